From an optimization exercise on the open Yosys and OpenROAD flow, aimed at small area and a short achievable clock period; shortcuts taken in it are not production practice. RTL that was checked went through simulation tests only; none was proved equivalent to the original. Order is by start time. A run may have started before the one above it ended, and the first run may already hold edits. Some runs may be left out. An edit can pass the tests and still lose a function that they never use. No functional check of the RTL was part of runs 2 to 5 and 11 to 14. Power is estimated from default activity; no workload was simulated.

### design/flow/design.v
package message_extractor_pkg;
    typedef logic [63:0]  beat_t;        
    typedef logic [2:0]   empty_t;       
    typedef logic [255:0] msg_data_t;
    typedef logic [31:0]  byte_mask_t;   
    typedef logic [15:0]  msg_len_t;     
    typedef enum logic [1:0] {
        BYTE_SKIP = 2'd0,                
        BYTE_CUR  = 2'd1,                
        BYTE_NEXT = 2'd2                 
    } byte_class_e;
    typedef logic [15:0] beat_class_t;
endpackage
`timescale 1ns/1ps
module message_extractor (
    input  logic                              clk,
    input  logic                              reset_n,
    input  logic                              in_valid,
    input  logic                              in_startofpacket,
    input  logic                              in_endofpacket,
    input  message_extractor_pkg::beat_t      in_data,
    input  message_extractor_pkg::empty_t     in_empty,
    output logic                              out_valid,
    output message_extractor_pkg::msg_data_t  out_data,
    output message_extractor_pkg::byte_mask_t out_bytemask
);
    logic        pkt_active;         
    logic [15:0] cnt;                
    logic [5:0]  pay;                
    logic        pend;               
    logic        hdr_fresh;          
    logic [2:0]  lp;
    logic [5:0]  len_q;              
    logic [2:0]  d_q;                
    logic [63:0]  raw1;              
    logic [55:0]  raw2;              
    logic [127:0] acc;               
    logic        accept;
    logic        first_beat;
    assign first_beat = !pkt_active;
    assign accept     = in_valid && (in_startofpacket == first_beat);
    logic [7:0]  len_byte;
    logic [5:0]  len_eff;
    logic [2:0]  d_eff;
    logic [5:0]  p_eff;              
    logic        cnt_nz;
    logic        more_msgs;
    assign len_byte  = raw1[8*(7-lp) +: 8];
    assign cnt_nz    = |cnt;
    assign more_msgs = |cnt[15:1];
    assign len_eff   = hdr_fresh ? len_byte[5:0] : len_q;
    assign d_eff     = hdr_fresh ? 3'(3'd7 - lp - len_byte[2:0]) : d_q;
    always_comb begin
        if (!hdr_fresh)
            p_eff = pay;
        else if (cnt_nz)
            p_eff = len_byte[5:0] + {3'd0, lp} - 6'd7;
        else
            p_eff = '0;
    end
    logic        ends;
    logic [2:0]  e;
    logic        msg_done;
    assign ends     = (p_eff != '0) && (p_eff <= 6'd8);
    assign e        = 3'(p_eff - 6'd1);
    assign msg_done = accept && !first_beat && ends &&
                      (!in_endofpacket || (in_empty <= ~e));
    logic [15:0] n_cnt;
    logic [5:0]  n_pay;
    logic        n_pend;
    logic        n_hdr;
    logic [2:0]  n_lp;
    always_comb begin
        n_cnt  = cnt;
        n_pay  = '0;
        n_pend = 1'b0;
        n_hdr  = 1'b0;
        n_lp   = lp;
        if (p_eff > 6'd8) begin
            n_pay = p_eff - 6'd8;
        end else if (pend) begin
            n_hdr = 1'b1;
            n_lp  = 3'd0;
            n_cnt = cnt - 16'd1;
        end else if (more_msgs) begin
            if (p_eff <= 6'd6) begin
                n_hdr = 1'b1;
                n_lp  = 3'(p_eff + 6'd1);
                n_cnt = cnt - 16'd1;
            end else if (p_eff == 6'd7) begin
                n_pend = 1'b1;
            end
        end
    end
    always_ff @(posedge clk) begin
        if (!reset_n) begin
            pkt_active <= 1'b0;
        end else if (accept) begin
            pkt_active <= !in_endofpacket;
        end
    end
    always_ff @(posedge clk) begin
        if (accept) begin
            len_q <= len_eff;
            d_q   <= d_eff;
            if (first_beat) begin
                cnt       <= in_data[63:48];
                pay       <= '0;
                pend      <= 1'b0;
                hdr_fresh <= 1'b1;
                lp        <= 3'd3;
            end else begin
                cnt       <= n_cnt;
                pay       <= n_pay;
                pend      <= n_pend;
                hdr_fresh <= n_hdr;
                lp        <= n_lp;
            end
        end
    end
    logic [63:0] v_prev;
    logic [63:0] v_cur;
    assign v_prev = 64'({raw2, raw1} >> {d_eff, 3'b000});
    assign v_cur  = 64'({raw1[55:0], in_data} >> {d_eff, 3'b000});
    always_ff @(posedge clk) begin
        if (accept) begin
            raw1 <= in_data;
            raw2 <= raw1[55:0];
            acc  <= {acc[63:0], v_prev};
        end
    end
    logic [31:0]  mask;
    logic [255:0] data_mask;
    always_comb begin
        for (int k = 0; k < 32; k++) begin
            mask[k]              = (6'(k) < len_eff);
            data_mask[8*k +: 8]  = {8{mask[k]}};
        end
    end
    always_ff @(posedge clk) begin
        if (!reset_n) begin
            out_valid    <= 1'b0;
            out_data     <= '0;
            out_bytemask <= '0;
        end else begin
            out_valid <= msg_done;
            if (msg_done) begin
                out_data     <= {acc, v_prev, v_cur} & data_mask;
                out_bytemask <= mask;
            end
        end
    end
endmodule
### design/flow/run.sh
#!/bin/bash
# synth_recipe.tcl (not shown) runs the flow's synth.tcl, then flattens the netlist and writes it again
# the make line also repeats each setting of config.mk as NAME=value (left out here)
make -C /OpenROAD-flow-scripts/flow DESIGN_CONFIG=/design/flow/config.mk WORK_HOME=/design/flow/orfs CLKGATE_MAP_FILE= SYNTH_SCRIPT=/design/flow/synth_recipe.tcl finish
### design/flow/config.mk
export PLATFORM = sky130hd
export DESIGN_NAME = message_extractor
export DESIGN_NICKNAME = message_extractor
export VERILOG_FILES = /design/flow/design.v
export SDC_FILE = /design/flow/constraint.sdc
export NUM_CORES = 4
export LEC_CHECK = 0
export CAP_MARGIN = 20
export CORE_MARGIN = 2
export CORE_UTILIZATION = 30
export SLEW_MARGIN = 20
### design/flow/constraint.sdc
create_clock -name core_clock -period 18.0 [get_ports {clk}]
set_input_delay 3.6000 -clock core_clock [delete_from_list [all_inputs] [get_ports {clk}]]
set_output_delay 3.6000 -clock core_clock [all_outputs]
set_load 0.01 [all_outputs]
==> out/results.txt, run 1 <==
The flow ran to the end and the layout has no timing, DRC or antenna violations. For this design the total switching power over the nets is 0.00113 W. Timing analysis after detailed placement gives a worst setup slack of 10.13 ns. The critical path crosses 11 cells after its start point.

For this configuration, the core starts out at a cell density of 30.1%. The logs give 1 for the number of warnings printed during yosys synthesis and 19,900 for the via count. TritonCTS built the clock tree. Buffers inserted during clock tree synthesis total 61. The number of buffers and inverters on the critical path is 4.

Grouping stages by cell kind, the critical path spends the most delay in buffers and inverters. Filler cell count: 8,413. In this run switching power makes up 31.7% of total power. CTS placed an instance of clkbuf_16 at the clock tree root.

The initial antenna violation count was 3. The met3 capacity usage during global routing is 4.02%, and the power density of the placed cells is 111 nW/um^2. At the worst endpoint, the required time is 18.53 ns. The cell with the biggest individual delay on the critical path was buf_4. The peak-usage layer in the global routing report is met2. The clock network is responsible for 36.1% of the overall power. Detailed-route DRC error count: 0. In this run the cell area of the synthesized design comes to 25,600 sq um. The die boundary width is 296 um. The highest cell delay on the worst timing path is 0.89 ns. A synthesized cell averages 10.7 sq um.

For the combinational cell fraction of total power, the log shows 21.6%. The clock arrives with 0.0256 ns of skew. For the worst flop-to-flop path, the logic depth is 19. Detailed placement ended at an HPWL of 67.8 mm. Async set-reset flop share out of synthesis: 0%. The buffer depth of the longest clock path came out at 3.

The maximum resistive drop on vdd was 0.0000811 V; the hold buffer count at cts was 0. Setup slack on the critical path of the routed design comes to 10.72 ns. For this run, global-route usage on met1 was measured as 28.5%. In the routed layout, each cell is associated on average with a via count of 5.16. The path class of the tightest hold or removal check is flop to flop. The top achievable clock speed is 0.137 GHz. Tracing the worst setup path back leads to its startpoint at in_startofpacket.

CTS built an H-tree with a depth of 2. The count of pins on the block boundary was 361. The met2 capacity usage during global routing is 30.9%, and the portion of the post-synthesis area used by sequential elements is 56.0%. The post-CTS setup buffer count is 0, and the number of search-and-repair iterations in the first detailed-routing pass is 6. The count of cell types in the netlist was 63; the core area was 84,900 sq um.

The part of the cycle the worst path needs was 40.4%. Entering global routing, the biggest net connects 143 pins. The highest fanout seen on the critical path came out at 109.

For the post-synthesis cell count, the log shows 2,392. The die is 296 um tall. The number of failing hold endpoints at the final stage is 0. Relative to the synthesized area, the layout overhead comes to 25.8%. STA puts the critical path data arrival time at 7.81 ns.

The number of flops mapped to enable cells by yosys came out at 284. Summed over all cells, the static leakage comes to 12.3 nW. The logs give 2,237 for the number of DRC markers in iteration 0 and 18,200 for the via count of the first global-routing pass. The worst hold path was traced through 0 stages. The total number of nets in the final design came out at 2,744.

The most instantiated flip-flop cell in the synthesis netlist was dfxtp_1. The tools report the headroom to the max-slew limit as 25.0%. The remaining antenna violation count is 0. Setup repair after global routing left no endpoint under its margin. Of the cells placed in the final design, the portion with a size suffix greater than 1 is 7.83%. The logs give 0.849 for the last weighted congestion value of the routability-driven placer and 0.00244 W for the design internal power. The count of buffers added on input and output ports is 360. For the number of nets produced by synthesis, the log shows 2,480.

The final routed wire length divided by cell count was 23.8 um; the number of maximum-capacitance constraint violations was 0. Global routing used 20.2% of the available tracks. The tools report the number of gates given a new drive strength after cts as 0.

The worst setup path is launched from a primary input. The worst path in the final design needs a cycle of 7.28 ns, including I/O delays and setup. For the worst-skew pair, the clock arrives at the later sink with an insertion delay of 0.66 ns. After clock tree synthesis, the clock-pin slew on the worst setup and hold paths is 0.06 ns. In this run the most critical hold path is launched from acc[3]$_DFFE_PP_. The floorplan step defined a die boundary enclosing 87,600 sq um.

The tools report the routed wire length as 91.7 mm. The signal on the critical path passes through clkdlybuf4s50_1 -> xor2_1 -> and2_4 -> nand3_1 -> a21oi_1 -> o2111ai_4 -> buf_4 -> buf_4 -> buf_4 -> nand3_1 -> o41ai_2. For this run the aggregate overflow at the end of global routing stands at 0.

The tools report the number of max-slew violations in the final report as 0. The critical register-to-register path startpoint is lp[1]$_SDFFCE_PN1P_. Among the stages of the critical path, the cell type that occurs most often is buf_4.

The total of flip-flops plus latches after synthesis was 574; the first-pass GRT wire length was 129 mm. Setup violations remaining at the end of the flow were counted as 0. Adding up every negative setup slack in the final design gives 0 ns.

At the pin with the least slew margin, the transition time is 1.13 ns. The floorplan has 107 rows. Per report_power, the sequential group accounts for 42.3% of the total. STA classifies the critical path endpoint as a flop. By startpoint and endpoint, the worst setup path is classified as primary input to flop. For the total clock sinks, the log shows 574.
## registers in the layout, indices dropped and copies added (netlist names), 3 cells and up
signal / cells
acc: 128
cnt: 16
d_q: 3
len_q: 6
lp: 3
out_bytemask: 32
out_data: 256
pay: 6
raw1: 64
raw2: 56
## cell type report
| class | count | area [sq um] | share of cell area (%) |
|---|---|---|---|
| tap | 1144 | 1430 | 4.45 |
| sequential | 574 | 14300 | 44.6 |
| clock buffer | 94 | 1830 | 5.70 |
| multi-input combinational | 1608 | 10400 | 32.4 |
| clock inverter | 21 | 214 | 0.665 |
| inverter | 25 | 96.3 | 0.299 |
| timing repair buffer | 386 | 3840 | 11.9 |
| antenna | 1 | 2.50 | 0.00778 |
## power by group through the flow
| stage | combinational [W] | clock, W | sequential [W] |
|---|---|---|---|
| floorplan | 0.000468 | 0 | 0.00153 |
| global placement | 0.000758 | 0 | 0.00153 |
| detailed placement | 0.000762 | 0 | 0.00153 |
| CTS | 0.000764 | 0.00131 | 0.00151 |
| global route | 0.000815 | 0.00136 | 0.00151 |
| finish | 0.000771 | 0.00129 | 0.00151 |
## metrics by stage
stage	cell area [sq um]	util, %	cells	hold WS, ns	power [W]
detailed placement	30100	35.5	3737	0.434	0.00230
floorplan	25600	-	2392	0.426	0.00199
global placement	30100	35.5	3736	0.430	0.00229
global route	32200	37.9	3853	0.450	0.00369
CTS	32200	37.9	3852	0.443	0.00358
finish	32200	37.9	3853	0.440	0.00357
## kinds of logic (layout without fill, tap and decap cells)
logic type / Yosys count / count (layout) / synth area share [%]
AND/OR/NAND/NOR: 889 / 889 / 15.7
flip-flops: 574 / 574 / 56.0
AO/OA/AOI/OAI: 395 / 395 / 11.5
multiplexers: 287 / 287 / 11.8
buffers and inverters: 210 / 526 / 3.50
XOR/XNOR: 21 / 21 / 0.719
adder cells (fa/ha/maj): 16 / 16 / 0.842
other: 0 / 1 / 0
## Yosys cell counts (5+ instances only)
library cell    n  area (sq um)
a31o_2         25           219
edfxtp_1      284          8530
inv_1          23          86.3
o21ai_0        77           385
buf_6           5          56.3
a211oi_1       26           195
xor2_1          8          70.1
buf_1          50           188
a311oi_1        8          70.1
a22o_1         41           359
o41ai_1        11          96.3
xnor2_1        13           114
nand2_1       356          1340
and2_1         16           100
mux4_2          8           180
nand2b_1       31           194
nor3_1          7          35.0
buf_2          52           260
o41ai_2        23           374
mux2i_1       272          2720
a21oi_1        89           445
a21o_1          8          60.1
dfxtp_1       290          5810
and3_1         18           113
nand3_1       320          1600
o21ai_1        11          55.1
ha_1           14           175
nor2_1        117           439
o31ai_1        49           368
clkbuf_1       77           289
## routing by layer
metal  share of wire, %  up-vias  wire [um]
met4                3.4        0       3110
met2                 45      832      41100
met3                7.5      118       6840
li1                   -     9269          -
met1                 44     9646      40700
met5                  0        -          0
## worst paths after layout
kind                                     to  slack (ns)
setup reg to reg  out_data[58]$_SDFFE_PN0P_       10.92
setup / recovery  out_data[58]$_SDFFE_PN0P_       10.72
hold / removal            acc[67]$_DFFE_PP_        0.44
hold reg to reg           acc[67]$_DFFE_PP_        0.44
## cells in the final DEF (no fill, tap or decap), types with 12 or more instances in the layout
master / n
clkbuf_1: 18
a31o_2: 25
nand3_1: 320
nand2_1: 356
clkinv_2: 12
and2_1: 15
clkbuf_16: 64
dfxtp_1: 290
o21ai_0: 77
and3_1: 18
xnor2_1: 13
mux2i_1: 271
o41ai_2: 24
clkdlybuf4s50_1: 359
buf_4: 23
a21oi_1: 87
clkbuf_8: 13
edfxtp_1: 284
nor2_1: 117
a211oi_1: 26
inv_1: 22
a22o_1: 41
ha_1: 14
nand2b_1: 31
o31ai_1: 49
==> run 2, diff against run 1 <==
--- a/design/flow/design.v
+++ b/design/flow/design.v
@@ -133,7 +133,7 @@
     logic [255:0] data_mask;
     always_comb begin
         for (int k = 0; k < 32; k++) begin
-            mask[k]              = (6'(k) < len_eff);
+            mask[k]              = (k < 8) || (6'(k) < len_eff);
             data_mask[8*k +: 8]  = {8{mask[k]}};
         end
     end
==> design/flow/flow/run.sh (new file) <==
#!/bin/bash
# Standard ORFS layout, with a setup margin for repair_timing (pushes paths well
# below the 18 ns clock) and minimum-size port buffers.
set -euo pipefail
bash standard.sh "SETUP_SLACK_MARGIN=11" "BUFFER_PORTS_ARGS=-buffer_cell sky130_fd_sc_hd__buf_1" finish > make_flow.log 2>&1
==> design/flow/standard.sh (new file) <==
#!/bin/bash
# synth_recipe.tcl (not shown) runs the flow's synth.tcl, then flattens the netlist and writes it again
# the make line also repeats each setting of config.mk as NAME=value (left out here)
make -C /OpenROAD-flow-scripts/flow DESIGN_CONFIG=/design/flow/config.mk WORK_HOME=/design/flow/orfs CLKGATE_MAP_FILE= SYNTH_SCRIPT=/design/flow/synth_recipe.tcl "${@:-finish}"
removed: design/flow/run.sh
==> run 2 against run 1 <==
Synthesized area fell by 1.5%. Global-route usage decreased by 0.71 points. Critical path depth up 9. Highest routed layer unchanged. Worst setup slack better by 0.59 ns. Still clean. First-iteration DRC count shrank 15%. Synthesized cell count shrank 14%. Cell area fell by 8.1%. Flip-flop and latch count down 7. Register-to-register slack gained 0.39 ns. Sequential share of layout area up 3.4 points. Sequential power hardly changed. Critical path type is now flop to flop.
==> out/results.txt, run 2 <==
The critical register-to-register path startpoint was lp[2]$_SDFFCE_PN0P_. The filler cell count was 8,296 (-1.4%); the via count was 18,900 (-4.8%). The count of cell types in the netlist is 64 (+1.6%), and the layout cell share with drive strength beyond 1 is 9.92% (+2.1 points). The tools report the routed wire length as 86.6 mm (-5.6%). The cell with the most instances after synthesis is edfxtp_1. The type of the setup path with the least slack was flop to flop. The number of flops mapped to enable cells by yosys was 284 (unchanged).

The total of flip-flops plus latches after synthesis came out at 567 (-1.2%). The worst hold path terminates at acc[95]$_DFFE_PP_. Number of standard cells in the layout, taps in and fillers out: 3,474 (-9.8%). By count the netlist is led by edfxtp_1, dfxtp_1, nand2_1. First-pass GRT wire length: 124 mm (-4.1%). The largest registers in the layout are out_data: 256 flops, acc: 128 flops, raw1: 64 flops.

Final critical-path required period: 6.69 ns (-0.586 ns). The logs give 2,145 (-14%) for the number of nets produced by synthesis and 7 (+4) for the initial antenna violation count. The tools report the number of DRC markers in iteration 0 as 1,899 (-15%). Ranked by total cell area, the synthesized netlist is headed by edfxtp_1, dfxtp_1, mux2i_1, a32o_1, mux4_2. Portion of the post-synthesis area used by sequential elements: 56.4% (+0.31 points). The logs give 149 (+4.2%) for the largest net degree at the start of global routing and 1 (unchanged) for the number of warnings printed during yosys synthesis. The worst clock skew was 0.0246 ns (-0.000973 ns). The static leakage is 10.5 nW (-15%).

TritonCTS built the clock tree. The worst hold path begins at acc[31]$_DFFE_PP_. For the count of pins on the block boundary, the log shows 361 (unchanged). The remaining antenna violation count is 0 (unchanged). The logs give 30.2% (+0.060 points) for the starting density of the core and 24.3% (-0.65 points) for the headroom to the max-slew limit. The source-to-sink clock delay at the later pin of the worst-skew pair was 0.61 ns (-0.05 ns); the area overhead of the layout relative to synthesis was 17.4%. The number of failing setup endpoints in the final timing report was 0 (unchanged); the hold buffer count at cts was 0 (unchanged).

The part of the cycle the worst path needs is 37.2% (-3.3 points). The endpoint identified for the worst register-to-register timing path is out_data[160]$_SDFFE_PN0P_. The area share of the largest cell type after synthesis was 33.9% (+0.52 points); the synthesized area divided by synthesized cell count was 12.2 sq um (+15%). The count of input and output buffers is 360 (unchanged), and the flip-flop count of the largest register after layout is 256 (unchanged).

Overall routing resource usage: 19.5% (-0.71 points). HPWL after detailed placement: 61.8 mm (-8.9%). The number of gates given a new drive strength after cts was 0 (unchanged). The maximum resistive drop on vdd was 0.0000633 V (-22%).

For the post-CTS setup buffer count, the log shows 0 (unchanged). The CTS buffer count was 67 (+9.8%). The maximum level of the CTS H-tree came out at 3 (+1).

The register-to-register setup slack is 11.31 ns (+0.39 ns), and the die boundary width is 294 um (-0.75%). The number of max-slew violations in the final report is 0 (unchanged), and the final routed wire length divided by cell count is 24.9 um (+4.7%). The run finished with no timing, DRC or antenna violations. The tools report the top achievable clock speed as 0.149 GHz (+8.8%).

The core area came out at 83,400 sq um (-1.7%). The synthesized design spends more area on one cell type than any other, namely edfxtp_1. The async set-reset flop share out of synthesis came out at 0% (unchanged).

The detailed-route DRC error count came out at 0 (unchanged). The number of maximum-capacitance constraint violations was 0 (unchanged). The worst setup path is launched from a flop. The number of failing hold endpoints at the final stage was 0 (unchanged); the power density of the placed cells was 123 nW/um^2 (+11%).

The transition at the pin with the smallest max-transition slack was 1.14 ns (+0.00980 ns); the area enclosed by the die boundary was 86,300 sq um (-1.5%). Clock transition at the registers of the reported paths: 0.06 ns (about the same). Setup repair after global routing left no endpoint under its margin. The via count of the first global-routing pass is 17,700 (-3.0%). In the layout the commonest cells are buf_1, edfxtp_1, dfxtp_1, nand2_1, mux2i_1. Required time of the critical path: 18.55 ns (+0.02 ns). The most used flip-flop cell after synthesis is edfxtp_1. The buffer depth of the longest clock path is 3 (unchanged), and the area of the mapped netlist is 25,200 sq um (-1.5%). The number of search-and-repair iterations in the first detailed-routing pass was 5 (-1); the vertical die dimension was 294 um (-0.75%). The tools report the post-synthesis cell count as 2,057 (-14%). The highest fanout seen on the critical path was 84 (-23%); the post-route setup TNS was 0 ns (unchanged).

The class of the worst hold path was flop to flop. The total clock sinks was 567 (-1.2%); the worst hold path depth was 0 (unchanged). The via density per instance was 5.44 (+5.6%); the total number of nets in the final design was 2,426 (-12%). The cell sitting at the root of the clock tree is a clkbuf_16. The last weighted congestion value of the routability-driven placer is 0.833 (-1.9%).

The path depth of the worst reg2reg path was 20 (+1). Residual overflow from global routing: 0 (unchanged). The most common cell after layout, fill and taps aside was buf_1.

The tools report the sort of element at the end of the critical path as a flop. The tools report the placement row count as 106 (-0.93%). The run gives 3,349 (-10%) as the total placed cells including tap cells. out_data holds more flip-flops than any other register.

Signal arrival time at the worst endpoint: 7.24 ns (-0.57 ns).
-- run 2: cell types whose count changed in the layout (fill, tap and decap cells not counted), moves of 44 or more --
cell             before  now
a21oi_1              87   39
mux2i_1             271  227
nand3_1             320   31
a311oi_1              8   57
a31oi_1               3   73
nand2_1             356  273
o21ai_0              77   15
a32o_1                0  147
mux4_2                8   58
clkdlybuf4s50_1     359    0
buf_1                 0  360
-- run 2: metal layers --
layer	global-route usage [%]	routed length, um
met5	0	0
met4	7.13	2870
met3	5.18	7420
met2	28.7	37700
met1	27.4	38500
-- run 2: final cells by class --
cell class	instances	area (sq um)	area share, %
well taps	1080	1350	4.57
repair buffers	394	1630	5.50
diodes	4	10.0	0.0338
flip-flops and latches	567	14200	48.0
clock inverters	33	372	1.26
inverters	43	166	0.563
multi-input cells	1265	10000	33.9
clock buffers	88	1830	6.18
-- run 2: how the worst max path moves through the flow --
| stage | start | end | slack, ns |
|---|---|---|---|
| finish | lp[2]$_SDFFCE_PN0P_ | out_data[160]$_SDFFE_PN0P_ | 11.31 |
| detailed placement | in_empty[1] | out_data[160]$_SDFFE_PN0P_ | 10.45 |
| CTS | lp[2]$_SDFFCE_PN0P_ | out_data[160]$_SDFFE_PN0P_ | 11.04 |
| global placement | in_empty[1] | out_data[168]$_SDFFE_PN0P_ | 10.48 |
| floorplan | in_startofpacket | out_data[107]$_SDFFE_PN0P_ | 10.91 |
| global route | lp[2]$_SDFFCE_PN0P_ | out_data[232]$_SDFFE_PN0P_ | 11.03 |
-- run 2: logic make-up after synthesis --
logic type                 synth area share (%)
buffers and inverters                      4.10
xor gates and xnor gates                  0.661
and+or+nand+nor                            8.35
muxes                                      15.2
DFF                                        56.4
adders and majority gates                 0.855
AOI/OAI and AO/OA                          14.5
-- run 2: worst max-delay path, cell delays in order, from the launching register on --
cell	delay (ns)
edfxtp_1	0.77
mux4_2	0.41
mux2i_1	0.53
ha_1	0.31
fa_1	0.46
nor2_1	0.12
a21oi_1	0.08
ha_1	0.36
inv_1	0.05
ha_1	0.28
nor2b_1	0.13
o21a_1	0.16
o211ai_1	0.15
and3_1	0.28
and3_2	0.21
buf_4	0.67
nand4_1	0.17
buf_4	0.27
clkinv_2	0.25
buf_6	0.55
a32o_1	0.28
-- run 2: power breakdown --
| part | total, W | switching (W) | internal, W |
|---|---|---|---|
| combinational | 0.000776 | 0.000545 | 0.000231 |
| clock | 0.00137 | 0.000558 | 0.000809 |
| sequential | 0.00149 | 0.0000398 | 0.00145 |
| total | 0.00363 | 0.00114 | 0.00249 |
-- run 2: metrics by stage --
step,power [W],instance area (sq um),setup slack [ns],hold slack (ns),util (%)
detailed placement,0.00229,27400,10.45,0.434,32.8
CTS,0.00366,29600,11.04,0.449,35.4
finish,0.00363,29600,11.31,0.447,35.5
global route,0.00378,29600,11.03,0.456,35.5
global placement,0.00229,27400,10.48,0.435,32.8
floorplan,0.00200,25300,10.91,0.426,-
==> run 3, diff against run 2 <==
==> design/flow/flow/run.sh (replaced) <==
#!/bin/bash
# Standard ORFS layout, with a setup margin for repair_timing (pushes paths well
# below the 18 ns clock) and minimum-size port buffers.
set -euo pipefail
bash standard.sh "SETUP_SLACK_MARGIN=12.5" "BUFFER_PORTS_ARGS=-buffer_cell sky130_fd_sc_hd__buf_1" finish > make_flow.log 2>&1
==> run 3 against run 2 <==
Die area stayed put. Count of clock-buffer cells in the layout is 2 higher. Critical endpoint is now out_data[57]$_SDFFE_PN0P_. Register-to-register slack better by 1.5 ns. Synthesized cell count stayed put. Wire length is 5.2% higher.
==> out/results.txt, run 3 <==
The flip-flop count of the largest register after layout came out at 256 (unchanged). In the final layout, the registers with the most flip-flops are out_data: 256 flops, acc: 128 flops, raw1: 64 flops. The post-route setup TNS was 0 ns (unchanged). The most instantiated flip-flop cell in the synthesis netlist was edfxtp_1.

The root buffer cell chosen for the clock tree is clkbuf_16. The type of the setup path with the least slack is primary input to flop. The run gives 2,145 (unchanged) as the number of nets produced by synthesis.

The starting density of the core is 30.2% (unchanged), and the total of flip-flops plus latches after synthesis is 567 (unchanged). The logs give 10.8 nW (+2.9%) for the static leakage and 128 mm (+3.5%) for the first-pass GRT wire length. Highest fanout seen on the critical path: 18 (-79%). The maximum level of the CTS H-tree came out at 3 (unchanged).

The largest net degree at the start of global routing is 85 (-43%). The tools report the worst clock skew as 0.0223 ns (-0.00237 ns). The total clock sinks came out at 567 (unchanged). The post-detailed-placement cell area came out at 27,400 sq um (about the same). The portion of the post-synthesis area used by sequential elements is 56.4% (unchanged). The tools report the HPWL after detailed placement as 62.8 mm (+1.7%).

TritonCTS built the clock tree. The top achievable clock speed came out at 0.183 GHz (+22%). The tools report the area enclosed by the die boundary as 86,300 sq um (unchanged). The logs give 0.0000718 V (+13%) for the maximum resistive drop on vdd and 5 (unchanged) for the number of search-and-repair iterations in the first detailed-routing pass.

The total number of nets in the final design is 2,456 (+1.2%). The layout cell share with drive strength beyond 1 was 11.5% (+1.6 points); the count of pins on the block boundary was 361 (unchanged). The top cell types in the final layout, fill and taps aside, are buf_1, edfxtp_1, dfxtp_1, nand2_1, mux2i_1.

The number of failing hold endpoints at the final stage is 0 (unchanged). The overall routing resource usage came out at 20.4% (+0.85 points). The tools report the sort of element at the end of the critical path as a flop. Power density of the placed cells: 122 nW/um^2 (-0.93%). The logs give 1 (unchanged) for the number of warnings printed during yosys synthesis and 0 (unchanged) for the detailed-route DRC error count.

The source-to-sink clock delay at the later pin of the worst-skew pair came out at 0.60 ns (about the same). The final cell area excluding filler cells is 30,300 sq um (+2.4%), and the number of DRC markers in iteration 0 is 1,749 (-7.9%). Setup repair after global routing could not meet its margin everywhere.

The residual overflow from global routing was 0 (unchanged). The area share of the largest cell type after synthesis works out to 33.9% (unchanged). The via count came out at 19,300 (+2.1%).

The number of max-slew violations in the final report is 0 (unchanged). The most common cell in the synthesized netlist is edfxtp_1. The min-delay analysis places its worst path in the category flop to flop.

The post-synthesis cell count was 2,057 (unchanged); the clock transition at the registers of the reported paths was 0.07 ns (about the same). Count of cell types in the netlist: 64 (unchanged). The most common cell after layout, fill and taps aside is buf_1. Final routed wire length divided by cell count: 26.0 um (+4.3%).

The logs give 0 (unchanged) for the number of maximum-capacitance constraint violations and 0 (unchanged) for the remaining antenna violation count. The via density per instance was 5.51 (+1.3%); the number of flops mapped to enable cells by yosys was 284 (unchanged). From synthesis to final layout, the design area changed by 20.3%. The tools report the CTS buffer count as 66 (-1.5%).

The initial antenna violation count was 5 (-2); the area of the mapped netlist was 25,200 sq um (unchanged). Signal arrival time at the worst endpoint: 5.90 ns (-1.34 ns). The routed wire length is 91.1 mm (+5.2%), and the placement row count is 106 (unchanged). The tools report the number of failing setup endpoints in the final timing report as 0 (unchanged). After synthesis, the cell types taking the most area are edfxtp_1, dfxtp_1, mux2i_1, a32o_1, mux4_2. The count of input and output buffers is 360 (unchanged).

The run gives 21.0% (-3.3 points) as the headroom to the max-slew limit. The synthesized area divided by synthesized cell count is 12.2 sq um (unchanged). Part of the cycle the worst path needs: 30.4% (-6.7 points). The synthesized design spends more area on one cell type than any other, namely edfxtp_1. The async set-reset flop share out of synthesis works out to 0% (unchanged). The commonest cells after synthesis are edfxtp_1, dfxtp_1, nand2_1.

STA classifies the critical path startpoint as a primary input. The run gives 17,900 (+1.5%) as the via count of the first global-routing pass. The last weighted congestion value of the routability-driven placer is 0.833 (about the same).

The vertical die dimension works out to 294 um (unchanged). The final critical-path required period is 5.48 ns (-1.21 ns), and the required time of the critical path is 18.42 ns (-0.13 ns). The logs give 83,400 sq um (unchanged) for the core area and 36.3% (+0.86 points) for the final core utilization.

Register containing the most flip-flops in the final layout: out_data. The run finished with no timing, DRC or antenna violations. Die boundary width: 294 um (unchanged). For the buffer depth of the longest clock path, the log shows 3 (unchanged).

The transition at the pin with the smallest max-transition slack was 1.19 ns (+0.0500 ns).
==> run 3: cell type report <==
cell class	instances	area, sq um
tap	1080	1350
sequential	567	14200
inverter	43	195
timing repair buffer	419	2120
fill	8280	53100
clock inverter	30	389
antenna	4	10.0
multi-input combinational	1270	10100
timing repair inverter	1	11.3
clock buffer	90	1880
==> run 3: repair_timing <==
item	4_1_cts	5_1_grt
setup buffers	12	5
pin swaps	6	4
hold buffers	0	0
resized for setup	44	15
endpoints found under the setup margin	430	322
gates cloned	11	2
==> run 3: path summary, 6_finish.rpt <==
check	from	to	slack (ns)	cells past startpoint
worst min register to register	acc[19]$_DFFE_PP_	acc[83]$_DFFE_PP_	0.45	0
worst max-delay path	in_empty[1]	out_data[57]$_SDFFE_PN0P_	12.52	12
worst max register to register	lp[0]$_SDFFCE_PN1P_	out_data[57]$_SDFFE_PN0P_	12.77	17
worst min-delay path	acc[19]$_DFFE_PP_	acc[83]$_DFFE_PP_	0.45	0
==> run 3: stage by stage <==
| step | std cells | total power [W] | hold WS, ns | setup WS [ns] |
|---|---|---|---|---|
| 6_report | 3504 | 0.00369 | 0.450 | 12.52 |
| 5_1_grt | 3501 | 0.00383 | 0.463 | 12.45 |
| 4_1_cts | 3493 | 0.00370 | 0.447 | 12.51 |
| 3_5_place_dp | 3350 | 0.00230 | 0.432 | 10.49 |
| 3_3_place_gp | 3350 | 0.00229 | 0.431 | 10.46 |
| 2_1_floorplan | 2057 | 0.00201 | 0.426 | 10.91 |
==> run 3: layer usage <==
metal | GRT usage (%) | share of wire, % | vias up
met1 | 28.6 | 44 | 9722
met4 | 6.01 | 2.5 | 0
met3 | 4.35 | 8.7 | 85
li1 | - | - | 8622
met2 | 31.4 | 45 | 883
met5 | 0 | 0 | -
==> run 3: where the power goes <==
part / switching (W) / total [W] / internal [W]
logic: 0.000562 / 0.000802 / 0.000239
clock network: 0.000555 / 0.00140 / 0.000840
registers: 0.0000403 / 0.00149 / 0.00145
==> run 3: worst max-delay path, stage by stage <==
cell and delay, ns:
buf_1 0.07, ha_1 0.29, nor2b_1 0.14, o21a_1 0.16, o211ai_1 0.26, and3_4 0.26, buf_4 0.12, nand3_4 0.12
nor3_4 0.18, buf_4 0.21, bufbuf_16 0.37, a311oi_1 0.11
==> run 3: kinds of logic (layout without fill, tap and decap cells) <==
group	after synthesis	count (layout)	synth area share, %
flip-flops	567	567	56.4
adder cells (fa/ha/maj)	16	16	0.855
buffers and inverters	225	583	4.10
multiplexers	305	305	15.2
AND/OR/NAND/NOR	481	485	8.35
AO/OA/AOI/OAI	444	445	14.5
other	0	4	0
XOR/XNOR	19	19	0.661
==> run 4, diff against run 3 <==
--- a/design/flow/design.v
+++ b/design/flow/design.v
@@ -30,6 +30,7 @@
     logic        pend;               
     logic        hdr_fresh;          
     logic [2:0]  lp;
+    logic [5:0]  len_r;
     logic [5:0]  len_q;              
     logic [2:0]  d_q;                
     logic [63:0]  raw1;              
@@ -39,32 +40,27 @@
     logic        first_beat;
     assign first_beat = !pkt_active;
     assign accept     = in_valid && (in_startofpacket == first_beat);
-    logic [7:0]  len_byte;
     logic [5:0]  len_eff;
     logic [2:0]  d_eff;
     logic [5:0]  p_eff;              
-    logic        cnt_nz;
     logic        more_msgs;
-    assign len_byte  = raw1[8*(7-lp) +: 8];
-    assign cnt_nz    = |cnt;
     assign more_msgs = |cnt[15:1];
-    assign len_eff   = hdr_fresh ? len_byte[5:0] : len_q;
-    assign d_eff     = hdr_fresh ? 3'(3'd7 - lp - len_byte[2:0]) : d_q;
-    always_comb begin
-        if (!hdr_fresh)
-            p_eff = pay;
-        else if (cnt_nz)
-            p_eff = len_byte[5:0] + {3'd0, lp} - 6'd7;
-        else
-            p_eff = '0;
-    end
+    assign len_eff   = hdr_fresh ? len_r : len_q;
+    assign d_eff     = hdr_fresh ? 3'(3'd7 - lp - len_r[2:0]) : d_q;
+    assign p_eff     = hdr_fresh ? 6'(len_r + {3'd0, lp} - 6'd7) : pay;
     logic        ends;
     logic [2:0]  e;
+    logic [7:0]  end_ok;
     logic        msg_done;
-    assign ends     = (p_eff != '0) && (p_eff <= 6'd8);
-    assign e        = 3'(p_eff - 6'd1);
-    assign msg_done = accept && !first_beat && ends &&
-                      (!in_endofpacket || (in_empty <= ~e));
+    assign ends = (p_eff != '0) && (p_eff <= 6'd8);
+    assign e    = 3'(p_eff - 6'd1);
+    always_comb begin
+        for (int k = 0; k < 8; k++) begin
+            end_ok[k] = (4'(k) + {1'b0, e}) <= 4'd7;
+        end
+    end
+    assign msg_done = in_valid && !in_startofpacket && pkt_active && ends &&
+                      (!in_endofpacket || end_ok[in_empty]);
     logic [15:0] n_cnt;
     logic [5:0]  n_pay;
     logic        n_pend;
@@ -107,14 +103,16 @@
                 cnt       <= in_data[63:48];
                 pay       <= '0;
                 pend      <= 1'b0;
-                hdr_fresh <= 1'b1;
+                hdr_fresh <= |in_data[63:48];
                 lp        <= 3'd3;
+                len_r     <= in_data[37:32];
             end else begin
                 cnt       <= n_cnt;
                 pay       <= n_pay;
                 pend      <= n_pend;
                 hdr_fresh <= n_hdr;
                 lp        <= n_lp;
+                len_r     <= 6'(in_data[8*(7-n_lp) +: 8]);
             end
         end
     end
==> design/flow/flow/run.sh (replaced) <==
#!/bin/bash
# Standard ORFS layout, with a setup margin for repair_timing (pushes paths well
# below the 18 ns clock) and minimum-size port buffers.
set -euo pipefail
bash standard.sh "SETUP_SLACK_MARGIN=13" "BUFFER_PORTS_ARGS=-buffer_cell sky130_fd_sc_hd__buf_1" finish > make_flow.log 2>&1
==> run 4 against run 3 <==
Flip-flop and latch count rose by 6. Clock power barely moved. Worst setup slack improved by 0.36 ns. Combinational power fell by 18%. Largest power group unchanged. Highest routed layer is now met5.
==> out/results.txt, run 4 <==
The flow ran to the end and the layout has no timing, DRC or antenna violations. The worst hold path depth was 0 (unchanged). The startpoint identified for the worst hold timing path is acc[20]$_DFFE_PP_. The tools report the area enclosed by the die boundary as 88,800 sq um (+3.0%).

The worst setup path is of the primary input to flop kind. The count of input and output buffers is 360 (unchanged), and the number of failing hold endpoints at the final stage is 0 (unchanged). The number of DRC markers in iteration 0 was 1,922 (+9.9%).

Routed wire length: 99.0 mm (+8.7%). The die boundary width is 298 um (+1.5%). The power dissipated by switching net loads is 0.00109 W (-5.7%), and the starting density of the core is 30.4% (+0.18 points). Summed over all instances, the cell type with the most area after synthesis is edfxtp_1.

CTS buffer count: 67 (+1.5%). In this run the worst hold path is classified as flop to flop. The library cell used most frequently in the layout, excluding fill and tap cells, is nand2_1. The count of pins on the block boundary was 361 (unchanged); the path depth of the worst reg2reg path was 12 (-5). The HPWL after detailed placement was 67.9 mm (+8.0%); the static leakage was 12.6 nW (+17%). Share of total power consumed by net switching: 30.4% (-0.97 points). The combinational cell fraction of total power was 18.4% (-3.3 points); the register-to-register setup slack was 13.16 ns (+0.39 ns). The number of max-slew violations in the final report came out at 0 (unchanged).

The remaining antenna violation count was 0 (unchanged); the area overhead of the layout relative to synthesis was 24.6%. The path with the worst hold slack has its endpoint at acc[84]$_DFFE_PP_. Clock root buffer: clkbuf_16.

The logs give 55.4% (-0.94 points) for the portion of the post-synthesis area used by sequential elements and 1 (unchanged) for the number of warnings printed during yosys synthesis. The part of the cycle the worst path needs is 28.4% (-2.0 points), and the via count is 20,600 (+6.8%). Synthesized area divided by synthesized cell count: 10.7 sq um (-13%). The cell with the most instances after synthesis is nand2_1. The area of the mapped netlist was 25,900 sq um (+3.0%).

The commonest cells after synthesis are nand2_1, edfxtp_1, dfxtp_1. The sequential fraction of design power was 42.3% (+1.9 points). The worst clock skew is 0.0368 ns (+0.0145 ns).

The layout cell share with drive strength beyond 1 was 12.2% (+0.67 points). The design internal power came out at 0.00250 W (-1.3%). The logs give 107 (+0.94%) for the placement row count and 18.55 ns (+0.13 ns) for the required time of the critical path. Largest net degree at the start of global routing: 201 (+140%). Post-detailed-placement cell area: 28,400 sq um (+3.7%). The core area is 85,400 sq um (+2.4%), and the signal arrival time at the worst endpoint is 5.67 ns (-0.23 ns).

The buffer depth of the longest clock path came out at 3 (unchanged). The register with the most flip-flops in the final layout is out_data. For the detailed-route DRC error count, the log shows 0 (unchanged). The clock share of power was 39.3% (+1.5 points). The post-route setup TNS is 0 ns (unchanged), and the number of failing setup endpoints in the final timing report is 0 (unchanged). Power density of the placed cells: 111 nW/um^2 (-8.8%). The final routed wire length divided by cell count came out at 24.8 um (-4.7%). The vertical die dimension was 298 um (+1.5%).

The area share of the largest cell type after synthesis was 33.6% (-0.29 points). In the final layout, the registers with the most flip-flops are out_data: 256 flops, acc: 128 flops, raw1: 64 flops. The clock transition at the registers of the reported paths is 0.06 ns (about the same).

The number of search-and-repair iterations in the first detailed-routing pass was 5 (unchanged). Setup repair after global routing could not meet its margin everywhere. In the layout the commonest cells are nand2_1, buf_1, edfxtp_1, dfxtp_1, mux2i_1. For the initial antenna violation count, the log shows 11 (+6).

The post-synthesis cell count was 2,433 (+18%); the maximum level of the CTS H-tree was 3 (unchanged). TritonCTS built the clock tree. After synthesis, the cell types taking the most area are edfxtp_1, dfxtp_1, mux2i_1, nand2_1, nor2b_1.

The tools report the count of cell types in the netlist as 72 (+13%). Residual overflow from global routing: 0 (unchanged). The first-pass GRT wire length was 138 mm (+7.5%). In this run the critical register-to-register path is captured at out_data[103]$_SDFFE_PN0P_. Via count of the first global-routing pass: 19,100 (+6.5%). The final cell area excluding filler cells was 32,300 sq um (+6.7%); the highest fanout seen on the critical path was 7 (-11).

The via density per instance is 5.16 (-6.3%), and the maximum resistive drop on vdd is 0.0000593 V (-18%). The number of flops mapped to enable cells by yosys is 290 (+2.1%). The most used flip-flop cell after synthesis is edfxtp_1. The headroom to the max-slew limit came out at 33.8% (+13 points). The total clock sinks was 573 (+1.1%); the final critical-path required period was 5.12 ns (-0.361 ns). The tools report the number of maximum-capacitance constraint violations as 0 (unchanged).

The critical register-to-register path startpoint was len_r[0]$_DFFE_PP_. The last weighted congestion value of the routability-driven placer was 0.892 (+7.1%). Source-to-sink clock delay at the later pin of the worst-skew pair: 0.64 ns (+0.04 ns). The flip-flop count of the largest register after layout came out at 256 (unchanged).

The run gives 2,881 (+17%) as the total number of nets in the final design. The top achievable clock speed is 0.195 GHz (+7.0%), and the transition at the pin with the smallest max-transition slack is 0.987 ns (-0.198 ns). The number of nets produced by synthesis is 2,523 (+18%), and the total of flip-flops plus latches after synthesis is 573 (+1.1%). The overall routing resource usage is 21.1% (+0.72 points), and the async set-reset flop share out of synthesis is 0% (unchanged).

Sort of element at the end of the critical path: a flop. The final core utilization is 37.9% (+1.5 points). The tools report the filler cell count as 8,578 (+3.6%). The worst setup path is launched from a primary input.
run 4: cell types whose count changed after synthesis, sizes merged, moves of 62 or more:
cell    delta
nand3     +62
nand2    +197
a31oi     -70
a21boi    +87
a32o     -145
nor2b    +106
a22oi     +88
o211a     +67
run 4: kinds of logic (layout without fill, tap and decap cells):
kind of cell / Yosys count / after routing / synth area share [%]
and+or+nand+nor: 899 / 900 / 15.7
DFF: 573 / 573 / 55.4
AOI/OAI and AO/OA: 471 / 474 / 14.0
muxes: 256 / 256 / 9.93
buffers and inverters: 198 / 607 / 3.44
adders and majority gates: 18 / 18 / 0.926
xor gates and xnor gates: 18 / 18 / 0.608
other: 0 / 7 / 0
run 4: power groups by stage:
stage	combinational [W]	clock (W)	sequential (W)
after floorplan	0.000411	0	0.00152
after global placement	0.000622	0	0.00154
after detailed placement	0.000621	0	0.00154
after CTS	0.000641	0.00143	0.00152
after global routing	0.000708	0.00148	0.00152
final	0.000661	0.00141	0.00152
run 4: stage by stage:
step | setup slack (ns) | hold WS (ns) | std cells | total power [W]
after detailed placement | 10.97 | 0.432 | 3788 | 0.00216
final | 12.88 | 0.429 | 3997 | 0.00359
after global routing | 12.87 | 0.445 | 3994 | 0.00371
after floorplan | 10.53 | 0.426 | 2433 | 0.00193
after CTS | 12.93 | 0.432 | 3958 | 0.00359
after global placement | 10.98 | 0.436 | 3788 | 0.00216
run 4: what timing repair did:
action                                 in CTS  in global routing
setup buffers                              30                 23
endpoints found under the hold margin       0                  0
hold buffers                                0                  0
pin swaps                                  18                 14
gates cloned                               16                  9
resized for setup                          59                 43
setup endpoints to repair                 502                340
run 4: layout make-up:
type                       count  area (sq um)  area share [%]
clock inverter                35           422            1.30
tap                         1144          1430            4.43
multi-input combinational   1666         11200            34.5
clock buffer                  89          1860            5.76
sequential                   573         14400            44.5
timing repair buffer         457          2950            9.12
antenna                        7          17.5          0.0542
inverter                      26           106           0.329
run 4: worst max path at each step:
| stage | start | to | cells after the start |
|---|---|---|---|
| global placement | in_startofpacket | acc[73]$_DFFE_PP_ | 6 |
| detailed placement | in_startofpacket | acc[76]$_DFFE_PP_ | 6 |
| floorplan | in_startofpacket | cnt[0]$_DFFE_PP_ | 3 |
| finish | in_empty[0] | out_data[102]$_SDFFE_PN0P_ | 9 |
| CTS | in_empty[0] | out_data[102]$_SDFFE_PN0P_ | 9 |
| global route | in_empty[0] | out_data[102]$_SDFFE_PN0P_ | 9 |
run 4: layer usage:
layer  wire length, um  track usage (%)  up-vias
met5                26                0        -
met4              2490             6.53        4
met3              7370             3.91      101
met2             46400             33.9      885
met1             42800             28.6    10200
li1                  -                -     9467
run 4: worst max-delay path: stages:
cell      delay [ns]
buf_8           0.10
o21ai_4         0.13
a21oi_2         0.07
o22ai_2         0.21
a21boi_4        0.09
or4b_4          0.61
o21bai_4        0.27
or3_4           0.44
a21boi_1        0.13
==> run 5, diff against run 4 <==
==> design/flow/flow/run.sh (replaced) <==
#!/bin/bash
# Standard ORFS layout, with a setup margin for repair_timing (pushes paths well
# below the 18 ns clock) and minimum-size port buffers.
set -euo pipefail
bash standard.sh "SETUP_SLACK_MARGIN=13" "BUFFER_PORTS_ARGS=-buffer_cell sky130_fd_sc_hd__buf_1" "CTS_BUF_LIST=sky130_fd_sc_hd__clkbuf_4 sky130_fd_sc_hd__clkbuf_8" finish > make_flow.log 2>&1
==> run 5 against run 4 <==
Sequential share of layout area is 1.5 points higher. Largest power group unchanged. Global-route usage down 0.21 points. Highest routed layer unchanged. Core utilization decreased by 1.2 points. Via count decreased by 0.74%. Cell area is 3.2% lower. Worst setup slack better by 0.080 ns. Clock power is 8% lower.
==> out/results.txt, run 5 <==
The run finished with no timing, DRC or antenna violations. The die boundary width is 298 um (unchanged). The largest total area in the synthesized netlist belongs to edfxtp_1.

The total clock sinks came out at 573 (unchanged). The largest individual stage delay along the critical path comes from the cell or4b_4. The layout cell share with drive strength beyond 1 is 12.1% (-0.094 points), and the number of DRC markers in iteration 0 is 1,743 (-9.3%). The run gives 0 (unchanged) as the number of max-slew violations in the final report. The filler cell count was 8,684 (+1.2%); the post-synthesis cell count was 2,433 (unchanged). The highest fanout seen on the critical path is 6 (-1), and the total placed cells including tap cells is 3,788 (unchanged).

Area overhead of the layout relative to synthesis: 20.7%. For the HPWL after detailed placement, the log shows 67.9 mm (unchanged). The via count is 20,500 (-0.74%). The transition at the pin with the smallest max-transition slack came out at 1.00 ns (+0.0168 ns). The run gives 55.4% (unchanged) as the portion of the post-synthesis area used by sequential elements. Sort of element at the end of the critical path: a flop.

The headroom to the max-slew limit was 32.7% (-1.1 points); the highest cell delay on the worst timing path was 0.64 ns (+0.03 ns). The logs give 3 (unchanged) for the maximum level of the CTS H-tree and 96.9 mm (-2.2%) for the routed wire length. The logs give 12.96 ns (+0.0797 ns) for the worst setup slack after layout and 4,010 (+0.33%) for the number of standard cells in the layout, taps in and fillers out. The run gives 0 (unchanged) as the detailed-route DRC error count. The hold path startpoint was acc[20]$_DFFE_PP_. The worst hold path depth is 0 (unchanged). The static leakage came out at 12.2 nW (-2.8%). TritonCTS built the clock tree.

Startpoint class of the critical path: a primary input. The via count of the first global-routing pass was 19,200 (+0.64%); the synthesized area divided by synthesized cell count was 10.7 sq um (unchanged). The overall routing resource usage was 20.9% (-0.21 points); the area share of the largest cell type after synthesis was 33.6% (unchanged). The tools report the top achievable clock speed as 0.198 GHz (+1.6%).

The number of warnings printed during yosys synthesis came out at 1 (unchanged). Setup repair after global routing could not meet its margin everywhere. The start point of the critical path is in_startofpacket. The power density of the placed cells came out at 111 nW/um^2 (-0.30%).

The clock root buffer was clkbuf_8. The count of cell types in the netlist was 72 (unchanged); the core area was 85,400 sq um (unchanged). The total of flip-flops plus latches after synthesis was 573 (unchanged).

Type of the setup path with the least slack: primary input to flop. The tools report the area of the mapped netlist as 25,900 sq um (unchanged). The final routed wire length divided by cell count is 24.2 um (-2.5%), and the number of nets produced by synthesis is 2,523 (unchanged). The placement row count is 107 (unchanged), and the clock transition at the registers of the reported paths is 0.06 ns (about the same). For the worst clock skew, the log shows 0.0531 ns (+0.0163 ns).

The run gives 0 (unchanged) as the residual overflow from global routing. The signal on the critical path passes through buf_1 -> nand3b_1 -> a41o_4 -> or4b_4 -> o21bai_4 -> or3_4 -> a21boi_1. The most common cell in the synthesized netlist is nand2_1. The part of the cycle the worst path needs is 28.0% (-0.44 points), and the starting density of the core is 30.4% (unchanged). The required time of the critical path came out at 18.64 ns (+0.09 ns). The worst hold path belongs to the class flop to flop.

For the source-to-sink clock delay at the later pin of the worst-skew pair, the log shows 0.72 ns (+0.08 ns). out_data holds more flip-flops than any other register. The buffer depth of the longest clock path came out at 3 (unchanged). The largest net degree at the start of global routing is 201 (unchanged). The path depth of the worst reg2reg path works out to 12 (unchanged). Remaining antenna violation count: 0 (unchanged). Hold buffer count at cts: 0 (unchanged). In the layout the commonest cells are nand2_1, buf_1, edfxtp_1, dfxtp_1, mux2i_1. The area enclosed by the die boundary is 88,800 sq um (unchanged). The run gives 10.97 ns (unchanged) as the minimum setup slack after placement. The vertical die dimension was 298 um (unchanged); the final critical-path required period was 5.04 ns (-0.0797 ns).

The logs give 137 mm (-0.87%) for the first-pass GRT wire length and 99 (+48%) for the CTS buffer count. In the final layout, the registers with the most flip-flops are out_data: 256 flops, acc: 128 flops, raw1: 64 flops. The number of flops mapped to enable cells by yosys was 290 (unchanged).

The number of failing hold endpoints at the final stage is 0 (unchanged). The most used flip-flop cell after synthesis is edfxtp_1. The startpoint identified for the worst register-to-register timing path is len_r[0]$_DFFE_PP_.

Sorting the synthesized cells by how often they occur yields nand2_1, edfxtp_1, dfxtp_1. The number of maximum-capacitance constraint violations was 0 (unchanged). The flip-flop count of the largest register after layout was 256 (unchanged); the last weighted congestion value of the routability-driven placer was 0.892 (unchanged). The post-route setup TNS was 0 ns (unchanged). The logs give 0.0000553 V (-6.7%) for the maximum resistive drop on vdd and 2,865 (-0.56%) for the total number of nets in the final design. Sorting the synthesized cells by area gives the leading types as edfxtp_1, dfxtp_1, mux2i_1, nand2_1, nor2b_1. The count of pins on the block boundary was 361 (unchanged); the number of search-and-repair iterations in the first detailed-routing pass was 6 (+1). The count of input and output buffers works out to 360 (unchanged).

Initial antenna violation count: 12 (+1). The via density per instance came out at 5.11 (-1.1%). The run gives 5.68 ns (about the same) as the signal arrival time at the worst endpoint.

The number of failing setup endpoints in the final timing report was 0 (unchanged); the async set-reset flop share out of synthesis was 0% (unchanged). Leaving out fill and tap cells, the most frequent cell in the layout is nand2_1.
[run 5: cell counts after synthesis]
No cell type changed its count.
[run 5: kinds of logic (layout without fill, tap and decap cells)]
kind of cell | Yosys count | count (layout) | share of synthesized area [%]
buffers and inverters | 198 | 622 | 3.44
AOI/OAI and AO/OA | 471 | 473 | 14.0
other | 0 | 6 | 0
DFF | 573 | 573 | 55.4
adders and majority gates | 18 | 18 | 0.926
muxes | 256 | 256 | 9.93
and+or+nand+nor | 899 | 900 | 15.7
xor gates and xnor gates | 18 | 18 | 0.608
[run 5: critical path, delay by kind of cell]
| family | cells | cell delay, ns |
|---|---|---|
| compound gates | 3 | 0.68 |
| simple gates | 3 | 1.28 |
| buf+inv | 1 | 0.09 |
[run 5: metal layers]
| layer | vias up | GRT usage [%] | wire [um] |
|---|---|---|---|
| met3 | 135 | 4.45 | 7200 |
| met2 | 867 | 33.4 | 44800 |
| met4 | 8 | 6.33 | 2620 |
| li1 | 9441 | - | - |
| met1 | 10000 | 28.2 | 42200 |
| met5 | - | 0 | 53 |
[run 5: power breakdown]
part           leakage [nW]  switching [W]  internal (W)
clock                  1.17       0.000561      0.000742
combinational          6.08       0.000455      0.000189
sequential             5.00      0.0000463       0.00147
[run 5: area by class of cell]
type | instances | area (sq um) | area share, %
Antenna cell | 6 | 15.0 | 0.0480
Clock buffer | 156 | 1890 | 6.04
Clock inverter | 30 | 300 | 0.959
Inverter | 26 | 106 | 0.340
Multi-Input combinational cell | 1665 | 11000 | 35.2
Sequential cell | 573 | 14400 | 45.9
Tap cell | 1144 | 1430 | 4.57
Timing Repair Buffer | 410 | 2160 | 6.89
[run 5: final timing paths]
check	endpoint	slack [ns]
max	out_data[102]$_SDFFE_PN0P_	12.96
min reg2reg	acc[84]$_DFFE_PP_	0.43
min	acc[84]$_DFFE_PP_	0.43
max reg2reg	out_data[103]$_SDFFE_PN0P_	13.22
[run 5: per-stage QoR]
| stage | hold slack [ns] | power (W) | instance area [sq um] | util (%) |
|---|---|---|---|---|
| 6_report | 0.432 | 0.00346 | 31300 | 36.6 |
| 5_1_grt | 0.438 | 0.00360 | 31300 | 36.6 |
| 4_1_cts | 0.422 | 0.00348 | 31100 | 36.4 |
| 3_5_place_dp | 0.432 | 0.00216 | 28400 | 33.2 |
| 3_3_place_gp | 0.436 | 0.00216 | 28400 | 33.2 |
| 2_1_floorplan | 0.426 | 0.00193 | 26300 | - |
[run 5: repair_timing]
item | CTS | global route
pin swaps | 6 | 3
gates resized for setup | 43 | 14
endpoints found under the hold margin | 0 | 0
setup buffers | 13 | 5
cloned | 8 | 4
endpoints found under the setup margin | 493 | 278
==> run 6, diff against run 5 <==
--- a/design/flow/design.v
+++ b/design/flow/design.v
@@ -30,9 +30,7 @@
     logic        pend;               
     logic        hdr_fresh;          
     logic [2:0]  lp;
-    logic [5:0]  len_r;
     logic [5:0]  len_q;              
-    logic [2:0]  d_q;                
     logic [63:0]  raw1;              
     logic [55:0]  raw2;              
     logic [127:0] acc;               
@@ -45,9 +43,9 @@
     logic [5:0]  p_eff;              
     logic        more_msgs;
     assign more_msgs = |cnt[15:1];
-    assign len_eff   = hdr_fresh ? len_r : len_q;
-    assign d_eff     = hdr_fresh ? 3'(3'd7 - lp - len_r[2:0]) : d_q;
-    assign p_eff     = hdr_fresh ? 6'(len_r + {3'd0, lp} - 6'd7) : pay;
+    assign len_eff   = hdr_fresh ? pay : len_q;
+    assign p_eff     = hdr_fresh ? 6'(pay + {3'd0, lp} - 6'd7) : pay;
+    assign d_eff     = 3'(-p_eff[2:0]);
     logic        ends;
     logic [2:0]  e;
     logic [7:0]  end_ok;
@@ -98,21 +96,18 @@
     always_ff @(posedge clk) begin
         if (accept) begin
             len_q <= len_eff;
-            d_q   <= d_eff;
             if (first_beat) begin
                 cnt       <= in_data[63:48];
-                pay       <= '0;
+                pay       <= (|in_data[63:48]) ? in_data[37:32] : 6'd0;
                 pend      <= 1'b0;
                 hdr_fresh <= |in_data[63:48];
                 lp        <= 3'd3;
-                len_r     <= in_data[37:32];
             end else begin
                 cnt       <= n_cnt;
-                pay       <= n_pay;
+                pay       <= n_hdr ? 6'(in_data[8*(7-n_lp) +: 8]) : n_pay;
                 pend      <= n_pend;
                 hdr_fresh <= n_hdr;
                 lp        <= n_lp;
-                len_r     <= 6'(in_data[8*(7-n_lp) +: 8]);
             end
         end
     end
==> run 6 against run 5 <==
Still clean on timing, DRC and antenna. Clock skew is 0.018 ns lower. Sequential share of layout area is 1.0 points higher. Fmax is 0.37% lower. Count of clock-buffer cells in the layout down 14. Cell area fell by 4.0%. Flip-flop and latch count decreased by 9. Hold slack better by 0.0094 ns. Synthesized cell count down 15%. Combinational power is 16% higher.
==> out/results.txt, run 6 <==
In the synthesized netlist the dominant register cell turns out to be dfxtp_1. The signal arrival time at the worst endpoint is 5.61 ns (-0.07 ns). The portion of the post-synthesis area used by sequential elements was 56.6% (+1.2 points); the path depth of the worst reg2reg path was 20 (+8). The most common cell after layout, fill and taps aside was mux2i_1. Via count: 18,800 (-8.4%). The highest fanout seen on the critical path was 20 (+14); the overall routing resource usage was 20.4% (-0.46 points). Summed over all instances, the cell type with the most area after synthesis is edfxtp_1. The async set-reset flop share out of synthesis was 0% (unchanged). The number of failing setup endpoints in the final timing report is 0 (unchanged), and the last weighted congestion value of the routability-driven placer is 0.892 (about the same). The run gives 361 (unchanged) as the count of pins on the block boundary.

The total number of nets in the final design came out at 2,526 (-12%). The tools report the final cell area excluding filler cells as 30,100 sq um (-4.0%). The final core utilization is 36.6% (-0.045 points). The maximum resistive drop on vdd was 0.0000522 V (-5.5%). The number of diodes is 0 (-6). TritonCTS built the clock tree. The count of cell types in the netlist is 68 (-5.6%), and the area of the mapped netlist is 24,900 sq um (-4.0%). The logs give 5 (-1) for the number of search-and-repair iterations in the first detailed-routing pass and 0 ns (unchanged) for the post-route setup TNS. The highest cell delay on the worst timing path was 0.30 ns (-0.34 ns). The synthesized area divided by synthesized cell count is 12.0 sq um (+12%), and the final critical-path required period is 5.06 ns (+0.0188 ns).

Die boundary width: 292 um (-2.0%). The start point of the critical path is in_valid. The vertical die dimension was 292 um (-2.0%); the number of flops mapped to enable cells by yosys was 281 (-3.1%). The flow ran to the end and the layout has no timing, DRC or antenna violations. Grouping stages by cell kind, the critical path spends the most delay in buffers and inverters. After synthesis, the most frequently instantiated cells are mux2i_1, nor2_1, dfxtp_1. The tools report the static leakage as 11.0 nW (-10%). Flip-flop count of the largest register after layout: 256 (unchanged).

The transition at the pin with the smallest max-transition slack is 1.13 ns (+0.129 ns). The largest registers in the layout are out_data: 256 flops, acc: 128 flops, raw1: 64 flops. The library cell appearing most often on the critical path is buf_4. The worst register-to-register path ends at out_data[211]$_SDFFE_PN0P_. The core area came out at 82,100 sq um (-3.9%). The tools report the post-detailed-placement cell area as 27,300 sq um (-3.6%). The source-to-sink clock delay at the later pin of the worst-skew pair came out at 0.70 ns (-0.02 ns). The part of the cycle the worst path needs came out at 28.1% (+0.10 points).

By instance count, the leading cell after synthesis is mux2i_1. The first-pass GRT wire length was 129 mm (-5.9%); the area overhead of the layout relative to synthesis was 20.7% (about the same). Register-to-register setup slack: 13.21 ns (about the same).

The tightest min-delay check is of the flop to flop type. The number of nets produced by synthesis came out at 2,161 (-14%). Residual overflow from global routing: 0 (unchanged). The total of flip-flops plus latches after synthesis is 564 (-1.6%).

The signal on the critical path passes through clkbuf_2 -> nand2_1 -> a311oi_4 -> buf_6 -> o211ai_1 -> buf_4 -> buf_4 -> buf_4 -> buf_4 -> clkbuf_16 -> a22oi_1 -> nor2_1. The top achievable clock speed was 0.198 GHz (-0.37%); the layout cell share with drive strength beyond 1 was 15.3% (+3.2 points). The starting density of the core was 30.3% (-0.046 points); the maximum level of the CTS H-tree was 3 (unchanged). The register containing the most flip-flops in the final layout was out_data. Setup repair after global routing could not meet its margin everywhere. The worst register-to-register path begins at pay[0]$_DFFE_PP_.

Following the worst setup path forward leads to its endpoint at out_data[211]$_SDFFE_PN0P_. The number of maximum-capacitance constraint violations was 0 (unchanged). The worst setup slack after layout is 12.94 ns (-0.0188 ns). Clock root buffer: clkbuf_8. The routed wire length was 92.2 mm (-4.8%); the post-synthesis cell count was 2,077 (-15%). CTS buffer count: 95 (-4.0%). The tools report the placement row count as 105 (-1.9%).

For the headroom to the max-slew limit, the log shows 24.4% (-8.2 points). The hold path startpoint is acc[12]$_DFFE_PP_. For the total clock sinks, the log shows 564 (-1.6%).

The filler cell count is 8,036 (-7.5%). The critical path is of the primary input to flop type. For this design, the slowest cell found on the critical path is a311oi_4. For the buffer depth of the longest clock path, the log shows 3 (unchanged). Cell depth of the worst setup path: 12 (+5).

The worst setup path is captured at a flop. The clock transition at the registers of the reported paths works out to 0.06 ns (about the same). The worst clock skew is 0.0350 ns (-0.0180 ns). The detailed-route DRC error count was 0 (unchanged). The logs give 0 (unchanged) for the remaining antenna violation count and 63.3 mm (-6.7%) for the HPWL after detailed placement. The number of failing hold endpoints at the final stage came out at 0 (unchanged). The via count of the first global-routing pass came out at 18,300 (-4.8%).

The run gives 0.442 ns (+0.00943 ns) as the final hold slack. The count of input and output buffers came out at 360 (unchanged). The run gives 18.55 ns (-0.09 ns) as the required time of the critical path.

STA classifies the critical path startpoint as a primary input. For the number of warnings printed during yosys synthesis, the log shows 1 (unchanged). Leaving out fill and tap cells, the most frequent cells in the layout are mux2i_1, buf_1, nor2_1, edfxtp_1, dfxtp_1. The area share of the largest cell type after synthesis works out to 33.9% (+0.32 points). The final routed wire length divided by cell count is 25.7 um (+6.2%). The power density of the placed cells is 115 nW/um^2 (+3.9%), and the via density per instance is 5.22 (+2.2%). The number of DRC markers in iteration 0 was 1,466 (-16%); the largest net degree at the start of global routing was 149 (-26%). For the area enclosed by the die boundary, the log shows 85,300 sq um (-4.0%). After synthesis, the cell types taking the most area are edfxtp_1, dfxtp_1, mux2i_1, a22oi_1, nor2_1. The logs give 1 (-11) for the initial antenna violation count and 11.17 ns (+0.202 ns) for the minimum setup slack after placement.

The number of max-slew violations in the final report was 0 (unchanged). Hold buffer count at cts: 0 (unchanged). The count of buffer and inverter cells on the critical path works out to 7 (+6).
[run 6: worst min-delay path by stage]
| stage | endpoint | slack [ns] | cells past startpoint |
|---|---|---|---|
| 2_1_floorplan | acc[100]$_DFFE_PP_ | 0.43 | 0 |
| 6_report | acc[76]$_DFFE_PP_ | 0.44 | 0 |
| 4_1_cts | acc[113]$_DFFE_PP_ | 0.44 | 0 |
| 5_1_grt | acc[115]$_DFFE_PP_ | 0.46 | 0 |
| 3_3_place_gp | acc[118]$_DFFE_PP_ | 0.43 | 0 |
| 3_5_place_dp | acc[66]$_DFFE_PP_ | 0.43 | 0 |
[run 6: logic make-up (layout without fill, tap and decap cells)]
family | Yosys count | count (layout) | share of synthesized area (%)
AO/OA/AOI/OAI | 376 | 378 | 11.3
XOR/XNOR | 18 | 18 | 0.633
adder cells (fa/ha/maj) | 12 | 12 | 0.633
buffers and inverters | 167 | 609 | 2.82
flip-flops | 564 | 564 | 56.6
multiplexers | 460 | 460 | 19.6
AND/OR/NAND/NOR | 480 | 481 | 8.43
[run 6: layout make-up]
class	instances	area [sq um]	share of cell area [%]
multi-input combinational	1349	10400	34.6
sequential	564	14100	46.9
clock inverter	35	320	1.07
inverter	19	110	0.366
tap	1070	1340	4.45
timing repair buffer	412	2070	6.89
clock buffer	142	1700	5.67
timing repair inverter	1	11.3	0.0375
[run 6: worst reg2reg max path, delay by kind of cell, from the launching register on]
| kind | cells | cell delay (ns) |
|---|---|---|
| buffers and inverters | 7 | 1.21 |
| adders and majority gates | 4 | 1.16 |
| AOI/OAI and AO/OA | 5 | 0.91 |
| and+or+nand+nor | 4 | 0.87 |
| DFF | 1 | 0.50 |
[run 6: power by group]
| part | internal (W) | switching (W) | total, W |
|---|---|---|---|
| Sequential | 0.00145 | 0.0000383 | 0.00149 |
| Clock | 0.000682 | 0.000537 | 0.00122 |
| Combinational | 0.000251 | 0.000496 | 0.000747 |
[run 6: metal layers]
metal / vias to the layer above / routed length [um] / part of all wire [%] / track usage [%]
met2: 704 / 43200 / 47 / 33.1
met3: 134 / 5730 / 6.2 / 3.83
li1: 8524 / - / - / -
met1: 9388 / 40400 / 44 / 27.5
met5: - / 0 / 0 / 0
met4: 0 / 2840 / 3.1 / 6.39
[run 6: timing repair]
action | in CTS | in global routing
endpoints found under the setup margin | 577 | 325
cloned | 8 | 7
setup buffers | 8 | 11
pin swaps | 8 | 8
gates resized for setup | 34 | 21
[run 6: per-stage QoR]
step           std cells  total power, W
2_1_floorplan       2077         0.00195
3_3_place_gp        3381         0.00224
3_5_place_dp        3381         0.00225
4_1_cts             3574         0.00348
5_1_grt             3592         0.00359
6_report            3592         0.00345
==> run 7, diff against run 6 <==
==> design/flow/flow/run.sh (replaced) <==
#!/bin/bash
# Standard ORFS layout, with a setup margin for repair_timing (pushes paths well
# below the 18 ns clock) and minimum-size port buffers.
set -euo pipefail
bash standard.sh "SETUP_SLACK_MARGIN=13" "BUFFER_PORTS_ARGS=-buffer_cell sky130_fd_sc_hd__buf_1" "CTS_ARGS=-sink_clustering_enable -repair_clock_nets -sink_clustering_size 24 -sink_clustering_max_diameter 120 -dont_use_dummy_load -buf_list {sky130_fd_sc_hd__clkbuf_8 sky130_fd_sc_hd__clkbuf_16}" finish > make_flow.log 2>&1
==> run 7 against run 6 <==
Still clean on timing, DRC and antenna. First-iteration DRC count up 3.0%. Hold slack worse by 0.016 ns. Via count down 2.5%. Largest cell class unchanged. Highest routed layer unchanged.
==> out/results.txt, run 7 <==
The tools report the maximum level of the CTS H-tree as 1 (-2). The share of total power consumed by net switching works out to 32.2% (+1.2 points). The clock share of power was 23.3% (-12 points).

The run gives 0 (unchanged) as the residual overflow from global routing. The remaining antenna violation count came out at 0 (unchanged). On the critical path, the stage with the largest delay is an instance of clkbuf_8. TritonCTS built the clock tree. Most instantiated flip-flop cell in the synthesis netlist: dfxtp_1. The maximum resistive drop on vdd came out at 0.0000567 V (+8.5%).

The CTS buffer count was 28 (-71%); the via count was 18,300 (-2.5%). The highest cell delay on the worst timing path came out at 0.59 ns (+0.29 ns). The logs give 0 ns (unchanged) for the post-route setup TNS and 0 (unchanged) for the number of failing hold endpoints at the final stage. The tools report the count of cell types in the netlist as 68 (unchanged). Sorting the synthesized cells by area gives the leading types as edfxtp_1, dfxtp_1, mux2i_1, a22oi_1, nor2_1. The count of input and output buffers is 360 (unchanged). The combinational cell fraction of total power came out at 25.7% (+4.1 points).

Setup repair after global routing could not meet its margin everywhere. The power dissipated by switching net loads is 0.000939 W (-12%). The top cell types in the final layout, fill and taps aside, are mux2i_1, buf_1, nor2_1, dfxtp_1, edfxtp_1. The run gives 2,463 (-2.5%) as the total number of nets in the final design. The largest area contributor in the synthesized netlist is edfxtp_1. The worst setup path is launched from a primary input.

Post-synthesis cell count: 2,077 (unchanged). Top achievable clock speed: 0.199 GHz (+0.40%). The area share of the largest cell type after synthesis was 33.9% (unchanged); the static leakage was 10.3 nW (-6.7%). The number of DRC markers in iteration 0 is 1,510 (+3.0%). The largest registers in the layout are out_data: 256 flops, acc: 128 flops, raw1: 64 flops.

The flip-flop count of the largest register after layout is 256 (unchanged), and the routed wire length is 90.4 mm (-1.9%). The worst clock skew came out at 0.0417 ns (+0.00666 ns). The vertical die dimension is 292 um (unchanged), and the final hold slack is 0.426 ns (-0.0161 ns). The first-pass GRT wire length came out at 127 mm (-1.2%). The highest fanout seen on the critical path is 71 (+250%). The sequential fraction of design power is 51.0% (+7.9 points).

The synthesized area divided by synthesized cell count was 12.0 sq um (unchanged). The run gives 7 (+2) as the number of search-and-repair iterations in the first detailed-routing pass. The run gives 4 (+3) as the initial antenna violation count.

The area of the mapped netlist was 24,900 sq um (unchanged); the placement row count was 105 (unchanged). The area used by sequential logic in the layout is 14,100 sq um (about the same). Sort of element at the end of the critical path: a flop.

The via count of the first global-routing pass is 17,800 (-3.1%), and the starting density of the core is 30.3% (unchanged). The tools report the required time of the critical path as 18.23 ns (-0.32 ns). Power density of the placed cells: 101 nW/um^2 (-12%).

The number of warnings printed during yosys synthesis was 1 (unchanged). Overall routing resource usage: 20.1% (-0.27 points). The HPWL after detailed placement is 63.3 mm (unchanged), and the largest net degree at the start of global routing is 101 (-32%). The number of nets produced by synthesis is 2,161 (unchanged), and the multi-input gate area in the final layout is 10,400 sq um (about the same).

The area enclosed by the die boundary is 85,300 sq um (unchanged). The part of the cycle the worst path needs is 28.0% (-0.11 points), and the detailed-route DRC error count is 0 (unchanged). The most common cell in the synthesized netlist is mux2i_1.

The via density per instance was 5.30 (+1.6%); the count of buffer and inverter cells on the critical path was 2 (-5). For the headroom to the max-slew limit, the log shows 24.0% (-0.40 points). The min-delay analysis places its worst path in the category flop to flop. The signal arrival time at the worst endpoint was 5.27 ns (-0.34 ns). The portion of the post-synthesis area used by sequential elements was 56.6% (unchanged). The cell family contributing the most delay on the critical path is buffers and inverters. The run gives 0.00198 W (-17%) as the design internal power.

The count of pins on the block boundary was 361 (unchanged); the clock transition at the registers of the reported paths was 0.10 ns (+0.04 ns). The register containing the most flip-flops in the final layout is out_data. Filler cell count: 8,109 (+0.91%).

The buffer depth of the longest clock path is 3 (unchanged). Leaving out fill and tap cells, the most frequent cell in the layout is mux2i_1. The total clock sinks was 564 (unchanged); the total of flip-flops plus latches after synthesis was 564 (unchanged).

The layout cell share with drive strength beyond 1 was 10.2% (-5.1 points); the core area was 82,100 sq um (unchanged). The run gives 0 (unchanged) as the number of max-slew violations in the final report. The async set-reset flop share out of synthesis is 0% (unchanged), and the final routed wire length divided by cell count is 26.2 um (+2.2%). The transition at the pin with the smallest max-transition slack was 1.14 ns (+0.00598 ns). The final critical-path required period was 5.04 ns (-0.0199 ns); the number of flops mapped to enable cells by yosys was 281 (unchanged).

The tools report the source-to-sink clock delay at the later pin of the worst-skew pair as 0.61 ns (-0.09 ns). Last weighted congestion value of the routability-driven placer: 0.892 (unchanged). The tree is rooted in a clkbuf_16.

Walking the worst path, the cells encountered are buf_1 -> xor2_1 -> and2_4 -> clkbuf_8. The run gives 0 (unchanged) as the number of maximum-capacitance constraint violations. The run finished with no timing, DRC or antenna violations.

The die boundary width came out at 292 um (unchanged). Type of the setup path with the least slack: primary input to flop. The number of failing setup endpoints in the final timing report was 0 (unchanged); the area overhead of the layout relative to synthesis was 15.5%. By count the netlist is led by mux2i_1, nor2_1, dfxtp_1.
## run 7: area by class of cell
cell class / count / share of cell area (%)
clock buffer: 28 / 2.44
timing repair inverter: 1 / 0.0304
sequential: 564 / 49.0
multi-input combinational: 1349 / 36.2
antenna: 3 / 0.0261
timing repair buffer: 416 / 7.32
inverter: 19 / 0.348
tap: 1070 / 4.65
## run 7: metrics by stage
step / cell area (sq um) / total power, W / utilization (%) / setup slack (ns) / std cells
final: 28800 / 0.00292 / 35.0 / 12.96 / 3450
after global routing: 28800 / 0.00303 / 35.0 / 12.89 / 3448
after CTS: 28500 / 0.00294 / 34.7 / 12.98 / 3435
after detailed placement: 27300 / 0.00225 / 33.3 / 11.17 / 3381
after global placement: 27300 / 0.00224 / 33.3 / 11.25 / 3381
after floorplan: 25300 / 0.00195 / - / 10.59 / 2077
## run 7: kinds of logic (layout without fill, tap and decap cells)
family | count (synthesis) | in the layout | synth area share (%)
AO/OA/AOI/OAI | 376 | 378 | 11.3
XOR/XNOR | 18 | 18 | 0.633
adder cells (fa/ha/maj) | 12 | 12 | 0.633
buffers and inverters | 167 | 464 | 2.82
flip-flops | 564 | 564 | 56.6
multiplexers | 460 | 460 | 19.6
other | 0 | 3 | 0
AND/OR/NAND/NOR | 480 | 481 | 8.43
## run 7: repair_timing
item,in CTS,in global routing
cloned,10,2
endpoints found under the setup margin,574,451
pin swaps,9,6
setup buffers,16,10
hold buffers,0,0
gates resized for setup,31,21
## run 7: final timing paths
path                                         from  slack [ns]                         end  cells after the start
worst max register to register   pay[0]$_DFFE_PP_       13.16  out_data[130]$_SDFFE_PN0P_                     20
worst min-delay path            acc[12]$_DFFE_PP_        0.43           acc[76]$_DFFE_PP_                      0
worst max-delay path             in_startofpacket       12.96           acc[56]$_DFFE_PP_                      4
worst min register to register  acc[12]$_DFFE_PP_        0.43           acc[76]$_DFFE_PP_                      0
## run 7: power by group through the flow
stage          Combinational (W)  Clock, W  Sequential (W)
5_1_grt                 0.000796  0.000738         0.00149
2_1_floorplan           0.000451         0         0.00150
3_5_place_dp            0.000730         0         0.00152
3_3_place_gp            0.000723         0         0.00151
6_report                0.000750  0.000680         0.00149
4_1_cts                 0.000754  0.000700         0.00149
## run 7: routing by layer
layer  global-route usage (%)  part of all wire (%)  vias to the layer above
met2                     32.4                    46                      677
li1                         -                     -                     8315
met4                     7.07                   3.7                        0
met3                     3.88                   6.9                      103
met5                        0                     0                        -
met1                     27.1                    43                     9195
==> run 8, diff against run 7 <==
==> design/flow/flow/run.sh (replaced) <==
#!/bin/bash
# Standard ORFS layout, with a setup margin for repair_timing (pushes paths well
# below the 18 ns clock) and minimum-size port buffers.
set -euo pipefail
bash standard.sh "SETUP_SLACK_MARGIN=13" "BUFFER_PORTS_ARGS=-buffer_cell sky130_fd_sc_hd__buf_1" "CTS_ARGS=-sink_clustering_enable -repair_clock_nets -sink_clustering_size 24 -sink_clustering_max_diameter 120 -dont_use_dummy_load -buf_list {sky130_fd_sc_hd__clkbuf_8 sky130_fd_sc_hd__clkbuf_16}" "CORE_UTILIZATION=50" finish > make_flow.log 2>&1
==> run 8 against run 7 <==
Still clean on timing, DRC and antenna. Register-to-register slack got worse by 0.02 ns. Synthesized cell count stayed put. Sequential share of layout area about the same. Clock skew up 0.037 ns. Die area down 40%. Global-route usage increased by 9.4 points. Sequential power hardly changed. Critical endpoint is now out_bytemask[8]$_SDFFE_PN0P_. Largest cell class unchanged. Highest routed layer unchanged.
==> out/results.txt, run 8 <==
The buffer depth of the longest clock path was 3 (unchanged); the headroom to the max-slew limit was 29.4% (+5.4 points). The total number of nets in the final design is 2,481 (+0.73%). The maximum level of the CTS H-tree is 1 (unchanged). The logs give 0.62 ns (about the same) for the source-to-sink clock delay at the later pin of the worst-skew pair and 58.6% (+24 points) for the final core utilization. Highest fanout seen on the critical path: 10 (-86%). The count of cell types in the netlist was 68 (unchanged). Leaving out fill and tap cells, the most frequent cells in the layout are mux2i_1, buf_1, nor2_1, dfxtp_1, edfxtp_1.

The part of the cycle the worst path needs is 27.8% (-0.18 points). The post-synthesis cell count was 2,077 (unchanged); the number of flops mapped to enable cells by yosys was 281 (unchanged). The clock share of power is 23.1% (-0.2 points).

Among all flip-flop cells after synthesis, the most frequent one is dfxtp_1. The library cell used most frequently in the layout, excluding fill and tap cells, is mux2i_1. The logs give 564 (unchanged) for the total clock sinks and 0 (unchanged) for the number of max-slew violations in the final report. The clock transition at the registers of the reported paths works out to 0.10 ns (about the same). The power density of the placed cells works out to 99.6 nW/um^2 (-1.8%). The critical path in this run is classified as primary input to flop. For the number of failing setup endpoints in the final timing report, the log shows 0 (unchanged). The transition at the pin with the smallest max-transition slack works out to 1.06 ns (-0.0806 ns).

The signal arrival time at the worst endpoint was 5.48 ns (+0.21 ns). The post-detailed-placement cell area came out at 26,800 sq um (-1.9%). Area share of the largest cell type after synthesis: 33.9% (unchanged). The via density per instance was 6.00 (+13%); the power dissipated by switching net loads was 0.000890 W (-5.3%). The run gives 361 (unchanged) as the count of pins on the block boundary.

Via count of the first global-routing pass: 17,100 (-3.7%). The vertical die dimension is 227 um (-22%), and the final hold slack is 0.417 ns (-0.00868 ns). Largest net degree at the start of global routing: 178 (+76%).

The largest total area in the synthesized netlist belongs to edfxtp_1. The area of the mapped netlist came out at 24,900 sq um (unchanged). The last weighted congestion value of the routability-driven placer is 0.875 (-1.9%). The design internal power is 0.00197 W (-0.19%), and the residual overflow from global routing is 0 (unchanged). The sort of element at the end of the critical path was a flop. The post-route setup TNS came out at 0 ns (unchanged). The tools report the HPWL after detailed placement as 53.7 mm (-15%). CTS placed an instance of clkbuf_16 at the clock tree root.

The start point of the critical path was in_empty[0]. TritonCTS built the clock tree. For the number of search-and-repair iterations in the first detailed-routing pass, the log shows 5 (-2).

mux2i_1 is the most common cell in the netlist. Total of flip-flops plus latches after synthesis: 564 (unchanged). The register containing the most flip-flops in the final layout is out_data. For the area used by sequential logic in the layout, the log shows 14,100 sq um (unchanged).

Setup repair after global routing could not meet its margin everywhere. The largest registers in the layout are out_data: 256 flops, acc: 128 flops, raw1: 64 flops. The flow ran to the end and the layout has no timing, DRC or antenna violations. The die boundary width was 227 um (-22%). The number of nets produced by synthesis is 2,161 (unchanged), and the number of DRC markers in iteration 0 is 1,628 (+7.8%). The tools report the required time of the critical path as 18.48 ns (+0.25 ns). The initial antenna violation count came out at 0 (-4). The via count was 18,400 (+0.36%). The layout cell share with drive strength beyond 1 was 12.1% (+1.9 points).

The run gives 4,167 (-49%) as the filler cell count. The CTS buffer count is 27 (-3.6%), and the area overhead of the layout relative to synthesis is 15.5% (about the same). The area enclosed by the die boundary was 51,600 sq um (-40%); the path depth of the worst reg2reg path was 20 (unchanged). The sequential fraction of design power was 52.0% (+1.0 points). The tools report the number of diodes as 0 (-3).

Sorting the synthesized cells by area gives the leading types as edfxtp_1, dfxtp_1, mux2i_1, a22oi_1, nor2_1. The logs give 79.1 mm (-13%) for the routed wire length and 28,800 sq um (about the same) for the final cell area excluding filler cells. The detailed-route DRC error count is 0 (unchanged), and the flip-flop count of the largest register after layout is 256 (unchanged). The multi-input gate area in the final layout was 10,500 sq um (+1.1%). The critical register-to-register path startpoint is pay[0]$_DFFE_PP_. The share of total power consumed by net switching works out to 31.1% (-1.1 points).

The tools report the worst clock skew as 0.0786 ns (+0.0369 ns). The placement row count is 81 (-23%), and the static leakage is 10.5 nW (+2.2%). The run gives 56.6% (unchanged) as the portion of the post-synthesis area used by sequential elements.

The synthesized area divided by synthesized cell count is 12.0 sq um (unchanged), and the final critical-path required period is 5.00 ns (-0.0326 ns). Hold path startpoint: acc[4]$_DFFE_PP_. The async set-reset flop share out of synthesis was 0% (unchanged); the starting density of the core was 50.8% (+20 points). The number of maximum-capacitance constraint violations came out at 0 (unchanged).

The count of input and output buffers is 360 (unchanged). For the core area, the log shows 49,100 sq um (-40%). The worst hold path depth works out to 0 (unchanged). The min-delay analysis places its worst path in the category flop to flop. The combinational cell fraction of total power was 24.9% (-0.8 points); the first-pass GRT wire length was 114 mm (-11%). The worst setup path is launched from a primary input.

The remaining antenna violation count was 0 (unchanged). For the top achievable clock speed, the log shows 0.200 GHz (+0.65%). In the synthesized netlist, the cells that appear most often are mux2i_1, nor2_1, dfxtp_1. The final routed wire length divided by cell count is 25.8 um (-1.4%), and the number of failing hold endpoints at the final stage is 0 (unchanged). The logs give 0.0000721 V (+27%) for the maximum resistive drop on vdd and 29.6% (+9.4 points) for the overall routing resource usage.

The number of warnings printed during yosys synthesis is 1 (unchanged).
-- run 8: path summary, 6_finish.rpt --
check | slack [ns] | end
worst min-delay path | 0.42 | acc[68]$_DFFE_PP_
worst max-delay path | 13.00 | out_bytemask[8]$_SDFFE_PN0P_
worst min register to register | 0.42 | acc[68]$_DFFE_PP_
worst max register to register | 13.14 | out_bytemask[8]$_SDFFE_PN0P_
-- run 8: worst max-delay path, stage by stage --
cell and delay [ns]:
clkbuf_2 0.11, a31oi_4 0.08, o211ai_1 0.21, a22oi_2 0.13, o211ai_1 0.42, buf_4 0.24
buf_6 0.22, a21oi_4 0.05, buf_12 0.15, buf_4 0.14, a21oi_2 0.09, nor2_1 0.04
-- run 8: final cells by class --
| type | count | share of cell area [%] |
|---|---|---|
| Timing Repair Buffer | 436 | 8.84 |
| Tap cell | 664 | 2.89 |
| Inverter | 19 | 0.309 |
| Sequential cell | 564 | 49.0 |
| Clock buffer | 27 | 2.35 |
| Multi-Input combinational cell | 1349 | 36.6 |
-- run 8: cells by family after synthesis --
logic type,Yosys count,share of synthesized area [%]
DFF,564,56.6
muxes,460,19.6
AOI/OAI and AO/OA,376,11.3
buffers and inverters,167,2.82
xor gates and xnor gates,18,0.633
and+or+nand+nor,480,8.43
adders and majority gates,12,0.633
-- run 8: per-layer routing --
metal | share of wire, % | vias up | track usage [%]
met1 | 45 | 9201 | 44.2
met5 | 0 | - | 0
met3 | 6.4 | 70 | 3.15
met4 | 1.8 | 0 | 5.02
li1 | - | 8360 | -
met2 | 47 | 724 | 47.3
-- run 8: stage by stage --
step | power, W | instances | setup WS [ns]
after floorplan | 0.00195 | 2077 | 10.59
final | 0.00286 | 3059 | 13.00
after global placement | 0.00219 | 2977 | 11.09
after detailed placement | 0.00219 | 2977 | 11.07
after CTS | 0.00286 | 3038 | 13.00
after global routing | 0.00296 | 3059 | 12.90
-- run 8: power groups by stage --
stage,clock (W),combinational (W),sequential (W)
6_report,0.000662,0.000713,0.00149
5_1_grt,0.000715,0.000746,0.00150
4_1_cts,0.000674,0.000695,0.00149
3_5_place_dp,0,0.000673,0.00152
3_3_place_gp,0,0.000670,0.00151
2_1_floorplan,0,0.000451,0.00150
-- run 8: repair_timing --
item                       4_1_cts  5_1_grt
gates cloned                    15        5
hold buffers                     0        0
pin swaps                       12        5
setup endpoints to repair      489      244
resized for setup               57       32
setup buffers                   19       15
==> run 9, diff against run 8 <==
==> design/flow/flow/run.sh (replaced) <==
#!/bin/bash
# Standard ORFS layout, with a setup margin for repair_timing (pushes paths well
# below the 18 ns clock) and minimum-size port buffers.
set -euo pipefail
bash standard.sh "SETUP_SLACK_MARGIN=13.4" "BUFFER_PORTS_ARGS=-buffer_cell sky130_fd_sc_hd__buf_1" "CTS_ARGS=-sink_clustering_enable -repair_clock_nets -sink_clustering_size 24 -sink_clustering_max_diameter 120 -dont_use_dummy_load -buf_list {sky130_fd_sc_hd__clkbuf_8 sky130_fd_sc_hd__clkbuf_16}" finish > make_flow.log 2>&1
==> run 9 against run 8 <==
Still clean on timing, DRC and antenna. Clock power grew 7.3%. Worst setup slack gained 0.042 ns. Non-clock buffer count grew 317. Core utilization shrank 13 points. Hold slack gained 0.017 ns. First-iteration DRC count shrank 0.12%. Critical path depth is the same. Synthesized area is the same. Die area grew 65%. Combinational power grew 12%. Fmax grew 0.84%. Global-route usage shrank 7.3 points. Critical path type unchanged. Largest cell class unchanged.
==> out/results.txt, run 9 <==
The flow ran to the end and the layout has no timing, DRC or antenna violations. The final hold slack came out at 0.434 ns (+0.0173 ns). The area enclosed by the die boundary is 85,300 sq um (+65%). The largest registers in the layout are out_data: 256 flops, acc: 128 flops, raw1: 64 flops. The count of input and output buffers came out at 360 (unchanged).

The routed wire length is 103 mm (+30%). The CTS buffer count came out at 29 (+7.4%). The number of warnings printed during yosys synthesis is 1 (unchanged), and the source-to-sink clock delay at the later pin of the worst-skew pair is 0.62 ns (about the same). The tools report the largest net degree at the start of global routing as 117 (-34%). Leaving out fill and tap cells, the most frequent cells in the layout are mux2i_1, buf_6, edfxtp_1, nor2_1.

The overall routing resource usage was 22.3% (-7.3 points). Vertical die dimension: 292 um (+29%). For the number of failing hold endpoints at the final stage, the log shows 0 (unchanged). The remaining antenna violation count is 0 (unchanged), and the die boundary width is 292 um (+29%). The transition at the pin with the smallest max-transition slack was 1.04 ns (-0.0218 ns); the signal arrival time at the worst endpoint was 5.51 ns (+0.03 ns). The root buffer cell chosen for the clock tree is clkbuf_16.

The run gives 0.869 (-0.69%) as the last weighted congestion value of the routability-driven placer. The highest fanout seen on the critical path works out to 8 (-2). More flip-flops sit in one register than any other, and that register is out_data. The cell with the most instances after synthesis is mux2i_1. Post-synthesis cell count: 2,077 (unchanged). The logs give 9 (+9) for the initial antenna violation count and 0 (unchanged) for the residual overflow from global routing. The portion of the post-synthesis area used by sequential elements is 56.6% (unchanged), and the number of maximum-capacitance constraint violations is 0 (unchanged). The via count of the first global-routing pass was 19,900 (+17%). Synthesized area divided by synthesized cell count: 12.0 sq um (unchanged). Area share of the largest cell type after synthesis: 33.9% (unchanged).

Most instantiated flip-flop cell in the synthesis netlist: dfxtp_1. The number of flops mapped to enable cells by yosys was 281 (unchanged); the power density of the placed cells was 80.7 nW/um^2 (-19%). The logs give 7,093 (+70%) for the filler cell count and 68 (unchanged) for the count of cell types in the netlist. The buffer depth of the longest clock path was 3 (unchanged); the total clock sinks was 564 (unchanged). STA classifies the critical path startpoint as a primary input.

The clock transition at the registers of the reported paths is 0.10 ns (about the same). For the number of standard cells in the layout, taps in and fillers out, the log shows 3,791 (+24%). The detailed-route DRC error count was 0 (unchanged); the maximum level of the CTS H-tree was 1 (unchanged). The placement row count is 105 (+30%).

The number of search-and-repair iterations in the first detailed-routing pass was 5 (unchanged); the part of the cycle the worst path needs was 27.6% (-0.23 points). The headroom to the max-slew limit was 30.9% (+1.5 points); the via density per instance was 5.36 (-11%). The library cell used most frequently in the layout, excluding fill and tap cells, is mux2i_1.

The total placed cells including tap cells came out at 3,379 (+14%). TritonCTS built the clock tree. The number of max-slew violations in the final report was 0 (unchanged); the final critical-path required period was 4.96 ns (-0.0416 ns). Number of failing setup endpoints in the final timing report: 0 (unchanged). Of all cell types, the one taking the most synthesized area is edfxtp_1. The area of the mapped netlist was 24,900 sq um (unchanged); the HPWL after detailed placement was 61.3 mm (+14%). For the starting density of the core, the log shows 30.3% (-20 points). Relative to the synthesized area, the layout overhead comes to 49.1%. The core area came out at 82,100 sq um (+67%). Setup repair after global routing could not meet its margin everywhere. Yosys attributes the largest share of cell area to edfxtp_1, dfxtp_1, mux2i_1, a22oi_1, nor2_1. The number of nets produced by synthesis came out at 2,161 (unchanged). The class of the worst hold path was flop to flop. For the hold buffer count at cts, the log shows 0 (unchanged). The tools report the first-pass GRT wire length as 141 mm (+24%).

The static leakage was 14.6 nW (+40%). The layout cell share with drive strength beyond 1 is 52.4% (+40 points). The logs give 1,626 (-0.12%) for the number of DRC markers in iteration 0 and 361 (unchanged) for the count of pins on the block boundary. STA classifies the critical path endpoint as a flop. For the total number of nets in the final design, the log shows 2,804 (+13%).

The run gives 0.0000770 V (+6.8%) as the maximum resistive drop on vdd. After synthesis, the most frequently instantiated cells are mux2i_1, nor2_1, dfxtp_1. The worst clock skew was 0.0414 ns (-0.0372 ns); the total of flip-flops plus latches after synthesis was 564 (unchanged). The async set-reset flop share out of synthesis is 0% (unchanged). The final routed wire length divided by cell count is 27.2 um (+5.2%). The type of the setup path with the least slack is primary input to flop.

The tools report the post-route setup TNS as 0 ns (unchanged). The flip-flop count of the largest register after layout works out to 256 (unchanged). The tools report the required time of the critical path as 18.55 ns (+0.07 ns). The via count is 20,300 (+11%). The top achievable clock speed came out at 0.202 GHz (+0.84%).
run 9: cell counts after synthesis:
No cell type changed its count.
run 9: cells by family after synthesis:
kind of cell | count (synthesis) | synth area share, %
compound gates | 376 | 11.3
xor+xnor | 18 | 0.633
fa+ha+maj | 12 | 0.633
buf+inv | 167 | 2.82
flops | 564 | 56.6
mux | 460 | 19.6
simple gates | 480 | 8.43
run 9: cell type report:
cell class | instances | area [sq um] | area share (%)
clock buffer | 29 | 726 | 1.96
antenna | 3 | 7.51 | 0.0202
sequential | 564 | 14500 | 39.1
timing repair buffer | 753 | 8580 | 23.1
tap | 1070 | 1340 | 3.61
multi-input combinational | 1353 | 11900 | 31.9
inverter | 19 | 88.8 | 0.239
run 9: power breakdown:
part	total, W	switching, W	internal [W]
sequential	0.00149	0.0000447	0.00144
clock	0.000710	0.000423	0.000287
combinational	0.000798	0.000509	0.000289
run 9: worst max-delay path: stages:
cell and delay (ns):
buf_6 0.10, a31oi_4 0.15, o211ai_1 0.13, a22oi_2 0.20, o211ai_1 0.17, clkbuf_16 0.22
buf_16 0.16, buf_16 0.17, a21oi_4 0.22, clkbuf_16 0.20, a22oi_2 0.05, nor2_1 0.12
run 9: worst paths after layout:
check	from	to	slack, ns	cells after the start
setup / recovery	in_empty[1]	out_data[102]$_SDFFE_PN0P_	13.04	12
hold / removal	acc[10]$_DFFE_PP_	acc[74]$_DFFE_PP_	0.43	0
setup reg to reg	lp[0]$_SDFFCE_PN1P_	out_data[227]$_SDFFE_PN0P_	13.24	20
hold reg to reg	acc[10]$_DFFE_PP_	acc[74]$_DFFE_PP_	0.43	0
run 9: metal layers:
| layer | GRT usage, % | routed length [um] | vias to the layer above | share of wire (%) |
|---|---|---|---|---|
| met1 | 29.4 | 42100 | 10200 | 41 |
| met2 | 37.4 | 49600 | 880 | 48 |
| met3 | 4.29 | 7910 | 181 | 7.7 |
| li1 | - | - | 9037 | - |
| met5 | 0 | 83 | - | 0.081 |
| met4 | 5.86 | 3360 | 12 | 3.3 |
run 9: repair_timing:
item,in CTS,in global routing
setup buffers,221,86
pin swaps,87,73
hold endpoints to repair,0,0
setup endpoints to repair,891,683
gates cloned,59,14
gates resized for setup,1175,192
run 9: metrics by stage:
stage / total power, W / util (%) / instance area (sq um) / worst slack, ns
floorplan: 0.00196 / - / 25800 / 10.59
finish: 0.00300 / 45.2 / 37100 / 13.04
global placement: 0.00223 / 33.7 / 27600 / 11.48
global route: 0.00310 / 45.2 / 37100 / 12.97
CTS: 0.00299 / 43.0 / 35300 / 13.12
detailed placement: 0.00224 / 33.7 / 27600 / 11.49
==> run 10, diff against run 9 <==
==> design/flow/flow/run.sh (replaced) <==
#!/bin/bash
# Standard ORFS layout, with a setup margin for repair_timing (pushes paths well
# below the 18 ns clock) and minimum-size port buffers.
set -euo pipefail
bash standard.sh "SETUP_SLACK_MARGIN=12.6" "BUFFER_PORTS_ARGS=-buffer_cell sky130_fd_sc_hd__buf_1" "CTS_ARGS=-sink_clustering_enable -repair_clock_nets -sink_clustering_size 24 -sink_clustering_max_diameter 120 -dont_use_dummy_load -buf_list {sky130_fd_sc_hd__clkbuf_8 sky130_fd_sc_hd__clkbuf_16}" finish > make_flow.log 2>&1
==> run 10 against run 9 <==
Still clean. Register-to-register slack lost 0.44 ns. Clock skew grew 0.022 ns. Total power shrank 3.4%. Largest cell class unchanged. Largest power group unchanged. Highest routed layer unchanged.
==> out/results.txt, run 10 <==
Compound-cell area share of the yosys netlist: 11.3% (unchanged). The placement row count came out at 105 (unchanged). The async set-reset flop share out of synthesis was 0% (unchanged).

The run gives 16,600 (-17%) as the via count of the first global-routing pass. The most instantiated flip-flop cell in the synthesis netlist was dfxtp_1. The signal arrival time at the worst endpoint was 5.54 ns (+0.03 ns). The library cell used most frequently in the layout, excluding fill and tap cells, is mux2i_1. The largest registers in the layout are out_data: 256 flops, acc: 128 flops, raw1: 64 flops. The transition at the pin with the smallest max-transition slack is 1.08 ns (+0.0440 ns).

The maximum resistive drop on vdd came out at 0.0000677 V (-12%). The final critical-path required period was 5.32 ns (+0.354 ns); the layout cell share with drive strength beyond 1 was 7.89% (-44 points). The number of DRC markers in iteration 0 is 1,474 (-9.3%).

The logs give 0.62 ns (about the same) for the source-to-sink clock delay at the later pin of the worst-skew pair and 5 (unchanged) for the number of search-and-repair iterations in the first detailed-routing pass. The tools report the area enclosed by the die boundary as 85,300 sq um (unchanged). The wire length the detailed router placed on met1 is 37.6 mm (-11%). The run gives 2,430 (-13%) as the total number of nets in the final design. The tools report the headroom to the max-slew limit as 27.9% (-2.9 points).

The final routed wire length divided by cell count came out at 24.2 um (-11%). The register containing the most flip-flops in the final layout is out_data. Ranked by instance count, the synthesized netlist is headed by mux2i_1, nor2_1, dfxtp_1. The count of input and output buffers was 360 (unchanged). The tools report the number of nets produced by synthesis as 2,161 (unchanged). The endpoint of the most critical register-to-register path was out_data[26]$_SDFFE_PN0P_. The class of the worst hold path is flop to flop. The top cell types in the final layout, fill and taps aside, are mux2i_1, buf_1, nor2_1, dfxtp_1, edfxtp_1.

The cell family with the largest share of critical-path delay was buffers and inverters. Number of max-slew violations in the final report: 0 (unchanged). The tools report the worst clock skew as 0.0638 ns (+0.0224 ns). The tools report the static leakage as 10.0 nW (-32%). Via density per instance: 5.17 (-3.6%). The hold path startpoint was acc[13]$_DFFE_PP_.

For the last weighted congestion value of the routability-driven placer, the log shows 0.848 (-2.4%). The tools report the area of the mapped netlist as 24,900 sq um (unchanged). Vertical die dimension: 292 um (unchanged). The startpoint class of the critical path is a primary input. In this run the critical register-to-register path is launched from lp[0]$_SDFFCE_PN1P_. The final core utilization is 34.3% (-11 points).

The clock root buffer is clkbuf_16. The remaining antenna violation count is 0 (unchanged), and the flip-flop count of the largest register after layout is 256 (unchanged). The path depth of the worst reg2reg path was 16 (-20%).

Post-route setup TNS: 0 ns (unchanged). The logs give 564 (unchanged) for the total clock sinks and 12.80 ns (-0.44 ns) for the register-to-register setup slack. The post-detailed-placement cell area is 27,200 sq um (-1.7%), and the routed wire length is 82.7 mm (-20%).

The post-synthesis cell count was 2,077 (unchanged); the multiplexer share of the synthesized area was 19.6% (unchanged). The power density of the placed cells came out at 103 nW/um^2 (+27%). The flow ran to the end and the layout has no timing, DRC or antenna violations. Area overhead of the layout relative to synthesis: 13.1%. The starting density of the core was 30.3% (unchanged); the initial antenna violation count was 8 (-1). For the CTS buffer count, the log shows 29 (unchanged).

The tools report the hold buffer count at cts as 0 (unchanged). TritonCTS built the clock tree. The run gives 28,200 sq um (-24%) as the final cell area excluding filler cells. By area, the combinational part of the netlist is dominated by multiplexers. Setup repair after global routing could not meet its margin everywhere.

The highest cell delay on the worst timing path is 0.59 ns (+0.37 ns), and the buffer depth of the longest clock path is 3 (unchanged). The run gives 1 (unchanged) as the maximum level of the CTS H-tree. The run gives 174 (+49%) as the largest net degree at the start of global routing.

The via count is 17,700 (-13%), and the worst hold path depth is 0 (unchanged). The number of flops mapped to enable cells by yosys is 281 (unchanged). Cell with the most instances after synthesis: mux2i_1.

Die boundary width: 292 um (unchanged). The clock transition at the registers of the reported paths is 0.09 ns (about the same), and the count of pins on the block boundary is 361 (unchanged). The number of failing setup endpoints in the final timing report came out at 0 (unchanged). The count of buffer and inverter cells on the critical path is 2 (-3). Sorting the synthesized cells by area gives the leading types as edfxtp_1, dfxtp_1, mux2i_1, a22oi_1, nor2_1. Adder-cell share of the synthesized area: 0.633% (unchanged). The highest fanout seen on the critical path came out at 173 (+165).

The total of flip-flops plus latches after synthesis was 564 (unchanged); the core area was 82,100 sq um (unchanged). The overall routing resource usage was 18.8% (-3.5 points); the count of cell types in the netlist was 68 (unchanged). The logs give 60.1 mm (-2.1%) for the HPWL after detailed placement and 0 (unchanged) for the detailed-route DRC error count. The synthesized area divided by synthesized cell count is 12.0 sq um (unchanged).

Residual overflow from global routing: 0 (unchanged). For the first-pass GRT wire length, the log shows 119 mm (-16%). The number of maximum-capacitance constraint violations is 0 (unchanged). The end point of the most critical hold path was acc[77]$_DFFE_PP_.

The amount of wire on met3 after detailed routing is 6.31 mm (-20%). The run gives 37.0 mm (-25%) as the wire length on met2. The area share of the largest cell type after synthesis is 33.9% (unchanged), and the number of warnings printed during yosys synthesis is 1 (unchanged). Required time of the critical path: 18.22 ns (-0.33 ns). The tools report the top achievable clock speed as 0.188 GHz (-6.7%). Of all cell types, the one taking the most synthesized area is edfxtp_1. Traced cell by cell, the critical path runs through buf_1 -> xor2_1 -> and2_4 -> buf_16.

The detailed router used layers up to and including met5. The number of failing hold endpoints at the final stage is 0 (unchanged), and the portion of the post-synthesis area used by sequential elements is 56.6% (unchanged). STA classifies the critical path endpoint as a flop. The critical path is of the primary input to flop type. The simple-gate share of the synthesized area was 8.43% (unchanged); the xor and xnor fraction of the mapped netlist area was 0.633% (unchanged). Part of the cycle the worst path needs: 29.5% (+2.0 points). Among all stages on the critical path, the largest delay is contributed by and2_4.
-- run 10: cell type report --
class | instances | area [sq um]
multi-input combinational | 1346 | 10200
antenna | 1 | 2.50
tap | 1070 | 1340
clock buffer | 29 | 726
sequential | 564 | 14100
fill | 8176 | 53900
timing repair buffer | 386 | 1730
inverter | 19 | 88.8
-- run 10: how the worst max path moves through the flow --
stage                                   start                         end  slack (ns)  cells after the start
final                        in_startofpacket           acc[97]$_DFFE_PP_       12.68                      4
after global routing      lp[0]$_SDFFCE_PN1P_   out_data[25]$_SDFFE_PN0P_       12.55                     17
after CTS                             reset_n   out_data[67]$_SDFFE_PN0P_       12.62                      6
after detailed placement          in_empty[0]  out_data[231]$_SDFFE_PN0P_       11.29                     10
after global placement            in_empty[0]  out_data[228]$_SDFFE_PN0P_       11.31                     10
after floorplan              in_startofpacket            cnt[0]$_DFFE_PP_       10.59                      3
-- run 10: timing repair --
action / in CTS / in global routing
cloned: 2 / 0
setup buffers: 3 / 2
endpoints found under the setup margin: 305 / 275
pin swaps: 3 / 1
resized for setup: 15 / 14
-- run 10: kinds of logic (layout without fill, tap and decap cells) --
logic type               after synthesis  after routing
other                                  0              1
flip-flops                           564            564
AND/OR/NAND/NOR                      480            480
XOR/XNOR                              18             18
buffers and inverters                167            434
adder cells (fa/ha/maj)               12             12
multiplexers                         460            460
AO/OA/AOI/OAI                        376            376
-- run 10: per-layer routing --
metal  global-route usage (%)  vias to the layer above
met1                     26.8                     8735
met4                     3.85                       10
li1                         -                     8264
met2                     29.2                      587
met5                        0                        -
met3                     4.16                       68
-- run 10: metrics by stage --
step	cells	total power [W]	worst slack, ns	hold WS (ns)
after floorplan	2077	0.00195	10.59	0.427
after global placement	3378	0.00222	11.31	0.431
after detailed placement	3378	0.00222	11.29	0.434
after CTS	3412	0.00292	12.62	0.422
after global routing	3414	0.00301	12.55	0.428
final	3415	0.00290	12.68	0.415
-- run 10: power breakdown --
group	internal (W)	leakage, nW	switching (W)
clock	0.000286	0.357	0.000409
combinational	0.000250	4.75	0.000464
sequential	0.00145	4.91	0.0000389
==> run 11, diff against run 10 <==
--- a/design/flow/design.v
+++ b/design/flow/design.v
@@ -130,17 +130,17 @@
             data_mask[8*k +: 8]  = {8{mask[k]}};
         end
     end
+    logic         ld;
+    logic         hold;
+    logic [255:0] ld_mask;
+    logic [31:0]  ld_bmask;
+    assign ld       = reset_n && msg_done;
+    assign hold     = reset_n && !msg_done;
+    assign ld_mask  = data_mask & {256{ld}};
+    assign ld_bmask = mask & {32{ld}};
     always_ff @(posedge clk) begin
-        if (!reset_n) begin
-            out_valid    <= 1'b0;
-            out_data     <= '0;
-            out_bytemask <= '0;
-        end else begin
-            out_valid <= msg_done;
-            if (msg_done) begin
-                out_data     <= {acc, v_prev, v_cur} & data_mask;
-                out_bytemask <= mask;
-            end
-        end
+        out_valid    <= ld;
+        out_data     <= ({acc, v_prev, v_cur} & ld_mask) | (out_data & {256{hold}});
+        out_bytemask <= ld_bmask | (out_bytemask & {32{hold}});
     end
 endmodule
==> design/flow/flow/run.sh (replaced) <==
#!/bin/bash
# Standard ORFS layout, with a setup margin for repair_timing (pushes paths well
# below the 18 ns clock) and minimum-size port buffers.
set -euo pipefail
bash standard.sh "SETUP_SLACK_MARGIN=13" "BUFFER_PORTS_ARGS=-buffer_cell sky130_fd_sc_hd__buf_1" "CTS_ARGS=-sink_clustering_enable -repair_clock_nets -sink_clustering_size 24 -sink_clustering_max_diameter 120 -dont_use_dummy_load -buf_list {sky130_fd_sc_hd__clkbuf_8 sky130_fd_sc_hd__clkbuf_16}" finish > make_flow.log 2>&1
==> run 11 against run 10 <==
Synthesized cell count grew 1.3%. Fmax grew 4.0%. Register-to-register slack gained 0.32 ns. Sequential share of layout area shrank 1.7 points. Via count grew 5.0%. Global-route usage grew 1.1 points. Wire length grew 11%. Total power grew 0.36%. Worst setup slack gained 0.21 ns. Critical path depth grew 8. Critical path type unchanged. Critical endpoint is now out_data[215]$_DFF_P_.
==> out/results.txt, run 11 <==
The total of flip-flops plus latches after synthesis works out to 571 (+1.2%). Sorting the synthesized cells by how often they occur yields nand2_1, dfxtp_1, mux2i_1. The placement row count was 104 (-0.95%); the headroom to the max-slew limit was 26.1% (-1.8 points). The run gives 83,600 sq um (-2.0%) as the area enclosed by the die boundary. The sequential fraction of design power was 51.5% (about the same). For this run, the leading register cell type out of synthesis is dfxtp_1. The number of failing setup endpoints in the final timing report is 0 (unchanged). The run finished with no timing, DRC or antenna violations.

For the maximum level of the CTS H-tree, the log shows 1 (unchanged). The number of search-and-repair iterations in the first detailed-routing pass was 5 (unchanged); the area share of the largest cell type after synthesis was 34.6% (+0.70 points). The async set-reset flop share out of synthesis was 0% (unchanged); the final critical-path required period was 5.11 ns (-0.207 ns).

Setup repair after global routing could not meet its margin everywhere. The worst hold path belongs to the class flop to flop. The first-pass GRT wire length was 122 mm (+2.9%). The count of input and output buffers came out at 360 (unchanged).

Buffer depth of the longest clock path: 3 (unchanged). For the residual overflow from global routing, the log shows 0 (unchanged). The logs give 19.9% (+1.1 points) for the overall routing resource usage and 0.0000641 V (-5.3%) for the maximum resistive drop on vdd. The critical path in this run is classified as primary input to flop. The logs give 18.57 ns (+0.35 ns) for the required time of the critical path and 6 (-2) for the initial antenna violation count. The tools report the largest net degree at the start of global routing as 168 (-3.4%). Transition at the pin with the smallest max-transition slack: 1.10 ns (+0.0153 ns).

The total placed cells including tap cells was 3,411 (+0.98%); the share of total power consumed by net switching was 32.9% (+1.4 points). The HPWL after detailed placement is 61.0 mm (+1.5%). Of all cell types, the one taking the most synthesized area is edfxtp_1. The synthesized area divided by synthesized cell count came out at 11.6 sq um (-3.2%). The number of max-slew violations in the final report was 0 (unchanged).

The startpoint class of the critical path was a primary input. The logs give 1 (unchanged) for the number of warnings printed during yosys synthesis and 0 (unchanged) for the hold buffer count at cts. The run gives 23.8% (-0.2 points) as the clock share of power. The logs give 0 (unchanged) for the detailed-route DRC error count and 0 (unchanged) for the number of maximum-capacitance constraint violations. Relative to the synthesized area, the layout overhead comes to 20.7%. The clock transition at the registers of the reported paths was 0.10 ns (about the same); the highest fanout seen on the critical path was 7 (-96%). For the total number of nets in the final design, the log shows 2,544 (+4.7%). Combinational cell fraction of total power: 24.7% (about the same). The power density of the placed cells was 98.7 nW/um^2 (-4.0%); the number of DRC markers in iteration 0 was 1,758 (+19%). Yosys instantiated no cell more often than nand2_1. The worst setup path is captured at a flop. The area of the mapped netlist is 24,400 sq um (-2.0%), and the power dissipated by switching net loads is 0.000957 W (+5.0%).

TritonCTS built the clock tree. The number of standard cells in the layout, taps in and fillers out is 3,520 (+3.1%), and the via density per instance is 5.27 (+1.9%). Remaining antenna violation count: 0 (unchanged).

The layout cell share with drive strength beyond 1 is 10.1% (+2.2 points), and the number of nets produced by synthesis is 2,189 (+1.3%). For the total clock sinks, the log shows 571 (+1.2%). Leaving out fill and tap cells, the most frequent cells in the layout are nand2_1, buf_1, dfxtp_1, mux2i_1, edfxtp_1.

The vertical die dimension was 289 um (-1.0%). Last weighted congestion value of the routability-driven placer: 0.856 (+0.90%). The flip-flop count of the largest register after layout works out to 256 (unchanged). The top achievable clock speed is 0.196 GHz (+4.0%).

Via count of the first global-routing pass: 17,300 (+4.0%). For the starting density of the core, the log shows 30.3% (-0.039 points). The part of the cycle the worst path needs is 28.4% (-1.1 points), and the portion of the post-synthesis area used by sequential elements is 58.4% (+1.7 points).

In the final layout, the registers with the most flip-flops are out_data: 256 flops, acc: 128 flops, raw1: 64 flops. The post-synthesis cell count is 2,103 (+1.3%). The number of flops mapped to enable cells by yosys was 281 (unchanged); the post-detailed-placement cell area was 27,000 sq um (-0.53%).

The CTS buffer count is 28 (-3.4%), and the final routed wire length divided by cell count is 26.0 um (+7.6%). The logs give 91.7 mm (+11%) for the routed wire length and 80,500 sq um (-1.9%) for the core area. The run gives 0.00195 W (-1.8%) as the design internal power. The die boundary width came out at 289 um (-1.0%). The count of pins on the block boundary is 361 (unchanged), and the source-to-sink clock delay at the later pin of the worst-skew pair is 0.61 ns (about the same).

The final cell area excluding filler cells is 29,500 sq um (+4.6%). The post-route setup TNS was 0 ns (unchanged). The worst clock skew is 0.0373 ns (-0.0264 ns), and the final core utilization is 36.6% (+2.3 points).

Overall power: 0.00291 W (+0.36%). In the post-synthesis netlist, the biggest area contributors are edfxtp_1, dfxtp_1, mux2i_1, nand2_1, a22o_1. The run gives 11.0 nW (+9.9%) as the static leakage. Most common cell after layout, fill and taps aside: nand2_1. More flip-flops sit in one register than any other, and that register is out_data.

The via count was 18,600 (+5.0%). The tree is rooted in a clkbuf_16. The count of cell types in the netlist is 70 (+2.9%), and the signal arrival time at the worst endpoint is 5.68 ns (+0.14 ns).

The tools report the number of failing hold endpoints at the final stage as 0 (unchanged).
[run 11: repair_timing]
item	4_1_cts	5_1_grt
setup buffers	23	10
pin swaps	7	29
cloned	10	34
gates resized for setup	32	58
setup endpoints to repair	383	416
[run 11: path summary, 6_finish.rpt]
path	start	end	slack, ns	cells past startpoint
max reg2reg	pay[0]$_DFFE_PP_	out_data[215]$_DFF_P_	13.12	22
min	acc[58]$_DFFE_PP_	acc[122]$_DFFE_PP_	0.43	0
min reg2reg	acc[58]$_DFFE_PP_	acc[122]$_DFFE_PP_	0.43	0
max	in_empty[1]	out_data[215]$_DFF_P_	12.89	12
[run 11: metal layers]
layer | global-route usage (%) | up-vias | wire [um]
met5 | 0 | - | 13
met1 | 27.4 | 9166 | 38700
met3 | 4.82 | 110 | 7880
met2 | 29.8 | 779 | 41500
met4 | 8.29 | 2 | 3600
li1 | - | 8493 | -
[run 11: per-stage QoR]
stage	hold WS [ns]	worst slack, ns
4_1_cts	0.433	12.93
3_5_place_dp	0.435	10.70
5_1_grt	0.431	12.85
2_1_floorplan	0.427	10.59
3_3_place_gp	0.433	10.72
6_report	0.427	12.89
[run 11: cell type report]
type	instances	area, sq um
Tap cell	1060	1330
Timing Repair inverter	1	16.3
Multi-Input combinational cell	1373	9930
Sequential cell	571	14200
Inverter	23	133
Clock buffer	28	701
Fill cell	7901	51100
Timing Repair Buffer	460	3090
Antenna cell	4	10.0
[run 11: power by group through the flow]
stage / sequential [W] / clock (W) / combinational [W]
finish: 0.00150 / 0.000691 / 0.000718
global route: 0.00151 / 0.000749 / 0.000767
CTS: 0.00150 / 0.000708 / 0.000692
detailed placement: 0.00153 / 0 / 0.000675
global placement: 0.00153 / 0 / 0.000675
floorplan: 0.00152 / 0 / 0.000432
[run 11: cell families (layout without fill, tap and decap cells)]
group / count (synthesis) / count (layout) / share of synthesized area (%)
compound gates: 389 / 390 / 12.9
xor+xnor: 19 / 19 / 0.682
fa+ha+maj: 14 / 14 / 0.749
buf+inv: 160 / 512 / 2.73
flops: 571 / 571 / 58.4
mux: 326 / 326 / 14.0
other cells: 0 / 4 / 0
simple gates: 624 / 624 / 10.6
[run 11: critical path: stages]
cell	delay (ns)
buf_8	0.10
nand2b_4	0.14
a21oi_4	0.19
a2bb2oi_4	0.21
o21ai_4	0.10
a211oi_4	0.30
buf_12	0.20
buf_16	0.14
nand2_8	0.08
a21oi_4	0.26
clkbuf_16	0.21
a22o_1	0.11
==> run 12, diff against run 11 <==
==> design/flow/flow/run.sh (replaced) <==
#!/bin/bash
# Standard ORFS layout, with a setup margin for repair_timing (pushes paths well
# below the 18 ns clock) and minimum-size port buffers.
set -euo pipefail
bash standard.sh "SETUP_SLACK_MARGIN=12.8" "BUFFER_PORTS_ARGS=-buffer_cell sky130_fd_sc_hd__buf_1" "CTS_ARGS=-sink_clustering_enable -repair_clock_nets -sink_clustering_size 24 -sink_clustering_max_diameter 120 -dont_use_dummy_load -buf_list {sky130_fd_sc_hd__clkbuf_8 sky130_fd_sc_hd__clkbuf_16}" finish > make_flow.log 2>&1
==> run 12 against run 11 <==
Cell count down 1.6%. Flip-flop and latch count unchanged. Critical endpoint is now out_data[140]$_DFF_P_. Sequential power about the same. Largest cell class unchanged. Critical path depth down 1. Critical path type unchanged. Total power down 0.18%. Synthesized area unchanged.
==> out/results.txt, run 12 <==
For the number of nets produced by synthesis, the log shows 2,189 (unchanged). Ranked by instance count, the synthesized netlist is headed by nand2_1, dfxtp_1, mux2i_1. The logs give 26,900 sq um (-0.55%) for the post-detailed-placement cell area and 571 (unchanged) for the total clock sinks. The area share of the largest cell type after synthesis was 34.6% (unchanged). In the final layout, the registers with the most flip-flops are out_data: 256 flops, acc: 128 flops, raw1: 64 flops. The last weighted congestion value of the routability-driven placer came out at 0.844 (-1.4%). The total of flip-flops plus latches after synthesis is 571 (unchanged).

The run gives 117 mm (-4.2%) as the first-pass GRT wire length. The highest cell delay on the worst timing path works out to 0.27 ns (-0.03 ns). TritonCTS built the clock tree. The cell with the biggest individual delay on the critical path is a211oi_4. STA classifies the critical path endpoint as a flop.

The count of buffer and inverter cells on the critical path works out to 4 (unchanged). The worst clock skew was 0.0548 ns (+0.0175 ns). The logs give 0.63 ns (+0.02 ns) for the source-to-sink clock delay at the later pin of the worst-skew pair and 0 ns (unchanged) for the post-route setup TNS. The critical path in this run is classified as primary input to flop.

The part of the cycle the worst path needs works out to 28.5% (+0.13 points). The static leakage was 10.5 nW (-4.9%). The via count is 18,000 (-3.0%), and the via density per instance is 5.20 (-1.4%).

The number of failing hold endpoints at the final stage was 0 (unchanged). Compared with the post-synthesis result, the final layout area differs by 15.8%. The overall routing resource usage came out at 19.1% (-0.81 points). For the signal arrival time at the worst endpoint, the log shows 5.65 ns (-0.03 ns).

The run gives 2,487 (-2.2%) as the total number of nets in the final design. The startpoint class of the critical path was a primary input. The vertical die dimension was 289 um (unchanged); the count of cell types in the netlist was 70 (unchanged).

Setup repair after global routing could not meet its margin everywhere. The highest fanout seen on the critical path is 25 (+18). The layout cell share with drive strength beyond 1 was 6.54% (-3.6 points); the post-synthesis cell count was 2,103 (unchanged). The cell with the most instances after synthesis is nand2_1. The class of the worst hold path is flop to flop. The CTS buffer count came out at 30 (+7.1%). The via count of the first global-routing pass is 16,700 (-3.3%), and the clock transition at the registers of the reported paths is 0.09 ns (about the same). The most numerous cell type found on the critical path is clkbuf_16.

For the buffer depth of the longest clock path, the log shows 3 (unchanged). Ranked by flip-flop count, first place goes to out_data. Power density of the placed cells: 103 nW/um^2 (+4.1%). The area enclosed by the die boundary was 83,600 sq um (unchanged); the top achievable clock speed was 0.195 GHz (-0.45%). Filler cell count: 8,025 (+1.6%). Core area: 80,500 sq um (unchanged). The final routed wire length divided by cell count works out to 24.6 um (-5.5%).

The cell family with the largest share of critical-path delay was compound AO/OA/AOI/OAI gates. After synthesis, the cell types taking the most area are edfxtp_1, dfxtp_1, mux2i_1, nand2_1, a22o_1. The count of input and output buffers was 360 (unchanged). The signal on the critical path passes through buf_1 -> nand2b_4 -> a21oi_2 -> a2bb2oi_2 -> o31ai_4 -> a211oi_4 -> buf_12 -> nor2_4 -> clkbuf_16 -> clkbuf_16 -> a22o_1. The hold buffer count at cts was 0 (unchanged); the headroom to the max-slew limit was 26.6% (+0.47 points). The run gives 30.3% (unchanged) as the starting density of the core.

The transition at the pin with the smallest max-transition slack is 1.10 ns (+0.00452 ns). The final critical-path required period is 5.13 ns (+0.0229 ns). The logs give 0 (unchanged) for the residual overflow from global routing and 85.2 mm (-7.0%) for the routed wire length. Number of maximum-capacitance constraint violations: 0 (unchanged). The maximum level of the CTS H-tree was 1 (unchanged); the number of DRC markers in iteration 0 was 1,770 (+0.68%).

The run gives 0.0000509 V (-21%) as the maximum resistive drop on vdd. For this run, the leading register cell type out of synthesis is dfxtp_1. The tools report the number of warnings printed during yosys synthesis as 1 (unchanged).

The flip-flop count of the largest register after layout works out to 256 (unchanged). The portion of the post-synthesis area used by sequential elements was 58.4% (unchanged). The number of failing setup endpoints in the final timing report was 0 (unchanged). The run gives 0 (unchanged) as the number of max-slew violations in the final report.

The run finished with no timing, DRC or antenna violations. The tools report the final cell area excluding filler cells as 28,200 sq um (-4.1%). Summed over all instances, the cell type with the most area after synthesis is edfxtp_1. The required time of the critical path was 18.51 ns (-0.06 ns); the number of flops mapped to enable cells by yosys was 281 (unchanged). CTS placed an instance of clkbuf_16 at the clock tree root. The placement row count is 104 (unchanged). The largest net degree at the start of global routing was 170 (+1.2%). The HPWL after detailed placement is 59.9 mm (-1.8%).

The most common cell after layout, fill and taps aside was nand2_1. Die boundary width: 289 um (unchanged). The async set-reset flop share out of synthesis came out at 0% (unchanged). The tools report the remaining antenna violation count as 0 (unchanged). The run gives 361 (unchanged) as the count of pins on the block boundary.

The detailed-route DRC error count was 0 (unchanged). The run gives 14,200 sq um (unchanged) as the area used by sequential logic in the layout. The initial antenna violation count is 10 (+4). The logs give 9720 sq um (-2.1%) for the multi-input gate area in the final layout and 0.418 ns (-0.00872 ns) for the final hold slack.

The logs give 5 (unchanged) for the number of search-and-repair iterations in the first detailed-routing pass and 24,400 sq um (unchanged) for the area of the mapped netlist. In the layout the commonest cells are nand2_1, buf_1, dfxtp_1, mux2i_1, edfxtp_1. Synthesized area divided by synthesized cell count: 11.6 sq um (unchanged).
-- run 12: cells by family after synthesis --
| kind of cell | synth area share (%) |
|---|---|
| AND/OR/NAND/NOR | 10.6 |
| flip-flops | 58.4 |
| AO/OA/AOI/OAI | 12.9 |
| multiplexers | 14.0 |
| buffers and inverters | 2.73 |
| XOR/XNOR | 0.682 |
| adder cells (fa/ha/maj) | 0.749 |
-- run 12: layer usage --
| layer | GRT usage (%) | routed length [um] | vias up |
|---|---|---|---|
| met5 | 0 | 62 | - |
| met4 | 5.63 | 2580 | 10 |
| met3 | 4.49 | 7470 | 94 |
| met2 | 28.7 | 37200 | 727 |
| met1 | 27.2 | 37900 | 8791 |
| li1 | - | - | 8377 |
-- run 12: worst paths after layout --
path,start,endpoint,slack (ns),depth (start not counted)
setup / recovery,in_empty[1],out_data[140]$_DFF_P_,12.87,11
hold / removal,acc[61]$_DFFE_PP_,acc[125]$_DFFE_PP_,0.42,0
setup reg to reg,hdr_fresh$_DFFE_PP_,acc[54]$_DFFE_PP_,13.11,9
hold reg to reg,acc[61]$_DFFE_PP_,acc[125]$_DFFE_PP_,0.42,0
-- run 12: metrics by stage --
step                      setup slack, ns  total power (W)  cells  utilization, %
final                               12.87          0.00290   3464            35.1
after global routing                12.79          0.00302   3461            35.1
after CTS                           12.80          0.00292   3449            34.7
after detailed placement            11.02          0.00220   3408            33.4
after global placement              10.98          0.00220   3408            33.4
after floorplan                     10.59          0.00194   2103               -
-- run 12: layout make-up --
cell class                 count  share of cell area, %
sequential                   571                   50.4
multi-input combinational   1372                   34.4
antenna                        5                 0.0443
inverter                      23                  0.430
tap                         1060                   4.70
timing repair buffer         403                   7.32
clock buffer                  30                   2.66
-- run 12: timing repair --
item                                    4_1_cts  5_1_grt
resized for setup                            23        9
setup buffers                                 7        4
endpoints found under the setup margin      289      199
pin swaps                                     1        2
gates cloned                                  4        6
-- run 12: power by group --
part	total [W]	switching [W]	leakage (nW)	internal, W
sequential	0.00150	0.0000380	4.97	0.00146
clock	0.000717	0.000421	0.370	0.000296
combinational	0.000686	0.000488	5.12	0.000198
total	0.00290	0.000947	10.5	0.00195
-- run 12: worst register-to-register path: cells and delay by family (launching register included) --
kind / cells / cell delay [ns]
flops: 1 / 0.90
fa+ha+maj: 1 / 0.33
mux: 1 / 0.38
buf+inv: 3 / 1.96
compound gates: 2 / 0.73
simple gates: 2 / 0.27
==> run 13, diff against run 12 <==
==> design/flow/design.v (replaced) <==
package message_extractor_pkg;
    typedef logic [63:0]  beat_t;        
    typedef logic [2:0]   empty_t;       
    typedef logic [255:0] msg_data_t;
    typedef logic [31:0]  byte_mask_t;   
    typedef logic [15:0]  msg_len_t;     
    typedef enum logic [1:0] {
        BYTE_SKIP = 2'd0,                
        BYTE_CUR  = 2'd1,                
        BYTE_NEXT = 2'd2                 
    } byte_class_e;
    typedef logic [15:0] beat_class_t;
endpackage
`timescale 1ns/1ps
module message_extractor (
    input  logic                              clk,
    input  logic                              reset_n,
    input  logic                              in_valid,
    input  logic                              in_startofpacket,
    input  logic                              in_endofpacket,
    input  message_extractor_pkg::beat_t      in_data,
    input  message_extractor_pkg::empty_t     in_empty,
    output logic                              out_valid,
    output message_extractor_pkg::msg_data_t  out_data,
    output message_extractor_pkg::byte_mask_t out_bytemask
);
    logic        pkt_active;         
    logic [15:0] cnt;                
    logic [5:0]  pay;                
    logic        pend;               
    logic [5:0]  len_q;              
    logic        end_nxt;            
    logic [7:0]  end_ok;             
    logic [63:0]  raw1;              
    logic [55:0]  raw2;              
    logic [127:0] acc;               
    logic        accept;
    logic        first_beat;
    logic        msg_done;
    assign first_beat = !pkt_active;
    assign accept     = in_valid && (in_startofpacket == first_beat);
    assign msg_done   = in_valid && !in_startofpacket && pkt_active && end_nxt &&
                        (!in_endofpacket || end_ok[in_empty]);
    logic        more_msgs;
    logic [15:0] n_cnt;
    logic [5:0]  n_pay;
    logic        n_pend;
    logic        lo_here;
    logic [2:0]  lo_pos;
    logic [5:0]  len_in;
    assign more_msgs = |cnt[15:1];
    always_comb begin
        n_cnt   = cnt;
        n_pay   = '0;
        n_pend  = 1'b0;
        lo_here = 1'b0;
        lo_pos  = 3'd0;
        if (first_beat) begin
            n_cnt   = in_data[63:48];
            lo_here = |in_data[63:48];
            lo_pos  = 3'd3;
        end else if (pay > 6'd8) begin
            n_pay = pay - 6'd8;
        end else if (pend) begin
            lo_here = 1'b1;
            n_cnt   = cnt - 16'd1;
        end else if (more_msgs) begin
            if (pay <= 6'd6) begin
                lo_here = 1'b1;
                lo_pos  = 3'(pay + 6'd1);
                n_cnt   = cnt - 16'd1;
            end else if (pay == 6'd7) begin
                n_pend = 1'b1;
            end
        end
        len_in = 6'(in_data[8*(7-lo_pos) +: 8]);
        if (lo_here) begin
            n_pay = 6'(len_in + {3'd0, lo_pos} - 6'd7);
        end
    end
    logic       n_end;
    logic [7:0] n_ok;
    always_comb begin
        n_end = (n_pay != '0) && (n_pay <= 6'd8);
        for (int k = 0; k < 8; k++) begin
            n_ok[k] = (6'(k) + n_pay) <= 6'd8;
        end
    end
    always_ff @(posedge clk) begin
        if (!reset_n) begin
            pkt_active <= 1'b0;
        end else if (accept) begin
            pkt_active <= !in_endofpacket;
        end
    end
    always_ff @(posedge clk) begin
        if (accept) begin
            cnt     <= n_cnt;
            pay     <= n_pay;
            pend    <= n_pend;
            end_nxt <= n_end;
            end_ok  <= n_ok;
            if (lo_here) begin
                len_q <= len_in;
            end
        end
    end
    logic [2:0]  d;
    logic [63:0] v_prev;
    logic [63:0] v_cur;
    assign d      = 3'(-pay[2:0]);
    assign v_prev = 64'({raw2, raw1} >> {d, 3'b000});
    assign v_cur  = 64'({raw1[55:0], in_data} >> {d, 3'b000});
    always_ff @(posedge clk) begin
        if (accept) begin
            raw1 <= in_data;
            raw2 <= raw1[55:0];
            acc  <= {acc[63:0], v_prev};
        end
    end
    logic [31:0]  mask;
    logic [255:0] data_mask;
    always_comb begin
        for (int k = 0; k < 32; k++) begin
            mask[k]              = (k < 8) || (6'(k) < len_q);
            data_mask[8*k +: 8]  = {8{mask[k]}};
        end
    end
    logic         ld;
    logic         hold;
    logic [255:0] ld_mask;
    logic [31:0]  ld_bmask;
    assign ld       = reset_n && msg_done;
    assign hold     = reset_n && !msg_done;
    assign ld_mask  = data_mask & {256{ld}};
    assign ld_bmask = mask & {32{ld}};
    always_ff @(posedge clk) begin
        out_valid    <= ld;
        out_data     <= ({acc, v_prev, v_cur} & ld_mask) | (out_data & {256{hold}});
        out_bytemask <= ld_bmask | (out_bytemask & {32{hold}});
    end
endmodule
==> design/flow/flow/run.sh (replaced) <==
#!/bin/bash
# Standard ORFS layout, with a setup margin for repair_timing (pushes paths well
# below the 18 ns clock) and minimum-size port buffers.
set -euo pipefail
bash standard.sh "SETUP_SLACK_MARGIN=13" "BUFFER_PORTS_ARGS=-buffer_cell sky130_fd_sc_hd__buf_1" "CTS_ARGS=-sink_clustering_enable -repair_clock_nets -sink_clustering_size 24 -sink_clustering_max_diameter 120 -dont_use_dummy_load -buf_list {sky130_fd_sc_hd__clkbuf_8 sky130_fd_sc_hd__clkbuf_16}" finish > make_flow.log 2>&1
==> run 13 against run 12 <==
Count of clock-buffer cells in the layout is 1 lower. Critical path depth is 1 higher. Clock skew grew 0.041 ns. Worst setup slack lost 0.61 ns. Synthesized area increased by 1.5%. Critical endpoint is now end_ok[5]$_DFFE_PP_. Largest power group unchanged.
==> out/results.txt, run 13 <==
The area share of the largest cell type after synthesis works out to 34.7% (+0.084 points). More flip-flops sit in one register than any other, and that register is out_data. For the CTS buffer count, the log shows 29 (-3.3%). The worst setup path is launched from a primary input. The tools report the buffer depth of the longest clock path as 3 (unchanged). Final cell area excluding filler cells: 32,400 sq um (+15%). The commonest cells after synthesis are nand2_1, dfxtp_1, edfxtp_1. TritonCTS built the clock tree. The count of cell types in the netlist was 75 (+7.1%). The run gives 1 (unchanged) as the number of warnings printed during yosys synthesis. The tools report the post-route setup TNS as 0 ns (unchanged).

The power density of the placed cells was 88.5 nW/um^2 (-14%). The run finished with no timing, DRC or antenna violations. The combinational family with the most area after synthesis is compound AO/OA/AOI/OAI gates. Last weighted congestion value of the routability-driven placer: 0.860 (+1.9%).

The worst setup path is captured at a flop. The run gives 7.35 mm (-1.6%) as the amount of wire on met3 after detailed routing. The number of maximum-capacitance constraint violations was 0 (unchanged).

The tools report the starting density of the core as 30.3% (about the same). The class of the worst hold path is flop to flop. The largest registers in the layout are out_data: 256 flops, acc: 128 flops, raw1: 64 flops. The HPWL after detailed placement was 63.0 mm (+5.3%). The final critical-path required period was 5.74 ns (+0.609 ns). Start point of the critical path: in_data[54]. The design internal power was 0.00198 W (+1.2%). The count of input and output buffers is 360 (unchanged), and the layout cell share with drive strength beyond 1 is 23.3% (+17 points). For the top achievable clock speed, the log shows 0.174 GHz (-11%). The logs give 2,667 (+7.2%) for the total number of nets in the final design and 167 (-1.8%) for the largest net degree at the start of global routing. The tools report the portion of the post-synthesis area used by sequential elements as 58.1% (-0.28 points). Signal arrival time at the worst endpoint: 6.15 ns (+0.50 ns). The tools report the clock root buffer as clkbuf_16. The headroom to the max-slew limit is 21.6% (-5.0 points), and the sequential fraction of design power is 52.4% (+0.7 points). The number of failing setup endpoints in the final timing report is 0 (unchanged), and the final routed wire length divided by cell count is 26.6 um (+8.3%). The hold buffer count at cts was 0 (unchanged).

The logs give 23.1% (-0.5 points) for the combinational cell fraction of total power and 2,009 (+14%) for the number of DRC markers in iteration 0. The path depth of the worst reg2reg path is 18 (+9), and the area enclosed by the die boundary is 84,900 sq um (+1.5%). Detailed-route DRC error count: 0 (unchanged). The most instantiated flip-flop cell in the synthesis netlist was dfxtp_1. The initial antenna violation count is 6 (-4), and the via density per instance is 5.44 (+4.7%). The via count is 19,900 (+10%). The number of max-slew violations in the final report was 0 (unchanged); the final hold slack was 0.426 ns (+0.00765 ns). The area overhead of the layout relative to synthesis works out to 30.8%.

The overall routing resource usage was 20.8% (+1.8 points). The first-pass GRT wire length is 131 mm (+12%), and the total placed cells including tap cells is 3,452 (+1.3%). The async set-reset flop share out of synthesis works out to 0% (unchanged). Cell with the most instances after synthesis: nand2_1. For the static leakage, the log shows 11.8 nW (+13%).

The top cell types in the final layout, fill and taps aside, are nand2_1, buf_1, dfxtp_1, edfxtp_1, a22o_1. The placement row count came out at 105 (+0.96%). Residual overflow from global routing: 0 (unchanged). The clock transition at the registers of the reported paths was 0.11 ns (+0.02 ns). The highest fanout seen on the critical path works out to 6 (-76%). Setup repair after global routing could not meet its margin everywhere.

The endpoint of the most critical register-to-register path was end_ok[5]$_DFFE_PP_. Register-to-register setup slack: 12.61 ns (-0.50 ns). Maximum level of the CTS H-tree: 1 (unchanged). The via count of the first global-routing pass was 17,900 (+7.3%); the part of the cycle the worst path needs was 31.9% (+3.4 points).

The flip-flop count of the largest register after layout was 256 (unchanged); the post-synthesis cell count was 2,147 (+2.1%). The share of total power consumed by net switching was 31.0% (-1.6 points); the count of pins on the block boundary was 361 (unchanged). The type of the setup path with the least slack is primary input to flop. Synthesized area divided by synthesized cell count: 11.5 sq um (-0.55%).

For the clock share of power, the log shows 24.5% (-0.2 points). The wire length on met2 came out at 45.9 mm (+23%). The number of flops mapped to enable cells by yosys is 286 (+1.8%).

The number of standard cells in the layout, taps in and fillers out is 3,650 (+5.4%). The xor and xnor fraction of the mapped netlist area was 0.707% (+0.025 points); the multiplexer share of the synthesized area was 11.5% (-2.5 points). The die boundary width is 291 um (+0.75%), and the remaining antenna violation count is 0 (unchanged). The number of nets produced by synthesis came out at 2,233 (+2.0%). The number of failing hold endpoints at the final stage is 0 (unchanged), and the area of the mapped netlist is 24,800 sq um (+1.5%). For the routed wire length, the log shows 97.3 mm (+14%).

Largest area contributor in the synthesized netlist: edfxtp_1. The maximum resistive drop on vdd was 0.0000811 V (+59%). The required time of the critical path is 18.41 ns (-0.10 ns). The adder-cell share of the synthesized area was 0.738% (-0.011 points); the power dissipated by switching net loads was 0.000888 W (-6.2%).

The logs give 40.1 mm (+6.0%) for the wire length the detailed router placed on met1 and 27,400 sq um (+2.0%) for the post-detailed-placement cell area. The number of search-and-repair iterations in the first detailed-routing pass is 6 (+1), and the vertical die dimension is 291 um (+0.75%). The highest metal layer with signal wires was met5. Most common cell after layout, fill and taps aside: nand2_1. The source-to-sink clock delay at the later pin of the worst-skew pair was 0.63 ns (about the same). Core area: 81,800 sq um (+1.6%). The compound-cell area share of the yosys netlist came out at 14.7% (+1.8 points). In the post-synthesis netlist, the biggest area contributors are edfxtp_1, dfxtp_1, nand2_1, mux4_2, a22o_1. The startpoint identified for the worst register-to-register timing path is pay[0]$_DFFE_PP_.

The transition at the pin with the smallest max-transition slack is 1.16 ns (+0.0631 ns). The total of flip-flops plus latches after synthesis works out to 576 (+0.88%). The simple-gate share of the synthesized area is 11.5% (+0.90 points). For the worst clock skew, the log shows 0.0963 ns (+0.0415 ns).

Total clock sinks: 576 (+0.88%). The tools report the critical path capture point as end_ok[5]$_DFFE_PP_.
==> run 13: logic make-up after synthesis <==
family          count (synthesis)
fa+ha+maj                      14
flops                         576
xor+xnor                       20
compound gates                487
simple gates                  668
buf+inv                       174
mux                           208
==> run 13: power by group through the flow <==
stage	registers, W	clock network [W]	logic (W)
5_1_grt	0.00151	0.000760	0.000707
3_5_place_dp	0.00153	0	0.000558
3_3_place_gp	0.00153	0	0.000557
4_1_cts	0.00150	0.000717	0.000619
6_report	0.00150	0.000702	0.000663
2_1_floorplan	0.00152	0	0.000375
==> run 13: repair_timing <==
| action | 4_1_cts | 5_1_grt |
|---|---|---|
| setup endpoints to repair | 555 | 331 |
| gates cloned | 29 | 32 |
| gates resized for setup | 232 | 242 |
| setup buffers | 84 | 23 |
| pin swaps | 62 | 91 |
==> run 13: worst max-delay path: stages <==
cell	delay, ns
buf_2	0.19
nor4_2	0.27
nand4_1	0.18
nor4_4	0.37
or2_4	0.20
nor2_1	0.06
a211o_4	0.39
ha_4	0.20
a21oi_2	0.15
and3_1	0.19
mux2i_1	0.08
o32ai_1	0.28
==> run 13: worst min path at each step <==
stage / end / from / cells after the start
2_1_floorplan: acc[104]$_DFFE_PP_ / acc[40]$_DFFE_PP_ / 0
3_3_place_gp: out_data[97]$_DFF_P_ / out_data[97]$_DFF_P_ / 2
3_5_place_dp: out_data[110]$_DFF_P_ / out_data[110]$_DFF_P_ / 2
4_1_cts: acc[93]$_DFFE_PP_ / acc[29]$_DFFE_PP_ / 0
5_1_grt: acc[97]$_DFFE_PP_ / acc[33]$_DFFE_PP_ / 0
6_report: acc[93]$_DFFE_PP_ / acc[29]$_DFFE_PP_ / 0
==> run 13: cell type report <==
type	instances	area [sq um]
clock buffers	29	726
flip-flops and latches	576	14400
multi-input cells	1404	11300
repair inverters	3	21.3
diodes	1	2.50
fillers	7837	49500
inverters	24	121
repair buffers	543	4480
well taps	1070	1340
==> run 13: through the flow <==
stage,worst slack [ns],power [W],util (%)
6_report,12.26,0.00287,39.6
2_1_floorplan,9.81,0.00189,-
3_3_place_gp,10.85,0.00208,33.5
5_1_grt,12.20,0.00297,39.6
3_5_place_dp,10.85,0.00209,33.5
4_1_cts,12.36,0.00283,37.2
==> run 13: layer usage <==
metal,GRT usage (%),vias to the layer above
met3,3.32,128
li1,-,8854
met4,6.37,10
met2,34.5,880
met1,28.0,9984
met5,0,-
==> run 14, diff against run 13 <==
==> design/flow/design.v: back to that of run 11 <==
==> design/flow/flow/run.sh (replaced) <==
#!/bin/bash
# Standard ORFS layout, with a setup margin for repair_timing (pushes paths well
# below the 18 ns clock) and minimum-size port buffers.
set -euo pipefail
bash standard.sh "SETUP_SLACK_MARGIN=12.9" "BUFFER_PORTS_ARGS=-buffer_cell sky130_fd_sc_hd__buf_1" "CTS_ARGS=-sink_clustering_enable -repair_clock_nets -sink_clustering_size 24 -sink_clustering_max_diameter 120 -dont_use_dummy_load -buf_list {sky130_fd_sc_hd__clkbuf_8 sky130_fd_sc_hd__clkbuf_16}" "GPL_TIMING_DRIVEN=1" finish > make_flow.log 2>&1
==> run 14 against run 13 <==
Still clean. Synthesized cell count fell by 2.0%. Critical path depth shrank 6. Register-to-register slack improved by 0.51 ns. Cell area down 11%. Die area shrank 1.5%. Non-clock buffer count shrank 125. Hold slack better by 0.0025 ns. Clock skew decreased by 0.027 ns. Worst setup slack better by 0.67 ns. Synthesized area is 1.5% lower. Critical endpoint is now pay[2]$_DFFE_PP_. Largest cell class unchanged.
==> out/results.txt, run 14 <==
The run finished with no timing, DRC or antenna violations. The final critical-path required period is 5.07 ns (-0.670 ns). By instance count, the leading cell after synthesis is nand2_1.

The async set-reset flop share out of synthesis was 0% (unchanged). The hold buffer count at cts is 0 (unchanged), and the flip-flop count of the largest register after layout is 256 (unchanged). The met1 track demand over resource in global routing is 27.9% (-0.12 points). The first-pass GRT wire length came out at 121 mm (-7.9%).

The run gives 9940 sq um (-12%) as the multi-input gate area in the final layout. The total clock sinks is 571 (-0.87%), and the residual overflow from global routing is 0 (unchanged). The tools report the portion of the post-synthesis area used by sequential elements as 58.4% (+0.28 points).

The count of cell types in the netlist was 70 (-6.7%); the number of DRC markers in iteration 0 was 1,915 (-4.7%). For the total number of nets in the final design, the log shows 2,502 (-6.2%). The number of search-and-repair iterations in the first detailed-routing pass was 5 (-1); the final hold slack was 0.428 ns (+0.00246 ns).

The routed wire length was 86.9 mm (-11%); the count of pins on the block boundary was 361 (unchanged). The register-to-register setup slack was 13.12 ns (+0.51 ns); the clock transition at the registers of the reported paths was 0.09 ns (-0.02 ns). Sort of element at the end of the critical path: a flop. The worst hold path depth works out to 1 (+1).

Leaving out fill and tap cells, the most frequent cells in the layout are nand2_1, buf_1, dfxtp_1, mux2i_1, edfxtp_1. In the final layout, the registers with the most flip-flops are out_data: 256 flops, acc: 128 flops, raw1: 64 flops. The run gives 1 (unchanged) as the number of warnings printed during yosys synthesis. met2 is the most crowded layer. Start point of the critical path: in_data[49]. The count of buffer and inverter cells on the critical path works out to 1 (unchanged). The final core utilization came out at 35.6% (-4.0 points). The tools report the filler cell count as 8,004 (+2.1%). The power density of the placed cells is 101 nW/um^2 (+14%), and the required time of the critical path is 18.33 ns (-0.08 ns). The count of input and output buffers came out at 360 (unchanged).

The tools report the source-to-sink clock delay at the later pin of the worst-skew pair as 0.63 ns (about the same). Remaining antenna violation count: 0 (unchanged). edfxtp_1 takes more of the synthesized area than any other cell. The synthesized area divided by synthesized cell count is 11.6 sq um (+0.55%). The met3 capacity usage during global routing was 4.13% (+0.80 points); the vertical die dimension was 289 um (-0.75%). By area the synthesized netlist is led by edfxtp_1, dfxtp_1, mux2i_1, nand2_1, a22o_1.

Counting instances in the post-synthesis netlist gives the leading cell types as nand2_1, dfxtp_1, mux2i_1. The cell depth of the worst setup path works out to 6 (-6). The run gives 3,410 (-1.2%) as the total placed cells including tap cells. The starting density of the core is 30.3% (about the same). The highest cell delay on the worst timing path is 0.42 ns (+0.03 ns), and the post-synthesis cell count is 2,103 (-2.0%). The via count of the first global-routing pass is 16,900 (-5.6%), and the area share of the largest cell type after synthesis is 34.6% (-0.084 points). The library cell used most frequently in the layout, excluding fill and tap cells, is nand2_1. The area overhead of the layout relative to synthesis is 17.6%.

Critical path capture point: pay[2]$_DFFE_PP_. Highest fanout seen on the critical path: 6 (unchanged). The tools report the CTS buffer count as 28 (-3.4%).

The core area is 80,500 sq um (-1.6%). The area enclosed by the die boundary was 83,600 sq um (-1.5%). The die boundary width is 289 um (-0.75%). The HPWL after detailed placement was 60.5 mm (-4.0%); the top achievable clock speed was 0.197 GHz (+13%). Setup repair after global routing could not meet its margin everywhere. The via density per instance was 5.25 (-3.5%). The largest net degree at the start of global routing was 157 (-6.0%).

Via count: 18,300 (-8.1%). More flip-flops sit in one register than any other, and that register is out_data. The critical path goes through buf_1 -> nor4_2 -> a41o_1 -> o31ai_2 -> a2111oi_0 -> a21bo_2. The placement row count came out at 104 (-0.95%). The critical path in this run is classified as primary input to flop. The detailed-route DRC error count came out at 0 (unchanged). The number of failing setup endpoints in the final timing report was 0 (unchanged).

The final routed wire length divided by cell count is 25.0 um (-6.2%), and the number of failing hold endpoints at the final stage is 0 (unchanged). The startpoint class of the critical path is a primary input. For the static leakage, the log shows 10.6 nW (-10%). The number of nets produced by synthesis was 2,189 (-2.0%); the number of flops mapped to enable cells by yosys was 281 (-1.7%).

Maximum level of the CTS H-tree: 1 (unchanged). For the number of standard cells in the layout, taps in and fillers out, the log shows 3,477 (-4.7%). The run gives 30.2% (-4.3 points) as the met2 capacity usage during global routing. For the overall routing resource usage, the log shows 19.4% (-1.4 points).

The worst setup slack after layout was 12.93 ns (+0.670 ns). Area used by sequential logic in the layout: 14,200 sq um (-1.0%). The total of flip-flops plus latches after synthesis works out to 571 (-0.87%).

The run gives 0 ns (unchanged) as the post-route setup TNS. The transition at the pin with the smallest max-transition slack was 1.06 ns (-0.106 ns). The cell family with the largest share of critical-path delay was compound AO/OA/AOI/OAI gates. The path depth of the worst reg2reg path works out to 13 (-5). The run gives 0.0698 ns (-0.0265 ns) as the worst clock skew. The layout cell share with drive strength beyond 1 is 8.53% (-15 points), and the part of the cycle the worst path needs is 28.2% (-3.7 points).

In the synthesized netlist the dominant register cell turns out to be dfxtp_1. The cell with the biggest individual delay on the critical path is a2111oi_0. Last weighted congestion value of the routability-driven placer: 0.869 (+1.0%). TritonCTS built the clock tree.

The class of the worst hold path is flop to flop. For the initial antenna violation count, the log shows 7 (+1). The area of the mapped netlist was 24,400 sq um (-1.5%). The minimum setup slack after placement is 11.04 ns (+0.193 ns). For the number of max-slew violations in the final report, the log shows 0 (unchanged). The endpoint of the most critical register-to-register path is out_data[82]$_DFF_P_. Critical register-to-register path startpoint: pay[0]$_DFFE_PP_.

For the buffer depth of the longest clock path, the log shows 3 (unchanged). The logs give 5.41 ns (-0.74 ns) for the signal arrival time at the worst endpoint and 27.4% (+5.9 points) for the headroom to the max-slew limit. The maximum resistive drop on vdd was 0.0000575 V (-29%).

The number of maximum-capacitance constraint violations came out at 0 (unchanged). The clock root buffer is clkbuf_16.
==> run 14: layout make-up <==
type                       count  share of cell area (%)
antenna                        3                  0.0262
timing repair inverter         1                  0.0305
timing repair buffer         418                    8.02
sequential                   571                    49.7
multi-input combinational   1373                    34.7
clock buffer                  28                    2.44
tap                         1060                    4.62
inverter                      23                   0.537
==> run 14: kinds of logic after synthesis <==
kind of cell	count (synthesis)	synth area share [%]
adders and majority gates	14	0.749
and+or+nand+nor	624	10.6
DFF	571	58.4
xor gates and xnor gates	19	0.682
muxes	326	14.0
buffers and inverters	160	2.73
AOI/OAI and AO/OA	389	12.9
==> run 14: how the worst min path moves through the flow <==
stage / from / end / slack [ns]
after detailed placement: acc[38]$_DFFE_PP_ / acc[102]$_DFFE_PP_ / 0.44
after floorplan: acc[36]$_DFFE_PP_ / acc[100]$_DFFE_PP_ / 0.43
after CTS: acc[68]$_DFFE_PP_ / out_data[196]$_DFF_P_ / 0.42
after global routing: acc[68]$_DFFE_PP_ / out_data[196]$_DFF_P_ / 0.45
final: acc[68]$_DFFE_PP_ / out_data[196]$_DFF_P_ / 0.43
after global placement: acc[60]$_DFFE_PP_ / acc[124]$_DFFE_PP_ / 0.43
==> run 14: metal layers <==
layer	vias to the layer above	wire [um]
met2	747	39100
met4	8	1780
met5	-	53
li1	8401	-
met3	92	7290
met1	9004	38700
==> run 14: worst reg2reg max path, cell delays in order, from the launching register on <==
cell and delay, ns:
edfxtp_1 0.44, inv_1 0.09, ha_1 0.19, inv_1 0.06, fa_1 0.42, mux2_2 0.34, ha_4 0.35, buf_4 0.35
inv_8 0.60, buf_6 0.68, mux2i_1 0.61, nand2_1 0.15, nand2_1 0.32, a32o_1 0.22
==> run 14: where the power goes <==
part | switching, W | internal (W)
Combinational | 0.000494 | 0.000208
Clock | 0.000411 | 0.000277
Sequential | 0.0000374 | 0.00146
Total | 0.000942 | 0.00194
==> run 14: timing repair <==
action / in CTS / in global routing
setup endpoints to repair: 387 / 464
pin swaps: 1 / 9
cloned: 6 / 11
gates resized for setup: 32 / 32
setup buffers: 6 / 13
==> run 14: metrics by stage <==
stage | instance area, sq um | total power [W]
global placement | 27100 | 0.00220
CTS | 28100 | 0.00289
global route | 28700 | 0.00300
finish | 28700 | 0.00289
floorplan | 25000 | 0.00195
detailed placement | 27100 | 0.00221
==> run 15, diff against run 14 <==
--- a/design/flow/design.v
+++ b/design/flow/design.v
@@ -11,6 +11,27 @@
     } byte_class_e;
     typedef logic [15:0] beat_class_t;
 endpackage
+`timescale 1ns/1ps
+module frame_parser (
+    input  logic       reset_n,
+    input  logic       in_valid,
+    input  logic       in_startofpacket,
+    input  logic       in_endofpacket,
+    input  logic [2:0] in_empty,
+    input  logic       pkt_active,       
+    input  logic       ends,             
+    input  logic [7:0] end_ok,           
+    output logic       accept,           
+    output logic       ld,               
+    output logic       hold              
+);
+    logic msg_done;
+    assign accept   = in_valid && (in_startofpacket != pkt_active);
+    assign msg_done = in_valid && !in_startofpacket && pkt_active && ends &&
+                      (!in_endofpacket || end_ok[in_empty]);
+    assign ld       = reset_n && msg_done;
+    assign hold     = reset_n && !msg_done;
+endmodule
 `timescale 1ns/1ps
 module message_extractor (
     input  logic                              clk,
@@ -36,8 +57,9 @@
     logic [127:0] acc;               
     logic        accept;
     logic        first_beat;
+    logic        ld;                 
+    logic        hold;               
     assign first_beat = !pkt_active;
-    assign accept     = in_valid && (in_startofpacket == first_beat);
     logic [5:0]  len_eff;
     logic [2:0]  d_eff;
     logic [5:0]  p_eff;              
@@ -49,7 +71,6 @@
     logic        ends;
     logic [2:0]  e;
     logic [7:0]  end_ok;
-    logic        msg_done;
     assign ends = (p_eff != '0) && (p_eff <= 6'd8);
     assign e    = 3'(p_eff - 6'd1);
     always_comb begin
@@ -57,8 +78,19 @@
             end_ok[k] = (4'(k) + {1'b0, e}) <= 4'd7;
         end
     end
-    assign msg_done = in_valid && !in_startofpacket && pkt_active && ends &&
-                      (!in_endofpacket || end_ok[in_empty]);
+    frame_parser i_frame_parser (
+        .reset_n          (reset_n),
+        .in_valid         (in_valid),
+        .in_startofpacket (in_startofpacket),
+        .in_endofpacket   (in_endofpacket),
+        .in_empty         (in_empty),
+        .pkt_active       (pkt_active),
+        .ends             (ends),
+        .end_ok           (end_ok),
+        .accept           (accept),
+        .ld               (ld),
+        .hold             (hold)
+    );
     logic [15:0] n_cnt;
     logic [5:0]  n_pay;
     logic        n_pend;
@@ -130,12 +162,8 @@
             data_mask[8*k +: 8]  = {8{mask[k]}};
         end
     end
-    logic         ld;
-    logic         hold;
     logic [255:0] ld_mask;
     logic [31:0]  ld_bmask;
-    assign ld       = reset_n && msg_done;
-    assign hold     = reset_n && !msg_done;
     assign ld_mask  = data_mask & {256{ld}};
     assign ld_bmask = mask & {32{ld}};
     always_ff @(posedge clk) begin
==> design/flow/flow/run.sh (replaced) <==
#!/bin/bash
# Standard ORFS layout, with a setup margin for repair_timing (pushes paths well
# below the 18 ns clock) and minimum-size port buffers.
set -euo pipefail
bash standard.sh "SETUP_SLACK_MARGIN=13" "BUFFER_PORTS_ARGS=-buffer_cell sky130_fd_sc_hd__buf_1" "CTS_ARGS=-sink_clustering_enable -repair_clock_nets -sink_clustering_size 24 -sink_clustering_max_diameter 120 -dont_use_dummy_load -buf_list {sky130_fd_sc_hd__clkbuf_8 sky130_fd_sc_hd__clkbuf_16}" finish > make_flow.log 2>&1
--- a/design/flow/config.mk
+++ b/design/flow/config.mk
@@ -9,3 +9,5 @@
 export CORE_MARGIN = 2
 export CORE_UTILIZATION = 30
 export SLEW_MARGIN = 20
+export SYNTH_HIERARCHICAL = 1
+export SYNTH_MINIMUM_KEEP_SIZE = 0
==> run 15 against run 14 <==
Total power increased by 5.7%. Die area decreased by 0.69%. Synthesized area decreased by 0.70%. Sequential power about the same.
==> out/results.txt, run 15 <==
The area share of the largest cell type after synthesis was 34.8% (+0.24 points). The count of cell types in the netlist was 89 (+27%); the required time of the critical path was 18.55 ns (+0.22 ns). Synthesized area divided by synthesized cell count: 11.4 sq um (-2.0%).

Leaving out fill and tap cells, the most frequent cells in the layout are nand2_1, buf_1, dfxtp_1, edfxtp_1, a22o_1. For the CTS buffer count, the log shows 31 (+11%). The top achievable clock speed was 0.200 GHz (+1.4%). The run gives 0 (unchanged) as the number of failing hold endpoints at the final stage. The library cell used most frequently in the layout, excluding fill and tap cells, is nand2_1. The maximum level of the CTS H-tree is 1 (unchanged).

The via count came out at 18,300 (+0.18%). The cell with the biggest individual delay on the critical path was o21ai_0. The area enclosed by the die boundary is 83,000 sq um (-0.69%).

The vertical die dimension was 288 um (-0.35%). The logs give 49.3% (-2.6 points) for the sequential fraction of design power and 361 (unchanged) for the count of pins on the block boundary. The biggest area contributor in the post-synthesis netlist is edfxtp_1.

In the final layout, the registers with the most flip-flops are out_data: 256 flops, acc: 128 flops, raw1: 64 flops. Layout cell share with drive strength beyond 1: 7.86% (-0.68 points). TritonCTS built the clock tree.

The design internal power was 0.00201 W (+3.2%). The worst hold path terminates at acc[121]$_DFFE_PP_. The overall power is 0.00305 W (+5.7%). The path depth of the worst reg2reg path works out to 17 (+4).

Worst hold path depth: 0 (-1). The tools report the headroom to the max-slew limit as 15.6% (-12 points). The tools report the maximum resistive drop on vdd as 0.0000717 V (+25%). The part of the cycle the worst path needs came out at 27.8% (-0.39 points). For this run, the leading register cell type out of synthesis is dfxtp_1. Among all cell types in the netlist, the one instantiated most often is nand2_1.

The run gives 23.6% (-0.2 points) as the clock share of power. The tools report the buffer depth of the longest clock path as 3 (unchanged). The worst clock skew was 0.0870 ns (+0.0172 ns); the post-route setup TNS was 0 ns (unchanged). The logs give 1,465 (-23%) for the number of DRC markers in iteration 0 and 0 (unchanged) for the number of max-slew violations in the final report. The share of total power consumed by net switching was 34.2% (+1.6 points). The number of maximum-capacitance constraint violations came out at 0 (unchanged). STA classifies the critical path endpoint as a flop. The commonest cells after synthesis are nand2_1, dfxtp_1, edfxtp_1. The HPWL after detailed placement was 60.0 mm (-0.86%); the transition at the pin with the smallest max-transition slack was 1.26 ns (+0.203 ns).

Final critical-path required period: 5.00 ns (-0.0699 ns). The highest cell delay on the worst timing path is 0.75 ns (+0.33 ns), and the clock transition at the registers of the reported paths is 0.10 ns (about the same). The via density per instance works out to 5.20 (-0.96%).

The run gives 11.2 nW (+5.6%) as the static leakage. The hold buffer count at cts is 0 (unchanged), and the area overhead of the layout relative to synthesis is 17.8%. The logs give 3,517 (+1.2%) for the number of standard cells in the layout, taps in and fillers out and 0.904 (+4.1%) for the last weighted congestion value of the routability-driven placer. The first-pass GRT wire length is 121 mm (+0.53%), and the core area is 80,300 sq um (-0.32%).

The tools report the endpoint of the most critical register-to-register path as out_data[121]$_DFF_P_. The portion of the post-synthesis area used by sequential elements is 58.8% (+0.41 points), and the total of flip-flops plus latches after synthesis is 571 (unchanged). The power dissipated by switching net loads came out at 0.00104 W (+11%). The die boundary width was 288 um (-0.35%); the power density of the placed cells was 107 nW/um^2 (+6.2%).

Walking the worst path, the cells encountered are buf_1 -> mux2i_1 -> nand2_1 -> nand2_1 -> o21ai_0 -> a22o_1. Overall routing resource usage: 19.9% (+0.52 points). The tools report the starting density of the core as 30.2% (-0.12 points). Class of the worst hold path: flop to flop. The flow ran to the end and the layout has no timing, DRC or antenna violations.

The register-to-register setup slack came out at 13.23 ns (+0.11 ns). Area of the mapped netlist: 24,200 sq um (-0.70%). Critical register-to-register path startpoint: pay[0]$_DFFE_PP_. The total number of nets in the final design was 2,543 (+1.6%).

Library cell appearing most often on the critical path: nand2_1. For the largest net degree at the start of global routing, the log shows 92 (-41%). The tools report the clock root buffer as clkbuf_16. Detailed-route DRC error count: 0 (unchanged).

The combinational cell fraction of total power is 27.1% (+2.8 points), and the number of search-and-repair iterations in the first detailed-routing pass is 8 (+3). The type of the setup path with the least slack was primary input to flop. STA classifies the critical path startpoint as a primary input.

The total clock sinks was 571 (unchanged). The tools report the initial antenna violation count as 3 (-4). The register containing the most flip-flops in the final layout is out_data. The hold path startpoint is acc[57]$_DFFE_PP_. The tools report the placement row count as 104 (unchanged). The count of input and output buffers was 360 (unchanged); the post-synthesis cell count was 2,130 (+1.3%). Number of failing setup endpoints in the final timing report: 0 (unchanged). The signal arrival time at the worst endpoint is 5.55 ns (+0.14 ns), and the remaining antenna violation count is 0 (unchanged). The routed wire length is 87.4 mm (+0.53%), and the flip-flop count of the largest register after layout is 256 (unchanged). The source-to-sink clock delay at the later pin of the worst-skew pair is 0.64 ns (about the same). The highest fanout seen on the critical path came out at 6 (unchanged). The async set-reset flop share out of synthesis is 0% (unchanged), and the total placed cells including tap cells is 3,435 (+0.73%). The via count of the first global-routing pass was 16,900 (-0.23%).

The number of flops mapped to enable cells by yosys is 281 (unchanged). The number of warnings printed during yosys synthesis was 7 (+6). The run gives 0 (unchanged) as the residual overflow from global routing. The final routed wire length divided by cell count is 24.8 um (-0.61%).

By area the synthesized netlist is led by edfxtp_1, dfxtp_1, mux2i_1, a22o_1, nand2_1. Setup repair after global routing could not meet its margin everywhere. Number of nets produced by synthesis: 2,215 (+1.2%).
==> run 15: cell families (layout without fill, tap and decap cells) <==
| group | Yosys count | in the layout | share of synthesized area (%) |
|---|---|---|---|
| XOR/XNOR | 19 | 19 | 0.687 |
| AO/OA/AOI/OAI | 505 | 511 | 16.2 |
| multiplexers | 238 | 238 | 9.97 |
| adder cells (fa/ha/maj) | 13 | 13 | 0.703 |
| flip-flops | 571 | 571 | 58.8 |
| AND/OR/NAND/NOR | 617 | 618 | 10.8 |
| buffers and inverters | 167 | 486 | 2.80 |
| other | 0 | 1 | 0 |
==> run 15: worst max path at each step <==
stage / start / endpoint
CTS: in_startofpacket / acc[58]$_DFFE_PP_
finish: in_data[60] / out_data[44]$_DFF_P_
detailed placement: in_startofpacket / acc[79]$_DFFE_PP_
global placement: in_startofpacket / acc[79]$_DFFE_PP_
floorplan: in_startofpacket / cnt[0]$_DFFE_PP_
global route: in_empty[0] / out_data[89]$_DFF_P_
==> run 15: through the flow <==
stage	hold WS [ns]	setup WS [ns]	area (sq um)	util, %
after CTS	0.408	12.97	28300	35.2
final	0.427	13.00	28500	35.5
after detailed placement	0.434	10.98	26900	33.4
after global placement	0.431	10.99	26900	33.4
after global routing	0.422	12.95	28500	35.5
after floorplan	0.427	10.59	24700	-
==> run 15: power groups by stage <==
stage | Combinational [W] | Clock [W] | Sequential (W)
CTS | 0.000814 | 0.000744 | 0.00151
global placement | 0.000767 | 0 | 0.00153
detailed placement | 0.000767 | 0 | 0.00154
finish | 0.000827 | 0.000719 | 0.00150
global route | 0.000887 | 0.000780 | 0.00151
floorplan | 0.000467 | 0 | 0.00152
==> run 15: final cells by class <==
cell class / count / area (sq um)
antenna: 1 / 2.50
clock buffer: 31 / 776
inverter: 29 / 148
tap: 1060 / 1330
timing repair buffer: 426 / 2300
fill: 8070 / 51700
sequential: 571 / 14200
multi-input combinational: 1399 / 9750
==> run 15: critical path: cells and delay by family <==
family | cells | cell delay [ns]
compound gates | 2 | 0.98
buf+inv | 1 | 0.49
simple gates | 2 | 0.28
mux | 1 | 0.19
==> run 15: layer usage <==
metal | global-route usage (%) | part of all wire [%] | vias up
li1 | - | - | 8457
met1 | 28.0 | 44 | 8990
met2 | 31.1 | 45 | 730
met3 | 3.24 | 6.9 | 104
met4 | 6.89 | 3.9 | 4
met5 | 0 | 0.030 | -
==> run 15: per-module statistics from Yosys, one instance, submodules excluded <==
| module | area [sq um] | flops+latches | times used |
|---|---|---|---|
| message_extractor | 24100 | 571 | 1 |
| frame_parser | 123 | 0 | 1 |
==> run 15: repair_timing <==
item / CTS / global route
resized for setup: 38 / 6
setup buffers: 16 / 15
endpoints found under the setup margin: 495 / 349
pin swaps: 9 / 9
gates cloned: 12 / 6
==> run 16, diff against run 15 <==
==> design/flow/flow/run.sh (replaced) <==
#!/bin/bash
# Standard ORFS layout, with a setup margin for repair_timing (pushes paths well
# below the 18 ns clock) and minimum-size port buffers.
set -euo pipefail
bash standard.sh "SETUP_SLACK_MARGIN=12.8" "BUFFER_PORTS_ARGS=-buffer_cell sky130_fd_sc_hd__buf_1" "CTS_ARGS=-sink_clustering_enable -repair_clock_nets -sink_clustering_size 24 -sink_clustering_max_diameter 120 -dont_use_dummy_load -buf_list {sky130_fd_sc_hd__clkbuf_8 sky130_fd_sc_hd__clkbuf_16}" finish > make_flow.log 2>&1
==> run 16 against run 15 <==
Still clean on timing, DRC and antenna. Count of clock-buffer cells in the layout decreased by 2. Sequential power about the same. Fmax decreased by 3.0%. Worst setup slack worse by 0.16 ns. Critical path depth grew 3. Flip-flop and latch count is the same. Critical path type unchanged. Largest cell class unchanged.
==> out/results.txt, run 16 <==
The slowest stage of the critical path belongs to the cell mux4_2. The xor and xnor fraction of the mapped netlist area is 0.687% (unchanged), and the via count of the first global-routing pass is 16,800 (-0.49%). The remaining antenna violation count was 0 (unchanged); the maximum level of the CTS H-tree was 1 (unchanged). For the overall power, the log shows 0.00300 W (-1.6%). The number of max-slew violations in the final report came out at 0 (unchanged). The async set-reset flop share out of synthesis works out to 0% (unchanged). The run finished with no timing, DRC or antenna violations. Setup repair after global routing left no endpoint under its margin.

The via count was 17,900 (-1.9%). The last weighted congestion value of the routability-driven placer is 0.908 (+0.43%). The library cells used most frequently in the layout, excluding fill and tap cells, are nand2_1, buf_1, dfxtp_1, edfxtp_1, a22o_1.

The count of buffer and inverter cells on the critical path came out at 2 (+1). The highest cell delay on the worst timing path is 0.55 ns (-0.20 ns). The total of flip-flops plus latches after synthesis is 571 (unchanged), and the detailed-route DRC error count is 0 (unchanged). The source-to-sink clock delay at the later pin of the worst-skew pair was 0.65 ns (about the same).

For the number of warnings printed during yosys synthesis, the log shows 7 (unchanged). Flip-flop count of the largest register after layout: 256 (unchanged). Cell with the most instances after synthesis: nand2_1. The number of search-and-repair iterations in the first detailed-routing pass was 6 (-2); the final routed wire length divided by cell count was 24.2 um (-2.5%). Walking the worst path, the cells encountered are buf_6 -> mux4_2 -> nor2b_4 -> o211a_4 -> and3_4 -> a21oi_4 -> buf_12 -> a21oi_4 -> a22o_1. The largest net degree at the start of global routing was 91 (-1.1%).

The run gives 89 (unchanged) as the count of cell types in the netlist. The number of standard cells in the layout, taps in and fillers out is 3,494 (-0.65%). For the area of the mapped netlist, the log shows 24,200 sq um (unchanged). Compound-cell area share of the yosys netlist: 16.2% (unchanged). The initial antenna violation count is 4 (+1), and the number of flops mapped to enable cells by yosys is 281 (unchanged).

In the synthesized netlist the dominant register cell turns out to be dfxtp_1. The number of maximum-capacitance constraint violations is 0 (unchanged), and the power density of the placed cells is 107 nW/um^2 (about the same). The run gives 0.194 GHz (-3.0%) as the top achievable clock speed. Sort of element at the end of the critical path: a flop. Area share of the largest cell type after synthesis: 34.8% (unchanged). Number of nets produced by synthesis: 2,215 (unchanged).

The largest area contributor in the synthesized netlist was edfxtp_1. The tools report the maximum resistive drop on vdd as 0.0000734 V (+2.5%). By area, the combinational part of the netlist is dominated by compound AO/OA/AOI/OAI gates.

The die boundary width is 288 um (unchanged). The hold buffer count at cts is 0 (unchanged). For the starting density of the core, the log shows 30.2% (unchanged).

The critical path in this run is classified as primary input to flop. The run gives 119 mm (-1.9%) as the first-pass GRT wire length. Post-route setup TNS: 0 ns (unchanged). The run gives 18.48 ns (-0.07 ns) as the required time of the critical path. For the number of failing hold endpoints at the final stage, the log shows 0 (unchanged). The tools report the clock root buffer as clkbuf_16.

The logs give 84.7 mm (-3.1%) for the routed wire length and 0 (unchanged) for the number of failing setup endpoints in the final timing report. For the total placed cells including tap cells, the log shows 3,439 (+0.12%). For the headroom to the max-slew limit, the log shows 21.1% (+5.5 points). Worst clock skew: 0.0823 ns (-0.00462 ns). The CTS buffer count came out at 29 (-6.5%).

TritonCTS built the clock tree. The kind of cell with the highest combined delay along the critical path is compound AO/OA/AOI/OAI gates. The portion of the post-synthesis area used by sequential elements is 58.8% (unchanged). The transition at the pin with the smallest max-transition slack is 1.17 ns (-0.0908 ns), and the layout cell share with drive strength beyond 1 is 7.03% (-0.83 points). Yosys attributes the largest share of cell area to edfxtp_1, dfxtp_1, mux2i_1, a22o_1, nand2_1. Compared with the post-synthesis result, the final layout area differs by 15.9%. Count of pins on the block boundary: 361 (unchanged).

The residual overflow from global routing was 0 (unchanged). The adder-cell share of the synthesized area was 0.703% (unchanged); the buffer depth of the longest clock path was 3 (unchanged). The startpoint class of the critical path was a primary input.

The tools report the HPWL after detailed placement as 60.3 mm (+0.57%). The final core utilization is 35.0% (-0.58 points). The library cell appearing most often on the critical path is a21oi_4. Total clock sinks: 571 (unchanged). The number of diodes is 0 (-1), and the final critical-path required period is 5.16 ns (+0.157 ns). The run gives 2,130 (unchanged) as the post-synthesis cell count.

The overall routing resource usage was 19.4% (-0.53 points). The vertical die dimension is 288 um (unchanged), and the clock transition at the registers of the reported paths is 0.10 ns (about the same). The largest registers in the layout are out_data: 256 flops, acc: 128 flops, raw1: 64 flops. The tightest min-delay check is of the flop to flop type. The total number of nets in the final design is 2,521 (-0.87%), and the count of input and output buffers is 360 (unchanged). The multiplexer share of the synthesized area came out at 9.97% (unchanged). The commonest cells after synthesis are nand2_1, dfxtp_1, edfxtp_1. The number of DRC markers in iteration 0 was 1,617 (+10%); the core area was 80,300 sq um (unchanged).

Placement row count: 104 (unchanged). For the area enclosed by the die boundary, the log shows 83,000 sq um (unchanged). The part of the cycle the worst path needs is 28.7% (+0.87 points), and the signal arrival time at the worst endpoint is 5.64 ns (+0.09 ns).

The via density per instance is 5.13 (-1.3%). Simple-gate share of the synthesized area: 10.8% (unchanged). The library cell used most frequently in the layout, excluding fill and tap cells, is nand2_1. The synthesized area divided by synthesized cell count is 11.4 sq um (unchanged), and the static leakage is 11.0 nW (-1.9%). The highest fanout seen on the critical path was 9 (+3). More flip-flops sit in one register than any other, and that register is out_data.
## run 16: cell counts after synthesis
Identical to the previous run, type by type.
## run 16: cell type report
class	count	area (sq um)
clock buffers	29	726
multi-input cells	1396	9660
well taps	1060	1330
inverters	29	148
repair buffers	409	1970
fillers	8035	52200
flip-flops and latches	571	14200
## run 16: power by group
part           internal [W]  switching (W)  leakage, nW
Combinational      0.000227       0.000573         5.67
Sequential          0.00147      0.0000381         4.97
Clock              0.000286       0.000413        0.357
Total               0.00198        0.00102         11.0
## run 16: kinds of logic after synthesis
group           Yosys count
mux                     238
simple gates            617
flops                   571
buf+inv                 167
compound gates          505
fa+ha+maj                13
xor+xnor                 19
## run 16: repair_timing
action	in CTS	in global routing
gates cloned	7	3
setup endpoints to repair	410	276
setup buffers	11	5
resized for setup	37	11
pin swaps	5	3
## run 16: final timing paths
check	start	to	slack (ns)	depth (start not counted)
setup / recovery	in_empty[0]	out_data[232]$_DFF_P_	12.84	9
hold / removal	acc[121]$_DFFE_PP_	out_data[249]$_DFF_P_	0.39	1
setup reg to reg	lp[0]$_SDFFCE_PN1P_	out_data[122]$_DFF_P_	13.01	19
hold reg to reg	acc[121]$_DFFE_PP_	out_data[249]$_DFF_P_	0.39	1
## run 16: modules after synthesis (local to each module, per instance)
module             copies in the design  flip-flops and latches  cell area (sq um)  cells
message_extractor                     1                     571              24100   2116
frame_parser                          1                       0                123     14
## run 16: routing by layer
layer | vias to the layer above | track usage (%) | wire, um
li1 | 8409 | - | -
met1 | 8707 | 27.1 | 37100
met2 | 723 | 30.4 | 38000
met3 | 90 | 3.28 | 6450
met4 | 0 | 6.53 | 3080
met5 | - | 0 | 0
## run 16: metrics by stage
stage	hold WS [ns]	setup slack, ns	instance area [sq um]
after floorplan	0.427	10.59	24600
after global placement	0.429	10.49	26800
after detailed placement	0.436	10.43	26800
after CTS	0.379	12.78	27900
after global routing	0.397	12.76	28100
final	0.389	12.84	28100
## run 16: worst register-to-register path, cell delays in order (launching register included)
cell and delay [ns]:
edfxtp_1 0.51, inv_1 0.13, ha_1 0.19, inv_1 0.06, fa_1 0.48, xnor2_1 0.21
a21oi_4 0.26, inv_1 0.19, xnor2_4 0.33, buf_12 0.23, inv_4 0.17, ha_1 0.22
nand2b_1 0.18, mux2i_2 0.22, o221ai_4 0.21, a221oi_4 0.41, buf_12 0.22, buf_16 0.28
buf_16 0.27, a22o_1 0.21
==> run 17, diff against run 16 <==
==> design/flow/flow/run.sh (replaced) <==
#!/bin/bash
# Standard ORFS layout, with a setup margin for repair_timing (pushes paths well
# below the 18 ns clock), buf_1 on inputs and buf_2 on outputs.
set -euo pipefail
bash standard.sh "SETUP_SLACK_MARGIN=13.1" "BUFFER_PORTS_ARGS=-inputs -buffer_cell sky130_fd_sc_hd__buf_1" "PRE_GLOBAL_PLACE_TCL=$PWD/flow/pre_gpl.tcl" "CTS_ARGS=-sink_clustering_enable -repair_clock_nets -sink_clustering_size 24 -sink_clustering_max_diameter 120 -dont_use_dummy_load -buf_list {sky130_fd_sc_hd__clkbuf_8 sky130_fd_sc_hd__clkbuf_16}" finish > make_flow.log 2>&1
==> design/flow/flow/pre_gpl.tcl (new file) <==
# Output ports get a buf_2 (inputs get buf_1 from the standard port buffering)
buffer_ports -outputs -buffer_cell sky130_fd_sc_hd__buf_2
==> run 17 against run 16 <==
Non-clock buffer count down 255. Die area stayed put. Register-to-register slack improved by 0.19 ns. Cell area fell by 1.0%. Still clean.
==> out/results.txt, run 17 <==
The via count of the first global-routing pass was 16,500 (-1.9%). The worst clock skew was 0.0609 ns (-0.0214 ns). The core area was 80,300 sq um (unchanged); the area share of the largest cell type after synthesis was 34.8% (unchanged). Signal arrival time at the worst endpoint: 5.46 ns (-0.18 ns). The count of buffer and inverter cells on the critical path works out to 4 (+2).

For the count of cell types in the netlist, the log shows 89 (unchanged). The type of the setup path with the least slack was primary input to flop. Register containing the most flip-flops in the final layout: out_data.

The tools report the total clock sinks as 571 (unchanged). In this design, the largest share of critical-path delay is due to compound AO/OA/AOI/OAI gates. The run gives 0.895 (-1.5%) as the last weighted congestion value of the routability-driven placer. The clock transition at the registers of the reported paths was 0.09 ns (about the same); the path depth of the worst reg2reg path was 19 (unchanged). The number of max-slew violations in the final report was 0 (unchanged).

The post-synthesis cell count was 2,130 (unchanged). The met1 track demand over resource in global routing is 26.1% (-1.0 points), and the static leakage is 11.0 nW (about the same). The required time of the critical path is 18.49 ns (about the same). The run gives 121 mm (+1.4%) as the first-pass GRT wire length.

In this run the worst hold path is classified as flop to flop. The total of flip-flops plus latches after synthesis was 571 (unchanged); the post-detailed-placement cell area was 25,800 sq um (-3.8%). HPWL after detailed placement: 61.0 mm (+1.2%).

The met2 capacity usage during global routing is 32.4% (+2.0 points). The run gives 30.2% (unchanged) as the starting density of the core. The largest registers in the layout are out_data: 256 flops, acc: 128 flops, raw1: 64 flops. The run gives 87.1 mm (+2.9%) as the routed wire length. The area of the mapped netlist is 24,200 sq um (unchanged). The transition at the pin with the smallest max-transition slack was 0.978 ns (-0.193 ns); the part of the cycle the worst path needs was 27.6% (-1.0 points). The cell depth of the worst setup path is 10 (+1). Among all cell types in the netlist, the one instantiated most often is nand2_1. The async set-reset flop share out of synthesis was 0% (unchanged).

After synthesis, the most frequently instantiated cells are nand2_1, dfxtp_1, edfxtp_1. The logs give 89 (-2.2%) for the largest net degree at the start of global routing and 0.0000521 V (-29%) for the maximum resistive drop on vdd. The post-route setup TNS is 0 ns (unchanged), and the placement row count is 104 (unchanged).

The filler cell count was 7,776 (-3.2%); the die boundary width was 288 um (unchanged). The run gives 27,800 sq um (-1.0%) as the final cell area excluding filler cells. The power density of the placed cells came out at 108 nW/um^2 (+0.93%). The run gives 10 (+6) as the initial antenna violation count. TritonCTS built the clock tree.

The overall power was 0.00300 W (about the same); the number of DRC markers in iteration 0 was 1,408 (-13%). The overall routing resource usage was 19.7% (+0.28 points); the flip-flop count of the largest register after layout was 256 (unchanged). The layout cell share with drive strength beyond 1 is 10.0% (+3.0 points). The cell with the biggest individual delay on the critical path is mux4_2.

The highest fanout seen on the critical path came out at 9 (unchanged). The synthesized design spends more area on one cell type than any other, namely edfxtp_1. The tools report the maximum level of the CTS H-tree as 1 (unchanged). The headroom to the max-slew limit came out at 34.1% (+13 points).

Area enclosed by the die boundary: 83,000 sq um (unchanged). Peak-usage layer in the global routing report: met2. The top achievable clock speed was 0.201 GHz (+3.8%). For the met3 capacity usage during global routing, the log shows 5.02% (+1.7 points).

Most common cell after layout, fill and taps aside: nand2_1. The number of failing hold endpoints at the final stage came out at 0 (unchanged). Count of input and output buffers: 360 (unchanged). The final core utilization was 34.6% (-0.36 points). By area the synthesized netlist is led by edfxtp_1, dfxtp_1, mux2i_1, a22o_1, nand2_1.

For this run, the leading register cell type out of synthesis is dfxtp_1. The tools report the number of failing setup endpoints in the final timing report as 0 (unchanged). The number of standard cells in the layout, taps in and fillers out was 3,242 (-7.2%); the count of pins on the block boundary was 361 (unchanged). The synthesized area divided by synthesized cell count is 11.4 sq um (unchanged), and the final critical-path required period is 4.97 ns (-0.189 ns).

For the residual overflow from global routing, the log shows 0 (unchanged). Clock tree synthesis selected as its root buffer the cell clkbuf_16. The area overhead of the layout relative to synthesis works out to 14.7%.

For the portion of the post-synthesis area used by sequential elements, the log shows 58.8% (unchanged). Number of flops mapped to enable cells by yosys: 281 (unchanged). Number of nets produced by synthesis: 2,215 (unchanged). The run finished with no timing, DRC or antenna violations. For the buffer depth of the longest clock path, the log shows 3 (unchanged). The register-to-register setup slack was 13.20 ns (+0.19 ns); the source-to-sink clock delay at the later pin of the worst-skew pair was 0.64 ns (about the same). The vertical die dimension works out to 288 um (unchanged).

Setup repair after global routing could not meet its margin everywhere. The worst hold path depth was 1 (unchanged); the CTS buffer count was 29 (unchanged). The run gives 0 (unchanged) as the detailed-route DRC error count. The worst setup path is captured at a flop. For the number of maximum-capacitance constraint violations, the log shows 0 (unchanged). The total number of nets in the final design is 2,268 (-10%), and the final routed wire length divided by cell count is 26.9 um (+11%). The via density per instance works out to 5.36 (+4.4%). Highest cell delay on the worst timing path: 0.49 ns (-0.06 ns). The number of search-and-repair iterations in the first detailed-routing pass came out at 5 (-1). The library cells used most frequently in the layout, excluding fill and tap cells, are nand2_1, dfxtp_1, edfxtp_1, a22o_1, mux2i_1.

The critical path goes through buf_8 -> mux4_2 -> nor2b_4 -> o211a_4 -> buf_6 -> o21ai_4 -> buf_6 -> a21oi_4 -> buf_12 -> a22o_1. STA classifies the critical path startpoint as a primary input. The remaining antenna violation count is 0 (unchanged).

The tools report the total placed cells including tap cells as 3,148 (-8.5%). For the number of warnings printed during yosys synthesis, the log shows 7 (unchanged). Library cell appearing most often on the critical path: buf_6. The via count was 17,400 (-3.2%).
[run 17: final timing paths]
| check | start | end |
|---|---|---|
| setup / recovery | in_empty[0] | out_data[167]$_DFF_P_ |
| hold / removal | acc[91]$_DFFE_PP_ | out_data[219]$_DFF_P_ |
| setup reg to reg | pay[0]$_DFFE_PP_ | out_data[167]$_DFF_P_ |
| hold reg to reg | acc[91]$_DFFE_PP_ | out_data[219]$_DFF_P_ |
[run 17: repair_timing]
action                                  4_1_cts  5_1_grt
hold buffers                                  0        0
endpoints found under the setup margin      524      345
gates resized for setup                      49       30
pin swaps                                    15       12
cloned                                       12       11
setup buffers                                32        9
[run 17: cell families (layout without fill, tap and decap cells)]
kind of cell | count (synthesis) | in the layout | synth area share, %
buffers and inverters | 167 | 212 | 2.80
AO/OA/AOI/OAI | 505 | 508 | 16.2
AND/OR/NAND/NOR | 617 | 620 | 10.8
multiplexers | 238 | 238 | 9.97
XOR/XNOR | 19 | 19 | 0.687
adder cells (fa/ha/maj) | 13 | 13 | 0.703
other | 0 | 1 | 0
flip-flops | 571 | 571 | 58.8
[run 17: area by class of cell]
cell class | instances | area (sq um) | share of cell area, %
inverter | 29 | 129 | 0.464
tap | 1060 | 1330 | 4.77
antenna | 1 | 2.50 | 0.00901
sequential | 571 | 14200 | 51.3
multi-input combinational | 1398 | 9810 | 35.3
clock buffer | 29 | 726 | 2.61
timing repair buffer | 154 | 1550 | 5.58
[run 17: per-module statistics from Yosys (local to each module, per instance)]
module	cells inside	flops+latches
frame_parser	14	0
message_extractor	2116	571
[run 17: metal layers]
metal	share of wire (%)	routed length (um)
met2	47	40700
met5	0.14	123
met4	2.3	2030
met1	43	37000
met3	8.2	7170
[run 17: worst register-to-register path: stages, from the launching register on]
cell and delay, ns:
edfxtp_1 0.51, inv_1 0.10, ha_1 0.18, inv_1 0.06, fa_1 0.43, mux2_4 0.33
ha_2 0.45, buf_4 0.31, nor2_1 0.20, nand2_1 0.09, or2_2 0.28, mux4_2 0.47
nor2b_4 0.14, o211a_4 0.29, buf_6 0.15, o21ai_4 0.09, buf_6 0.17, a21oi_4 0.07
buf_12 0.18, a22o_1 0.19
[run 17: where the power goes]
part	total (W)	internal (W)	switching [W]
clock	0.000696	0.000286	0.000409
sequential	0.00151	0.00147	0.0000429
combinational	0.000796	0.000229	0.000567
total	0.00300	0.00198	0.00102
[run 17: through the flow]
step	worst slack [ns]	hold WS, ns
floorplan	10.59	0.427
global placement	11.17	0.433
detailed placement	11.11	0.439
CTS	13.02	0.441
global route	13.02	0.451
finish	13.03	0.445
==> run 18, diff against run 17 <==
==> design/flow/flow/run.sh (replaced) <==
#!/bin/bash
# Standard ORFS layout, with a setup margin for repair_timing (pushes paths well
# below the 18 ns clock) and minimum-size port buffers.
set -euo pipefail
bash standard.sh "SETUP_SLACK_MARGIN=13" "BUFFER_PORTS_ARGS=-buffer_cell sky130_fd_sc_hd__buf_1" "CTS_ARGS=-sink_clustering_enable -repair_clock_nets -sink_clustering_size 16 -sink_clustering_max_diameter 100 -dont_use_dummy_load -buf_list {sky130_fd_sc_hd__clkbuf_8 sky130_fd_sc_hd__clkbuf_16}" finish > make_flow.log 2>&1
removed: design/flow/flow/pre_gpl.tcl
==> run 18 against run 17 <==
Cell area grew 4.5%. Flip-flop and latch count stayed put. Total power increased by 7.3%. Register-to-register slack worse by 0.06 ns. Fmax fell by 1.6%. Global-route usage is 0.50 points higher. Critical endpoint is now out_data[226]$_DFF_P_. Largest cell class unchanged. Largest power group unchanged.
==> out/results.txt, run 18 <==
The run finished with no timing, DRC or antenna violations. Leaving out fill and tap cells, the most frequent cell in the layout is nand2_1. The remaining antenna violation count is 0 (unchanged). The core area was 80,300 sq um (unchanged); the maximum resistive drop on vdd was 0.0000634 V (+22%). The register with the most flip-flops in the final layout is out_data.

The number of search-and-repair iterations in the first detailed-routing pass was 5 (unchanged). STA classifies the critical path startpoint as a primary input. The count of input and output buffers came out at 360 (unchanged).

The last weighted congestion value of the routability-driven placer was 0.904 (+1.1%); the area enclosed by the die boundary was 83,000 sq um (unchanged). The top achievable clock speed is 0.198 GHz (-1.6%). Vertical die dimension: 288 um (unchanged). The startpoint identified for the worst register-to-register timing path is lp[0]$_SDFFCE_PN1P_.

The highest fanout seen on the critical path is 7 (-2). The maximum level of the CTS H-tree is 2 (+1). The worst setup path is captured at a flop.

The largest net degree at the start of global routing was 92 (+3.4%). The required time of the critical path was 18.45 ns (-0.04 ns). The overall routing resource usage came out at 20.2% (+0.50 points). The transition at the pin with the smallest max-transition slack is 1.40 ns (+0.423 ns). The tools report the number of DRC markers in iteration 0 as 1,413 (+0.36%). The count of cell types in the netlist is 89 (unchanged), and the power density of the placed cells is 111 nW/um^2 (+2.7%).

The area of the mapped netlist was 24,200 sq um (unchanged); the detailed-route DRC error count was 0 (unchanged). The part of the cycle the worst path needs is 28.1% (+0.46 points), and the portion of the post-synthesis area used by sequential elements is 58.8% (unchanged). The library cells used most frequently in the layout, excluding fill and tap cells, are nand2_1, buf_1, dfxtp_1, edfxtp_1, a22o_1.

The run gives 0 (unchanged) as the number of failing hold endpoints at the final stage. From synthesis to final layout, the design area changed by 19.9%. The run gives 11.4 nW (+3.9%) as the static leakage. By area the synthesized netlist is led by edfxtp_1, dfxtp_1, mux2i_1, a22o_1, nand2_1. The worst hold path belongs to the class flop to flop. The post-synthesis cell count came out at 2,130 (unchanged). The number of max-slew violations in the final report is 0 (unchanged). The tools report the start point of the critical path as in_empty[0].

The largest area contributor in the synthesized netlist is edfxtp_1. The number of maximum-capacitance constraint violations came out at 0 (unchanged). The area share of the largest cell type after synthesis is 34.8% (unchanged), and the signal arrival time at the worst endpoint is 5.50 ns (+0.04 ns). The final routed wire length divided by cell count came out at 25.0 um (-7.1%). The source-to-sink clock delay at the later pin of the worst-skew pair was 0.60 ns (-0.04 ns). The overall power is 0.00322 W (+7.3%), and the total number of nets in the final design is 2,561 (+13%). The run gives 60.0 mm (-1.7%) as the HPWL after detailed placement. Following the worst setup path forward leads to its endpoint at out_data[226]$_DFF_P_.

The total of flip-flops plus latches after synthesis was 571 (unchanged). The commonest cells after synthesis are nand2_1, dfxtp_1, edfxtp_1. The final critical-path required period is 5.05 ns (+0.0822 ns). The run gives 0.0899 ns (+0.0289 ns) as the worst clock skew.

The type of the setup path with the least slack was primary input to flop. The via density per instance was 5.19 (-3.1%); the die boundary width was 288 um (unchanged). The tools report the register-to-register setup slack as 13.14 ns (-0.06 ns). For the via count of the first global-routing pass, the log shows 17,000 (+3.1%). The cell with the most instances after synthesis is nand2_1.

The initial antenna violation count was 4 (-6); the number of warnings printed during yosys synthesis was 7 (unchanged). The logs give 3,435 (+9.1%) for the total placed cells including tap cells and 361 (unchanged) for the count of pins on the block boundary. TritonCTS built the clock tree.

The tools report the residual overflow from global routing as 0 (unchanged). The path depth of the worst reg2reg path works out to 19 (unchanged). The endpoint of the most critical register-to-register path is out_data[226]$_DFF_P_. The final hold slack is 0.409 ns (-0.0355 ns).

The layout cell share with drive strength beyond 1 is 8.81% (-1.2 points), and the total clock sinks is 571 (unchanged). The synthesized area divided by synthesized cell count was 11.4 sq um (unchanged); the via count was 18,300 (+5.7%). The async set-reset flop share out of synthesis was 0% (unchanged); the number of standard cells in the layout, taps in and fillers out was 3,536 (+9.1%). First-pass GRT wire length: 122 mm (+1.3%). The flip-flop count of the largest register after layout was 256 (unchanged); the post-route setup TNS was 0 ns (unchanged). The clock transition at the registers of the reported paths is 0.07 ns (-0.02 ns). The number of flops mapped to enable cells by yosys works out to 281 (unchanged). Among all flip-flop cells after synthesis, the most frequent one is dfxtp_1. The tools report the clock root buffer as clkbuf_16.

The tools report the number of failing setup endpoints in the final timing report as 0 (unchanged). For the buffer depth of the longest clock path, the log shows 3 (unchanged). The placement row count is 104 (unchanged), and the number of nets produced by synthesis is 2,215 (unchanged). The CTS buffer count is 45 (+55%). The tools report the starting density of the core as 30.2% (unchanged). In the final layout, the registers with the most flip-flops are out_data: 256 flops, acc: 128 flops, raw1: 64 flops. Setup repair after global routing could not meet its margin everywhere. For the routed wire length, the log shows 88.3 mm (+1.4%). Headroom to the max-slew limit: 6.27% (-28 points).
==> run 18: changes by cell type in the layout (fill, tap and decap cells not counted), moves of 2 or more <==
cell,previous run,this run
buf_6,14,5
mux2i_4,2,0
mux2i_2,2,4
buf_1,69,359
buf_16,9,7
o211a_2,0,2
o21ai_0,71,73
a21oi_4,11,13
clkbuf_16,38,49
==> run 18: cells by family after synthesis <==
family                     after synthesis  synth area share [%]
xor gates and xnor gates                19                 0.687
muxes                                  238                  9.97
buffers and inverters                  167                  2.80
and+or+nand+nor                        617                  10.8
adders and majority gates               13                 0.703
DFF                                    571                  58.8
AOI/OAI and AO/OA                      505                  16.2
==> run 18: timing repair <==
item,CTS,global route
setup buffers,21,13
setup endpoints to repair,497,439
hold buffers,0,0
pin swaps,16,16
resized for setup,44,18
gates cloned,14,6
==> run 18: per-layer routing <==
layer,vias to the layer above,routed length [um],track usage (%)
li1,8517,-,-
met1,8997,39700,28.3
met2,717,39500,31.5
met3,111,5810,3.53
met4,4,3210,6.72
met5,-,26,0
==> run 18: worst min path at each step <==
| stage | depth (start not counted) | to | startpoint | slack [ns] |
|---|---|---|---|---|
| global placement | 0 | acc[67]$_DFFE_PP_ | acc[3]$_DFFE_PP_ | 0.43 |
| global route | 0 | acc[92]$_DFFE_PP_ | acc[28]$_DFFE_PP_ | 0.41 |
| detailed placement | 0 | acc[77]$_DFFE_PP_ | acc[13]$_DFFE_PP_ | 0.43 |
| CTS | 0 | acc[124]$_DFFE_PP_ | acc[60]$_DFFE_PP_ | 0.40 |
| finish | 0 | acc[124]$_DFFE_PP_ | acc[60]$_DFFE_PP_ | 0.41 |
| floorplan | 0 | acc[100]$_DFFE_PP_ | acc[36]$_DFFE_PP_ | 0.43 |
==> run 18: stage by stage <==
step / util (%) / worst slack [ns] / cell area [sq um]
after floorplan: - / 10.59 / 24700
after CTS: 35.7 / 12.90 / 28700
after detailed placement: 33.4 / 10.98 / 26900
after global routing: 36.2 / 12.93 / 29000
final: 36.2 / 12.95 / 29000
after global placement: 33.4 / 10.99 / 26900
==> run 18: report_power, final <==
part | internal [W] | switching, W
registers | 0.00147 | 0.0000394
logic | 0.000233 | 0.000591
clock network | 0.000440 | 0.000449
total | 0.00214 | 0.00108
==> run 18: cell type report <==
cell class	count	area, sq um
fill	8025	51300
timing repair buffer	428	2350
multi-input combinational	1401	9840
antenna	2	5.00
inverter	29	143
tap	1060	1330
sequential	571	14200
clock buffer	45	1130
==> run 18: critical path, cell delays in order <==
cell and delay [ns]:
buf_8 0.09, mux4_2 0.51, nor2b_4 0.15, o211a_4 0.29
and3_4 0.19, a21oi_4 0.15, buf_12 0.17, a21oi_4 0.07
a22o_1 0.26
==> run 18: modules after synthesis (local to each module, per instance) <==
module,cell area (sq um),cells,times used,flops+latches
message_extractor,24100,2116,1,571
frame_parser,123,14,1,0
==> run 19, diff against run 18 <==
==> design/flow/flow/run.sh (replaced) <==
#!/bin/bash
# Standard ORFS layout, with a setup margin for repair_timing (pushes paths well
# below the 18 ns clock), buf_2 port buffers and a sparser clock tree.
set -euo pipefail
bash standard.sh "SETUP_SLACK_MARGIN=13.2" "BUFFER_PORTS_ARGS=-buffer_cell sky130_fd_sc_hd__buf_2" "CTS_ARGS=-sink_clustering_enable -repair_clock_nets -sink_clustering_size 24 -sink_clustering_max_diameter 120 -dont_use_dummy_load -buf_list {sky130_fd_sc_hd__clkbuf_8 sky130_fd_sc_hd__clkbuf_16}" finish > make_flow.log 2>&1
==> run 19 against run 18 <==
First-iteration DRC count is 34% higher. Sequential power hardly changed. Critical path type unchanged. Via count is 4.5% higher. Fmax is 0.11% higher. Highest routed layer is now met4. Wire length is 9.4% higher. Flip-flop and latch count stayed put. Clock skew is 0.018 ns lower. Core utilization is 2.8 points higher. Hold slack better by 0.019 ns. Clock power is about 20% lower. Cell area is 7.7% higher.
==> out/results.txt, run 19 <==
The filler cell count is 7,732 (-3.7%), and the layout cell share with drive strength beyond 1 is 26.6% (+18 points). The number of max-slew violations in the final report is 0 (unchanged), and the die boundary width is 288 um (unchanged). For this run, the leading register cell type out of synthesis is dfxtp_1. In the layout the commonest cells are nand2_1, buf_2, edfxtp_1, dfxtp_1, a22o_1. For the maximum resistive drop on vdd, the log shows 0.0000622 V (-1.7%).

The commonest cells after synthesis are nand2_1, dfxtp_1, edfxtp_1. The signal arrival time at the worst endpoint is 5.63 ns (+0.13 ns), and the vertical die dimension is 288 um (unchanged). The first-pass GRT wire length is 130 mm (+6.2%). The area share of the largest cell type after synthesis was 34.8% (unchanged); the minimum setup slack after placement was 10.63 ns (-0.353 ns). The number of flops mapped to enable cells by yosys is 281 (unchanged).

The placement row count is 104 (unchanged). The area enclosed by the die boundary is 83,000 sq um (unchanged). The starting density of the core was 30.2% (unchanged); the final hold slack was 0.428 ns (+0.0186 ns). The register containing the most flip-flops in the final layout was out_data.

The logs give 0 (unchanged) for the hold buffer count at cts and 58.8% (unchanged) for the portion of the post-synthesis area used by sequential elements. The final routed wire length divided by cell count came out at 26.6 um (+6.7%). The run gives 30 (-33%) as the CTS buffer count.

The post-synthesis cell count is 2,130 (unchanged), and the area overhead of the layout relative to synthesis is 29.0%. The tools report the clock root buffer as clkbuf_16. Via count: 19,200 (+4.5%). The count of pins on the block boundary came out at 361 (unchanged).

The initial antenna violation count is 1 (-3), and the total number of nets in the final design is 2,650 (+3.5%). The largest registers in the layout are out_data: 256 flops, acc: 128 flops, raw1: 64 flops. The count of cell types in the netlist is 89 (unchanged), and the core area is 80,300 sq um (unchanged).

Type of the setup path with the least slack: primary input to flop. For the remaining antenna violation count, the log shows 0 (unchanged). The async set-reset flop share out of synthesis was 0% (unchanged). The run gives 18.58 ns (+0.13 ns) as the required time of the critical path. The tools report the buffer depth of the longest clock path as 3 (unchanged).

Setup repair after global routing could not meet its margin everywhere. The count of input and output buffers came out at 360 (unchanged). The tools report the via count of the first global-routing pass as 17,800 (+4.6%). TritonCTS built the clock tree. The detailed-route DRC error count was 0 (unchanged). The highest fanout seen on the critical path was 7 (unchanged).

The HPWL after detailed placement is 59.9 mm (-0.18%). Transition at the pin with the smallest max-transition slack: 1.18 ns (-0.216 ns). The static leakage was 13.7 nW (+20%); the overall routing resource usage was 21.4% (+1.2 points). The startpoint class of the critical path was a primary input. Of all cell types, the one taking the most synthesized area is edfxtp_1. The number of nets produced by synthesis was 2,215 (unchanged); the residual overflow from global routing was 0 (unchanged). The total clock sinks is 571 (unchanged), and the number of maximum-capacitance constraint violations is 0 (unchanged).

The total of flip-flops plus latches after synthesis works out to 571 (unchanged). The class of the worst hold path was flop to flop. The number of warnings printed during yosys synthesis came out at 7 (unchanged).

The tools report the worst setup slack after layout as 12.95 ns (+0.00570 ns). The synthesized area divided by synthesized cell count was 11.4 sq um (unchanged). The run finished with no timing, DRC or antenna violations. The part of the cycle the worst path needs is 28.0% (-0.032 points). Leaving out fill and tap cells, the most frequent cell in the layout is nand2_1. The number of search-and-repair iterations in the first detailed-routing pass is 5 (unchanged).

The headroom to the max-slew limit is 20.7% (+14 points), and the clock transition at the registers of the reported paths is 0.10 ns (+0.03 ns). Sort of element at the end of the critical path: a flop. The area of the mapped netlist was 24,200 sq um (unchanged). The number of DRC markers in iteration 0 was 1,895 (+34%); the routed wire length was 96.5 mm (+9.4%). The cell with the most instances after synthesis is nand2_1. The power density of the placed cells is 98.8 nW/um^2 (-11%), and the maximum level of the CTS H-tree is 1 (-1). The final critical-path required period is 5.05 ns (-0.00570 ns).

The number of failing hold endpoints at the final stage is 0 (unchanged), and the source-to-sink clock delay at the later pin of the worst-skew pair is 0.64 ns (+0.04 ns). For the number of failing setup endpoints in the final timing report, the log shows 0 (unchanged). The logs give 0.198 GHz (+0.11%) for the top achievable clock speed and 99 (+7.6%) for the largest net degree at the start of global routing. Flip-flop count of the largest register after layout: 256 (unchanged). By area the synthesized netlist is led by edfxtp_1, dfxtp_1, mux2i_1, a22o_1, nand2_1.

The post-route setup TNS is 0 ns (unchanged), and the last weighted congestion value of the routability-driven placer is 0.881 (-2.6%). The worst clock skew is 0.0721 ns (-0.0178 ns), and the via density per instance is 5.29 (+2.0%).
[run 19: repair_timing]
item / 4_1_cts / 5_1_grt
setup buffers: 72 / 12
endpoints found under the hold margin: 0 / 0
pin swaps: 23 / 23
gates resized for setup: 135 / 49
gates cloned: 41 / 34
setup endpoints to repair: 599 / 343
[run 19: final timing paths]
path | start | endpoint | slack [ns] | cells past startpoint
hold reg to reg | acc[13]$_DFFE_PP_ | acc[77]$_DFFE_PP_ | 0.43 | 0
setup reg to reg | lp[0]$_SDFFCE_PN1P_ | out_data[41]$_DFF_P_ | 13.19 | 21
hold / removal | acc[13]$_DFFE_PP_ | acc[77]$_DFFE_PP_ | 0.43 | 0
setup / recovery | in_empty[0] | out_data[41]$_DFF_P_ | 12.95 | 11
[run 19: critical path: stages]
cell	delay [ns]
buf_8	0.09
mux4_2	0.53
buf_6	0.14
buf_6	0.11
a221oi_4	0.29
buf_12	0.16
buf_6	0.10
buf_16	0.16
buf_12	0.13
clkbuf_16	0.16
a22o_1	0.14
[run 19: per-layer routing]
metal | up-vias | part of all wire (%) | GRT usage (%)
met3 | 92 | 6.7 | 2.51
li1 | 8719 | - | -
met1 | 9492 | 43 | 30.3
met2 | 868 | 47 | 35.0
met5 | - | 0 | 0
met4 | 0 | 2.5 | 4.74
[run 19: stage by stage]
| stage | utilization [%] | std cells | cell area [sq um] | total power [W] |
|---|---|---|---|---|
| after global routing | 38.9 | 3623 | 31300 | 0.00321 |
| final | 38.9 | 3624 | 31300 | 0.00309 |
| after CTS | 37.6 | 3577 | 30200 | 0.00307 |
| after detailed placement | 34.0 | 3434 | 27300 | 0.00230 |
| after floorplan | - | 2130 | 24700 | 0.00199 |
| after global placement | 34.0 | 3434 | 27300 | 0.00230 |
[run 19: layout make-up]
type                            instances  area, sq um  area share, %
Sequential cell                       571        14300           45.6
Inverter                               29          138          0.440
Tap cell                             1060         1330           4.24
Multi-Input combinational cell       1407        10000           32.0
Clock buffer                           30          751           2.40
Antenna cell                            1         2.50        0.00801
Timing Repair Buffer                  526         4770           15.3
[run 19: cell families after synthesis]
kind of cell | after synthesis | share of synthesized area [%]
AND/OR/NAND/NOR | 617 | 10.8
flip-flops | 571 | 58.8
AO/OA/AOI/OAI | 505 | 16.2
multiplexers | 238 | 9.97
buffers and inverters | 167 | 2.80
XOR/XNOR | 19 | 0.687
adder cells (fa/ha/maj) | 13 | 0.703
[run 19: power by group]
| part | leakage, nW | total, W | internal (W) | switching (W) |
|---|---|---|---|---|
| Combinational | 8.32 | 0.000872 | 0.000266 | 0.000606 |
| Sequential | 4.98 | 0.00150 | 0.00147 | 0.0000382 |
| Clock | 0.370 | 0.000714 | 0.000296 | 0.000418 |
| Total | 13.7 | 0.00309 | 0.00203 | 0.00106 |
[run 19: per-module statistics from Yosys (local to each module, per instance)]
module	cells inside	area, sq um	flip-flops and latches
message_extractor	2116	24100	571
frame_parser	14	123	0
==> run 20, diff against run 19 <==
==> design/flow/flow/run.sh (replaced) <==
#!/bin/bash
# Standard ORFS layout, with a setup margin for repair_timing (pushes paths well
# below the 18 ns clock), buf_2 port buffers and a sparser clock tree.
set -euo pipefail
bash standard.sh "SETUP_SLACK_MARGIN=13.1" "BUFFER_PORTS_ARGS=-buffer_cell sky130_fd_sc_hd__buf_2" "CTS_ARGS=-sink_clustering_enable -repair_clock_nets -sink_clustering_size 24 -sink_clustering_max_diameter 120 -dont_use_dummy_load -buf_list {sky130_fd_sc_hd__clkbuf_8 sky130_fd_sc_hd__clkbuf_16}" finish > make_flow.log 2>&1
==> run 20 against run 19 <==
Still clean. Cell count decreased by 2.1%. Sequential power about the same. Total power shrank 1.6%. Synthesized cell count stayed put. Sequential share of layout area rose by 2.6 points. Global-route usage down 1.5 points. Combinational power is 5.5% lower. Critical endpoint is now out_data[225]$_DFF_P_. Register-to-register slack improved by 0.05 ns. Via count shrank 3.4%. Die area stayed put. Count of clock-buffer cells in the layout did not move. Critical path depth fell by 2.
==> out/results.txt, run 20 <==
The run finished with no timing, DRC or antenna violations. In this run the critical register-to-register path is captured at out_data[225]$_DFF_P_. The flip-flop count of the largest register after layout came out at 256 (unchanged). The headroom to the max-slew limit was 11.4% (-9.4 points). Worst hold path depth: 0 (unchanged).

For the core area, the log shows 80,300 sq um (unchanged). The critical register-to-register path startpoint was lp[0]$_SDFFCE_PN1P_. The clock share of power is 23.4% (+0.3 points).

The tools report the number of maximum-capacitance constraint violations as 0 (unchanged). For the maximum level of the CTS H-tree, the log shows 1 (unchanged). For the via count, the log shows 18,500 (-3.4%).

The power density of the placed cells is 103 nW/um^2 (+4.2%). Most common cell after layout, fill and taps aside: nand2_1. The logs give 571 (unchanged) for the total clock sinks and 0 (unchanged) for the number of failing hold endpoints at the final stage. The register containing the most flip-flops in the final layout was out_data. The worst setup path is of the primary input to flop kind. The signal arrival time at the worst endpoint is 5.51 ns (-0.12 ns).

The register-to-register setup slack was 13.24 ns (+0.05 ns); the number of nets produced by synthesis was 2,215 (unchanged). The class of the worst hold path was flop to flop. The die boundary width was 288 um (unchanged). The area growth from synthesis to layout is 21.9%. The layout cell share with drive strength beyond 1 is 23.5% (-3.1 points), and the count of input and output buffers is 360 (unchanged). The number of DRC markers in iteration 0 is 1,778 (-6.2%), and the total number of nets in the final design is 2,574 (-2.9%). Startpoint class of the critical path: a primary input.

TritonCTS built the clock tree. The number of flops mapped to enable cells by yosys is 281 (unchanged). The largest registers in the layout are out_data: 256 flops, acc: 128 flops, raw1: 64 flops.

Setup repair after global routing could not meet its margin everywhere. Among all flip-flop cells after synthesis, the most frequent one is dfxtp_1. The run gives 0 ns (unchanged) as the post-route setup TNS. The transition at the pin with the smallest max-transition slack works out to 1.32 ns (+0.140 ns). The area share of the largest cell type after synthesis was 34.8% (unchanged). The tools report the number of search-and-repair iterations in the first detailed-routing pass as 5 (unchanged).

The area enclosed by the die boundary is 83,000 sq um (unchanged). The logs give 0 (-1) for the number of diodes and 19.9% (-1.5 points) for the overall routing resource usage. The tools report the via count of the first global-routing pass as 17,100 (-3.5%). The top achievable clock speed was 0.199 GHz (+0.61%). The library cells used most frequently in the layout, excluding fill and tap cells, are nand2_1, buf_2, dfxtp_1, edfxtp_1, a22o_1. The highest fanout seen on the critical path came out at 7 (unchanged). Final critical-path required period: 5.02 ns (-0.0305 ns).

For the HPWL after detailed placement, the log shows 59.9 mm (unchanged). In the post-synthesis netlist, the cell with the most instances is nand2_1. The final routed wire length divided by cell count was 25.1 um (-5.9%); the combinational cell fraction of total power was 27.1% (-1.1 points). The tools report the remaining antenna violation count as 0 (unchanged). The initial antenna violation count is 4 (+3), and the number of warnings printed during yosys synthesis is 7 (unchanged). The tools report the number of standard cells in the layout, taps in and fillers out as 3,547 (-2.1%). Async set-reset flop share out of synthesis: 0% (unchanged).

The source-to-sink clock delay at the later pin of the worst-skew pair came out at 0.63 ns (about the same). Yosys attributes the largest share of cell area to edfxtp_1, dfxtp_1, mux2i_1, a22o_1, nand2_1. The count of cell types in the netlist came out at 89 (unchanged). After synthesis, the most frequently instantiated cells are nand2_1, dfxtp_1, edfxtp_1.

The path depth of the worst reg2reg path was 16 (-24%); the via density per instance was 5.22 (-1.4%). The number of max-slew violations in the final report was 0 (unchanged); the synthesized area divided by synthesized cell count was 11.4 sq um (unchanged). The total placed cells including tap cells was 3,434 (unchanged); the worst setup slack after layout was 12.98 ns (+0.0305 ns). The post-synthesis cell count was 2,130 (unchanged). The run gives 0 (unchanged) as the residual overflow from global routing.

The sort of element at the end of the critical path was a flop. Clock transition at the registers of the reported paths: 0.09 ns (about the same). For the filler cell count, the log shows 7,902 (+2.2%). The power dissipated by switching net loads is 0.00104 W (-2.0%).

The static leakage is 12.9 nW (-5.9%). The worst hold path terminates at acc[77]$_DFFE_PP_. For the placement row count, the log shows 104 (unchanged). The sequential fraction of design power was 49.5% (+0.8 points); the CTS buffer count was 30 (unchanged). The design internal power came out at 0.00200 W (-1.5%).

For the count of pins on the block boundary, the log shows 361 (unchanged). The starting density of the core was 30.2% (unchanged). The logs give 0 (unchanged) for the number of failing setup endpoints in the final timing report and 88.9 mm (-7.9%) for the routed wire length. The logs give 3 (unchanged) for the buffer depth of the longest clock path and 18.49 ns (-0.09 ns) for the required time of the critical path. The part of the cycle the worst path needs was 27.9% (-0.17 points). The run gives 10.63 ns (unchanged) as the minimum setup slack after placement. The share of total power consumed by net switching came out at 34.3% (-0.12 points). The largest net degree at the start of global routing is 99 (unchanged), and the last weighted congestion value of the routability-driven placer is 0.881 (unchanged). The area of the mapped netlist is 24,200 sq um (unchanged). The biggest area contributor in the post-synthesis netlist is edfxtp_1. The overall power is 0.00304 W (-1.6%). The tree is rooted in a clkbuf_16. The total of flip-flops plus latches after synthesis came out at 571 (unchanged). The vertical die dimension is 288 um (unchanged). The startpoint identified for the worst hold timing path is acc[13]$_DFFE_PP_. The portion of the post-synthesis area used by sequential elements was 58.8% (unchanged); the worst clock skew was 0.0700 ns (-0.00206 ns). The maximum resistive drop on vdd is 0.0000609 V (-2.1%). The tools report the detailed-route DRC error count as 0 (unchanged).

The first-pass GRT wire length came out at 122 mm (-6.1%).
==> run 20: cell type report <==
cell class / count / area, sq um / area share [%]
Sequential cell: 571 / 14200 / 48.3
Multi-Input combinational cell: 1408 / 9970 / 33.8
Inverter: 29 / 140 / 0.475
Clock buffer: 30 / 751 / 2.54
Timing Repair Buffer: 449 / 3090 / 10.5
Tap cell: 1060 / 1330 / 4.49
==> run 20: routing by layer <==
layer	up-vias	share of wire, %	track usage (%)
li1	8545	-	-
met1	9026	44	28.0
met2	820	45	31.5
met3	119	7.0	2.96
met4	0	3.9	6.58
met5	-	0	0
==> run 20: worst max path at each step <==
stage,to,start
2_1_floorplan,cnt[0]$_DFFE_PP_,in_startofpacket
3_3_place_gp,out_bytemask[10]$_DFF_P_,hdr_fresh$_DFFE_PP_
3_5_place_dp,out_data[208]$_DFF_P_,hdr_fresh$_DFFE_PP_
4_1_cts,out_data[242]$_DFF_P_,in_empty[2]
5_1_grt,out_data[239]$_DFF_P_,in_empty[0]
6_report,out_data[225]$_DFF_P_,in_empty[0]
==> run 20: kinds of logic (layout without fill, tap and decap cells) <==
logic type,count (synthesis),in the layout,synth area share (%)
mux,238,238,9.97
fa+ha+maj,13,13,0.703
xor+xnor,19,19,0.687
compound gates,505,516,16.2
simple gates,617,622,10.8
flops,571,571,58.8
buf+inv,167,508,2.80
==> run 20: worst max-delay path: stages <==
cell and delay [ns]:
buf_8 0.08, mux4_2 0.53, nor2b_4 0.17, o211a_4 0.28, and3_4 0.20, a21oi_4 0.14, buf_12 0.17, a21oi_4 0.07
a22o_1 0.26
==> run 20: metrics by stage <==
stage	hold slack [ns]	cell area, sq um	util [%]
finish	0.424	29500	36.8
global route	0.435	29500	36.8
CTS	0.430	29000	36.1
detailed placement	0.434	27300	34.0
global placement	0.431	27300	34.0
floorplan	0.427	24700	-
==> run 20: modules after synthesis, one instance, submodules excluded <==
module	flip-flops and latches	cells	times used	cell area, sq um
frame_parser	0	14	1	123
message_extractor	571	2116	1	24100
==> run 20: power groups by stage <==
stage,Clock [W],Combinational [W],Sequential (W)
after floorplan,0,0.000467,0.00152
after global placement,0,0.000769,0.00153
after detailed placement,0,0.000769,0.00153
after CTS,0.000730,0.000808,0.00150
after global routing,0.000770,0.000887,0.00151
final,0.000711,0.000824,0.00150
==> run 20: repair_timing <==
action,CTS,global route
setup endpoints to repair,584,296
hold endpoints to repair,0,0
hold buffers,0,0
gates cloned,17,12
setup buffers,38,16
resized for setup,52,36
pin swaps,16,20
==> run 21, diff against run 20 <==
==> design/flow/flow/run.sh (replaced) <==
#!/bin/bash
# Standard ORFS layout, with a setup margin for repair_timing (pushes paths well
# below the 18 ns clock) and minimum-size port buffers.
set -euo pipefail
bash standard.sh "SETUP_SLACK_MARGIN=12.95" "BUFFER_PORTS_ARGS=-buffer_cell sky130_fd_sc_hd__buf_1" "CTS_ARGS=-sink_clustering_enable -repair_clock_nets -sink_clustering_size 24 -sink_clustering_max_diameter 120 -dont_use_dummy_load -buf_list {sky130_fd_sc_hd__clkbuf_8 sky130_fd_sc_hd__clkbuf_16}" finish > make_flow.log 2>&1
==> run 21 against run 20 <==
Flip-flop and latch count unchanged. Wire length decreased by 3.9%. Global-route usage decreased by 0.48 points. Fmax decreased by 0.25%. Via count decreased by 2.5%. Clock skew increased by 0.031 ns. Die area unchanged. Register-to-register slack got worse by 0.08 ns. Synthesized cell count unchanged. Highest routed layer unchanged.
==> out/results.txt, run 21 <==
The final routed wire length divided by cell count was 24.4 um (-2.8%). The CTS buffer count was 29 (-3.3%); the area used by sequential logic in the layout was 14,200 sq um (unchanged). The die boundary width is 288 um (unchanged), and the number of failing setup endpoints in the final timing report is 0 (unchanged). The tools report the core area as 80,300 sq um (unchanged). For the area of the mapped netlist, the log shows 24,200 sq um (unchanged). The buffer depth of the longest clock path was 3 (unchanged); the filler cell count was 7,978 (+0.96%). By count the netlist is led by nand2_1, dfxtp_1, edfxtp_1. For the HPWL after detailed placement, the log shows 59.3 mm (-0.93%).

The signal arrival time at the worst endpoint was 5.50 ns (about the same); the routed wire length was 85.4 mm (-3.9%). The class of the worst hold path was flop to flop. The number of warnings printed during yosys synthesis is 7 (unchanged), and the post-route setup TNS is 0 ns (unchanged). edfxtp_1 takes more of the synthesized area than any other cell.

The total clock sinks was 571 (unchanged). The run gives 361 (unchanged) as the count of pins on the block boundary. The total of flip-flops plus latches after synthesis was 571 (unchanged). For the via count of the first global-routing pass, the log shows 16,700 (-2.6%). The tools report the wire length on met2 as 38.8 mm (-3.8%). Compared with the post-synthesis result, the final layout area differs by 16.9%.

Leaving out fill and tap cells, the most frequent cell in the layout is nand2_1. The amount of wire on met3 after detailed routing was 5.22 mm (-17%). By area the synthesized netlist is led by edfxtp_1, dfxtp_1, mux2i_1, a22o_1, nand2_1.

The worst setup path is launched from a primary input. The most instantiated flip-flop cell in the synthesis netlist is dfxtp_1. For the top achievable clock speed, the log shows 0.199 GHz (-0.25%). The async set-reset flop share out of synthesis works out to 0% (unchanged).

In the final layout, the registers with the most flip-flops are out_data: 256 flops, acc: 128 flops, raw1: 64 flops. The vertical die dimension was 288 um (unchanged). The required time of the critical path was 18.47 ns (-0.02 ns). For the area enclosed by the die boundary, the log shows 83,000 sq um (unchanged). The headroom to the max-slew limit was 13.0% (+1.6 points); the number of diodes was 0 (unchanged). Initial antenna violation count: 0 (-4).

For the worst clock skew, the log shows 0.101 ns (+0.0310 ns). The transition at the pin with the smallest max-transition slack was 1.30 ns (-0.0244 ns); the number of DRC markers in iteration 0 was 1,740 (-2.1%). Sequential fraction of design power: 50.1% (+0.6 points). The run gives 2,215 (unchanged) as the number of nets produced by synthesis. The clock share of power was 23.2% (-0.2 points).

The static leakage is 11.1 nW (-14%). The count of input and output buffers is 360 (unchanged), and the total number of nets in the final design is 2,533 (-1.6%). The source-to-sink clock delay at the later pin of the worst-skew pair is 0.64 ns (about the same), and the layout cell share with drive strength beyond 1 is 7.52% (-16 points).

The detailed-route DRC error count was 0 (unchanged). Via density per instance: 5.15 (-1.4%). The multi-input gate area in the final layout is 9720 sq um (-2.5%). The post-synthesis cell count came out at 2,130 (unchanged). Setup repair after global routing could not meet its margin everywhere. The largest net degree at the start of global routing is 93 (-6.1%), and the highest fanout seen on the critical path is 8 (+1).

The number of maximum-capacitance constraint violations was 0 (unchanged); the share of total power consumed by net switching was 34.2% (-0.054 points). Ranked by flip-flop count, first place goes to out_data. Cell with the most instances after synthesis: nand2_1.

In this run the clock root is driven by a clkbuf_16. TritonCTS built the clock tree. The clock transition at the registers of the reported paths works out to 0.09 ns (about the same). For the portion of the post-synthesis area used by sequential elements, the log shows 58.8% (unchanged). The highest metal layer with signal wires is met4. The first-pass GRT wire length was 119 mm (-2.3%); the count of cell types in the netlist was 89 (unchanged).

The tools report the last weighted congestion value of the routability-driven placer as 0.909 (+3.2%). For the maximum resistive drop on vdd, the log shows 0.0000739 V (+21%). The synthesized area divided by synthesized cell count came out at 11.4 sq um (unchanged). The final critical-path required period is 5.03 ns (+0.0128 ns). The wire length the detailed router placed on met1 is 38.9 mm (about the same), and the number of max-slew violations in the final report is 0 (unchanged). The tools report the design internal power as 0.00197 W (-1.1%). The tools report the number of failing hold endpoints at the final stage as 0 (unchanged). The run gives 1 (unchanged) as the maximum level of the CTS H-tree. The overall routing resource usage came out at 19.5% (-0.48 points). The number of search-and-repair iterations in the first detailed-routing pass came out at 5 (unchanged). The tools report the sort of element at the end of the critical path as a flop. The top cell types in the final layout, fill and taps aside, are nand2_1, buf_1, dfxtp_1, edfxtp_1, a22o_1. The run finished with no timing, DRC or antenna violations. The combinational cell fraction of total power was 26.7% (-0.4 points); the part of the cycle the worst path needs was 27.9% (+0.071 points). The via count is 18,000 (-2.5%), and the placement row count is 104 (unchanged). Type of the setup path with the least slack: primary input to flop. The flip-flop count of the largest register after layout is 256 (unchanged), and the number of flops mapped to enable cells by yosys is 281 (unchanged). The run gives 30.2% (unchanged) as the starting density of the core. The area share of the largest cell type after synthesis came out at 34.8% (unchanged). For the remaining antenna violation count, the log shows 0 (unchanged). Final core utilization: 35.3% (-1.5 points). The power density of the placed cells works out to 106 nW/um^2 (+2.9%). The logs give 0 (unchanged) for the residual overflow from global routing and 0.00103 W (-1.4%) for the power dissipated by switching net loads.
run 21: metrics by stage:
step / hold slack (ns) / setup WS (ns) / area, sq um / total power [W] / cells
3_3_place_gp: 0.432 / 10.51 / 26800 / 0.00231 / 3435
4_1_cts: 0.390 / 12.94 / 28100 / 0.00302 / 3490
2_1_floorplan: 0.427 / 10.59 / 24700 / 0.00199 / 2130
6_report: 0.394 / 12.97 / 28300 / 0.00300 / 3506
3_5_place_dp: 0.434 / 10.50 / 26800 / 0.00231 / 3435
5_1_grt: 0.409 / 12.89 / 28300 / 0.00314 / 3506
run 21: area by class of cell:
cell class	count	area share, %
Timing Repair Buffer	420	7.67
Sequential cell	571	50.3
Inverter	29	0.486
Clock buffer	29	2.56
Tap cell	1060	4.68
Multi-Input combinational cell	1397	34.3
run 21: logic make-up after synthesis:
logic type	Yosys count	synth area share [%]
buffers and inverters	167	2.80
adder cells (fa/ha/maj)	13	0.703
AND/OR/NAND/NOR	617	10.8
flip-flops	571	58.8
AO/OA/AOI/OAI	505	16.2
XOR/XNOR	19	0.687
multiplexers	238	9.97
run 21: final timing paths:
kind / from / endpoint / depth (start not counted) / slack (ns)
min: acc[31]$_DFFE_PP_ / acc[95]$_DFFE_PP_ / 0 / 0.39
max reg2reg: lp[0]$_SDFFCE_PN1P_ / acc[33]$_DFFE_PP_ / 12 / 13.16
min reg2reg: acc[31]$_DFFE_PP_ / acc[95]$_DFFE_PP_ / 0 / 0.39
max: in_empty[0] / out_data[229]$_DFF_P_ / 9 / 12.97
run 21: Yosys stat by module, one instance, submodules excluded:
module | cell area (sq um) | cells | times used | flip-flops and latches
frame_parser | 123 | 14 | 1 | 0
message_extractor | 24100 | 2116 | 1 | 571
run 21: metal layers:
metal,track usage [%],up-vias
li1,-,8458
met4,5.60,0
met2,30.9,656
met1,27.6,8839
met3,2.76,90
met5,0,-
run 21: repair_timing:
action / CTS / global route
setup endpoints to repair: 400 / 287
cloned: 9 / 5
setup buffers: 17 / 11
hold buffers: 0 / 0
resized for setup: 35 / 7
pin swaps: 8 / 8
run 21: power by group through the flow:
stage          logic [W]  registers (W)  clock network (W)
2_1_floorplan   0.000466        0.00152                  0
3_3_place_gp    0.000773        0.00153                  0
3_5_place_dp    0.000772        0.00153                  0
4_1_cts         0.000799        0.00150           0.000718
5_1_grt         0.000866        0.00151           0.000760
6_report        0.000802        0.00150           0.000696
run 21: worst max-delay path: stages:
cell     delay, ns
buf_8         0.08
mux4_2        0.51
nor2b_4       0.15
o211a_4       0.29
and3_4        0.19
a21oi_4       0.15
buf_12        0.17
a21oi_4       0.07
a22o_1        0.28
==> run 22, diff against run 21 <==
==> design/flow/flow/run.sh (replaced) <==
#!/bin/bash
# Standard ORFS layout, with a setup margin for repair_timing (pushes paths well
# below the 18 ns clock) and minimum-size port buffers.
set -euo pipefail
bash standard.sh "SETUP_SLACK_MARGIN=13.1" "BUFFER_PORTS_ARGS=-buffer_cell sky130_fd_sc_hd__buf_1" "CTS_ARGS=-sink_clustering_enable -repair_clock_nets -sink_clustering_size 24 -sink_clustering_max_diameter 120 -dont_use_dummy_load -buf_list {sky130_fd_sc_hd__clkbuf_8 sky130_fd_sc_hd__clkbuf_16}" finish > make_flow.log 2>&1
==> run 22 against run 21 <==
Largest cell class unchanged. Count of clock-buffer cells in the layout rose by 1. Worst setup slack got worse by 0.021 ns. Clock skew fell by 0.027 ns. Synthesized cell count did not move. Critical path depth rose by 2. Sequential share of layout area fell by 2.7 points. Die area did not move. Still clean.
==> out/results.txt, run 22 <==
The power dissipated by switching net loads came out at 0.00106 W (+2.8%). The layout cell share with drive strength beyond 1 is 11.0% (+3.5 points). Filler cell count: 7,847 (-1.6%).

The area share of the largest cell type after synthesis is 34.8% (unchanged). Leaving out fill and tap cells, the most frequent cell in the layout is nand2_1. The logs give 19.7% (+0.28 points) for the overall routing resource usage and 29,900 sq um (+5.6%) for the final cell area excluding filler cells. The logs give 0.00200 W (+1.5%) for the design internal power and 571 (unchanged) for the total clock sinks. Traced cell by cell, the critical path runs through buf_8 -> mux4_2 -> nor2b_4 -> buf_6 -> buf_12 -> o211a_4 -> buf_6 -> nand2_8 -> o21ai_4 -> buf_12 -> a22o_1. The buffer depth of the longest clock path was 3 (unchanged).

The total number of nets in the final design was 2,617 (+3.3%). The number of maximum-capacitance constraint violations was 0 (unchanged). The via count of the first global-routing pass is 17,000 (+1.6%), and the HPWL after detailed placement is 59.7 mm (+0.72%). Via density per instance: 5.23 (+1.6%). The most instantiated flip-flop cell in the synthesis netlist was dfxtp_1. Hold buffer count at cts: 0 (unchanged). The worst setup path is launched from a primary input. For the number of nets produced by synthesis, the log shows 2,215 (unchanged). Residual overflow from global routing: 0 (unchanged). The run gives 24,200 sq um (unchanged) as the area of the mapped netlist. The tools report the required time of the critical path as 18.53 ns (+0.06 ns). Setup repair after global routing could not meet its margin everywhere. The tools report the worst clock skew as 0.0740 ns (-0.0270 ns). The number of failing hold endpoints at the final stage was 0 (unchanged); the final routed wire length divided by cell count was 26.0 um (+6.5%). The count of cell types in the netlist is 89 (unchanged). The part of the cycle the worst path needs was 28.1% (+0.12 points); the static leakage was 11.8 nW (+6.4%).

The cell with the biggest individual delay on the critical path is mux4_2. The transition at the pin with the smallest max-transition slack came out at 1.16 ns (-0.139 ns). The combinational cell fraction of total power came out at 27.2% (+0.5 points). For the post-synthesis cell count, the log shows 2,130 (unchanged). The highest fanout seen on the critical path was 8 (unchanged); the last weighted congestion value of the routability-driven placer was 0.894 (-1.7%). The final critical-path required period works out to 5.05 ns (+0.0209 ns). The number of flops mapped to enable cells by yosys is 281 (unchanged), and the clock share of power is 23.7% (+0.5 points). The area used by sequential logic in the layout was 14,200 sq um (unchanged); the count of input and output buffers was 360 (unchanged). The library cells used most frequently in the layout, excluding fill and tap cells, are nand2_1, buf_1, dfxtp_1, edfxtp_1, a22o_1.

The cell with the most instances after synthesis was nand2_1. The maximum resistive drop on vdd came out at 0.0000544 V (-26%). The tools report the maximum level of the CTS H-tree as 1 (unchanged). The source-to-sink clock delay at the later pin of the worst-skew pair came out at 0.65 ns (about the same). The clock transition at the registers of the reported paths was 0.09 ns (about the same). The post-detailed-placement cell area was 26,900 sq um (about the same). The register containing the most flip-flops in the final layout is out_data.

Yosys attributes the largest share of cell area to edfxtp_1, dfxtp_1, mux2i_1, a22o_1, nand2_1. The total of flip-flops plus latches after synthesis was 571 (unchanged). For the core area, the log shows 80,300 sq um (unchanged). TritonCTS built the clock tree. By count the netlist is led by nand2_1, dfxtp_1, edfxtp_1.

Total placed cells including tap cells: 3,438 (+0.087%). The via count is 18,800 (+4.3%), and the flip-flop count of the largest register after layout is 256 (unchanged). The CTS buffer count was 30 (+3.4%). The vertical die dimension is 288 um (unchanged), and the area overhead of the layout relative to synthesis is 23.5%.

The tools report the headroom to the max-slew limit as 21.8% (+8.8 points). The cell sitting at the root of the clock tree is a clkbuf_16. For the starting density of the core, the log shows 30.2% (unchanged). The largest registers in the layout are out_data: 256 flops, acc: 128 flops, raw1: 64 flops. The type of the setup path with the least slack is primary input to flop.

The die boundary width came out at 288 um (unchanged). The top achievable clock speed was 0.198 GHz (-0.41%); the multi-input gate area in the final layout was 9940 sq um (+2.3%). The area enclosed by the die boundary is 83,000 sq um (unchanged). The largest net degree at the start of global routing is 89 (-4.3%), and the placement row count is 104 (unchanged).

The highest cell delay on the worst timing path was 0.51 ns (about the same). Number of failing setup endpoints in the final timing report: 0 (unchanged). The power density of the placed cells was 102 nW/um^2 (-3.5%). The first-pass GRT wire length came out at 121 mm (+1.6%). The worst setup path is captured at a flop. In this run the worst hold path is classified as flop to flop. The async set-reset flop share out of synthesis is 0% (unchanged). The logs give 0 (unchanged) for the detailed-route DRC error count and 361 (unchanged) for the count of pins on the block boundary.

The share of total power consumed by net switching works out to 34.5% (+0.30 points). The tools report the routed wire length as 93.4 mm (+9.3%). Number of max-slew violations in the final report: 0 (unchanged). The run finished with no timing, DRC or antenna violations. The tools report the number of DRC markers in iteration 0 as 1,992 (+14%). The sequential fraction of design power was 49.2% (-0.9 points); the portion of the post-synthesis area used by sequential elements was 58.8% (unchanged). Signal arrival time at the worst endpoint: 5.58 ns (+0.08 ns). For the initial antenna violation count, the log shows 10 (+10). The largest area contributor in the synthesized netlist was edfxtp_1. The number of standard cells in the layout, taps in and fillers out is 3,597 (+2.6%). For the post-route setup TNS, the log shows 0 ns (unchanged).

The number of warnings printed during yosys synthesis was 7 (unchanged); the number of search-and-repair iterations in the first detailed-routing pass was 6 (+1). The remaining antenna violation count came out at 0 (unchanged). The synthesized area divided by synthesized cell count came out at 11.4 sq um (unchanged).
## run 22: cell counts after synthesis
Identical to the previous run, type by type.
## run 22: what timing repair did
| action | 4_1_cts | 5_1_grt |
|---|---|---|
| endpoints found under the setup margin | 546 | 342 |
| setup buffers | 41 | 22 |
| endpoints found under the hold margin | 0 | 0 |
| pin swaps | 11 | 24 |
| cloned | 15 | 42 |
| gates resized for setup | 74 | 52 |
## run 22: cell families (layout without fill, tap and decap cells)
logic type / after synthesis / count (layout) / share of synthesized area, %
buf+inv: 167 / 553 / 2.80
compound gates: 505 / 515 / 16.2
mux: 238 / 238 / 9.97
xor+xnor: 19 / 19 / 0.687
simple gates: 617 / 621 / 10.8
flops: 571 / 571 / 58.8
other cells: 0 / 7 / 0
fa+ha+maj: 13 / 13 / 0.703
## run 22: path summary, 6_finish.rpt
check / endpoint / from / cells after the start / slack (ns)
worst min register to register: acc[112]$_DFFE_PP_ / acc[48]$_DFFE_PP_ / 0 / 0.43
worst max-delay path: out_data[137]$_DFF_P_ / in_empty[0] / 11 / 12.95
worst max register to register: out_data[137]$_DFF_P_ / lp[0]$_SDFFCE_PN1P_ / 19 / 13.20
worst min-delay path: acc[112]$_DFFE_PP_ / acc[48]$_DFFE_PP_ / 0 / 0.43
## run 22: area by class of cell
| class | count | area share [%] |
|---|---|---|
| well taps | 1060 | 4.43 |
| inverters | 29 | 0.456 |
| multi-input cells | 1406 | 33.2 |
| repair buffers | 494 | 11.7 |
| clock buffers | 30 | 2.51 |
| flip-flops and latches | 571 | 47.6 |
| diodes | 7 | 0.0586 |
## run 22: worst max-delay path, delay by kind of cell
family	cells	cell delay (ns)
compound gates	3	0.59
mux	1	0.51
buf+inv	5	0.62
simple gates	2	0.26
## run 22: modules after synthesis (local to each module, per instance)
| module | cell area [sq um] | cells inside | times used | flip-flops and latches |
|---|---|---|---|---|
| frame_parser | 123 | 14 | 1 | 0 |
| message_extractor | 24100 | 2116 | 1 | 571 |
## run 22: per-layer routing
layer	track usage (%)	vias up	share of wire (%)	wire length [um]
li1	-	8663	-	-
met1	27.6	9236	44	41100
met2	31.0	813	45	42300
met3	3.65	100	7.9	7420
met4	5.87	2	2.8	2600
met5	0	-	0.014	13
## run 22: power by group through the flow
stage               sequential (W)  clock [W]  combinational, W
floorplan                  0.00152          0          0.000467
global placement           0.00153          0          0.000761
detailed placement         0.00153          0          0.000759
CTS                        0.00150   0.000740          0.000796
global route               0.00151   0.000777          0.000888
finish                     0.00150   0.000724          0.000832
## run 22: through the flow
stage	total power [W]	hold WS (ns)	setup slack [ns]	utilization [%]
2_1_floorplan	0.00199	0.427	10.59	-
3_3_place_gp	0.00229	0.430	11.43	33.4
3_5_place_dp	0.00229	0.433	11.42	33.4
4_1_cts	0.00304	0.434	12.97	35.7
5_1_grt	0.00318	0.441	12.92	37.2
6_report	0.00306	0.427	12.95	37.3
==> run 23, diff against run 22 <==
==> design/flow/flow/run.sh (replaced) <==
#!/bin/bash
# Standard ORFS layout, with a setup margin for repair_timing (pushes paths well
# below the 18 ns clock) and minimum-size port buffers.
set -euo pipefail
bash standard.sh "SETUP_SLACK_MARGIN=13" "BUFFER_PORTS_ARGS=-buffer_cell sky130_fd_sc_hd__buf_1" "CTS_ARGS=-sink_clustering_enable -repair_clock_nets -sink_clustering_size 30 -sink_clustering_max_diameter 100 -dont_use_dummy_load -buf_list {sky130_fd_sc_hd__clkbuf_8 sky130_fd_sc_hd__clkbuf_16}" finish > make_flow.log 2>&1
==> run 23 against run 22 <==
Largest power group unchanged. Synthesized area unchanged. Flip-flop and latch count stayed put. Die area stayed put. Via count down 2.3%. Combinational power about the same. Wire length decreased by 5.6%. Cell area decreased by 4.7%. Sequential share of layout area grew 2.3 points. Critical path type unchanged. Register-to-register slack about the same. Global-route usage grew 0.21 points. Still clean on timing, DRC and antenna.
==> out/results.txt, run 23 <==
The final cell area excluding filler cells was 28,500 sq um (-4.7%). Traced cell by cell, the critical path runs through buf_8 -> mux4_2 -> nor2b_4 -> o211a_4 -> and3_4 -> a21oi_4 -> buf_12 -> a21oi_4 -> a22o_1. The tools report the core area as 80,300 sq um (unchanged).

For the worst clock skew, the log shows 0.118 ns (+0.0444 ns). The starting density of the core is 30.2% (unchanged), and the initial antenna violation count is 4 (-6). The first-pass GRT wire length came out at 121 mm (+0.17%).

The most instantiated flip-flop cell in the synthesis netlist was dfxtp_1. The largest net degree at the start of global routing is 92 (+3.4%), and the headroom to the max-slew limit is 21.5% (-0.30 points). The async set-reset flop share out of synthesis works out to 0% (unchanged). The tools report the number of search-and-repair iterations in the first detailed-routing pass as 5 (-1).

The number of diodes is 0 (-7). The run gives 0 (unchanged) as the number of max-slew violations in the final report. The highest cell delay on the worst timing path works out to 0.50 ns (about the same). Clock transition at the registers of the reported paths: 0.11 ns (+0.02 ns). The run gives 2,538 (-3.0%) as the total number of nets in the final design. The transition at the pin with the smallest max-transition slack was 1.17 ns (+0.00452 ns).

Leaving out fill and tap cells, the most frequent cell in the layout is nand2_1. The HPWL after detailed placement is 60.0 mm (+0.40%). The top achievable clock speed was 0.200 GHz (+0.78%). The part of the cycle the worst path needs is 27.8% (-0.22 points), and the maximum level of the CTS H-tree is 1 (unchanged).

The flip-flop count of the largest register after layout works out to 256 (unchanged). The power density of the placed cells works out to 107 nW/um^2 (+4.5%). In this run the top signal layer used is met5. The run gives 11.2 nW (-5.3%) as the static leakage. Setup repair after global routing could not meet its margin everywhere. Vertical die dimension: 288 um (unchanged). The worst hold path depth works out to 0 (unchanged). The tools report the critical register-to-register path startpoint as pay[0]$_DFFE_PP_.

The tools report the wire length on met2 as 39.1 mm (-7.5%). The last weighted congestion value of the routability-driven placer was 0.904 (+1.2%). The path depth of the worst reg2reg path is 19 (unchanged). The register containing the most flip-flops in the final layout was out_data. Final routed wire length divided by cell count: 25.1 um (-3.3%). The via density per instance works out to 5.24 (+0.12%).

The tightest min-delay check is of the flop to flop type. The logs give 58.8% (unchanged) for the portion of the post-synthesis area used by sequential elements and 0 (unchanged) for the detailed-route DRC error count. The register-to-register setup slack is 13.20 ns (about the same). Sorting the synthesized cells by how often they occur yields nand2_1, dfxtp_1, edfxtp_1.

TritonCTS built the clock tree. The wire length the detailed router placed on met1 is 39.3 mm (-4.3%). The number of DRC markers in iteration 0 was 1,389 (-30%). For the remaining antenna violation count, the log shows 0 (unchanged). Leaving out fill and tap cells, the most frequent cells in the layout are nand2_1, buf_1, dfxtp_1, edfxtp_1, a22o_1. By startpoint and endpoint, the worst setup path is classified as primary input to flop. The number of nets produced by synthesis is 2,215 (unchanged). The overall power was 0.00305 W (-0.42%). For the post-route setup TNS, the log shows 0 ns (unchanged).

The die boundary width was 288 um (unchanged); the total of flip-flops plus latches after synthesis was 571 (unchanged). After synthesis, the cell types taking the most area are edfxtp_1, dfxtp_1, mux2i_1, a22o_1, nand2_1. The worst setup path is launched from a primary input. The count of input and output buffers came out at 360 (unchanged). The via count of the first global-routing pass is 16,800 (-1.0%).

The number of flops mapped to enable cells by yosys was 281 (unchanged); the buffer depth of the longest clock path was 3 (unchanged). The run gives 26,900 sq um (about the same) as the post-detailed-placement cell area. The logs give 0 (unchanged) for the number of failing setup endpoints in the final timing report and 0.67 ns (+0.02 ns) for the source-to-sink clock delay at the later pin of the worst-skew pair. The highest fanout seen on the critical path was 6 (-2). The signal arrival time at the worst endpoint came out at 5.52 ns (-0.06 ns). Final core utilization: 35.5% (-1.8 points). The tools report the start point of the critical path as in_empty[0]. The residual overflow from global routing came out at 0 (unchanged).

Number of failing hold endpoints at the final stage: 0 (unchanged). Overall routing resource usage: 19.9% (+0.21 points). The count of pins on the block boundary was 361 (unchanged).

In this run the worst setup path terminates at out_data[226]$_DFF_P_. The layout cell share with drive strength beyond 1 works out to 7.63% (-3.4 points). The placement row count was 104 (unchanged); the number of warnings printed during yosys synthesis was 7 (unchanged). The via count is 18,400 (-2.3%). The area share of the largest cell type after synthesis is 34.8% (unchanged). The logs give 571 (unchanged) for the total clock sinks and 24,200 sq um (unchanged) for the area of the mapped netlist. In this run the clock root is driven by a clkbuf_16. The flow ran to the end and the layout has no timing, DRC or antenna violations. The worst register-to-register path ends at out_data[226]$_DFF_P_. The run gives 10.98 ns (-0.436 ns) as the minimum setup slack after placement. The largest registers in the layout are out_data: 256 flops, acc: 128 flops, raw1: 64 flops. Cell with the biggest individual delay on the critical path: mux4_2.

The worst setup path is captured at a flop. The cell that appears most often on the critical path is a21oi_4. The number of maximum-capacitance constraint violations was 0 (unchanged). The area overhead of the layout relative to synthesis is 17.7%. The run gives 6.12 mm (-17%) as the amount of wire on met3 after detailed routing. edfxtp_1 takes more of the synthesized area than any other cell. Yosys instantiated no cell more often than nand2_1.

The count of cell types in the netlist was 89 (unchanged). The synthesized area divided by synthesized cell count is 11.4 sq um (unchanged), and the required time of the critical path is 18.51 ns (-0.02 ns). The run gives 30 (unchanged) as the CTS buffer count. The run gives 12.99 ns (+0.0390 ns) as the worst setup slack after layout. The post-synthesis cell count is 2,130 (unchanged), and the routed wire length is 88.1 mm (-5.6%). The final critical-path required period was 5.01 ns (-0.0390 ns). The logs give 0.0000789 V (+45%) for the maximum resistive drop on vdd and 83,000 sq um (unchanged) for the area enclosed by the die boundary.
## run 23: changes by cell type in the layout (fill, tap and decap cells not counted), moves of 3 or more
cell	change
buf_1	+7
buf_12	-17
buf_16	-8
buf_2	-7
buf_6	-29
buf_8	-6
bufbuf_16	+5
clkbuf_16	-15
diode_2	-7
mux2i_1	+5
mux2i_2	-5
nand2_4	+3
nand2_8	-5
o21ai_4	-4
## run 23: cell type report
| type | instances | area, sq um |
|---|---|---|
| clock buffer | 30 | 751 |
| multi-input combinational | 1397 | 9730 |
| timing repair buffer | 424 | 2300 |
| inverter | 29 | 148 |
| tap | 1060 | 1330 |
| fill | 8077 | 51800 |
| sequential | 571 | 14200 |
## run 23: kinds of logic (layout without fill, tap and decap cells)
logic type                 Yosys count  after routing  share of synthesized area (%)
and+or+nand+nor                    617            618                           10.8
DFF                                571            571                           58.8
AOI/OAI and AO/OA                  505            509                           16.2
muxes                              238            238                           9.97
buffers and inverters              167            483                           2.80
xor gates and xnor gates            19             19                          0.687
adders and majority gates           13             13                          0.703
## run 23: layer usage
| metal | GRT usage [%] | up-vias |
|---|---|---|
| met5 | 0 | - |
| met2 | 30.7 | 734 |
| met4 | 7.42 | 4 |
| met1 | 28.2 | 9076 |
| li1 | - | 8453 |
| met3 | 3.25 | 120 |
## run 23: how the worst min path moves through the flow
stage,from,end
6_report,acc[47]$_DFFE_PP_,acc[111]$_DFFE_PP_
5_1_grt,acc[47]$_DFFE_PP_,acc[111]$_DFFE_PP_
4_1_cts,acc[47]$_DFFE_PP_,acc[111]$_DFFE_PP_
3_5_place_dp,acc[13]$_DFFE_PP_,acc[77]$_DFFE_PP_
3_3_place_gp,acc[3]$_DFFE_PP_,acc[67]$_DFFE_PP_
2_1_floorplan,acc[36]$_DFFE_PP_,acc[100]$_DFFE_PP_
## run 23: modules after synthesis (local to each module, per instance)
module | flops+latches | times used
message_extractor | 571 | 1
frame_parser | 0 | 1
## run 23: timing repair
item	CTS	global route
setup buffers	12	14
setup endpoints to repair	495	430
hold buffers	0	0
pin swaps	9	6
gates cloned	12	7
resized for setup	39	8
## run 23: critical path: cells and delay by family
family          cells  cell delay [ns]
buf+inv             2             0.24
simple gates        2             0.36
compound gates      4             0.80
mux                 1             0.50
## run 23: through the flow
step           hold WS [ns]  cells
6_report              0.408   3511
5_1_grt               0.417   3511
4_1_cts               0.405   3489
3_5_place_dp          0.434   3435
3_3_place_gp          0.431   3435
2_1_floorplan         0.427   2130
## run 23: report_power, final
group / switching (W) / leakage, nW / internal [W]
Clock: 0.000419 / 0.370 / 0.000295
Combinational: 0.000591 / 5.84 / 0.000238
Sequential: 0.0000392 / 4.97 / 0.00147
==> run 24, diff against run 23 <==
==> design/flow/flow/run.sh (replaced) <==
#!/bin/bash
# Standard ORFS layout, with a setup margin for repair_timing (pushes paths well
# below the 18 ns clock) and minimum-size port buffers.
set -euo pipefail
bash standard.sh "SETUP_SLACK_MARGIN=13" "BUFFER_PORTS_ARGS=-buffer_cell sky130_fd_sc_hd__buf_1" "CTS_ARGS=-sink_clustering_enable -repair_clock_nets -sink_clustering_size 24 -sink_clustering_max_diameter 120 -dont_use_dummy_load -buf_list {sky130_fd_sc_hd__clkbuf_8 sky130_fd_sc_hd__clkbuf_16}" finish > make_flow.log 2>&1
--- a/design/flow/config.mk
+++ b/design/flow/config.mk
@@ -7,7 +7,7 @@
 export LEC_CHECK = 0
 export CAP_MARGIN = 20
 export CORE_MARGIN = 2
-export CORE_UTILIZATION = 30
+export CORE_UTILIZATION = 35
 export SLEW_MARGIN = 20
 export SYNTH_HIERARCHICAL = 1
 export SYNTH_MINIMUM_KEEP_SIZE = 0
==> run 24 against run 23 <==
Still clean on timing, DRC and antenna. Synthesized area did not move. Die area down 14%. Worst setup slack lost 0.089 ns. Fmax decreased by 1.7%. Critical path depth grew 1. Critical endpoint is now out_data[239]$_DFF_P_.
==> out/results.txt, run 24 <==
TritonCTS built the clock tree. The number of search-and-repair iterations in the first detailed-routing pass was 5 (unchanged). Maximum resistive drop on vdd: 0.0000784 V (-0.64%). The logs give 0.901 (-0.39%) for the last weighted congestion value of the routability-driven placer and 0.0549 ns (-0.0635 ns) for the worst clock skew. Part of the cycle the worst path needs: 28.3% (+0.49 points). The run gives 0 (unchanged) as the number of max-slew violations in the final report.

The core area came out at 68,600 sq um (-15%). The number of failing hold endpoints at the final stage was 0 (unchanged); the top achievable clock speed was 0.196 GHz (-1.7%). The headroom to the max-slew limit was 4.29% (-17 points); the count of cell types in the netlist was 89 (unchanged). For the buffer depth of the longest clock path, the log shows 3 (unchanged). The CTS buffer count is 28 (-6.7%), and the count of input and output buffers is 360 (unchanged). The run gives 121 mm (-0.11%) as the first-pass GRT wire length. The cell with the most instances after synthesis is nand2_1.

The worst setup path is of the primary input to flop kind. The clock transition at the registers of the reported paths is 0.09 ns (-0.02 ns), and the area share of the largest cell type after synthesis is 34.8% (unchanged). The via count is 18,500 (+0.59%). The largest registers in the layout are out_data: 256 flops, acc: 128 flops, raw1: 64 flops. The count of pins on the block boundary was 361 (unchanged). The startpoint identified for the worst hold timing path is acc[53]$_DFFE_PP_.

The commonest cells after synthesis are nand2_1, dfxtp_1, edfxtp_1. The tools report the signal arrival time at the worst endpoint as 5.60 ns (+0.08 ns). The run finished with no timing, DRC or antenna violations.

For the starting density of the core, the log shows 35.3% (+5.1 points). The number of maximum-capacitance constraint violations was 0 (unchanged). The startpoint identified for the worst register-to-register timing path is pay[0]$_DFFE_PP_. The number of nets produced by synthesis came out at 2,215 (unchanged).

The end point of the most critical hold path was acc[117]$_DFFE_PP_. The power density of the placed cells came out at 105 nW/um^2 (-1.9%). The transition at the pin with the smallest max-transition slack was 1.43 ns (+0.265 ns); the area overhead of the layout relative to synthesis was 17.1%.

The run gives 11.19 ns (+0.213 ns) as the minimum setup slack after placement. Setup repair after global routing could not meet its margin everywhere. The total of flip-flops plus latches after synthesis was 571 (unchanged). The tools report the overall routing resource usage as 22.9% (+3.0 points). The static leakage was 11.1 nW (-0.43%). The placement row count is 96 (-7.7%).

The vertical die dimension came out at 267 um (-7.3%). The logs give 13.05 ns (-0.15 ns) for the register-to-register setup slack and 86.7 mm (-1.6%) for the routed wire length. More flip-flops sit in one register than any other, and that register is out_data.

Path depth of the worst reg2reg path: 20 (+1). The initial antenna violation count is 2 (-2). Remaining antenna violation count: 0 (unchanged). The most common cell after layout, fill and taps aside was nand2_1.

Startpoint class of the critical path: a primary input. For the detailed-route DRC error count, the log shows 0 (unchanged). The run gives 0 (unchanged) as the residual overflow from global routing.

The most instantiated flip-flop cell in the synthesis netlist is dfxtp_1. The worst hold path depth came out at 0 (unchanged). Area enclosed by the die boundary: 71,300 sq um (-14%). The number of warnings printed during yosys synthesis was 7 (unchanged); the source-to-sink clock delay at the later pin of the worst-skew pair was 0.61 ns (-0.06 ns). For the required time of the critical path, the log shows 18.50 ns (about the same). The layout cell share with drive strength beyond 1 is 7.97% (+0.34 points).

The highest fanout seen on the critical path works out to 7 (+1). The run gives 12.90 ns (-0.0890 ns) as the worst setup slack after layout. The final critical-path required period came out at 5.10 ns (+0.0890 ns). The largest area contributor in the synthesized netlist is edfxtp_1.

In this run the critical register-to-register path is captured at out_data[239]$_DFF_P_. The sort of element at the end of the critical path is a flop. The via density per instance works out to 5.46 (+4.2%). The tools report the number of failing setup endpoints in the final timing report as 0 (unchanged). The post-synthesis cell count came out at 2,130 (unchanged). The async set-reset flop share out of synthesis is 0% (unchanged). Sorting the synthesized cells by area gives the leading types as edfxtp_1, dfxtp_1, mux2i_1, a22o_1, nand2_1. The final routed wire length divided by cell count was 25.6 um (+1.9%); the largest net degree at the start of global routing was 113 (+23%). For the hold buffer count at cts, the log shows 0 (unchanged).

The die boundary width works out to 267 um (-7.3%). The number of DRC markers in iteration 0 is 1,591 (+15%), and the synthesized area divided by synthesized cell count is 11.4 sq um (unchanged). For the maximum level of the CTS H-tree, the log shows 1 (unchanged).

The total clock sinks is 571 (unchanged), and the flip-flop count of the largest register after layout is 256 (unchanged). Leaving out fill and tap cells, the most frequent cells in the layout are nand2_1, buf_1, dfxtp_1, edfxtp_1, a22o_1. For the HPWL after detailed placement, the log shows 60.2 mm (+0.44%). Class of the worst hold path: flop to flop. The run gives 2,545 (+0.28%) as the total number of nets in the final design. The number of flops mapped to enable cells by yosys works out to 281 (unchanged). The run gives 17,300 (+3.0%) as the via count of the first global-routing pass. CTS placed an instance of clkbuf_16 at the clock tree root. The final core utilization is 41.4% (+5.9 points). The logs give 58.8% (unchanged) for the portion of the post-synthesis area used by sequential elements and 0 ns (unchanged) for the post-route setup TNS.

For the area of the mapped netlist, the log shows 24,200 sq um (unchanged).
## run 24: timing repair
| item | 4_1_cts | 5_1_grt |
|---|---|---|
| setup endpoints to repair | 525 | 446 |
| resized for setup | 44 | 20 |
| cloned | 13 | 11 |
| setup buffers | 22 | 14 |
| pin swaps | 9 | 13 |
| endpoints found under the hold margin | 0 | 0 |
## run 24: logic make-up after synthesis
| logic type | Yosys count | synth area share (%) |
|---|---|---|
| DFF | 571 | 58.8 |
| xor gates and xnor gates | 19 | 0.687 |
| buffers and inverters | 167 | 2.80 |
| and+or+nand+nor | 617 | 10.8 |
| AOI/OAI and AO/OA | 505 | 16.2 |
| adders and majority gates | 13 | 0.703 |
| muxes | 238 | 9.97 |
## run 24: final cells by class
| cell class | count | area [sq um] |
|---|---|---|
| inverter | 29 | 126 |
| tap | 931 | 1160 |
| clock buffer | 28 | 701 |
| fill | 6622 | 40200 |
| antenna | 1 | 2.50 |
| multi-input combinational | 1409 | 9940 |
| sequential | 571 | 14200 |
| timing repair buffer | 421 | 2190 |
## run 24: worst max-delay path: stages
cell,delay (ns)
buf_8,0.08
mux4_2,0.51
nor2b_4,0.15
o211a_4,0.28
buf_16,0.16
and3_4,0.20
a21oi_4,0.16
buf_8,0.17
a21oi_4,0.06
a22o_1,0.21
## run 24: Yosys stat by module, one instance, submodules excluded
module	area (sq um)	cells
message_extractor	24100	2116
frame_parser	123	14
## run 24: how the worst max path moves through the flow
stage / from / endpoint / slack [ns] / cells after the start
6_report: in_empty[0] / out_data[239]$_DFF_P_ / 12.90 / 10
5_1_grt: in_empty[0] / out_data[246]$_DFF_P_ / 12.87 / 10
4_1_cts: in_startofpacket / acc[10]$_DFFE_PP_ / 12.85 / 5
3_5_place_dp: in_startofpacket / acc[64]$_DFFE_PP_ / 11.19 / 5
3_3_place_gp: in_empty[2] / out_data[225]$_DFF_P_ / 11.25 / 9
2_1_floorplan: in_startofpacket / cnt[0]$_DFFE_PP_ / 10.59 / 3
## run 24: where the power goes
part	leakage (nW)	switching (W)	internal, W
sequential	4.97	0.0000404	0.00147
clock	0.345	0.000405	0.000277
combinational	5.82	0.000571	0.000217
## run 24: stage by stage
step                      cell area, sq um  total power (W)  instances  hold WS, ns
final                                28400          0.00298       3390        0.445
after global routing                 28400          0.00309       3389        0.458
after CTS                            28000          0.00297       3364        0.445
after detailed placement             26600          0.00228       3301        0.437
after global placement               26600          0.00228       3301        0.435
after floorplan                      24700          0.00199       2130        0.427
## run 24: routing by layer
metal	wire length, um	track usage (%)	up-vias
met5	8	0	-
met4	2290	5.78	2
met3	5680	3.38	94
met2	40300	37.5	744
met1	38400	31.8	9171
li1	-	-	8484

-- afterwards: timing with drivers on the ports --
No port has a modelled driver above. Below, the same layouts with a new extraction and two added sets of constraints.
Step 1 (the two cells are an assumption about what drives the block):
set clk [get_ports {clk}]
set_driving_cell -lib_cell sky130_fd_sc_hd__clkbuf_16 $clk
set_driving_cell -lib_cell sky130_fd_sc_hd__buf_2 [delete_from_list [all_inputs] $clk]
Step 2 adds t to the input delays and takes it off the output delays; t is the mean of the earliest and latest rising clock arrival at the registers after step 1. Input paths then give back, and output paths get back, about the clock's delay inside the block.
Three values: ideal, step 1, step 2; two values: the first two.
run | shift t [ns] | slack for setup (ns) | worst setup path at the end | latest minus earliest clock arrival (ns) | worst register clock-pin slew, ns
run 1 | 0.710 | 10.723 / 10.767 / 10.057 | input to register | 0.026 / 0.027 | 0.07 / 0.07
run 2 | 0.657 | 11.309 / 11.309 / 10.695 | input to register | 0.025 / 0.025 | 0.06 / 0.06
run 3 | 0.649 | 12.522 / 12.559 / 11.910 | input to register | 0.023 / 0.023 | 0.07 / 0.07
run 4 | 0.688 | 12.882 / 12.903 / 12.215 | input to register | 0.037 / 0.036 | 0.06 / 0.06
run 5 | 0.759 | 12.962 / 13.006 / 12.247 | input to register | 0.056 / 0.056 | 0.07 / 0.07
run 6 | 0.738 | 12.943 / 12.918 / 12.180 | input to register | 0.039 / 0.039 | 0.07 / 0.07
run 7 | 0.658 | 12.963 / 12.946 / 12.288 | input to register | 0.048 / 0.048 | 0.11 / 0.11
run 8 | 0.643 | 12.996 / 13.033 / 12.390 | input to register | 0.079 / 0.079 | 0.10 / 0.10
run 9 | 0.660 | 13.037 / 13.063 / 12.403 | input to register | 0.048 / 0.048 | 0.11 / 0.11
run 10 | 0.652 | 12.683 / 12.727 / 12.075 | input to register | 0.070 / 0.070 | 0.11 / 0.11
run 11 | 0.658 | 12.890 / 12.901 / 12.243 | input to register | 0.045 / 0.044 | 0.11 / 0.11
run 12 | 0.660 | 12.867 / 12.893 / 12.233 | input to register | 0.056 / 0.056 | 0.11 / 0.11
run 13 | 0.653 | 12.258 / 12.288 / 11.635 | input to register | 0.105 / 0.106 | 0.11 / 0.11
run 14 | 0.660 | 12.928 / 12.946 / 12.285 | input to register | 0.073 / 0.073 | 0.11 / 0.11
run 15 | 0.666 | 12.998 / 13.038 / 12.372 | input to register | 0.087 / 0.087 | 0.11 / 0.11
run 16 | 0.667 | 12.841 / 12.863 / 12.196 | input to register | 0.082 / 0.082 | 0.10 / 0.10
run 17 | 0.668 | 13.029 / 13.037 / 12.369 | input to register | 0.062 / 0.062 | 0.11 / 0.11
run 18 | 0.623 | 12.947 / 12.958 / 12.334 | input to register | 0.099 / 0.099 | 0.08 / 0.08
run 19 | 0.670 | 12.953 / 12.969 / 12.299 | input to register | 0.072 / 0.072 | 0.11 / 0.11
run 20 | 0.661 | 12.983 / 12.996 / 12.335 | input to register | 0.070 / 0.070 | 0.10 / 0.10
run 21 | 0.656 | 12.971 / 12.974 / 12.318 | input to register | 0.102 / 0.102 | 0.11 / 0.11
run 22 | 0.672 | 12.950 / 12.956 / 12.284 | input to register | 0.074 / 0.074 | 0.11 / 0.11
run 23 | 0.673 | 12.989 / 13.000 / 12.327 | input to register | 0.119 / 0.120 | 0.12 / 0.12
run 24 | 0.645 | 12.900 / 12.911 / 12.267 | input to register | 0.055 / 0.055 | 0.10 / 0.10
After both steps setup and hold are still met in every run listed. For run 6, which loses most, drivers alone change the setup slack by -0.025 ns; drivers and shift together by -0.763 ns.
